What follows belongs to an exercise in optimizing a design on an open flow for small area; a production flow would make more cautious choices.
RTL that was checked went through simulation tests only; none was proved equivalent to the original.
Order is by start time. A run may have started before the one above it ended, and the first run may already hold edits.
Not every run is shown, and edits may drop behaviour that the tests do not exercise.
Function not checked in runs 2, 3 and 7: the RTL went through the layout flow alone.
Power figures rest on the tool's default switching activity, not on a simulated workload.

$ cat design/flow/run.sh
#!/bin/bash
# synth_recipe.tcl (not shown) runs the flow's synth.tcl, then flattens the netlist and writes it again
# the make line also repeats each setting of config.mk as NAME=value (left out here)
make -C /OpenROAD-flow-scripts/flow DESIGN_CONFIG=/design/flow/config.mk WORK_HOME=/design/flow/orfs CLKGATE_MAP_FILE= SYNTH_SCRIPT=/design/flow/synth_recipe.tcl finish
$ cat design/flow/config.mk
export PLATFORM = sky130hd
export DESIGN_NAME = dpd_output_stage
export DESIGN_NICKNAME = dpd_output_stage
export VERILOG_FILES = /design/flow/design.v
export SDC_FILE = /design/flow/constraint.sdc
export NUM_CORES = 4
export LEC_CHECK = 0
export CAP_MARGIN = 20
export CORE_MARGIN = 2
export CORE_UTILIZATION = 40
export SLEW_MARGIN = 20
$ cat design/flow/constraint.sdc
create_clock -name core_clock -period 7.5 [get_ports {clk}]
set_input_delay 1.5000 -clock core_clock [delete_from_list [all_inputs] [get_ports {clk}]]
set_output_delay 1.5000 -clock core_clock [all_outputs]
set_load 0.01 [all_outputs]
$ cat design/flow/design.v
package dpd_pkg;
  localparam int DPD_DATA_WIDTH = 16;
  localparam int DPD_GAIN_WIDTH = 16;
  localparam int DPD_FRAC_SZ    = 12;
  typedef logic signed [DPD_DATA_WIDTH-1:0] data_t;
  typedef logic signed [DPD_GAIN_WIDTH-1:0] gain_t;
  typedef struct packed {
    logic               sat;
    logic signed [63:0] val;
  } sat_res_t;
  function automatic sat_res_t sat_f(input logic signed [63:0] p,
                                     input int                 frac,
                                     input int                 dw);
    sat_res_t           res;
    logic signed [63:0] rnd;
    logic signed [63:0] hi;
    logic signed [63:0] lo;
    rnd = (p + (64'sd1 <<< (frac - 1))) >>> frac;
    hi  = (64'sd1 <<< (dw - 1)) - 64'sd1;
    lo  = -(64'sd1 <<< (dw - 1));
    if (rnd > hi) begin
      res.sat = 1'b1;
      res.val = hi;
    end else if (rnd < lo) begin
      res.sat = 1'b1;
      res.val = lo;
    end else begin
      res.sat = 1'b0;
      res.val = rnd;
    end
    sat_f = res;
  endfunction
endpackage
module dpd_sync_fifo #(
  parameter int WIDTH = 32,
  parameter int AW    = 4
) (
  input  logic             clk,
  input  logic             rst_n,
  input  logic             i_wr,
  input  logic [WIDTH-1:0] i_wdata,
  input  logic             i_rd,
  output logic [WIDTH-1:0] o_rdata,
  output logic             o_full,
  output logic             o_empty,
  output logic [AW:0]      o_level
);
  localparam int DEPTH = 1 << AW;
  logic [WIDTH-1:0] r_mem [DEPTH];
  logic [AW:0]      r_wr_ptr;
  logic [AW:0]      r_rd_ptr;
  logic             w_do_rd;
  logic             w_do_wr;
  always_comb begin
    o_full  = (r_wr_ptr[AW] != r_rd_ptr[AW]) &&
              (r_wr_ptr[AW-1:0] == r_rd_ptr[AW-1:0]);
    o_empty = (r_wr_ptr == r_rd_ptr);
    o_level = r_wr_ptr - r_rd_ptr;
    o_rdata = r_mem[r_rd_ptr[AW-1:0]];
    w_do_rd = i_rd && !o_empty;
    w_do_wr = i_wr && (!o_full || w_do_rd);
  end
  always_ff @(posedge clk or negedge rst_n) begin
    if (!rst_n) begin
      r_wr_ptr <= {(AW+1){1'b0}};
      r_rd_ptr <= {(AW+1){1'b0}};
    end else begin
      if (w_do_wr) r_wr_ptr <= r_wr_ptr + {{AW{1'b0}}, 1'b1};
      if (w_do_rd) r_rd_ptr <= r_rd_ptr + {{AW{1'b0}}, 1'b1};
    end
  end
  always_ff @(posedge clk or negedge rst_n) begin
    if (!rst_n) begin
      for (int i = 0; i < DEPTH; i++) r_mem[i] <= {WIDTH{1'b0}};
    end else if (w_do_wr) begin
      r_mem[r_wr_ptr[AW-1:0]] <= i_wdata;
    end
  end
endmodule
module dpd_output_stage
#(
  parameter int DATA_WIDTH   = dpd_pkg::DPD_DATA_WIDTH,
  parameter int GAIN_WIDTH   = dpd_pkg::DPD_GAIN_WIDTH,
  parameter int FRAC_SZ      = dpd_pkg::DPD_FRAC_SZ,
  parameter int FIFO_AW      = 4,
  parameter int SATCNT_WIDTH = 16
) (
  input  logic                          clk,
  input  logic                          rst_n,
  input  logic                          ENABLE,
  input  logic                          valid_in,
  input  logic signed [DATA_WIDTH-1:0]  y_in_re,
  input  logic signed [DATA_WIDTH-1:0]  y_in_im,
  input  logic signed [GAIN_WIDTH-1:0]  gain,
  input  logic                          clr_status,
  input  logic                          dac_ready,
  output logic                          dac_valid,
  output logic signed [DATA_WIDTH-1:0]  dac_re,
  output logic signed [DATA_WIDTH-1:0]  dac_im,
  output logic                          fifo_full,
  output logic                          fifo_empty,
  output logic [FIFO_AW:0]              fifo_level,
  output logic                          overflow,
  output logic [SATCNT_WIDTH-1:0]       sat_count
);
  localparam int PW = DATA_WIDTH + GAIN_WIDTH;
  logic                         r_s1_valid;
  logic signed [PW-1:0]         r_p_re;
  logic signed [PW-1:0]         r_p_im;
  logic                         r_s2_valid;
  logic signed [DATA_WIDTH-1:0] r_s2_re;
  logic signed [DATA_WIDTH-1:0] r_s2_im;
  logic                         r_s2_sat;
  logic                         r_overflow;
  logic [SATCNT_WIDTH-1:0]      r_sat_count;
  dpd_pkg::sat_res_t            w_sat_re;
  dpd_pkg::sat_res_t            w_sat_im;
  logic                         w_accept;
  logic                         w_rd;
  logic                         w_wr;
  logic [2*DATA_WIDTH-1:0]      w_head;
  always_ff @(posedge clk or negedge rst_n) begin
    if (!rst_n) begin
      r_s1_valid <= 1'b0;
      r_p_re     <= {PW{1'b0}};
      r_p_im     <= {PW{1'b0}};
    end else begin
      r_s1_valid <= w_accept;
      if (w_accept) begin
        r_p_re <= PW'(y_in_re) * PW'(gain);
        r_p_im <= PW'(y_in_im) * PW'(gain);
      end
    end
  end
  always_comb begin
    w_accept = valid_in && ENABLE;
    w_sat_re = dpd_pkg::sat_f(64'(r_p_re), FRAC_SZ, DATA_WIDTH);
    w_sat_im = dpd_pkg::sat_f(64'(r_p_im), FRAC_SZ, DATA_WIDTH);
    w_rd     = dac_valid && dac_ready;
    w_wr     = r_s2_valid && (!fifo_full || w_rd);
  end
  always_ff @(posedge clk or negedge rst_n) begin
    if (!rst_n) begin
      r_s2_valid <= 1'b0;
      r_s2_re    <= {DATA_WIDTH{1'b0}};
      r_s2_im    <= {DATA_WIDTH{1'b0}};
      r_s2_sat   <= 1'b0;
    end else begin
      r_s2_valid <= r_s1_valid;
      if (r_s1_valid) begin
        r_s2_re  <= DATA_WIDTH'(w_sat_re.val);
        r_s2_im  <= DATA_WIDTH'(w_sat_im.val);
        r_s2_sat <= w_sat_re.sat | w_sat_im.sat;
      end
    end
  end
  always_ff @(posedge clk or negedge rst_n) begin
    if (!rst_n) begin
      r_sat_count <= {SATCNT_WIDTH{1'b0}};
      r_overflow  <= 1'b0;
    end else if (clr_status) begin
      r_sat_count <= {SATCNT_WIDTH{1'b0}};
      r_overflow  <= 1'b0;
    end else begin
      if (r_s2_valid && r_s2_sat && (r_sat_count != {SATCNT_WIDTH{1'b1}}))
        r_sat_count <= r_sat_count + {{(SATCNT_WIDTH-1){1'b0}}, 1'b1};
      if (r_s2_valid && !w_wr)
        r_overflow <= 1'b1;
    end
  end
  dpd_sync_fifo #(
    .WIDTH (2*DATA_WIDTH),
    .AW    (FIFO_AW)
  ) u_fifo (
    .clk     (clk),
    .rst_n   (rst_n),
    .i_wr    (w_wr),
    .i_wdata ({r_s2_re, r_s2_im}),
    .i_rd    (w_rd),
    .o_rdata (w_head),
    .o_full  (fifo_full),
    .o_empty (fifo_empty),
    .o_level (fifo_level)
  );
  always_comb begin
    dac_valid = !fifo_empty;
    if (dac_valid) begin
      dac_re = w_head[2*DATA_WIDTH-1:DATA_WIDTH];
      dac_im = w_head[DATA_WIDTH-1:0];
    end else begin
      dac_re = {DATA_WIDTH{1'b0}};
      dac_im = {DATA_WIDTH{1'b0}};
    end
    overflow  = r_overflow;
    sat_count = r_sat_count;
  end
endmodule
==> flow_summary.ini, run 1 <==
[clock_tree]
h-tree-depth = 2
cts-hold-fix-buffers = 0
clk_pin_slew_ns = 0.06
cts_setup_buffers = 0
cts_tree = done
root_buffer = clkbuf_16
cts_made_buffers = 61
clockBufferDepth = 3
cts_resized = 0
clk_latency_ns = 0.66
cts.sinks = 616

[synthesis]
ys.flop_type = dfrtp_1
syn_inst = 4199
synth-seq-area-share_pct = 33.25
yosys_warnings = 3
synth.mux.area_fraction_pct = 12.39
async_flop_share_pct = 100.0
synthDistinctLibCells = 72
synth_xor_area_share_pct = 1.927
synth_edf_count = 0
synth_compound_area_share_pct = 8.235
yosys.area_share.simple_pct = 9.863
synth_seq_cells = 616
yosys.area_share.adder_pct = 27.26
syn_avg_cell_area_um2 = 11.04
synth_comb_area_leader = adder cells
synthesis.nets = 4949
netlist_area_um2 = 46350

[job]
cap_violations = 0

[setup_path]
worstPathArrival_ns = 7.66
reg2regPathDepth = 9
cp-end-kind = register
cp_max_fo = 13
reg2reg_slack_ns = 3.68
crit_type = in2reg
cp.required_ns = 8.09
start_kind = primary input

[global_route]
grt_usage_pct = 21.67
use_met2_pct = 36.39
grt_overflow = 0
grt_max_degree = 152
use_met1_pct = 29.57
grt_pass1_vias = 33330
grt_use_met3_pct = 2.634
grt_pass1_wl_um = 199000
busiest_layer = met2
antenna_found_initial = 1

[min_path]
hp-class = reg2reg
holdPathStages = 2

[layout]
antenna_cells = 0
nFillCells = 10670
final_cell_mix = dfrtp_1, inv_1, fa_1
nets = 5126
layout-drive-gt1-share_pct = 21.66
layout_commonest_cell = dfrtp_1
final_cells = 5939
area_growth_pct = 14.62

[status]
status = finished clean

[sta]
slew_headroom_pct = 41.84
finalHoldViolCount = 0
fin_crit_ns = 7.077
fin_ws_ns = 0.4231
finalMaxSlewViolations = 0
clock.fmax_mhz = 141.3
finClkSkew_ns = 0.06426
finalSetupViolCount = 0
worst-slew-pin-transition_ns = 0.8725
fin_crit_sh_pct = 94.36
rsz0062_at_grt = false

[placement]
gp_congestion = 0.8282
dp_hpwl_um = 85060
placedCellCount = 5825
dp_slack_ns = -0.2395
port_buffers = 110

[die]
num_rows = 124
die_h_um = 344.4
dieArea_um2 = 118600
start_util_pct = 40.43
io_pins = 111
die_x_um = 344.4
core_um2 = 114700

[detailed_routing]
viasPerCell = 5.318
dr_total_vias = 31580
drt_iter0_markers = 2083
ant_nets = 0
wirelength_um = 126000
firstDrtPassIters = 5
post_drt_wl_per_cell_um = 21.22
drc = 0
[cell families (layout without fill, tap and decap cells)]
kind of cell,after synthesis,count (layout)
and+or+nand+nor,903,903
DFF,616,616
xor gates and xnor gates,102,102
adders and majority gates,696,696
AOI/OAI and AO/OA,524,524
muxes,510,510
buffers and inverters,848,1076
[per-stage QoR]
step / hold slack, ns / cell area, um2 / util [%] / TNS (ns)
CTS: 0.4869 / 53130 / 46.34 / 0
finish: 0.4815 / 53130 / 46.34 / 0
detailed placement: 0.4728 / 50800 / 44.31 / -1.120
floorplan: 0.3519 / 46350 / - / 0
global route: 0.4973 / 53130 / 46.34 / 0
global placement: 0.4640 / 50800 / 44.31 / -0.6102
[worst max-delay path, cell delays in order]
cell             delay, ns
clkdlybuf4s50_1       0.44
buf_12                0.17
nand2_1               0.12
inv_1                 0.10
fa_1                  0.73
fa_1                  0.50
fa_1                  0.45
fa_1                  0.52
fa_1                  0.54
inv_1                 0.05
fa_1                  0.47
inv_1                 0.04
ha_1                  0.32
a21oi_1               0.14
nand2_1               0.07
a21oi_1               0.18
nand4_1               0.15
o2111ai_1             0.34
a21oi_1               0.14
or4_1                 0.52
a31oi_1               0.17
[layout make-up]
type	instances	area, um2	share of cell area, %
timing repair buffer	382	3602	6.780
inverter	580	2177	4.098
tap	1512	1892	3.561
multi-input combinational	2735	27720	52.17
clock buffer	77	1697	3.193
clock inverter	37	626.9	1.180
sequential	616	15420	29.02
[flip-flops by register name, summed over array words and instances, names as in the netlist]
register         cells
u_fifo.r_mem       512
r_s2_im             16
r_p_im              21
r_s2_sat             1
r_s2_valid           1
r_s1_valid           1
u_fifo.r_wr_ptr      5
r_s2_re             16
r_sat_count         16
r_overflow           1
u_fifo.r_rd_ptr      5
r_p_re              21
[per-layer routing]
layer | vias up | share of wire (%)
met5 | - | 0
met4 | 0 | 2.7
met3 | 196 | 5.1
met2 | 803 | 48
met1 | 16410 | 44
li1 | 14170 | -
[final timing paths]
| path | from | to |
|---|---|---|
| hold reg to reg | u_fifo.r_mem[13][31] | u_fifo.r_mem[13][31] |
| max in group asynchronous | rst_n | r_s1_valid |
| min in group asynchronous | rst_n | u_fifo.r_mem[6][26] |
| setup reg to reg | u_fifo.r_rd_ptr[2] | u_fifo.r_mem[10][28] |
| setup / recovery | gain[1] | r_p_im[31] |
| hold / removal | u_fifo.r_mem[13][31] | u_fifo.r_mem[13][31] |
[synthesized netlist by cell type (all sizes together) (16+ instances only)]
library cell  instances  share of area, %
a21oi               109               1.2
a221oi               29              0.55
a22o                 28              0.53
a22oi               168               2.7
and2                258               3.5
and3                 31              0.42
buf                  61              0.69
clkbuf              207               1.7
dfrtp               616                33
fa                  523                23
ha                  173               4.7
inv                 579               4.7
mux2                508                12
nand2               336               2.7
nand3                67              0.75
nand4                57              0.77
nor2                 84              0.68
nor3                 16              0.18
o211ai               16              0.36
o21a                 23              0.37
o21ai                56              0.63
o221a                33              0.80
xnor2                67               1.3
xor2                 35              0.66
Power of run 1 is not shown: the default activity estimate is doubtful for this run.
==> inputs of run 2 (changes only) <==
==> design/flow/design.v (replaced) <==
package dpd_pkg;
  localparam int DPD_DATA_WIDTH = 16;
  localparam int DPD_GAIN_WIDTH = 16;
  localparam int DPD_FRAC_SZ    = 12;
endpackage
module dpd_fa (
  input  logic a,
  input  logic b,
  input  logic ci,
  output logic s,
  output logic co
);
  assign s  = a ^ b ^ ci;
  assign co = (a & b) | (a & ci) | (b & ci);
endmodule
module dpd_ha (
  input  logic a,
  input  logic b,
  output logic s,
  output logic co
);
  assign s  = a ^ b;
  assign co = a & b;
endmodule
module dpd_bsel (
  input  logic one,
  input  logic two,
  input  logic neg,
  input  logic xj,
  input  logic xj1,
  output logic pp
);
  assign pp = ((one & xj) | (two & xj1)) ^ neg;
endmodule
module dpd_mulrnd (
  input  logic [15:0] x,
  input  logic [7:0]  one,
  input  logic [7:0]  two,
  input  logic [7:0]  neg,
  output logic        sat,
  output logic [15:0] val
);
  logic pp0_0;
  assign pp0_0 = (one[0] & x[0]) ^ neg[0];
  logic pp0_1;
  assign pp0_1 = ((one[0] & x[1]) | (two[0] & x[0])) ^ neg[0];
  logic pp0_2;
  assign pp0_2 = ((one[0] & x[2]) | (two[0] & x[1])) ^ neg[0];
  logic pp0_3;
  assign pp0_3 = ((one[0] & x[3]) | (two[0] & x[2])) ^ neg[0];
  logic pp0_4;
  assign pp0_4 = ((one[0] & x[4]) | (two[0] & x[3])) ^ neg[0];
  logic pp0_5;
  assign pp0_5 = ((one[0] & x[5]) | (two[0] & x[4])) ^ neg[0];
  logic pp0_6;
  assign pp0_6 = ((one[0] & x[6]) | (two[0] & x[5])) ^ neg[0];
  logic pp0_7;
  assign pp0_7 = ((one[0] & x[7]) | (two[0] & x[6])) ^ neg[0];
  logic pp0_8;
  assign pp0_8 = ((one[0] & x[8]) | (two[0] & x[7])) ^ neg[0];
  logic pp0_9;
  assign pp0_9 = ((one[0] & x[9]) | (two[0] & x[8])) ^ neg[0];
  logic pp0_10;
  assign pp0_10 = ((one[0] & x[10]) | (two[0] & x[9])) ^ neg[0];
  logic pp0_11;
  assign pp0_11 = ((one[0] & x[11]) | (two[0] & x[10])) ^ neg[0];
  logic pp0_12;
  assign pp0_12 = ((one[0] & x[12]) | (two[0] & x[11])) ^ neg[0];
  logic pp0_13;
  assign pp0_13 = ((one[0] & x[13]) | (two[0] & x[12])) ^ neg[0];
  logic pp0_14;
  assign pp0_14 = ((one[0] & x[14]) | (two[0] & x[13])) ^ neg[0];
  logic pp0_15;
  assign pp0_15 = ((one[0] & x[15]) | (two[0] & x[14])) ^ neg[0];
  logic pp0_16;
  assign pp0_16 = ((one[0] & x[15]) | (two[0] & x[15])) ^ neg[0];
  logic npp0_16;
  assign npp0_16 = ~pp0_16;
  logic pp1_0;
  assign pp1_0 = (one[1] & x[0]) ^ neg[1];
  logic pp1_1;
  assign pp1_1 = ((one[1] & x[1]) | (two[1] & x[0])) ^ neg[1];
  logic pp1_2;
  assign pp1_2 = ((one[1] & x[2]) | (two[1] & x[1])) ^ neg[1];
  logic pp1_3;
  assign pp1_3 = ((one[1] & x[3]) | (two[1] & x[2])) ^ neg[1];
  logic pp1_4;
  assign pp1_4 = ((one[1] & x[4]) | (two[1] & x[3])) ^ neg[1];
  logic pp1_5;
  assign pp1_5 = ((one[1] & x[5]) | (two[1] & x[4])) ^ neg[1];
  logic pp1_6;
  assign pp1_6 = ((one[1] & x[6]) | (two[1] & x[5])) ^ neg[1];
  logic pp1_7;
  assign pp1_7 = ((one[1] & x[7]) | (two[1] & x[6])) ^ neg[1];
  logic pp1_8;
  assign pp1_8 = ((one[1] & x[8]) | (two[1] & x[7])) ^ neg[1];
  logic pp1_9;
  assign pp1_9 = ((one[1] & x[9]) | (two[1] & x[8])) ^ neg[1];
  logic pp1_10;
  assign pp1_10 = ((one[1] & x[10]) | (two[1] & x[9])) ^ neg[1];
  logic pp1_11;
  assign pp1_11 = ((one[1] & x[11]) | (two[1] & x[10])) ^ neg[1];
  logic pp1_12;
  assign pp1_12 = ((one[1] & x[12]) | (two[1] & x[11])) ^ neg[1];
  logic pp1_13;
  assign pp1_13 = ((one[1] & x[13]) | (two[1] & x[12])) ^ neg[1];
  logic pp1_14;
  assign pp1_14 = ((one[1] & x[14]) | (two[1] & x[13])) ^ neg[1];
  logic pp1_15;
  assign pp1_15 = ((one[1] & x[15]) | (two[1] & x[14])) ^ neg[1];
  logic pp1_16;
  assign pp1_16 = ((one[1] & x[15]) | (two[1] & x[15])) ^ neg[1];
  logic npp1_16;
  assign npp1_16 = ~pp1_16;
  logic pp2_0;
  assign pp2_0 = (one[2] & x[0]) ^ neg[2];
  logic pp2_1;
  assign pp2_1 = ((one[2] & x[1]) | (two[2] & x[0])) ^ neg[2];
  logic pp2_2;
  assign pp2_2 = ((one[2] & x[2]) | (two[2] & x[1])) ^ neg[2];
  logic pp2_3;
  assign pp2_3 = ((one[2] & x[3]) | (two[2] & x[2])) ^ neg[2];
  logic pp2_4;
  assign pp2_4 = ((one[2] & x[4]) | (two[2] & x[3])) ^ neg[2];
  logic pp2_5;
  assign pp2_5 = ((one[2] & x[5]) | (two[2] & x[4])) ^ neg[2];
  logic pp2_6;
  assign pp2_6 = ((one[2] & x[6]) | (two[2] & x[5])) ^ neg[2];
  logic pp2_7;
  assign pp2_7 = ((one[2] & x[7]) | (two[2] & x[6])) ^ neg[2];
  logic pp2_8;
  assign pp2_8 = ((one[2] & x[8]) | (two[2] & x[7])) ^ neg[2];
  logic pp2_9;
  assign pp2_9 = ((one[2] & x[9]) | (two[2] & x[8])) ^ neg[2];
  logic pp2_10;
  assign pp2_10 = ((one[2] & x[10]) | (two[2] & x[9])) ^ neg[2];
  logic pp2_11;
  assign pp2_11 = ((one[2] & x[11]) | (two[2] & x[10])) ^ neg[2];
  logic pp2_12;
  assign pp2_12 = ((one[2] & x[12]) | (two[2] & x[11])) ^ neg[2];
  logic pp2_13;
  assign pp2_13 = ((one[2] & x[13]) | (two[2] & x[12])) ^ neg[2];
  logic pp2_14;
  assign pp2_14 = ((one[2] & x[14]) | (two[2] & x[13])) ^ neg[2];
  logic pp2_15;
  assign pp2_15 = ((one[2] & x[15]) | (two[2] & x[14])) ^ neg[2];
  logic pp2_16;
  assign pp2_16 = ((one[2] & x[15]) | (two[2] & x[15])) ^ neg[2];
  logic npp2_16;
  assign npp2_16 = ~pp2_16;
  logic pp3_0;
  assign pp3_0 = (one[3] & x[0]) ^ neg[3];
  logic pp3_1;
  assign pp3_1 = ((one[3] & x[1]) | (two[3] & x[0])) ^ neg[3];
  logic pp3_2;
  assign pp3_2 = ((one[3] & x[2]) | (two[3] & x[1])) ^ neg[3];
  logic pp3_3;
  assign pp3_3 = ((one[3] & x[3]) | (two[3] & x[2])) ^ neg[3];
  logic pp3_4;
  assign pp3_4 = ((one[3] & x[4]) | (two[3] & x[3])) ^ neg[3];
  logic pp3_5;
  assign pp3_5 = ((one[3] & x[5]) | (two[3] & x[4])) ^ neg[3];
  logic pp3_6;
  assign pp3_6 = ((one[3] & x[6]) | (two[3] & x[5])) ^ neg[3];
  logic pp3_7;
  assign pp3_7 = ((one[3] & x[7]) | (two[3] & x[6])) ^ neg[3];
  logic pp3_8;
  assign pp3_8 = ((one[3] & x[8]) | (two[3] & x[7])) ^ neg[3];
  logic pp3_9;
  assign pp3_9 = ((one[3] & x[9]) | (two[3] & x[8])) ^ neg[3];
  logic pp3_10;
  assign pp3_10 = ((one[3] & x[10]) | (two[3] & x[9])) ^ neg[3];
  logic pp3_11;
  assign pp3_11 = ((one[3] & x[11]) | (two[3] & x[10])) ^ neg[3];
  logic pp3_12;
  assign pp3_12 = ((one[3] & x[12]) | (two[3] & x[11])) ^ neg[3];
  logic pp3_13;
  assign pp3_13 = ((one[3] & x[13]) | (two[3] & x[12])) ^ neg[3];
  logic pp3_14;
  assign pp3_14 = ((one[3] & x[14]) | (two[3] & x[13])) ^ neg[3];
  logic pp3_15;
  assign pp3_15 = ((one[3] & x[15]) | (two[3] & x[14])) ^ neg[3];
  logic pp3_16;
  assign pp3_16 = ((one[3] & x[15]) | (two[3] & x[15])) ^ neg[3];
  logic npp3_16;
  assign npp3_16 = ~pp3_16;
  logic pp4_0;
  assign pp4_0 = (one[4] & x[0]) ^ neg[4];
  logic pp4_1;
  assign pp4_1 = ((one[4] & x[1]) | (two[4] & x[0])) ^ neg[4];
  logic pp4_2;
  assign pp4_2 = ((one[4] & x[2]) | (two[4] & x[1])) ^ neg[4];
  logic pp4_3;
  assign pp4_3 = ((one[4] & x[3]) | (two[4] & x[2])) ^ neg[4];
  logic pp4_4;
  assign pp4_4 = ((one[4] & x[4]) | (two[4] & x[3])) ^ neg[4];
  logic pp4_5;
  assign pp4_5 = ((one[4] & x[5]) | (two[4] & x[4])) ^ neg[4];
  logic pp4_6;
  assign pp4_6 = ((one[4] & x[6]) | (two[4] & x[5])) ^ neg[4];
  logic pp4_7;
  assign pp4_7 = ((one[4] & x[7]) | (two[4] & x[6])) ^ neg[4];
  logic pp4_8;
  assign pp4_8 = ((one[4] & x[8]) | (two[4] & x[7])) ^ neg[4];
  logic pp4_9;
  assign pp4_9 = ((one[4] & x[9]) | (two[4] & x[8])) ^ neg[4];
  logic pp4_10;
  assign pp4_10 = ((one[4] & x[10]) | (two[4] & x[9])) ^ neg[4];
  logic pp4_11;
  assign pp4_11 = ((one[4] & x[11]) | (two[4] & x[10])) ^ neg[4];
  logic pp4_12;
  assign pp4_12 = ((one[4] & x[12]) | (two[4] & x[11])) ^ neg[4];
  logic pp4_13;
  assign pp4_13 = ((one[4] & x[13]) | (two[4] & x[12])) ^ neg[4];
  logic pp4_14;
  assign pp4_14 = ((one[4] & x[14]) | (two[4] & x[13])) ^ neg[4];
  logic pp4_15;
  assign pp4_15 = ((one[4] & x[15]) | (two[4] & x[14])) ^ neg[4];
  logic pp4_16;
  assign pp4_16 = ((one[4] & x[15]) | (two[4] & x[15])) ^ neg[4];
  logic npp4_16;
  assign npp4_16 = ~pp4_16;
  logic pp5_0;
  assign pp5_0 = (one[5] & x[0]) ^ neg[5];
  logic pp5_1;
  assign pp5_1 = ((one[5] & x[1]) | (two[5] & x[0])) ^ neg[5];
  logic pp5_2;
  assign pp5_2 = ((one[5] & x[2]) | (two[5] & x[1])) ^ neg[5];
  logic pp5_3;
  assign pp5_3 = ((one[5] & x[3]) | (two[5] & x[2])) ^ neg[5];
  logic pp5_4;
  assign pp5_4 = ((one[5] & x[4]) | (two[5] & x[3])) ^ neg[5];
  logic pp5_5;
  assign pp5_5 = ((one[5] & x[5]) | (two[5] & x[4])) ^ neg[5];
  logic pp5_6;
  assign pp5_6 = ((one[5] & x[6]) | (two[5] & x[5])) ^ neg[5];
  logic pp5_7;
  assign pp5_7 = ((one[5] & x[7]) | (two[5] & x[6])) ^ neg[5];
  logic pp5_8;
  assign pp5_8 = ((one[5] & x[8]) | (two[5] & x[7])) ^ neg[5];
  logic pp5_9;
  assign pp5_9 = ((one[5] & x[9]) | (two[5] & x[8])) ^ neg[5];
  logic pp5_10;
  assign pp5_10 = ((one[5] & x[10]) | (two[5] & x[9])) ^ neg[5];
  logic pp5_11;
  assign pp5_11 = ((one[5] & x[11]) | (two[5] & x[10])) ^ neg[5];
  logic pp5_12;
  assign pp5_12 = ((one[5] & x[12]) | (two[5] & x[11])) ^ neg[5];
  logic pp5_13;
  assign pp5_13 = ((one[5] & x[13]) | (two[5] & x[12])) ^ neg[5];
  logic pp5_14;
  assign pp5_14 = ((one[5] & x[14]) | (two[5] & x[13])) ^ neg[5];
  logic pp5_15;
  assign pp5_15 = ((one[5] & x[15]) | (two[5] & x[14])) ^ neg[5];
  logic pp5_16;
  assign pp5_16 = ((one[5] & x[15]) | (two[5] & x[15])) ^ neg[5];
  logic npp5_16;
  assign npp5_16 = ~pp5_16;
  logic pp6_0;
  assign pp6_0 = (one[6] & x[0]) ^ neg[6];
  logic pp6_1;
  assign pp6_1 = ((one[6] & x[1]) | (two[6] & x[0])) ^ neg[6];
  logic pp6_2;
  assign pp6_2 = ((one[6] & x[2]) | (two[6] & x[1])) ^ neg[6];
  logic pp6_3;
  assign pp6_3 = ((one[6] & x[3]) | (two[6] & x[2])) ^ neg[6];
  logic pp6_4;
  assign pp6_4 = ((one[6] & x[4]) | (two[6] & x[3])) ^ neg[6];
  logic pp6_5;
  assign pp6_5 = ((one[6] & x[5]) | (two[6] & x[4])) ^ neg[6];
  logic pp6_6;
  assign pp6_6 = ((one[6] & x[6]) | (two[6] & x[5])) ^ neg[6];
  logic pp6_7;
  assign pp6_7 = ((one[6] & x[7]) | (two[6] & x[6])) ^ neg[6];
  logic pp6_8;
  assign pp6_8 = ((one[6] & x[8]) | (two[6] & x[7])) ^ neg[6];
  logic pp6_9;
  assign pp6_9 = ((one[6] & x[9]) | (two[6] & x[8])) ^ neg[6];
  logic pp6_10;
  assign pp6_10 = ((one[6] & x[10]) | (two[6] & x[9])) ^ neg[6];
  logic pp6_11;
  assign pp6_11 = ((one[6] & x[11]) | (two[6] & x[10])) ^ neg[6];
  logic pp6_12;
  assign pp6_12 = ((one[6] & x[12]) | (two[6] & x[11])) ^ neg[6];
  logic pp6_13;
  assign pp6_13 = ((one[6] & x[13]) | (two[6] & x[12])) ^ neg[6];
  logic pp6_14;
  assign pp6_14 = ((one[6] & x[14]) | (two[6] & x[13])) ^ neg[6];
  logic pp6_15;
  assign pp6_15 = ((one[6] & x[15]) | (two[6] & x[14])) ^ neg[6];
  logic pp6_16;
  assign pp6_16 = ((one[6] & x[15]) | (two[6] & x[15])) ^ neg[6];
  logic npp6_16;
  assign npp6_16 = ~pp6_16;
  logic pp7_0;
  assign pp7_0 = (one[7] & x[0]) ^ neg[7];
  logic pp7_1;
  assign pp7_1 = ((one[7] & x[1]) | (two[7] & x[0])) ^ neg[7];
  logic pp7_2;
  assign pp7_2 = ((one[7] & x[2]) | (two[7] & x[1])) ^ neg[7];
  logic pp7_3;
  assign pp7_3 = ((one[7] & x[3]) | (two[7] & x[2])) ^ neg[7];
  logic pp7_4;
  assign pp7_4 = ((one[7] & x[4]) | (two[7] & x[3])) ^ neg[7];
  logic pp7_5;
  assign pp7_5 = ((one[7] & x[5]) | (two[7] & x[4])) ^ neg[7];
  logic pp7_6;
  assign pp7_6 = ((one[7] & x[6]) | (two[7] & x[5])) ^ neg[7];
  logic pp7_7;
  assign pp7_7 = ((one[7] & x[7]) | (two[7] & x[6])) ^ neg[7];
  logic pp7_8;
  assign pp7_8 = ((one[7] & x[8]) | (two[7] & x[7])) ^ neg[7];
  logic pp7_9;
  assign pp7_9 = ((one[7] & x[9]) | (two[7] & x[8])) ^ neg[7];
  logic pp7_10;
  assign pp7_10 = ((one[7] & x[10]) | (two[7] & x[9])) ^ neg[7];
  logic pp7_11;
  assign pp7_11 = ((one[7] & x[11]) | (two[7] & x[10])) ^ neg[7];
  logic pp7_12;
  assign pp7_12 = ((one[7] & x[12]) | (two[7] & x[11])) ^ neg[7];
  logic pp7_13;
  assign pp7_13 = ((one[7] & x[13]) | (two[7] & x[12])) ^ neg[7];
  logic pp7_14;
  assign pp7_14 = ((one[7] & x[14]) | (two[7] & x[13])) ^ neg[7];
  logic pp7_15;
  assign pp7_15 = ((one[7] & x[15]) | (two[7] & x[14])) ^ neg[7];
  logic pp7_16;
  assign pp7_16 = ((one[7] & x[15]) | (two[7] & x[15])) ^ neg[7];
  logic npp7_16;
  assign npp7_16 = ~pp7_16;
  logic s1;
  logic c2;
  dpd_ha u_s1 (.a(neg[5]), .b(pp0_10), .s(s1), .co(c2));
  logic s3;
  logic c4;
  assign s3 = ~(pp0_11 ^ pp1_9);
  assign c4 = pp0_11 | pp1_9;
  logic s5;
  logic c6;
  dpd_fa u_s5 (.a(neg[6]), .b(pp0_12), .ci(pp1_10), .s(s5), .co(c6));
  logic s7;
  logic c8;
  dpd_ha u_s7 (.a(pp2_8), .b(pp3_6), .s(s7), .co(c8));
  logic s9;
  logic c10;
  dpd_fa u_s9 (.a(pp0_13), .b(pp1_11), .ci(pp2_9), .s(s9), .co(c10));
  logic s11;
  logic c12;
  dpd_ha u_s11 (.a(pp3_7), .b(pp4_5), .s(s11), .co(c12));
  logic s13;
  logic c14;
  dpd_fa u_s13 (.a(neg[7]), .b(pp0_14), .ci(pp1_12), .s(s13), .co(c14));
  logic s15;
  logic c16;
  dpd_fa u_s15 (.a(pp2_10), .b(pp3_8), .ci(pp4_6), .s(s15), .co(c16));
  logic s17;
  logic c18;
  dpd_ha u_s17 (.a(pp5_4), .b(pp6_2), .s(s17), .co(c18));
  logic s19;
  logic c20;
  dpd_fa u_s19 (.a(pp0_15), .b(pp1_13), .ci(pp2_11), .s(s19), .co(c20));
  logic s21;
  logic c22;
  dpd_fa u_s21 (.a(pp3_9), .b(pp4_7), .ci(pp5_5), .s(s21), .co(c22));
  logic s23;
  logic c24;
  dpd_ha u_s23 (.a(pp6_3), .b(pp7_1), .s(s23), .co(c24));
  logic s25;
  logic c26;
  dpd_fa u_s25 (.a(pp0_16), .b(pp1_14), .ci(pp2_12), .s(s25), .co(c26));
  logic s27;
  logic c28;
  dpd_fa u_s27 (.a(pp3_10), .b(pp4_8), .ci(pp5_6), .s(s27), .co(c28));
  logic s29;
  logic c30;
  dpd_ha u_s29 (.a(pp6_4), .b(pp7_2), .s(s29), .co(c30));
  logic s31;
  logic c32;
  dpd_fa u_s31 (.a(pp0_16), .b(pp1_15), .ci(pp2_13), .s(s31), .co(c32));
  logic s33;
  logic c34;
  dpd_fa u_s33 (.a(pp3_11), .b(pp4_9), .ci(pp5_7), .s(s33), .co(c34));
  logic s35;
  logic c36;
  dpd_ha u_s35 (.a(pp6_5), .b(pp7_3), .s(s35), .co(c36));
  logic s37;
  logic c38;
  dpd_fa u_s37 (.a(npp0_16), .b(npp1_16), .ci(pp2_14), .s(s37), .co(c38));
  logic s39;
  logic c40;
  dpd_fa u_s39 (.a(pp3_12), .b(pp4_10), .ci(pp5_8), .s(s39), .co(c40));
  logic s41;
  logic c42;
  dpd_ha u_s41 (.a(pp6_6), .b(pp7_4), .s(s41), .co(c42));
  logic s43;
  logic c44;
  assign s43 = ~(pp2_15 ^ pp3_13);
  assign c44 = pp2_15 | pp3_13;
  logic s45;
  logic c46;
  dpd_fa u_s45 (.a(pp4_11), .b(pp5_9), .ci(pp6_7), .s(s45), .co(c46));
  logic s47;
  logic c48;
  dpd_fa u_s47 (.a(npp2_16), .b(pp3_14), .ci(pp4_12), .s(s47), .co(c48));
  logic s49;
  logic c50;
  assign s49 = ~pp3_15;
  assign c50 = pp3_15;
  logic s51;
  logic c52;
  dpd_ha u_s51 (.a(neg[3]), .b(pp0_6), .s(s51), .co(c52));
  logic s53;
  logic c54;
  dpd_ha u_s53 (.a(pp0_7), .b(pp1_5), .s(s53), .co(c54));
  logic s55;
  logic c56;
  dpd_fa u_s55 (.a(neg[4]), .b(pp0_8), .ci(pp1_6), .s(s55), .co(c56));
  logic s57;
  logic c58;
  dpd_ha u_s57 (.a(pp2_4), .b(pp3_2), .s(s57), .co(c58));
  logic s59;
  logic c60;
  dpd_fa u_s59 (.a(pp0_9), .b(pp1_7), .ci(pp2_5), .s(s59), .co(c60));
  logic s61;
  logic c62;
  dpd_ha u_s61 (.a(pp3_3), .b(pp4_1), .s(s61), .co(c62));
  logic s63;
  logic c64;
  dpd_fa u_s63 (.a(pp1_8), .b(pp2_6), .ci(pp3_4), .s(s63), .co(c64));
  logic s65;
  logic c66;
  dpd_fa u_s65 (.a(pp4_2), .b(pp5_0), .ci(s1), .s(s65), .co(c66));
  logic s67;
  logic c68;
  dpd_fa u_s67 (.a(pp2_7), .b(pp3_5), .ci(pp4_3), .s(s67), .co(c68));
  logic s69;
  logic c70;
  dpd_fa u_s69 (.a(pp5_1), .b(c2), .ci(s3), .s(s69), .co(c70));
  logic s71;
  logic c72;
  dpd_fa u_s71 (.a(pp4_4), .b(pp5_2), .ci(pp6_0), .s(s71), .co(c72));
  logic s73;
  logic c74;
  dpd_fa u_s73 (.a(s7), .b(c4), .ci(s5), .s(s73), .co(c74));
  logic s75;
  logic c76;
  dpd_fa u_s75 (.a(pp5_3), .b(pp6_1), .ci(c8), .s(s75), .co(c76));
  logic s77;
  logic c78;
  dpd_fa u_s77 (.a(s11), .b(c6), .ci(s9), .s(s77), .co(c78));
  logic s79;
  logic c80;
  dpd_fa u_s79 (.a(pp7_0), .b(c12), .ci(s17), .s(s79), .co(c80));
  logic s81;
  logic c82;
  dpd_fa u_s81 (.a(c10), .b(s13), .ci(s15), .s(s81), .co(c82));
  logic s83;
  logic c84;
  dpd_fa u_s83 (.a(c18), .b(s23), .ci(c14), .s(s83), .co(c84));
  logic s85;
  logic c86;
  dpd_fa u_s85 (.a(c16), .b(s19), .ci(s21), .s(s85), .co(c86));
  logic s87;
  logic c88;
  dpd_fa u_s87 (.a(c24), .b(s29), .ci(c20), .s(s87), .co(c88));
  logic s89;
  logic c90;
  dpd_fa u_s89 (.a(c22), .b(s25), .ci(s27), .s(s89), .co(c90));
  logic s91;
  logic c92;
  dpd_fa u_s91 (.a(c30), .b(s35), .ci(c26), .s(s91), .co(c92));
  logic s93;
  logic c94;
  dpd_fa u_s93 (.a(c28), .b(s31), .ci(s33), .s(s93), .co(c94));
  logic s95;
  logic c96;
  dpd_fa u_s95 (.a(c36), .b(s41), .ci(c32), .s(s95), .co(c96));
  logic s97;
  logic c98;
  dpd_fa u_s97 (.a(c34), .b(s37), .ci(s39), .s(s97), .co(c98));
  logic s99;
  logic c100;
  dpd_fa u_s99 (.a(pp7_5), .b(c42), .ci(c38), .s(s99), .co(c100));
  logic s101;
  logic c102;
  dpd_fa u_s101 (.a(c40), .b(s43), .ci(s45), .s(s101), .co(c102));
  logic s103;
  logic c104;
  dpd_fa u_s103 (.a(pp5_10), .b(pp6_8), .ci(pp7_6), .s(s103), .co(c104));
  logic s105;
  logic c106;
  dpd_fa u_s105 (.a(c44), .b(c46), .ci(s47), .s(s105), .co(c106));
  logic s107;
  logic c108;
  dpd_fa u_s107 (.a(pp4_13), .b(pp5_11), .ci(pp6_9), .s(s107), .co(c108));
  logic s109;
  logic c110;
  dpd_fa u_s109 (.a(pp7_7), .b(s49), .ci(c48), .s(s109), .co(c110));
  logic s111;
  logic c112;
  dpd_fa u_s111 (.a(npp3_16), .b(pp4_14), .ci(pp5_12), .s(s111), .co(c112));
  logic s113;
  logic c114;
  dpd_fa u_s113 (.a(pp6_10), .b(pp7_8), .ci(c50), .s(s113), .co(c114));
  logic s115;
  logic c116;
  assign s115 = ~(pp4_15 ^ pp5_13);
  assign c116 = pp4_15 | pp5_13;
  logic s117;
  logic c118;
  dpd_ha u_s117 (.a(pp6_11), .b(pp7_9), .s(s117), .co(c118));
  logic s119;
  logic c120;
  dpd_fa u_s119 (.a(npp4_16), .b(pp5_14), .ci(pp6_12), .s(s119), .co(c120));
  logic s121;
  logic c122;
  assign s121 = ~pp5_15;
  assign c122 = pp5_15;
  logic s123;
  logic c124;
  dpd_ha u_s123 (.a(neg[2]), .b(pp0_4), .s(s123), .co(c124));
  logic s125;
  logic c126;
  dpd_ha u_s125 (.a(pp0_5), .b(pp1_3), .s(s125), .co(c126));
  logic s127;
  logic c128;
  dpd_fa u_s127 (.a(pp1_4), .b(pp2_2), .ci(pp3_0), .s(s127), .co(c128));
  logic s129;
  logic c130;
  dpd_fa u_s129 (.a(pp2_3), .b(pp3_1), .ci(c52), .s(s129), .co(c130));
  logic s131;
  logic c132;
  dpd_fa u_s131 (.a(pp4_0), .b(c54), .ci(s57), .s(s131), .co(c132));
  logic s133;
  logic c134;
  dpd_fa u_s133 (.a(c58), .b(s61), .ci(c56), .s(s133), .co(c134));
  logic s135;
  logic c136;
  dpd_fa u_s135 (.a(c62), .b(c60), .ci(s63), .s(s135), .co(c136));
  logic s137;
  logic c138;
  dpd_fa u_s137 (.a(c64), .b(s67), .ci(c66), .s(s137), .co(c138));
  logic s139;
  logic c140;
  dpd_fa u_s139 (.a(c68), .b(s71), .ci(c70), .s(s139), .co(c140));
  logic s141;
  logic c142;
  dpd_fa u_s141 (.a(c72), .b(s75), .ci(c74), .s(s141), .co(c142));
  logic s143;
  logic c144;
  dpd_fa u_s143 (.a(c76), .b(s79), .ci(c78), .s(s143), .co(c144));
  logic s145;
  logic c146;
  dpd_fa u_s145 (.a(c80), .b(c82), .ci(s83), .s(s145), .co(c146));
  logic s147;
  logic c148;
  dpd_fa u_s147 (.a(c84), .b(c86), .ci(s87), .s(s147), .co(c148));
  logic s149;
  logic c150;
  dpd_fa u_s149 (.a(c88), .b(c90), .ci(s91), .s(s149), .co(c150));
  logic s151;
  logic c152;
  dpd_fa u_s151 (.a(c92), .b(c94), .ci(s95), .s(s151), .co(c152));
  logic s153;
  logic c154;
  dpd_fa u_s153 (.a(c96), .b(c98), .ci(s99), .s(s153), .co(c154));
  logic s155;
  logic c156;
  dpd_fa u_s155 (.a(s103), .b(c100), .ci(c102), .s(s155), .co(c156));
  logic s157;
  logic c158;
  dpd_fa u_s157 (.a(c104), .b(s107), .ci(c106), .s(s157), .co(c158));
  logic s159;
  logic c160;
  dpd_fa u_s159 (.a(c108), .b(s111), .ci(s113), .s(s159), .co(c160));
  logic s161;
  logic c162;
  dpd_fa u_s161 (.a(s117), .b(c112), .ci(s115), .s(s161), .co(c162));
  logic s163;
  logic c164;
  dpd_fa u_s163 (.a(pp7_10), .b(c118), .ci(c116), .s(s163), .co(c164));
  logic s165;
  logic c166;
  dpd_fa u_s165 (.a(pp6_13), .b(pp7_11), .ci(s121), .s(s165), .co(c166));
  logic s167;
  logic c168;
  dpd_fa u_s167 (.a(npp5_16), .b(pp6_14), .ci(pp7_12), .s(s167), .co(c168));
  logic s169;
  logic c170;
  assign s169 = ~pp6_15;
  assign c170 = pp6_15;
  logic s171;
  logic c172;
  dpd_ha u_s171 (.a(neg[1]), .b(pp0_2), .s(s171), .co(c172));
  logic s173;
  logic c174;
  dpd_ha u_s173 (.a(pp0_3), .b(pp1_1), .s(s173), .co(c174));
  logic s175;
  logic c176;
  dpd_fa u_s175 (.a(pp1_2), .b(pp2_0), .ci(s123), .s(s175), .co(c176));
  logic s177;
  logic c178;
  dpd_fa u_s177 (.a(pp2_1), .b(c124), .ci(s125), .s(s177), .co(c178));
  logic s179;
  logic c180;
  dpd_fa u_s179 (.a(s51), .b(c126), .ci(s127), .s(s179), .co(c180));
  logic s181;
  logic c182;
  dpd_fa u_s181 (.a(s53), .b(c128), .ci(s129), .s(s181), .co(c182));
  logic s183;
  logic c184;
  dpd_fa u_s183 (.a(s55), .b(c130), .ci(s131), .s(s183), .co(c184));
  logic s185;
  logic c186;
  dpd_fa u_s185 (.a(s59), .b(c132), .ci(s133), .s(s185), .co(c186));
  logic s187;
  logic c188;
  dpd_fa u_s187 (.a(s65), .b(c134), .ci(s135), .s(s187), .co(c188));
  logic s189;
  logic c190;
  dpd_fa u_s189 (.a(s69), .b(c136), .ci(s137), .s(s189), .co(c190));
  logic s191;
  logic c192;
  dpd_fa u_s191 (.a(s73), .b(c138), .ci(s139), .s(s191), .co(c192));
  logic s193;
  logic c194;
  dpd_fa u_s193 (.a(s77), .b(c140), .ci(s141), .s(s193), .co(c194));
  logic s195;
  logic c196;
  dpd_fa u_s195 (.a(s81), .b(c142), .ci(s143), .s(s195), .co(c196));
  logic s197;
  logic c198;
  dpd_fa u_s197 (.a(s85), .b(c144), .ci(s145), .s(s197), .co(c198));
  logic s199;
  logic c200;
  dpd_fa u_s199 (.a(s89), .b(c146), .ci(s147), .s(s199), .co(c200));
  logic s201;
  logic c202;
  dpd_fa u_s201 (.a(s93), .b(c148), .ci(s149), .s(s201), .co(c202));
  logic s203;
  logic c204;
  dpd_fa u_s203 (.a(s97), .b(c150), .ci(s151), .s(s203), .co(c204));
  logic s205;
  logic c206;
  dpd_fa u_s205 (.a(s101), .b(c152), .ci(s153), .s(s205), .co(c206));
  logic s207;
  logic c208;
  dpd_fa u_s207 (.a(s105), .b(c154), .ci(s155), .s(s207), .co(c208));
  logic s209;
  logic c210;
  dpd_fa u_s209 (.a(s109), .b(c156), .ci(s157), .s(s209), .co(c210));
  logic s211;
  logic c212;
  dpd_fa u_s211 (.a(c110), .b(s159), .ci(c158), .s(s211), .co(c212));
  logic s213;
  logic c214;
  dpd_fa u_s213 (.a(c114), .b(s161), .ci(c160), .s(s213), .co(c214));
  logic s215;
  logic c216;
  dpd_fa u_s215 (.a(s119), .b(c162), .ci(s163), .s(s215), .co(c216));
  logic s217;
  logic c218;
  dpd_fa u_s217 (.a(c120), .b(s165), .ci(c164), .s(s217), .co(c218));
  logic s219;
  logic c220;
  dpd_fa u_s219 (.a(c122), .b(s167), .ci(c166), .s(s219), .co(c220));
  logic s221;
  logic c222;
  dpd_fa u_s221 (.a(pp7_13), .b(s169), .ci(c168), .s(s221), .co(c222));
  logic s223;
  logic c224;
  dpd_fa u_s223 (.a(npp6_16), .b(pp7_14), .ci(c170), .s(s223), .co(c224));
  logic s225;
  logic c226;
  assign s225 = ~pp7_15;
  assign c226 = pp7_15;
  logic [31:0] ra, rb, sm;
  assign ra[0] = neg[0];
  assign rb[0] = pp0_0;
  assign ra[1] = pp0_1;
  assign rb[1] = 1'b0;
  assign ra[2] = pp1_0;
  assign rb[2] = s171;
  assign ra[3] = c172;
  assign rb[3] = s173;
  assign ra[4] = c174;
  assign rb[4] = s175;
  assign ra[5] = c176;
  assign rb[5] = s177;
  assign ra[6] = c178;
  assign rb[6] = s179;
  assign ra[7] = c180;
  assign rb[7] = s181;
  assign ra[8] = c182;
  assign rb[8] = s183;
  assign ra[9] = c184;
  assign rb[9] = s185;
  assign ra[10] = c186;
  assign rb[10] = s187;
  assign ra[11] = c188;
  assign rb[11] = s189;
  assign ra[12] = c190;
  assign rb[12] = s191;
  assign ra[13] = c192;
  assign rb[13] = s193;
  assign ra[14] = c194;
  assign rb[14] = s195;
  assign ra[15] = c196;
  assign rb[15] = s197;
  assign ra[16] = c198;
  assign rb[16] = s199;
  assign ra[17] = c200;
  assign rb[17] = s201;
  assign ra[18] = c202;
  assign rb[18] = s203;
  assign ra[19] = c204;
  assign rb[19] = s205;
  assign ra[20] = c206;
  assign rb[20] = s207;
  assign ra[21] = c208;
  assign rb[21] = s209;
  assign ra[22] = c210;
  assign rb[22] = s211;
  assign ra[23] = c212;
  assign rb[23] = s213;
  assign ra[24] = c214;
  assign rb[24] = s215;
  assign ra[25] = c216;
  assign rb[25] = s217;
  assign ra[26] = c218;
  assign rb[26] = s219;
  assign ra[27] = c220;
  assign rb[27] = s221;
  assign ra[28] = c222;
  assign rb[28] = s223;
  assign ra[29] = c224;
  assign rb[29] = s225;
  assign ra[30] = npp7_16;
  assign rb[30] = c226;
  assign ra[31] = 1'b1;
  assign rb[31] = 1'b0;
  logic [32:0] cy;
  logic [31:0] g, p;
  assign g = ra & rb;
  assign p = ra ^ rb;
  logic G0_1;
  logic P0_1;
  assign G0_1 = g[1] | (p[1] & g[0]);
  assign P0_1 = p[1] & p[0];
  logic G0_3;
  logic P0_3;
  assign G0_3 = g[3] | (p[3] & g[2]);
  assign P0_3 = p[3] & p[2];
  logic G0_5;
  logic P0_5;
  assign G0_5 = g[5] | (p[5] & g[4]);
  assign P0_5 = p[5] & p[4];
  logic G0_7;
  logic P0_7;
  assign G0_7 = g[7] | (p[7] & g[6]);
  assign P0_7 = p[7] & p[6];
  logic G0_9;
  logic P0_9;
  assign G0_9 = g[9] | (p[9] & g[8]);
  assign P0_9 = p[9] & p[8];
  logic G0_11;
  logic P0_11;
  assign G0_11 = g[11] | (p[11] & g[10]);
  assign P0_11 = p[11] & p[10];
  logic G0_13;
  logic P0_13;
  assign G0_13 = g[13] | (p[13] & g[12]);
  assign P0_13 = p[13] & p[12];
  logic G0_15;
  logic P0_15;
  assign G0_15 = g[15] | (p[15] & g[14]);
  assign P0_15 = p[15] & p[14];
  logic G0_17;
  logic P0_17;
  assign G0_17 = g[17] | (p[17] & g[16]);
  assign P0_17 = p[17] & p[16];
  logic G0_19;
  logic P0_19;
  assign G0_19 = g[19] | (p[19] & g[18]);
  assign P0_19 = p[19] & p[18];
  logic G0_21;
  logic P0_21;
  assign G0_21 = g[21] | (p[21] & g[20]);
  assign P0_21 = p[21] & p[20];
  logic G0_23;
  logic P0_23;
  assign G0_23 = g[23] | (p[23] & g[22]);
  assign P0_23 = p[23] & p[22];
  logic G0_25;
  logic P0_25;
  assign G0_25 = g[25] | (p[25] & g[24]);
  assign P0_25 = p[25] & p[24];
  logic G0_27;
  logic P0_27;
  assign G0_27 = g[27] | (p[27] & g[26]);
  assign P0_27 = p[27] & p[26];
  logic G0_29;
  logic P0_29;
  assign G0_29 = g[29] | (p[29] & g[28]);
  assign P0_29 = p[29] & p[28];
  logic G0_31;
  logic P0_31;
  assign G0_31 = g[31] | (p[31] & g[30]);
  assign P0_31 = p[31] & p[30];
  logic G1_2;
  logic P1_2;
  assign G1_2 = g[2] | (p[2] & G0_1);
  assign P1_2 = p[2] & P0_1;
  logic G1_3;
  logic P1_3;
  assign G1_3 = G0_3 | (P0_3 & G0_1);
  assign P1_3 = P0_3 & P0_1;
  logic G1_6;
  logic P1_6;
  assign G1_6 = g[6] | (p[6] & G0_5);
  assign P1_6 = p[6] & P0_5;
  logic G1_7;
  logic P1_7;
  assign G1_7 = G0_7 | (P0_7 & G0_5);
  assign P1_7 = P0_7 & P0_5;
  logic G1_10;
  logic P1_10;
  assign G1_10 = g[10] | (p[10] & G0_9);
  assign P1_10 = p[10] & P0_9;
  logic G1_11;
  logic P1_11;
  assign G1_11 = G0_11 | (P0_11 & G0_9);
  assign P1_11 = P0_11 & P0_9;
  logic G1_14;
  logic P1_14;
  assign G1_14 = g[14] | (p[14] & G0_13);
  assign P1_14 = p[14] & P0_13;
  logic G1_15;
  logic P1_15;
  assign G1_15 = G0_15 | (P0_15 & G0_13);
  assign P1_15 = P0_15 & P0_13;
  logic G1_18;
  logic P1_18;
  assign G1_18 = g[18] | (p[18] & G0_17);
  assign P1_18 = p[18] & P0_17;
  logic G1_19;
  logic P1_19;
  assign G1_19 = G0_19 | (P0_19 & G0_17);
  assign P1_19 = P0_19 & P0_17;
  logic G1_22;
  logic P1_22;
  assign G1_22 = g[22] | (p[22] & G0_21);
  assign P1_22 = p[22] & P0_21;
  logic G1_23;
  logic P1_23;
  assign G1_23 = G0_23 | (P0_23 & G0_21);
  assign P1_23 = P0_23 & P0_21;
  logic G1_26;
  logic P1_26;
  assign G1_26 = g[26] | (p[26] & G0_25);
  assign P1_26 = p[26] & P0_25;
  logic G1_27;
  logic P1_27;
  assign G1_27 = G0_27 | (P0_27 & G0_25);
  assign P1_27 = P0_27 & P0_25;
  logic G1_30;
  logic P1_30;
  assign G1_30 = g[30] | (p[30] & G0_29);
  assign P1_30 = p[30] & P0_29;
  logic G1_31;
  logic P1_31;
  assign G1_31 = G0_31 | (P0_31 & G0_29);
  assign P1_31 = P0_31 & P0_29;
  logic G2_4;
  logic P2_4;
  assign G2_4 = g[4] | (p[4] & G1_3);
  assign P2_4 = p[4] & P1_3;
  logic G2_5;
  logic P2_5;
  assign G2_5 = G0_5 | (P0_5 & G1_3);
  assign P2_5 = P0_5 & P1_3;
  logic G2_6;
  logic P2_6;
  assign G2_6 = G1_6 | (P1_6 & G1_3);
  assign P2_6 = P1_6 & P1_3;
  logic G2_7;
  logic P2_7;
  assign G2_7 = G1_7 | (P1_7 & G1_3);
  assign P2_7 = P1_7 & P1_3;
  logic G2_12;
  logic P2_12;
  assign G2_12 = g[12] | (p[12] & G1_11);
  assign P2_12 = p[12] & P1_11;
  logic G2_13;
  logic P2_13;
  assign G2_13 = G0_13 | (P0_13 & G1_11);
  assign P2_13 = P0_13 & P1_11;
  logic G2_14;
  logic P2_14;
  assign G2_14 = G1_14 | (P1_14 & G1_11);
  assign P2_14 = P1_14 & P1_11;
  logic G2_15;
  logic P2_15;
  assign G2_15 = G1_15 | (P1_15 & G1_11);
  assign P2_15 = P1_15 & P1_11;
  logic G2_20;
  logic P2_20;
  assign G2_20 = g[20] | (p[20] & G1_19);
  assign P2_20 = p[20] & P1_19;
  logic G2_21;
  logic P2_21;
  assign G2_21 = G0_21 | (P0_21 & G1_19);
  assign P2_21 = P0_21 & P1_19;
  logic G2_22;
  logic P2_22;
  assign G2_22 = G1_22 | (P1_22 & G1_19);
  assign P2_22 = P1_22 & P1_19;
  logic G2_23;
  logic P2_23;
  assign G2_23 = G1_23 | (P1_23 & G1_19);
  assign P2_23 = P1_23 & P1_19;
  logic G2_28;
  logic P2_28;
  assign G2_28 = g[28] | (p[28] & G1_27);
  assign P2_28 = p[28] & P1_27;
  logic G2_29;
  logic P2_29;
  assign G2_29 = G0_29 | (P0_29 & G1_27);
  assign P2_29 = P0_29 & P1_27;
  logic G2_30;
  logic P2_30;
  assign G2_30 = G1_30 | (P1_30 & G1_27);
  assign P2_30 = P1_30 & P1_27;
  logic G2_31;
  logic P2_31;
  assign G2_31 = G1_31 | (P1_31 & G1_27);
  assign P2_31 = P1_31 & P1_27;
  logic G3_8;
  logic P3_8;
  assign G3_8 = g[8] | (p[8] & G2_7);
  assign P3_8 = p[8] & P2_7;
  logic G3_9;
  logic P3_9;
  assign G3_9 = G0_9 | (P0_9 & G2_7);
  assign P3_9 = P0_9 & P2_7;
  logic G3_10;
  logic P3_10;
  assign G3_10 = G1_10 | (P1_10 & G2_7);
  assign P3_10 = P1_10 & P2_7;
  logic G3_11;
  logic P3_11;
  assign G3_11 = G1_11 | (P1_11 & G2_7);
  assign P3_11 = P1_11 & P2_7;
  logic G3_12;
  logic P3_12;
  assign G3_12 = G2_12 | (P2_12 & G2_7);
  assign P3_12 = P2_12 & P2_7;
  logic G3_13;
  logic P3_13;
  assign G3_13 = G2_13 | (P2_13 & G2_7);
  assign P3_13 = P2_13 & P2_7;
  logic G3_14;
  logic P3_14;
  assign G3_14 = G2_14 | (P2_14 & G2_7);
  assign P3_14 = P2_14 & P2_7;
  logic G3_15;
  logic P3_15;
  assign G3_15 = G2_15 | (P2_15 & G2_7);
  assign P3_15 = P2_15 & P2_7;
  logic G3_24;
  logic P3_24;
  assign G3_24 = g[24] | (p[24] & G2_23);
  assign P3_24 = p[24] & P2_23;
  logic G3_25;
  logic P3_25;
  assign G3_25 = G0_25 | (P0_25 & G2_23);
  assign P3_25 = P0_25 & P2_23;
  logic G3_26;
  logic P3_26;
  assign G3_26 = G1_26 | (P1_26 & G2_23);
  assign P3_26 = P1_26 & P2_23;
  logic G3_27;
  logic P3_27;
  assign G3_27 = G1_27 | (P1_27 & G2_23);
  assign P3_27 = P1_27 & P2_23;
  logic G3_28;
  logic P3_28;
  assign G3_28 = G2_28 | (P2_28 & G2_23);
  assign P3_28 = P2_28 & P2_23;
  logic G3_29;
  logic P3_29;
  assign G3_29 = G2_29 | (P2_29 & G2_23);
  assign P3_29 = P2_29 & P2_23;
  logic G3_30;
  logic P3_30;
  assign G3_30 = G2_30 | (P2_30 & G2_23);
  assign P3_30 = P2_30 & P2_23;
  logic G3_31;
  logic P3_31;
  assign G3_31 = G2_31 | (P2_31 & G2_23);
  assign P3_31 = P2_31 & P2_23;
  logic G4_16;
  logic P4_16;
  assign G4_16 = g[16] | (p[16] & G3_15);
  assign P4_16 = p[16] & P3_15;
  logic G4_17;
  logic P4_17;
  assign G4_17 = G0_17 | (P0_17 & G3_15);
  assign P4_17 = P0_17 & P3_15;
  logic G4_18;
  logic P4_18;
  assign G4_18 = G1_18 | (P1_18 & G3_15);
  assign P4_18 = P1_18 & P3_15;
  logic G4_19;
  logic P4_19;
  assign G4_19 = G1_19 | (P1_19 & G3_15);
  assign P4_19 = P1_19 & P3_15;
  logic G4_20;
  logic P4_20;
  assign G4_20 = G2_20 | (P2_20 & G3_15);
  assign P4_20 = P2_20 & P3_15;
  logic G4_21;
  logic P4_21;
  assign G4_21 = G2_21 | (P2_21 & G3_15);
  assign P4_21 = P2_21 & P3_15;
  logic G4_22;
  logic P4_22;
  assign G4_22 = G2_22 | (P2_22 & G3_15);
  assign P4_22 = P2_22 & P3_15;
  logic G4_23;
  logic P4_23;
  assign G4_23 = G2_23 | (P2_23 & G3_15);
  assign P4_23 = P2_23 & P3_15;
  logic G4_24;
  logic P4_24;
  assign G4_24 = G3_24 | (P3_24 & G3_15);
  assign P4_24 = P3_24 & P3_15;
  logic G4_25;
  logic P4_25;
  assign G4_25 = G3_25 | (P3_25 & G3_15);
  assign P4_25 = P3_25 & P3_15;
  logic G4_26;
  logic P4_26;
  assign G4_26 = G3_26 | (P3_26 & G3_15);
  assign P4_26 = P3_26 & P3_15;
  logic G4_27;
  logic P4_27;
  assign G4_27 = G3_27 | (P3_27 & G3_15);
  assign P4_27 = P3_27 & P3_15;
  logic G4_28;
  logic P4_28;
  assign G4_28 = G3_28 | (P3_28 & G3_15);
  assign P4_28 = P3_28 & P3_15;
  logic G4_29;
  logic P4_29;
  assign G4_29 = G3_29 | (P3_29 & G3_15);
  assign P4_29 = P3_29 & P3_15;
  logic G4_30;
  logic P4_30;
  assign G4_30 = G3_30 | (P3_30 & G3_15);
  assign P4_30 = P3_30 & P3_15;
  logic G4_31;
  logic P4_31;
  assign G4_31 = G3_31 | (P3_31 & G3_15);
  assign P4_31 = P3_31 & P3_15;
  assign sm[12] = p[12] ^ G3_11;
  assign sm[13] = p[13] ^ G3_12;
  assign sm[14] = p[14] ^ G3_13;
  assign sm[15] = p[15] ^ G3_14;
  assign sm[16] = p[16] ^ G3_15;
  assign sm[17] = p[17] ^ G4_16;
  assign sm[18] = p[18] ^ G4_17;
  assign sm[19] = p[19] ^ G4_18;
  assign sm[20] = p[20] ^ G4_19;
  assign sm[21] = p[21] ^ G4_20;
  assign sm[22] = p[22] ^ G4_21;
  assign sm[23] = p[23] ^ G4_22;
  assign sm[24] = p[24] ^ G4_23;
  assign sm[25] = p[25] ^ G4_24;
  assign sm[26] = p[26] ^ G4_25;
  assign sm[27] = p[27] ^ G4_26;
  assign sm[28] = p[28] ^ G4_27;
  assign sm[29] = p[29] ^ G4_28;
  assign sm[30] = p[30] ^ G4_29;
  assign sm[31] = p[31] ^ G4_30;
  assign sm[11:0] = 12'd0;
  assign sat = (sm[31:27] != {5{sm[27]}});
  assign val = sat ? {sm[31], {15{~sm[31]}}} : sm[27:12];
endmodule
module dpd_aoi222 (
  input  logic a0, a1, b0, b1, c0, c1,
  output logic y
);
  assign y = ~((a0 & a1) | (b0 & b1) | (c0 & c1));
endmodule
module dpd_rdbit (
  input  logic [15:0] d,
  input  logic [15:0] s,
  output logic        q
);
  logic [4:0] y;
  for (genvar k = 0; k < 5; k++) begin : g_aoi
    dpd_aoi222 u_aoi (.a0(d[3*k]), .a1(s[3*k]), .b0(d[3*k+1]), .b1(s[3*k+1]),
                      .c0(d[3*k+2]), .c1(s[3*k+2]), .y(y[k]));
  end
  assign q = ~(&y) | (d[15] & s[15]);
endmodule
module dpd_sync_fifo #(
  parameter int WIDTH = 32
) (
  input  logic [16*WIDTH-1:0] i_mem,
  input  logic [15:0]         i_sel,
  output logic [WIDTH-1:0]    o_rdata
);
  for (genvar b = 0; b < WIDTH; b++) begin : g_bit
    logic [15:0] d;
    for (genvar e = 0; e < 16; e++) begin : g_e
      assign d[e] = i_mem[e*WIDTH+b];
    end
    dpd_rdbit u_bit (.d(d), .s(i_sel), .q(o_rdata[b]));
  end
endmodule
module dpd_output_stage (
  input  logic               clk,
  input  logic               rst_n,
  input  logic               ENABLE,
  input  logic               valid_in,
  input  logic signed [15:0] y_in_re,
  input  logic signed [15:0] y_in_im,
  input  logic signed [15:0] gain,
  input  logic               clr_status,
  input  logic               dac_ready,
  output logic               dac_valid,
  output logic signed [15:0] dac_re,
  output logic signed [15:0] dac_im,
  output logic               fifo_full,
  output logic               fifo_empty,
  output logic [4:0]         fifo_level,
  output logic               overflow,
  output logic [15:0]        sat_count
);
  logic               r_s1_valid;
  logic        [15:0] r_s1_re, r_s1_im, r_s1_gain;
  logic               r_s2_valid;
  logic        [15:0] r_s2_re, r_s2_im;
  logic               r_s2_sat;
  logic        [31:0] r_mem [16];
  logic        [4:0]  r_level;
  logic               r_overflow;
  logic        [15:0] r_sat_count;
  logic        [7:0]  w_one, w_two, w_neg;
  logic        [15:0] w_re, w_im;
  logic               w_sat_re, w_sat_im;
  logic               w_rd, w_wr;
  logic        [15:0] w_sel;
  logic        [511:0] w_mem;
  logic        [31:0] w_head;
  always_comb begin
    for (int i = 0; i < 8; i++) begin
      logic b0, b1, b2;
      b0 = (i == 0) ? 1'b0 : r_s1_gain[2*i-1];
      b1 = r_s1_gain[2*i];
      b2 = r_s1_gain[2*i+1];
      w_neg[i] = b2;
      w_one[i] = b1 ^ b0;
      w_two[i] = (b2 & ~b1 & ~b0) | (~b2 & b1 & b0);
    end
  end
  dpd_mulrnd u_mul_re (.x(r_s1_re), .one(w_one), .two(w_two), .neg(w_neg),
                       .sat(w_sat_re), .val(w_re));
  dpd_mulrnd u_mul_im (.x(r_s1_im), .one(w_one), .two(w_two), .neg(w_neg),
                       .sat(w_sat_im), .val(w_im));
  always_ff @(posedge clk or negedge rst_n) begin
    if (!rst_n) begin
      r_s1_valid <= 1'b0;
      r_s2_valid <= 1'b0;
    end else begin
      r_s1_valid <= valid_in && ENABLE;
      r_s2_valid <= r_s1_valid;
    end
  end
  always_ff @(posedge clk) begin
    r_s1_re   <= y_in_re;
    r_s1_im   <= y_in_im;
    r_s1_gain <= gain;
    r_s2_re   <= w_re;
    r_s2_im   <= w_im;
    r_s2_sat  <= w_sat_re | w_sat_im;
  end
  assign fifo_full  = r_level[4];
  assign fifo_empty = (r_level == 5'd0);
  assign fifo_level = r_level;
  assign dac_valid  = !fifo_empty;
  assign w_rd = dac_valid && dac_ready;
  assign w_wr = r_s2_valid && (!fifo_full || w_rd);
  always_ff @(posedge clk or negedge rst_n) begin
    if (!rst_n)
      r_level <= 5'd0;
    else if (w_wr && !w_rd)
      r_level <= r_level + 5'd1;
    else if (w_rd && !w_wr)
      r_level <= r_level - 5'd1;
  end
  always_ff @(posedge clk) begin
    if (w_wr) begin
      r_mem[0] <= {r_s2_re, r_s2_im};
      for (int i = 1; i < 16; i++) r_mem[i] <= r_mem[i-1];
    end
  end
  always_comb begin
    for (int i = 0; i < 16; i++) begin
      w_sel[i] = (r_level == 5'(i + 1));
      w_mem[i*32 +: 32] = r_mem[i];
    end
  end
  dpd_sync_fifo #(.WIDTH(32)) u_rd (.i_mem(w_mem), .i_sel(w_sel), .o_rdata(w_head));
  assign dac_re = w_head[31:16];
  assign dac_im = w_head[15:0];
  always_ff @(posedge clk or negedge rst_n) begin
    if (!rst_n) begin
      r_sat_count <= 16'd0;
      r_overflow  <= 1'b0;
    end else if (clr_status) begin
      r_sat_count <= 16'd0;
      r_overflow  <= 1'b0;
    end else begin
      if (r_s2_valid && r_s2_sat && (r_sat_count != 16'hffff))
        r_sat_count <= r_sat_count + 16'd1;
      if (r_s2_valid && !w_wr)
        r_overflow <= 1'b1;
    end
  end
  assign overflow  = r_overflow;
  assign sat_count = r_sat_count;
endmodule
--- a/design/flow/config.mk
+++ b/design/flow/config.mk
@@ -9,3 +9,4 @@
 export CORE_MARGIN = 2
 export CORE_UTILIZATION = 40
 export SLEW_MARGIN = 20
+export SYNTH_HIERARCHICAL = 1
==> run 2 against run 1 <==
  * Setup slack better by 0.099 ns
  * Critical path depth is 3 lower
  * Clock skew is 0.032 ns lower
  * Cell area is 30% lower
  * Highest routed layer unchanged
  * First-iteration DRC count is 34% higher
  * Final cell count is 40% lower
  * Worst hold slack worse by 0.15 ns
  * Die area is 29% lower
  * Register-to-register slack worse by 3.2 ns
  * Non-clock buffer count is 213 lower
  * Flip-flop and latch count is 1 higher
  * Maximum frequency is 1.4% higher
==> flow_summary.ini, run 2 <==
[clock_tree]
root_buffer = clkbuf_16
clk_pin_slew_ns = 0.06
cts_tree = done
cts_resized = 0
h-tree-depth = 3
cts.sinks = 617
clockBufferDepth = 3
clk_latency_ns = 0.61
cts-hold-fix-buffers = 0
cts_made_buffers = 67
cts_setup_buffers = 0

[detailed_routing]
dr_total_vias = 21370
drt_iter0_markers = 2787
post_drt_wl_per_cell_um = 23.48
drc = 0
ant_nets = 0
viasPerCell = 6.016
wirelength_um = 83390
firstDrtPassIters = 12

[layout]
top_register = r_mem
largest_reg_flops = 512
nets = 2770
fin_area_um2 = 37410
final_cell_mix = edfxtp_1, xnor2_1, a22oi_1
layout-drive-gt1-share_pct = 10.32
area_growth_pct = 13.93
layout_commonest_cell = edfxtp_1

[synthesis]
yosys_warnings = 8
synthDistinctLibCells = 73
syn_inst = 2348
synth_top_area_share_pct = 46.82
synth_seq_cells = 617
synth_edf_count = 512
synthTopCellsByCount = edfxtp_1, xnor2_1, a22oi_1, fa_1, a222oi_1
synth-seq-area-share_pct = 53.59
synth_area_leaders = edfxtp_1, fa_1, xnor2_1
yosysMostFrequentCell = edfxtp_1
synth_area_leader_cell = edfxtp_1
netlist_area_um2 = 32840
ys.flop_type = edfxtp_1
syn_avg_cell_area_um2 = 13.98
synthesis.nets = 2688
async_flop_share_pct = 3.890

[placement]
dp_hpwl_um = 52350
postPlaceCellArea_um2 = 35230
port_buffers = 110
dp_slack_ns = 0.6215
gp_congestion = 0.8884

[sta]
timing.setup.tns_ns = 0
finalSetupViolCount = 0
fin_ws_ns = 0.5224
fin_crit_sh_pct = 93.04
worst-slew-pin-transition_ns = 1.160
rsz0062_at_grt = false
hold_ws_ns = 0.3273
clock.fmax_mhz = 143.3
finalHoldViolCount = 0
fin_crit_ns = 6.978
finalMaxSlewViolations = 0
finClkSkew_ns = 0.03201
slew_headroom_pct = 22.68

[setup_path]
start_kind = register
worstReg2RegEnd = r_s2_sat
reg2reg_slack_ns = 0.52
r2r-start = r_s1_gain[5]
cp.required_ns = 7.98
cp-end-kind = register
worstPathArrival_ns = 7.45
crit_type = reg2reg
cp_max_fo = 24
reg2regPathDepth = 18

[min_path]
hp-class = reg2reg
holdPathEnd = r_s2_valid
min_from = r_s1_valid
holdPathStages = 0

[die]
num_rows = 105
io_pins = 111
start_util_pct = 40.18
die_x_um = 290.5
die_h_um = 290.5
dieArea_um2 = 84400
core_um2 = 81720

[global_route]
grt_pass1_vias = 21560
grt_pass1_wl_um = 128100
antenna_found_initial = 0
grt_max_degree = 210
grt_overflow = 0
grt_usage_pct = 19.24

[job]
cap_violations = 0

[status]
status = finished clean
[run 2: per-module statistics from Yosys, one instance, submodules excluded, excerpt]
| module | flops+latches | cells inside | copies in the design | cell area [um2] |
|---|---|---|---|---|
| dpd_aoi222 | 0 | 1 | 160 | 10.01 |
| dpd_fa | 0 | 1 | 178 | 20.02 |
| dpd_ha | 0 | 1 | 34 | 12.51 |
| dpd_mulrnd | 0 | 545 | 2 | 4020 |
| dpd_output_stage | 617 | 790 | 1 | 18680 |
| dpd_rdbit | 0 | 3 | 32 | 16.27 |
[run 2: through the flow]
stage	util (%)	cells
after global placement	43.11	3431
final	45.78	3552
after detailed placement	43.11	3431
after floorplan	-	2348
after CTS	45.77	3551
after global routing	45.78	3551
[run 2: how the worst max path moves through the flow]
stage	startpoint	end	depth (start not counted)
floorplan	dac_ready	r_level[4]	7
global route	r_s1_gain[5]	r_s2_sat	18
global placement	r_s1_gain[3]	r_s2_sat	18
CTS	r_s1_gain[3]	r_s2_sat	18
finish	r_s1_gain[5]	r_s2_sat	18
detailed placement	r_s1_gain[3]	r_s2_sat	18
[run 2: worst max-delay path, cell delays in order (launching register included)]
cell and delay [ns]:
dfxtp_2 0.80, xor2_2 0.75, buf_4 0.40, a22oi_1 0.15, xnor2_1 0.32, fa_1 0.48
fa_1 0.40, fa_1 0.53, fa_1 0.41, ha_1 0.37, nand4_1 0.15, nor4_1 0.32
a32o_1 0.24, a21o_1 0.30, mux2i_1 0.23, o22ai_1 0.17, or2_1 0.26, mux2_2 0.26
or2_2 0.26
[run 2: layout make-up]
type                            instances  area, um2
Fill cell                            7301      44310
Antenna cell                            1      2.502
Multi-Input combinational cell       1538      14590
Inverter                               37      138.9
Tap cell                             1070       1339
Clock inverter                         35      409.1
Sequential cell                       617      17610
Timing Repair Buffer                  169       1559
Clock buffer                           85       1765
[run 2: per-layer routing]
| metal | part of all wire, % | GRT usage [%] |
|---|---|---|
| met1 | 43 | 26.91 |
| met2 | 47 | 30.84 |
| met3 | 7.6 | 3.342 |
| met4 | 2.1 | 5.611 |
| met5 | 0 | 0 |
[run 2: logic make-up (layout without fill, tap and decap cells)]
logic type / Yosys count / in the layout / synth area share (%)
mux: 12 / 12 / 0.3734
buf+inv: 193 / 326 / 2.443
other cells: 0 / 1 / 0
compound gates: 607 / 607 / 15.01
fa+ha+maj: 286 / 286 / 15.01
flops: 617 / 617 / 53.59
simple gates: 325 / 325 / 5.243
xor+xnor: 308 / 308 / 8.330
Power of run 2 is not shown: the default activity estimate is doubtful for this run.
==> inputs of run 3 (changes only) <==
--- a/design/flow/config.mk
+++ b/design/flow/config.mk
@@ -8,5 +8,7 @@
 export CAP_MARGIN = 20
 export CORE_MARGIN = 2
 export CORE_UTILIZATION = 40
+export CTS_CLUSTER_DIAMETER = 150
+export CTS_CLUSTER_SIZE = 30
 export SLEW_MARGIN = 20
 export SYNTH_HIERARCHICAL = 1
==> run 3 against run 2 <==
  * Via count down 1.5%
  * Synthesized cell count unchanged
  * Final cell count down 2.1%
  * Routed wire length down 1.5%
  * Clock skew up 0.0017 ns
  * First-iteration DRC count up 6.7%
  * Sequential share of layout area up 1.9 points
  * Die area unchanged
  * Still clean on timing, DRC and antenna
  * Critical path depth unchanged
==> flow_summary.ini, run 3 <==
[synthesis]
ys.flop_type = edfxtp_1
syn_avg_cell_area_um2 = 13.98
netlist_area_um2 = 32840
synth_edf_count = 512
synth_area_leader_cell = edfxtp_1
synthTopCellsByCount = edfxtp_1, xnor2_1, a22oi_1, fa_1, a222oi_1
synthDistinctLibCells = 73
synthesis.nets = 2688
synth_top_area_share_pct = 46.82
synth_area_leaders = edfxtp_1, fa_1, xnor2_1
synth-seq-area-share_pct = 53.59
yosysMostFrequentCell = edfxtp_1
yosys_warnings = 8
synth_seq_cells = 617
async_flop_share_pct = 3.890
syn_inst = 2348

[setup_path]
worstReg2RegEnd = r_s2_sat
cp_max_fo = 24
critPathBufInv = 1
worstPathArrival_ns = 7.43
reg2regPathDepth = 18
max_stage_delay_ns = 0.84
r2r-start = r_s1_gain[3]
crit_path_frequent_cell = fa_1
reg2reg_slack_ns = 0.57
cp-end-kind = register
cp.required_ns = 8.00
crit_family = adder cells
crit_type = reg2reg
slowest_stage = dfxtp_2
cp_cell_sequence = xor2_2, buf_4, a22oi_1, xnor2_1, fa_1, fa_1, fa_1, fa_1, ha_1, nand4_1, nor4_1, a32o_1, a21o_1, mux2i_1, o22ai_1, or2_1, mux2_2, or2_2
start_kind = register

[job]
cap_violations = 0

[sta]
clock.fmax_mhz = 144.3
worst-slew-pin-transition_ns = 1.102
finalSetupViolCount = 0
finalMaxSlewViolations = 0
finClkSkew_ns = 0.03369
slew_headroom_pct = 26.50
fin_crit_ns = 6.930
finalHoldViolCount = 0
timing.setup.tns_ns = 0
rsz0062_at_grt = false
fin_crit_sh_pct = 92.40

[clock_tree]
clk_pin_slew_ns = 0.12
cts.sinks = 617
clockBufferDepth = 3
root_buffer = clkbuf_16
cts-hold-fix-buffers = 0
cts_setup_buffers = 0
h-tree-depth = 1
cts_tree = done
cts_made_buffers = 25
cts_resized = 0
clk_latency_ns = 0.62

[detailed_routing]
wirelength_um = 82160
drt_iter0_markers = 2974
drc = 0
firstDrtPassIters = 8
dr_total_vias = 21050
post_drt_wl_per_cell_um = 23.64
viasPerCell = 6.055
ant_nets = 0

[layout]
final_cells = 3476
multi_input_area_um2 = 14590
antenna_cells = 0
nets = 2728
regArea_um2 = 17610
layout-drive-gt1-share_pct = 7.855
largest_reg_flops = 512
layout_commonest_cell = edfxtp_1
nFillCells = 7444
area_growth_pct = 9.557
final_cell_mix = edfxtp_1, xnor2_1, a22oi_1
top_register = r_mem
fin_area_um2 = 35970
fin_util_pct = 44.02

[global_route]
grt_pass1_wl_um = 125900
grt_overflow = 0
grt_max_degree = 210
antenna_found_initial = 0
grt_pass1_vias = 21130
grt_usage_pct = 18.77

[die]
io_pins = 111
start_util_pct = 40.18
dieArea_um2 = 84400
core_um2 = 81720
die_x_um = 290.5
die_h_um = 290.5
num_rows = 105

[min_path]
hp-class = reg2reg
min_from = r_s1_valid
holdPathStages = 0
holdPathEnd = r_s2_valid

[placement]
gp_congestion = 0.8884
placedCellCount = 3431
port_buffers = 110
dp_hpwl_um = 52350
postPlaceCellArea_um2 = 35230

[status]
status = finished clean
-- run 3: cell count changes in the layout (fill, tap and decap cells not counted), sizes merged --
cell      delta
diode        -1
bufinv       -6
inv          -3
clkbuf      -43
clkinv      -21
clkinvlp     -2
-- run 3: kinds of logic after synthesis --
family / after synthesis / synth area share [%]
AO/OA/AOI/OAI: 607 / 15.01
XOR/XNOR: 308 / 8.330
adder cells (fa/ha/maj): 286 / 15.01
buffers and inverters: 193 / 2.443
flip-flops: 617 / 53.59
multiplexers: 12 / 0.3734
AND/OR/NAND/NOR: 325 / 5.243
-- run 3: worst max path at each step --
stage	slack, ns	endpoint	cells after the start	from
5_1_grt	0.21	r_s2_sat	18	r_s1_gain[3]
2_1_floorplan	-3.87	r_level[4]	7	dac_ready
4_1_cts	0.59	r_s2_sat	18	r_s1_gain[3]
3_5_place_dp	0.62	r_s2_sat	18	r_s1_gain[3]
3_3_place_gp	0.71	r_s2_sat	18	r_s1_gain[3]
6_report	0.57	r_s2_sat	18	r_s1_gain[3]
-- run 3: per-module statistics from Yosys (local to each module, per instance), a selection --
module,flops+latches,copies in the design
dpd_aoi222,0,160
dpd_fa,0,178
dpd_ha,0,34
dpd_mulrnd,0,2
dpd_output_stage,617,1
dpd_rdbit,0,32
-- run 3: worst register-to-register path: stages (launching register included) --
cell and delay [ns]:
dfxtp_2 0.84, xor2_2 0.73, buf_4 0.39, a22oi_1 0.16
xnor2_1 0.33, fa_1 0.46, fa_1 0.40, fa_1 0.53
fa_1 0.41, ha_1 0.37, nand4_1 0.15, nor4_1 0.32
a32o_1 0.24, a21o_1 0.30, mux2i_1 0.23, o22ai_1 0.17
or2_1 0.26, mux2_2 0.27, or2_2 0.26
-- run 3: through the flow --
step / hold slack, ns / worst slack, ns
finish: 0.3652 / 0.5702
floorplan: 0.3312 / -3.873
CTS: 0.3672 / 0.5930
global route: 0.3740 / 0.2084
detailed placement: 0.3435 / 0.6215
global placement: 0.3357 / 0.7123
-- run 3: final cells by class --
| cell class | count | area share [%] |
|---|---|---|
| Clock buffer | 42 | 1.916 |
| Clock inverter | 3 | 0.1461 |
| Inverter | 37 | 0.3861 |
| Multi-Input combinational cell | 1538 | 40.55 |
| Sequential cell | 617 | 48.94 |
| Tap cell | 1070 | 3.722 |
| Timing Repair Buffer | 169 | 4.334 |
-- run 3: routing by layer --
metal / global-route usage (%) / routed length [um] / part of all wire, % / up-vias
met2: 30.80 / 39140 / 48 / 940
met3: 2.386 / 6349 / 7.7 / 85
met5: 0 / 0 / 0 / -
li1: - / - / - / 9253
met4: 3.993 / 1278 / 1.6 / 0
met1: 26.79 / 35390 / 43 / 10770
Power of run 3 is not shown: the default activity estimate is doubtful for this run.
==> inputs of run 4 (changes only) <==
--- a/design/flow/design.v
+++ b/design/flow/design.v
@@ -32,6 +32,22 @@
 );
   assign pp = ((one & xj) | (two & xj1)) ^ neg;
 endmodule
+module dpd_o22ai (
+  input  logic a1,
+  input  logic a2,
+  input  logic b1,
+  input  logic b2,
+  output logic y
+);
+  assign y = ~((a1 | a2) & (b1 | b2));
+endmodule
+module dpd_xor2 (
+  input  logic a,
+  input  logic b,
+  output logic y
+);
+  assign y = a ^ b;
+endmodule
 module dpd_mulrnd (
   input  logic [15:0] x,
   input  logic [7:0]  one,
@@ -40,292 +56,553 @@
   output logic        sat,
   output logic [15:0] val
 );
+  logic [15:0] xn;
+  logic [7:0] onen, twon;
+  assign xn = ~x;
+  assign onen = ~one;
+  assign twon = ~two;
   logic pp0_0;
   assign pp0_0 = (one[0] & x[0]) ^ neg[0];
   logic pp0_1;
-  assign pp0_1 = ((one[0] & x[1]) | (two[0] & x[0])) ^ neg[0];
+  logic q0_1;
+  dpd_o22ai u_q0_1 (.a1(onen[0]), .a2(xn[1]), .b1(twon[0]), .b2(xn[0]), .y(q0_1));
+  dpd_xor2 u_pp0_1 (.a(q0_1), .b(neg[0]), .y(pp0_1));
   logic pp0_2;
-  assign pp0_2 = ((one[0] & x[2]) | (two[0] & x[1])) ^ neg[0];
+  logic q0_2;
+  dpd_o22ai u_q0_2 (.a1(onen[0]), .a2(xn[2]), .b1(twon[0]), .b2(xn[1]), .y(q0_2));
+  dpd_xor2 u_pp0_2 (.a(q0_2), .b(neg[0]), .y(pp0_2));
   logic pp0_3;
-  assign pp0_3 = ((one[0] & x[3]) | (two[0] & x[2])) ^ neg[0];
+  logic q0_3;
+  dpd_o22ai u_q0_3 (.a1(onen[0]), .a2(xn[3]), .b1(twon[0]), .b2(xn[2]), .y(q0_3));
+  dpd_xor2 u_pp0_3 (.a(q0_3), .b(neg[0]), .y(pp0_3));
   logic pp0_4;
-  assign pp0_4 = ((one[0] & x[4]) | (two[0] & x[3])) ^ neg[0];
+  logic q0_4;
+  dpd_o22ai u_q0_4 (.a1(onen[0]), .a2(xn[4]), .b1(twon[0]), .b2(xn[3]), .y(q0_4));
+  dpd_xor2 u_pp0_4 (.a(q0_4), .b(neg[0]), .y(pp0_4));
   logic pp0_5;
-  assign pp0_5 = ((one[0] & x[5]) | (two[0] & x[4])) ^ neg[0];
+  logic q0_5;
+  dpd_o22ai u_q0_5 (.a1(onen[0]), .a2(xn[5]), .b1(twon[0]), .b2(xn[4]), .y(q0_5));
+  dpd_xor2 u_pp0_5 (.a(q0_5), .b(neg[0]), .y(pp0_5));
   logic pp0_6;
-  assign pp0_6 = ((one[0] & x[6]) | (two[0] & x[5])) ^ neg[0];
+  logic q0_6;
+  dpd_o22ai u_q0_6 (.a1(onen[0]), .a2(xn[6]), .b1(twon[0]), .b2(xn[5]), .y(q0_6));
+  dpd_xor2 u_pp0_6 (.a(q0_6), .b(neg[0]), .y(pp0_6));
   logic pp0_7;
-  assign pp0_7 = ((one[0] & x[7]) | (two[0] & x[6])) ^ neg[0];
+  logic q0_7;
+  dpd_o22ai u_q0_7 (.a1(onen[0]), .a2(xn[7]), .b1(twon[0]), .b2(xn[6]), .y(q0_7));
+  dpd_xor2 u_pp0_7 (.a(q0_7), .b(neg[0]), .y(pp0_7));
   logic pp0_8;
-  assign pp0_8 = ((one[0] & x[8]) | (two[0] & x[7])) ^ neg[0];
+  logic q0_8;
+  dpd_o22ai u_q0_8 (.a1(onen[0]), .a2(xn[8]), .b1(twon[0]), .b2(xn[7]), .y(q0_8));
+  dpd_xor2 u_pp0_8 (.a(q0_8), .b(neg[0]), .y(pp0_8));
   logic pp0_9;
-  assign pp0_9 = ((one[0] & x[9]) | (two[0] & x[8])) ^ neg[0];
+  logic q0_9;
+  dpd_o22ai u_q0_9 (.a1(onen[0]), .a2(xn[9]), .b1(twon[0]), .b2(xn[8]), .y(q0_9));
+  dpd_xor2 u_pp0_9 (.a(q0_9), .b(neg[0]), .y(pp0_9));
   logic pp0_10;
-  assign pp0_10 = ((one[0] & x[10]) | (two[0] & x[9])) ^ neg[0];
+  logic q0_10;
+  dpd_o22ai u_q0_10 (.a1(onen[0]), .a2(xn[10]), .b1(twon[0]), .b2(xn[9]), .y(q0_10));
+  dpd_xor2 u_pp0_10 (.a(q0_10), .b(neg[0]), .y(pp0_10));
   logic pp0_11;
-  assign pp0_11 = ((one[0] & x[11]) | (two[0] & x[10])) ^ neg[0];
+  logic q0_11;
+  dpd_o22ai u_q0_11 (.a1(onen[0]), .a2(xn[11]), .b1(twon[0]), .b2(xn[10]), .y(q0_11));
+  dpd_xor2 u_pp0_11 (.a(q0_11), .b(neg[0]), .y(pp0_11));
   logic pp0_12;
-  assign pp0_12 = ((one[0] & x[12]) | (two[0] & x[11])) ^ neg[0];
+  logic q0_12;
+  dpd_o22ai u_q0_12 (.a1(onen[0]), .a2(xn[12]), .b1(twon[0]), .b2(xn[11]), .y(q0_12));
+  dpd_xor2 u_pp0_12 (.a(q0_12), .b(neg[0]), .y(pp0_12));
   logic pp0_13;
-  assign pp0_13 = ((one[0] & x[13]) | (two[0] & x[12])) ^ neg[0];
+  logic q0_13;
+  dpd_o22ai u_q0_13 (.a1(onen[0]), .a2(xn[13]), .b1(twon[0]), .b2(xn[12]), .y(q0_13));
+  dpd_xor2 u_pp0_13 (.a(q0_13), .b(neg[0]), .y(pp0_13));
   logic pp0_14;
-  assign pp0_14 = ((one[0] & x[14]) | (two[0] & x[13])) ^ neg[0];
+  logic q0_14;
+  dpd_o22ai u_q0_14 (.a1(onen[0]), .a2(xn[14]), .b1(twon[0]), .b2(xn[13]), .y(q0_14));
+  dpd_xor2 u_pp0_14 (.a(q0_14), .b(neg[0]), .y(pp0_14));
   logic pp0_15;
-  assign pp0_15 = ((one[0] & x[15]) | (two[0] & x[14])) ^ neg[0];
+  logic q0_15;
+  dpd_o22ai u_q0_15 (.a1(onen[0]), .a2(xn[15]), .b1(twon[0]), .b2(xn[14]), .y(q0_15));
+  dpd_xor2 u_pp0_15 (.a(q0_15), .b(neg[0]), .y(pp0_15));
   logic pp0_16;
-  assign pp0_16 = ((one[0] & x[15]) | (two[0] & x[15])) ^ neg[0];
+  logic q0_16;
+  dpd_o22ai u_q0_16 (.a1(onen[0]), .a2(xn[15]), .b1(twon[0]), .b2(xn[15]), .y(q0_16));
+  dpd_xor2 u_pp0_16 (.a(q0_16), .b(neg[0]), .y(pp0_16));
   logic npp0_16;
   assign npp0_16 = ~pp0_16;
   logic pp1_0;
   assign pp1_0 = (one[1] & x[0]) ^ neg[1];
   logic pp1_1;
-  assign pp1_1 = ((one[1] & x[1]) | (two[1] & x[0])) ^ neg[1];
+  logic q1_1;
+  dpd_o22ai u_q1_1 (.a1(onen[1]), .a2(xn[1]), .b1(twon[1]), .b2(xn[0]), .y(q1_1));
+  dpd_xor2 u_pp1_1 (.a(q1_1), .b(neg[1]), .y(pp1_1));
   logic pp1_2;
-  assign pp1_2 = ((one[1] & x[2]) | (two[1] & x[1])) ^ neg[1];
+  logic q1_2;
+  dpd_o22ai u_q1_2 (.a1(onen[1]), .a2(xn[2]), .b1(twon[1]), .b2(xn[1]), .y(q1_2));
+  dpd_xor2 u_pp1_2 (.a(q1_2), .b(neg[1]), .y(pp1_2));
   logic pp1_3;
-  assign pp1_3 = ((one[1] & x[3]) | (two[1] & x[2])) ^ neg[1];
+  logic q1_3;
+  dpd_o22ai u_q1_3 (.a1(onen[1]), .a2(xn[3]), .b1(twon[1]), .b2(xn[2]), .y(q1_3));
+  dpd_xor2 u_pp1_3 (.a(q1_3), .b(neg[1]), .y(pp1_3));
   logic pp1_4;
-  assign pp1_4 = ((one[1] & x[4]) | (two[1] & x[3])) ^ neg[1];
+  logic q1_4;
+  dpd_o22ai u_q1_4 (.a1(onen[1]), .a2(xn[4]), .b1(twon[1]), .b2(xn[3]), .y(q1_4));
+  dpd_xor2 u_pp1_4 (.a(q1_4), .b(neg[1]), .y(pp1_4));
   logic pp1_5;
-  assign pp1_5 = ((one[1] & x[5]) | (two[1] & x[4])) ^ neg[1];
+  logic q1_5;
+  dpd_o22ai u_q1_5 (.a1(onen[1]), .a2(xn[5]), .b1(twon[1]), .b2(xn[4]), .y(q1_5));
+  dpd_xor2 u_pp1_5 (.a(q1_5), .b(neg[1]), .y(pp1_5));
   logic pp1_6;
-  assign pp1_6 = ((one[1] & x[6]) | (two[1] & x[5])) ^ neg[1];
+  logic q1_6;
+  dpd_o22ai u_q1_6 (.a1(onen[1]), .a2(xn[6]), .b1(twon[1]), .b2(xn[5]), .y(q1_6));
+  dpd_xor2 u_pp1_6 (.a(q1_6), .b(neg[1]), .y(pp1_6));
   logic pp1_7;
-  assign pp1_7 = ((one[1] & x[7]) | (two[1] & x[6])) ^ neg[1];
+  logic q1_7;
+  dpd_o22ai u_q1_7 (.a1(onen[1]), .a2(xn[7]), .b1(twon[1]), .b2(xn[6]), .y(q1_7));
+  dpd_xor2 u_pp1_7 (.a(q1_7), .b(neg[1]), .y(pp1_7));
   logic pp1_8;
-  assign pp1_8 = ((one[1] & x[8]) | (two[1] & x[7])) ^ neg[1];
+  logic q1_8;
+  dpd_o22ai u_q1_8 (.a1(onen[1]), .a2(xn[8]), .b1(twon[1]), .b2(xn[7]), .y(q1_8));
+  dpd_xor2 u_pp1_8 (.a(q1_8), .b(neg[1]), .y(pp1_8));
   logic pp1_9;
-  assign pp1_9 = ((one[1] & x[9]) | (two[1] & x[8])) ^ neg[1];
+  logic q1_9;
+  dpd_o22ai u_q1_9 (.a1(onen[1]), .a2(xn[9]), .b1(twon[1]), .b2(xn[8]), .y(q1_9));
+  dpd_xor2 u_pp1_9 (.a(q1_9), .b(neg[1]), .y(pp1_9));
   logic pp1_10;
-  assign pp1_10 = ((one[1] & x[10]) | (two[1] & x[9])) ^ neg[1];
+  logic q1_10;
+  dpd_o22ai u_q1_10 (.a1(onen[1]), .a2(xn[10]), .b1(twon[1]), .b2(xn[9]), .y(q1_10));
+  dpd_xor2 u_pp1_10 (.a(q1_10), .b(neg[1]), .y(pp1_10));
   logic pp1_11;
-  assign pp1_11 = ((one[1] & x[11]) | (two[1] & x[10])) ^ neg[1];
+  logic q1_11;
+  dpd_o22ai u_q1_11 (.a1(onen[1]), .a2(xn[11]), .b1(twon[1]), .b2(xn[10]), .y(q1_11));
+  dpd_xor2 u_pp1_11 (.a(q1_11), .b(neg[1]), .y(pp1_11));
   logic pp1_12;
-  assign pp1_12 = ((one[1] & x[12]) | (two[1] & x[11])) ^ neg[1];
+  logic q1_12;
+  dpd_o22ai u_q1_12 (.a1(onen[1]), .a2(xn[12]), .b1(twon[1]), .b2(xn[11]), .y(q1_12));
+  dpd_xor2 u_pp1_12 (.a(q1_12), .b(neg[1]), .y(pp1_12));
   logic pp1_13;
-  assign pp1_13 = ((one[1] & x[13]) | (two[1] & x[12])) ^ neg[1];
+  logic q1_13;
+  dpd_o22ai u_q1_13 (.a1(onen[1]), .a2(xn[13]), .b1(twon[1]), .b2(xn[12]), .y(q1_13));
+  dpd_xor2 u_pp1_13 (.a(q1_13), .b(neg[1]), .y(pp1_13));
   logic pp1_14;
-  assign pp1_14 = ((one[1] & x[14]) | (two[1] & x[13])) ^ neg[1];
+  logic q1_14;
+  dpd_o22ai u_q1_14 (.a1(onen[1]), .a2(xn[14]), .b1(twon[1]), .b2(xn[13]), .y(q1_14));
+  dpd_xor2 u_pp1_14 (.a(q1_14), .b(neg[1]), .y(pp1_14));
   logic pp1_15;
-  assign pp1_15 = ((one[1] & x[15]) | (two[1] & x[14])) ^ neg[1];
+  logic q1_15;
+  dpd_o22ai u_q1_15 (.a1(onen[1]), .a2(xn[15]), .b1(twon[1]), .b2(xn[14]), .y(q1_15));
+  dpd_xor2 u_pp1_15 (.a(q1_15), .b(neg[1]), .y(pp1_15));
   logic pp1_16;
-  assign pp1_16 = ((one[1] & x[15]) | (two[1] & x[15])) ^ neg[1];
+  logic q1_16;
+  dpd_o22ai u_q1_16 (.a1(onen[1]), .a2(xn[15]), .b1(twon[1]), .b2(xn[15]), .y(q1_16));
+  dpd_xor2 u_pp1_16 (.a(q1_16), .b(neg[1]), .y(pp1_16));
   logic npp1_16;
   assign npp1_16 = ~pp1_16;
   logic pp2_0;
   assign pp2_0 = (one[2] & x[0]) ^ neg[2];
   logic pp2_1;
-  assign pp2_1 = ((one[2] & x[1]) | (two[2] & x[0])) ^ neg[2];
+  logic q2_1;
+  dpd_o22ai u_q2_1 (.a1(onen[2]), .a2(xn[1]), .b1(twon[2]), .b2(xn[0]), .y(q2_1));
+  dpd_xor2 u_pp2_1 (.a(q2_1), .b(neg[2]), .y(pp2_1));
   logic pp2_2;
-  assign pp2_2 = ((one[2] & x[2]) | (two[2] & x[1])) ^ neg[2];
+  logic q2_2;
+  dpd_o22ai u_q2_2 (.a1(onen[2]), .a2(xn[2]), .b1(twon[2]), .b2(xn[1]), .y(q2_2));
+  dpd_xor2 u_pp2_2 (.a(q2_2), .b(neg[2]), .y(pp2_2));
   logic pp2_3;
-  assign pp2_3 = ((one[2] & x[3]) | (two[2] & x[2])) ^ neg[2];
+  logic q2_3;
+  dpd_o22ai u_q2_3 (.a1(onen[2]), .a2(xn[3]), .b1(twon[2]), .b2(xn[2]), .y(q2_3));
+  dpd_xor2 u_pp2_3 (.a(q2_3), .b(neg[2]), .y(pp2_3));
   logic pp2_4;
-  assign pp2_4 = ((one[2] & x[4]) | (two[2] & x[3])) ^ neg[2];
+  logic q2_4;
+  dpd_o22ai u_q2_4 (.a1(onen[2]), .a2(xn[4]), .b1(twon[2]), .b2(xn[3]), .y(q2_4));
+  dpd_xor2 u_pp2_4 (.a(q2_4), .b(neg[2]), .y(pp2_4));
   logic pp2_5;
-  assign pp2_5 = ((one[2] & x[5]) | (two[2] & x[4])) ^ neg[2];
+  logic q2_5;
+  dpd_o22ai u_q2_5 (.a1(onen[2]), .a2(xn[5]), .b1(twon[2]), .b2(xn[4]), .y(q2_5));
+  dpd_xor2 u_pp2_5 (.a(q2_5), .b(neg[2]), .y(pp2_5));
   logic pp2_6;
-  assign pp2_6 = ((one[2] & x[6]) | (two[2] & x[5])) ^ neg[2];
+  logic q2_6;
+  dpd_o22ai u_q2_6 (.a1(onen[2]), .a2(xn[6]), .b1(twon[2]), .b2(xn[5]), .y(q2_6));
+  dpd_xor2 u_pp2_6 (.a(q2_6), .b(neg[2]), .y(pp2_6));
   logic pp2_7;
-  assign pp2_7 = ((one[2] & x[7]) | (two[2] & x[6])) ^ neg[2];
+  logic q2_7;
+  dpd_o22ai u_q2_7 (.a1(onen[2]), .a2(xn[7]), .b1(twon[2]), .b2(xn[6]), .y(q2_7));
+  dpd_xor2 u_pp2_7 (.a(q2_7), .b(neg[2]), .y(pp2_7));
   logic pp2_8;
-  assign pp2_8 = ((one[2] & x[8]) | (two[2] & x[7])) ^ neg[2];
+  logic q2_8;
+  dpd_o22ai u_q2_8 (.a1(onen[2]), .a2(xn[8]), .b1(twon[2]), .b2(xn[7]), .y(q2_8));
+  dpd_xor2 u_pp2_8 (.a(q2_8), .b(neg[2]), .y(pp2_8));
   logic pp2_9;
-  assign pp2_9 = ((one[2] & x[9]) | (two[2] & x[8])) ^ neg[2];
+  logic q2_9;
+  dpd_o22ai u_q2_9 (.a1(onen[2]), .a2(xn[9]), .b1(twon[2]), .b2(xn[8]), .y(q2_9));
+  dpd_xor2 u_pp2_9 (.a(q2_9), .b(neg[2]), .y(pp2_9));
   logic pp2_10;
-  assign pp2_10 = ((one[2] & x[10]) | (two[2] & x[9])) ^ neg[2];
+  logic q2_10;
+  dpd_o22ai u_q2_10 (.a1(onen[2]), .a2(xn[10]), .b1(twon[2]), .b2(xn[9]), .y(q2_10));
+  dpd_xor2 u_pp2_10 (.a(q2_10), .b(neg[2]), .y(pp2_10));
   logic pp2_11;
-  assign pp2_11 = ((one[2] & x[11]) | (two[2] & x[10])) ^ neg[2];
+  logic q2_11;
+  dpd_o22ai u_q2_11 (.a1(onen[2]), .a2(xn[11]), .b1(twon[2]), .b2(xn[10]), .y(q2_11));
+  dpd_xor2 u_pp2_11 (.a(q2_11), .b(neg[2]), .y(pp2_11));
   logic pp2_12;
-  assign pp2_12 = ((one[2] & x[12]) | (two[2] & x[11])) ^ neg[2];
+  logic q2_12;
+  dpd_o22ai u_q2_12 (.a1(onen[2]), .a2(xn[12]), .b1(twon[2]), .b2(xn[11]), .y(q2_12));
+  dpd_xor2 u_pp2_12 (.a(q2_12), .b(neg[2]), .y(pp2_12));
   logic pp2_13;
-  assign pp2_13 = ((one[2] & x[13]) | (two[2] & x[12])) ^ neg[2];
+  logic q2_13;
+  dpd_o22ai u_q2_13 (.a1(onen[2]), .a2(xn[13]), .b1(twon[2]), .b2(xn[12]), .y(q2_13));
+  dpd_xor2 u_pp2_13 (.a(q2_13), .b(neg[2]), .y(pp2_13));
   logic pp2_14;
-  assign pp2_14 = ((one[2] & x[14]) | (two[2] & x[13])) ^ neg[2];
+  logic q2_14;
+  dpd_o22ai u_q2_14 (.a1(onen[2]), .a2(xn[14]), .b1(twon[2]), .b2(xn[13]), .y(q2_14));
+  dpd_xor2 u_pp2_14 (.a(q2_14), .b(neg[2]), .y(pp2_14));
   logic pp2_15;
-  assign pp2_15 = ((one[2] & x[15]) | (two[2] & x[14])) ^ neg[2];
+  logic q2_15;
+  dpd_o22ai u_q2_15 (.a1(onen[2]), .a2(xn[15]), .b1(twon[2]), .b2(xn[14]), .y(q2_15));
+  dpd_xor2 u_pp2_15 (.a(q2_15), .b(neg[2]), .y(pp2_15));
   logic pp2_16;
-  assign pp2_16 = ((one[2] & x[15]) | (two[2] & x[15])) ^ neg[2];
+  logic q2_16;
+  dpd_o22ai u_q2_16 (.a1(onen[2]), .a2(xn[15]), .b1(twon[2]), .b2(xn[15]), .y(q2_16));
+  dpd_xor2 u_pp2_16 (.a(q2_16), .b(neg[2]), .y(pp2_16));
   logic npp2_16;
   assign npp2_16 = ~pp2_16;
   logic pp3_0;
   assign pp3_0 = (one[3] & x[0]) ^ neg[3];
   logic pp3_1;
-  assign pp3_1 = ((one[3] & x[1]) | (two[3] & x[0])) ^ neg[3];
+  logic q3_1;
+  dpd_o22ai u_q3_1 (.a1(onen[3]), .a2(xn[1]), .b1(twon[3]), .b2(xn[0]), .y(q3_1));
+  dpd_xor2 u_pp3_1 (.a(q3_1), .b(neg[3]), .y(pp3_1));
   logic pp3_2;
-  assign pp3_2 = ((one[3] & x[2]) | (two[3] & x[1])) ^ neg[3];
+  logic q3_2;
+  dpd_o22ai u_q3_2 (.a1(onen[3]), .a2(xn[2]), .b1(twon[3]), .b2(xn[1]), .y(q3_2));
+  dpd_xor2 u_pp3_2 (.a(q3_2), .b(neg[3]), .y(pp3_2));
   logic pp3_3;
-  assign pp3_3 = ((one[3] & x[3]) | (two[3] & x[2])) ^ neg[3];
+  logic q3_3;
+  dpd_o22ai u_q3_3 (.a1(onen[3]), .a2(xn[3]), .b1(twon[3]), .b2(xn[2]), .y(q3_3));
+  dpd_xor2 u_pp3_3 (.a(q3_3), .b(neg[3]), .y(pp3_3));
   logic pp3_4;
-  assign pp3_4 = ((one[3] & x[4]) | (two[3] & x[3])) ^ neg[3];
+  logic q3_4;
+  dpd_o22ai u_q3_4 (.a1(onen[3]), .a2(xn[4]), .b1(twon[3]), .b2(xn[3]), .y(q3_4));
+  dpd_xor2 u_pp3_4 (.a(q3_4), .b(neg[3]), .y(pp3_4));
   logic pp3_5;
-  assign pp3_5 = ((one[3] & x[5]) | (two[3] & x[4])) ^ neg[3];
+  logic q3_5;
+  dpd_o22ai u_q3_5 (.a1(onen[3]), .a2(xn[5]), .b1(twon[3]), .b2(xn[4]), .y(q3_5));
+  dpd_xor2 u_pp3_5 (.a(q3_5), .b(neg[3]), .y(pp3_5));
   logic pp3_6;
-  assign pp3_6 = ((one[3] & x[6]) | (two[3] & x[5])) ^ neg[3];
+  logic q3_6;
+  dpd_o22ai u_q3_6 (.a1(onen[3]), .a2(xn[6]), .b1(twon[3]), .b2(xn[5]), .y(q3_6));
+  dpd_xor2 u_pp3_6 (.a(q3_6), .b(neg[3]), .y(pp3_6));
   logic pp3_7;
-  assign pp3_7 = ((one[3] & x[7]) | (two[3] & x[6])) ^ neg[3];
+  logic q3_7;
+  dpd_o22ai u_q3_7 (.a1(onen[3]), .a2(xn[7]), .b1(twon[3]), .b2(xn[6]), .y(q3_7));
+  dpd_xor2 u_pp3_7 (.a(q3_7), .b(neg[3]), .y(pp3_7));
   logic pp3_8;
-  assign pp3_8 = ((one[3] & x[8]) | (two[3] & x[7])) ^ neg[3];
+  logic q3_8;
+  dpd_o22ai u_q3_8 (.a1(onen[3]), .a2(xn[8]), .b1(twon[3]), .b2(xn[7]), .y(q3_8));
+  dpd_xor2 u_pp3_8 (.a(q3_8), .b(neg[3]), .y(pp3_8));
   logic pp3_9;
-  assign pp3_9 = ((one[3] & x[9]) | (two[3] & x[8])) ^ neg[3];
+  logic q3_9;
+  dpd_o22ai u_q3_9 (.a1(onen[3]), .a2(xn[9]), .b1(twon[3]), .b2(xn[8]), .y(q3_9));
+  dpd_xor2 u_pp3_9 (.a(q3_9), .b(neg[3]), .y(pp3_9));
   logic pp3_10;
-  assign pp3_10 = ((one[3] & x[10]) | (two[3] & x[9])) ^ neg[3];
+  logic q3_10;
+  dpd_o22ai u_q3_10 (.a1(onen[3]), .a2(xn[10]), .b1(twon[3]), .b2(xn[9]), .y(q3_10));
+  dpd_xor2 u_pp3_10 (.a(q3_10), .b(neg[3]), .y(pp3_10));
   logic pp3_11;
-  assign pp3_11 = ((one[3] & x[11]) | (two[3] & x[10])) ^ neg[3];
+  logic q3_11;
+  dpd_o22ai u_q3_11 (.a1(onen[3]), .a2(xn[11]), .b1(twon[3]), .b2(xn[10]), .y(q3_11));
+  dpd_xor2 u_pp3_11 (.a(q3_11), .b(neg[3]), .y(pp3_11));
   logic pp3_12;
-  assign pp3_12 = ((one[3] & x[12]) | (two[3] & x[11])) ^ neg[3];
+  logic q3_12;
+  dpd_o22ai u_q3_12 (.a1(onen[3]), .a2(xn[12]), .b1(twon[3]), .b2(xn[11]), .y(q3_12));
+  dpd_xor2 u_pp3_12 (.a(q3_12), .b(neg[3]), .y(pp3_12));
   logic pp3_13;
-  assign pp3_13 = ((one[3] & x[13]) | (two[3] & x[12])) ^ neg[3];
+  logic q3_13;
+  dpd_o22ai u_q3_13 (.a1(onen[3]), .a2(xn[13]), .b1(twon[3]), .b2(xn[12]), .y(q3_13));
+  dpd_xor2 u_pp3_13 (.a(q3_13), .b(neg[3]), .y(pp3_13));
   logic pp3_14;
-  assign pp3_14 = ((one[3] & x[14]) | (two[3] & x[13])) ^ neg[3];
+  logic q3_14;
+  dpd_o22ai u_q3_14 (.a1(onen[3]), .a2(xn[14]), .b1(twon[3]), .b2(xn[13]), .y(q3_14));
+  dpd_xor2 u_pp3_14 (.a(q3_14), .b(neg[3]), .y(pp3_14));
   logic pp3_15;
-  assign pp3_15 = ((one[3] & x[15]) | (two[3] & x[14])) ^ neg[3];
+  logic q3_15;
+  dpd_o22ai u_q3_15 (.a1(onen[3]), .a2(xn[15]), .b1(twon[3]), .b2(xn[14]), .y(q3_15));
+  dpd_xor2 u_pp3_15 (.a(q3_15), .b(neg[3]), .y(pp3_15));
   logic pp3_16;
-  assign pp3_16 = ((one[3] & x[15]) | (two[3] & x[15])) ^ neg[3];
+  logic q3_16;
+  dpd_o22ai u_q3_16 (.a1(onen[3]), .a2(xn[15]), .b1(twon[3]), .b2(xn[15]), .y(q3_16));
+  dpd_xor2 u_pp3_16 (.a(q3_16), .b(neg[3]), .y(pp3_16));
   logic npp3_16;
   assign npp3_16 = ~pp3_16;
   logic pp4_0;
   assign pp4_0 = (one[4] & x[0]) ^ neg[4];
   logic pp4_1;
-  assign pp4_1 = ((one[4] & x[1]) | (two[4] & x[0])) ^ neg[4];
+  logic q4_1;
+  dpd_o22ai u_q4_1 (.a1(onen[4]), .a2(xn[1]), .b1(twon[4]), .b2(xn[0]), .y(q4_1));
+  dpd_xor2 u_pp4_1 (.a(q4_1), .b(neg[4]), .y(pp4_1));
   logic pp4_2;
-  assign pp4_2 = ((one[4] & x[2]) | (two[4] & x[1])) ^ neg[4];
+  logic q4_2;
+  dpd_o22ai u_q4_2 (.a1(onen[4]), .a2(xn[2]), .b1(twon[4]), .b2(xn[1]), .y(q4_2));
+  dpd_xor2 u_pp4_2 (.a(q4_2), .b(neg[4]), .y(pp4_2));
   logic pp4_3;
-  assign pp4_3 = ((one[4] & x[3]) | (two[4] & x[2])) ^ neg[4];
+  logic q4_3;
+  dpd_o22ai u_q4_3 (.a1(onen[4]), .a2(xn[3]), .b1(twon[4]), .b2(xn[2]), .y(q4_3));
+  dpd_xor2 u_pp4_3 (.a(q4_3), .b(neg[4]), .y(pp4_3));
   logic pp4_4;
-  assign pp4_4 = ((one[4] & x[4]) | (two[4] & x[3])) ^ neg[4];
+  logic q4_4;
+  dpd_o22ai u_q4_4 (.a1(onen[4]), .a2(xn[4]), .b1(twon[4]), .b2(xn[3]), .y(q4_4));
+  dpd_xor2 u_pp4_4 (.a(q4_4), .b(neg[4]), .y(pp4_4));
   logic pp4_5;
-  assign pp4_5 = ((one[4] & x[5]) | (two[4] & x[4])) ^ neg[4];
+  logic q4_5;
+  dpd_o22ai u_q4_5 (.a1(onen[4]), .a2(xn[5]), .b1(twon[4]), .b2(xn[4]), .y(q4_5));
+  dpd_xor2 u_pp4_5 (.a(q4_5), .b(neg[4]), .y(pp4_5));
   logic pp4_6;
-  assign pp4_6 = ((one[4] & x[6]) | (two[4] & x[5])) ^ neg[4];
+  logic q4_6;
+  dpd_o22ai u_q4_6 (.a1(onen[4]), .a2(xn[6]), .b1(twon[4]), .b2(xn[5]), .y(q4_6));
+  dpd_xor2 u_pp4_6 (.a(q4_6), .b(neg[4]), .y(pp4_6));
   logic pp4_7;
-  assign pp4_7 = ((one[4] & x[7]) | (two[4] & x[6])) ^ neg[4];
+  logic q4_7;
+  dpd_o22ai u_q4_7 (.a1(onen[4]), .a2(xn[7]), .b1(twon[4]), .b2(xn[6]), .y(q4_7));
+  dpd_xor2 u_pp4_7 (.a(q4_7), .b(neg[4]), .y(pp4_7));
   logic pp4_8;
-  assign pp4_8 = ((one[4] & x[8]) | (two[4] & x[7])) ^ neg[4];
+  logic q4_8;
+  dpd_o22ai u_q4_8 (.a1(onen[4]), .a2(xn[8]), .b1(twon[4]), .b2(xn[7]), .y(q4_8));
+  dpd_xor2 u_pp4_8 (.a(q4_8), .b(neg[4]), .y(pp4_8));
   logic pp4_9;
-  assign pp4_9 = ((one[4] & x[9]) | (two[4] & x[8])) ^ neg[4];
+  logic q4_9;
+  dpd_o22ai u_q4_9 (.a1(onen[4]), .a2(xn[9]), .b1(twon[4]), .b2(xn[8]), .y(q4_9));
+  dpd_xor2 u_pp4_9 (.a(q4_9), .b(neg[4]), .y(pp4_9));
   logic pp4_10;
-  assign pp4_10 = ((one[4] & x[10]) | (two[4] & x[9])) ^ neg[4];
+  logic q4_10;
+  dpd_o22ai u_q4_10 (.a1(onen[4]), .a2(xn[10]), .b1(twon[4]), .b2(xn[9]), .y(q4_10));
+  dpd_xor2 u_pp4_10 (.a(q4_10), .b(neg[4]), .y(pp4_10));
   logic pp4_11;
-  assign pp4_11 = ((one[4] & x[11]) | (two[4] & x[10])) ^ neg[4];
+  logic q4_11;
+  dpd_o22ai u_q4_11 (.a1(onen[4]), .a2(xn[11]), .b1(twon[4]), .b2(xn[10]), .y(q4_11));
+  dpd_xor2 u_pp4_11 (.a(q4_11), .b(neg[4]), .y(pp4_11));
   logic pp4_12;
-  assign pp4_12 = ((one[4] & x[12]) | (two[4] & x[11])) ^ neg[4];
+  logic q4_12;
+  dpd_o22ai u_q4_12 (.a1(onen[4]), .a2(xn[12]), .b1(twon[4]), .b2(xn[11]), .y(q4_12));
+  dpd_xor2 u_pp4_12 (.a(q4_12), .b(neg[4]), .y(pp4_12));
   logic pp4_13;
-  assign pp4_13 = ((one[4] & x[13]) | (two[4] & x[12])) ^ neg[4];
+  logic q4_13;
+  dpd_o22ai u_q4_13 (.a1(onen[4]), .a2(xn[13]), .b1(twon[4]), .b2(xn[12]), .y(q4_13));
+  dpd_xor2 u_pp4_13 (.a(q4_13), .b(neg[4]), .y(pp4_13));
   logic pp4_14;
-  assign pp4_14 = ((one[4] & x[14]) | (two[4] & x[13])) ^ neg[4];
+  logic q4_14;
+  dpd_o22ai u_q4_14 (.a1(onen[4]), .a2(xn[14]), .b1(twon[4]), .b2(xn[13]), .y(q4_14));
+  dpd_xor2 u_pp4_14 (.a(q4_14), .b(neg[4]), .y(pp4_14));
   logic pp4_15;
-  assign pp4_15 = ((one[4] & x[15]) | (two[4] & x[14])) ^ neg[4];
+  logic q4_15;
+  dpd_o22ai u_q4_15 (.a1(onen[4]), .a2(xn[15]), .b1(twon[4]), .b2(xn[14]), .y(q4_15));
+  dpd_xor2 u_pp4_15 (.a(q4_15), .b(neg[4]), .y(pp4_15));
   logic pp4_16;
-  assign pp4_16 = ((one[4] & x[15]) | (two[4] & x[15])) ^ neg[4];
+  logic q4_16;
+  dpd_o22ai u_q4_16 (.a1(onen[4]), .a2(xn[15]), .b1(twon[4]), .b2(xn[15]), .y(q4_16));
+  dpd_xor2 u_pp4_16 (.a(q4_16), .b(neg[4]), .y(pp4_16));
   logic npp4_16;
   assign npp4_16 = ~pp4_16;
   logic pp5_0;
   assign pp5_0 = (one[5] & x[0]) ^ neg[5];
   logic pp5_1;
-  assign pp5_1 = ((one[5] & x[1]) | (two[5] & x[0])) ^ neg[5];
+  logic q5_1;
+  dpd_o22ai u_q5_1 (.a1(onen[5]), .a2(xn[1]), .b1(twon[5]), .b2(xn[0]), .y(q5_1));
+  dpd_xor2 u_pp5_1 (.a(q5_1), .b(neg[5]), .y(pp5_1));
   logic pp5_2;
-  assign pp5_2 = ((one[5] & x[2]) | (two[5] & x[1])) ^ neg[5];
+  logic q5_2;
+  dpd_o22ai u_q5_2 (.a1(onen[5]), .a2(xn[2]), .b1(twon[5]), .b2(xn[1]), .y(q5_2));
+  dpd_xor2 u_pp5_2 (.a(q5_2), .b(neg[5]), .y(pp5_2));
   logic pp5_3;
-  assign pp5_3 = ((one[5] & x[3]) | (two[5] & x[2])) ^ neg[5];
+  logic q5_3;
+  dpd_o22ai u_q5_3 (.a1(onen[5]), .a2(xn[3]), .b1(twon[5]), .b2(xn[2]), .y(q5_3));
+  dpd_xor2 u_pp5_3 (.a(q5_3), .b(neg[5]), .y(pp5_3));
   logic pp5_4;
-  assign pp5_4 = ((one[5] & x[4]) | (two[5] & x[3])) ^ neg[5];
+  logic q5_4;
+  dpd_o22ai u_q5_4 (.a1(onen[5]), .a2(xn[4]), .b1(twon[5]), .b2(xn[3]), .y(q5_4));
+  dpd_xor2 u_pp5_4 (.a(q5_4), .b(neg[5]), .y(pp5_4));
   logic pp5_5;
-  assign pp5_5 = ((one[5] & x[5]) | (two[5] & x[4])) ^ neg[5];
+  logic q5_5;
+  dpd_o22ai u_q5_5 (.a1(onen[5]), .a2(xn[5]), .b1(twon[5]), .b2(xn[4]), .y(q5_5));
+  dpd_xor2 u_pp5_5 (.a(q5_5), .b(neg[5]), .y(pp5_5));
   logic pp5_6;
-  assign pp5_6 = ((one[5] & x[6]) | (two[5] & x[5])) ^ neg[5];
+  logic q5_6;
+  dpd_o22ai u_q5_6 (.a1(onen[5]), .a2(xn[6]), .b1(twon[5]), .b2(xn[5]), .y(q5_6));
+  dpd_xor2 u_pp5_6 (.a(q5_6), .b(neg[5]), .y(pp5_6));
   logic pp5_7;
-  assign pp5_7 = ((one[5] & x[7]) | (two[5] & x[6])) ^ neg[5];
+  logic q5_7;
+  dpd_o22ai u_q5_7 (.a1(onen[5]), .a2(xn[7]), .b1(twon[5]), .b2(xn[6]), .y(q5_7));
+  dpd_xor2 u_pp5_7 (.a(q5_7), .b(neg[5]), .y(pp5_7));
   logic pp5_8;
-  assign pp5_8 = ((one[5] & x[8]) | (two[5] & x[7])) ^ neg[5];
+  logic q5_8;
+  dpd_o22ai u_q5_8 (.a1(onen[5]), .a2(xn[8]), .b1(twon[5]), .b2(xn[7]), .y(q5_8));
+  dpd_xor2 u_pp5_8 (.a(q5_8), .b(neg[5]), .y(pp5_8));
   logic pp5_9;
-  assign pp5_9 = ((one[5] & x[9]) | (two[5] & x[8])) ^ neg[5];
+  logic q5_9;
+  dpd_o22ai u_q5_9 (.a1(onen[5]), .a2(xn[9]), .b1(twon[5]), .b2(xn[8]), .y(q5_9));
+  dpd_xor2 u_pp5_9 (.a(q5_9), .b(neg[5]), .y(pp5_9));
   logic pp5_10;
-  assign pp5_10 = ((one[5] & x[10]) | (two[5] & x[9])) ^ neg[5];
+  logic q5_10;
+  dpd_o22ai u_q5_10 (.a1(onen[5]), .a2(xn[10]), .b1(twon[5]), .b2(xn[9]), .y(q5_10));
+  dpd_xor2 u_pp5_10 (.a(q5_10), .b(neg[5]), .y(pp5_10));
   logic pp5_11;
-  assign pp5_11 = ((one[5] & x[11]) | (two[5] & x[10])) ^ neg[5];
+  logic q5_11;
+  dpd_o22ai u_q5_11 (.a1(onen[5]), .a2(xn[11]), .b1(twon[5]), .b2(xn[10]), .y(q5_11));
+  dpd_xor2 u_pp5_11 (.a(q5_11), .b(neg[5]), .y(pp5_11));
   logic pp5_12;
-  assign pp5_12 = ((one[5] & x[12]) | (two[5] & x[11])) ^ neg[5];
+  logic q5_12;
+  dpd_o22ai u_q5_12 (.a1(onen[5]), .a2(xn[12]), .b1(twon[5]), .b2(xn[11]), .y(q5_12));
+  dpd_xor2 u_pp5_12 (.a(q5_12), .b(neg[5]), .y(pp5_12));
   logic pp5_13;
-  assign pp5_13 = ((one[5] & x[13]) | (two[5] & x[12])) ^ neg[5];
+  logic q5_13;
+  dpd_o22ai u_q5_13 (.a1(onen[5]), .a2(xn[13]), .b1(twon[5]), .b2(xn[12]), .y(q5_13));
+  dpd_xor2 u_pp5_13 (.a(q5_13), .b(neg[5]), .y(pp5_13));
   logic pp5_14;
-  assign pp5_14 = ((one[5] & x[14]) | (two[5] & x[13])) ^ neg[5];
+  logic q5_14;
+  dpd_o22ai u_q5_14 (.a1(onen[5]), .a2(xn[14]), .b1(twon[5]), .b2(xn[13]), .y(q5_14));
+  dpd_xor2 u_pp5_14 (.a(q5_14), .b(neg[5]), .y(pp5_14));
   logic pp5_15;
-  assign pp5_15 = ((one[5] & x[15]) | (two[5] & x[14])) ^ neg[5];
+  logic q5_15;
+  dpd_o22ai u_q5_15 (.a1(onen[5]), .a2(xn[15]), .b1(twon[5]), .b2(xn[14]), .y(q5_15));
+  dpd_xor2 u_pp5_15 (.a(q5_15), .b(neg[5]), .y(pp5_15));
   logic pp5_16;
-  assign pp5_16 = ((one[5] & x[15]) | (two[5] & x[15])) ^ neg[5];
+  logic q5_16;
+  dpd_o22ai u_q5_16 (.a1(onen[5]), .a2(xn[15]), .b1(twon[5]), .b2(xn[15]), .y(q5_16));
+  dpd_xor2 u_pp5_16 (.a(q5_16), .b(neg[5]), .y(pp5_16));
   logic npp5_16;
   assign npp5_16 = ~pp5_16;
   logic pp6_0;
   assign pp6_0 = (one[6] & x[0]) ^ neg[6];
   logic pp6_1;
-  assign pp6_1 = ((one[6] & x[1]) | (two[6] & x[0])) ^ neg[6];
+  logic q6_1;
+  dpd_o22ai u_q6_1 (.a1(onen[6]), .a2(xn[1]), .b1(twon[6]), .b2(xn[0]), .y(q6_1));
+  dpd_xor2 u_pp6_1 (.a(q6_1), .b(neg[6]), .y(pp6_1));
   logic pp6_2;
-  assign pp6_2 = ((one[6] & x[2]) | (two[6] & x[1])) ^ neg[6];
+  logic q6_2;
+  dpd_o22ai u_q6_2 (.a1(onen[6]), .a2(xn[2]), .b1(twon[6]), .b2(xn[1]), .y(q6_2));
+  dpd_xor2 u_pp6_2 (.a(q6_2), .b(neg[6]), .y(pp6_2));
   logic pp6_3;
-  assign pp6_3 = ((one[6] & x[3]) | (two[6] & x[2])) ^ neg[6];
+  logic q6_3;
+  dpd_o22ai u_q6_3 (.a1(onen[6]), .a2(xn[3]), .b1(twon[6]), .b2(xn[2]), .y(q6_3));
+  dpd_xor2 u_pp6_3 (.a(q6_3), .b(neg[6]), .y(pp6_3));
   logic pp6_4;
-  assign pp6_4 = ((one[6] & x[4]) | (two[6] & x[3])) ^ neg[6];
+  logic q6_4;
+  dpd_o22ai u_q6_4 (.a1(onen[6]), .a2(xn[4]), .b1(twon[6]), .b2(xn[3]), .y(q6_4));
+  dpd_xor2 u_pp6_4 (.a(q6_4), .b(neg[6]), .y(pp6_4));
   logic pp6_5;
-  assign pp6_5 = ((one[6] & x[5]) | (two[6] & x[4])) ^ neg[6];
+  logic q6_5;
+  dpd_o22ai u_q6_5 (.a1(onen[6]), .a2(xn[5]), .b1(twon[6]), .b2(xn[4]), .y(q6_5));
+  dpd_xor2 u_pp6_5 (.a(q6_5), .b(neg[6]), .y(pp6_5));
   logic pp6_6;
-  assign pp6_6 = ((one[6] & x[6]) | (two[6] & x[5])) ^ neg[6];
+  logic q6_6;
+  dpd_o22ai u_q6_6 (.a1(onen[6]), .a2(xn[6]), .b1(twon[6]), .b2(xn[5]), .y(q6_6));
+  dpd_xor2 u_pp6_6 (.a(q6_6), .b(neg[6]), .y(pp6_6));
   logic pp6_7;
-  assign pp6_7 = ((one[6] & x[7]) | (two[6] & x[6])) ^ neg[6];
+  logic q6_7;
+  dpd_o22ai u_q6_7 (.a1(onen[6]), .a2(xn[7]), .b1(twon[6]), .b2(xn[6]), .y(q6_7));
+  dpd_xor2 u_pp6_7 (.a(q6_7), .b(neg[6]), .y(pp6_7));
   logic pp6_8;
-  assign pp6_8 = ((one[6] & x[8]) | (two[6] & x[7])) ^ neg[6];
+  logic q6_8;
+  dpd_o22ai u_q6_8 (.a1(onen[6]), .a2(xn[8]), .b1(twon[6]), .b2(xn[7]), .y(q6_8));
+  dpd_xor2 u_pp6_8 (.a(q6_8), .b(neg[6]), .y(pp6_8));
   logic pp6_9;
-  assign pp6_9 = ((one[6] & x[9]) | (two[6] & x[8])) ^ neg[6];
+  logic q6_9;
+  dpd_o22ai u_q6_9 (.a1(onen[6]), .a2(xn[9]), .b1(twon[6]), .b2(xn[8]), .y(q6_9));
+  dpd_xor2 u_pp6_9 (.a(q6_9), .b(neg[6]), .y(pp6_9));
   logic pp6_10;
-  assign pp6_10 = ((one[6] & x[10]) | (two[6] & x[9])) ^ neg[6];
+  logic q6_10;
+  dpd_o22ai u_q6_10 (.a1(onen[6]), .a2(xn[10]), .b1(twon[6]), .b2(xn[9]), .y(q6_10));
+  dpd_xor2 u_pp6_10 (.a(q6_10), .b(neg[6]), .y(pp6_10));
   logic pp6_11;
-  assign pp6_11 = ((one[6] & x[11]) | (two[6] & x[10])) ^ neg[6];
+  logic q6_11;
+  dpd_o22ai u_q6_11 (.a1(onen[6]), .a2(xn[11]), .b1(twon[6]), .b2(xn[10]), .y(q6_11));
+  dpd_xor2 u_pp6_11 (.a(q6_11), .b(neg[6]), .y(pp6_11));
   logic pp6_12;
-  assign pp6_12 = ((one[6] & x[12]) | (two[6] & x[11])) ^ neg[6];
+  logic q6_12;
+  dpd_o22ai u_q6_12 (.a1(onen[6]), .a2(xn[12]), .b1(twon[6]), .b2(xn[11]), .y(q6_12));
+  dpd_xor2 u_pp6_12 (.a(q6_12), .b(neg[6]), .y(pp6_12));
   logic pp6_13;
-  assign pp6_13 = ((one[6] & x[13]) | (two[6] & x[12])) ^ neg[6];
+  logic q6_13;
+  dpd_o22ai u_q6_13 (.a1(onen[6]), .a2(xn[13]), .b1(twon[6]), .b2(xn[12]), .y(q6_13));
+  dpd_xor2 u_pp6_13 (.a(q6_13), .b(neg[6]), .y(pp6_13));
   logic pp6_14;
-  assign pp6_14 = ((one[6] & x[14]) | (two[6] & x[13])) ^ neg[6];
+  logic q6_14;
+  dpd_o22ai u_q6_14 (.a1(onen[6]), .a2(xn[14]), .b1(twon[6]), .b2(xn[13]), .y(q6_14));
+  dpd_xor2 u_pp6_14 (.a(q6_14), .b(neg[6]), .y(pp6_14));
   logic pp6_15;
-  assign pp6_15 = ((one[6] & x[15]) | (two[6] & x[14])) ^ neg[6];
+  logic q6_15;
+  dpd_o22ai u_q6_15 (.a1(onen[6]), .a2(xn[15]), .b1(twon[6]), .b2(xn[14]), .y(q6_15));
+  dpd_xor2 u_pp6_15 (.a(q6_15), .b(neg[6]), .y(pp6_15));
   logic pp6_16;
-  assign pp6_16 = ((one[6] & x[15]) | (two[6] & x[15])) ^ neg[6];
+  logic q6_16;
+  dpd_o22ai u_q6_16 (.a1(onen[6]), .a2(xn[15]), .b1(twon[6]), .b2(xn[15]), .y(q6_16));
+  dpd_xor2 u_pp6_16 (.a(q6_16), .b(neg[6]), .y(pp6_16));
   logic npp6_16;
   assign npp6_16 = ~pp6_16;
   logic pp7_0;
   assign pp7_0 = (one[7] & x[0]) ^ neg[7];
   logic pp7_1;
-  assign pp7_1 = ((one[7] & x[1]) | (two[7] & x[0])) ^ neg[7];
+  logic q7_1;
+  dpd_o22ai u_q7_1 (.a1(onen[7]), .a2(xn[1]), .b1(twon[7]), .b2(xn[0]), .y(q7_1));
+  dpd_xor2 u_pp7_1 (.a(q7_1), .b(neg[7]), .y(pp7_1));
   logic pp7_2;
-  assign pp7_2 = ((one[7] & x[2]) | (two[7] & x[1])) ^ neg[7];
+  logic q7_2;
+  dpd_o22ai u_q7_2 (.a1(onen[7]), .a2(xn[2]), .b1(twon[7]), .b2(xn[1]), .y(q7_2));
+  dpd_xor2 u_pp7_2 (.a(q7_2), .b(neg[7]), .y(pp7_2));
   logic pp7_3;
-  assign pp7_3 = ((one[7] & x[3]) | (two[7] & x[2])) ^ neg[7];
+  logic q7_3;
+  dpd_o22ai u_q7_3 (.a1(onen[7]), .a2(xn[3]), .b1(twon[7]), .b2(xn[2]), .y(q7_3));
+  dpd_xor2 u_pp7_3 (.a(q7_3), .b(neg[7]), .y(pp7_3));
   logic pp7_4;
-  assign pp7_4 = ((one[7] & x[4]) | (two[7] & x[3])) ^ neg[7];
+  logic q7_4;
+  dpd_o22ai u_q7_4 (.a1(onen[7]), .a2(xn[4]), .b1(twon[7]), .b2(xn[3]), .y(q7_4));
+  dpd_xor2 u_pp7_4 (.a(q7_4), .b(neg[7]), .y(pp7_4));
   logic pp7_5;
-  assign pp7_5 = ((one[7] & x[5]) | (two[7] & x[4])) ^ neg[7];
+  logic q7_5;
+  dpd_o22ai u_q7_5 (.a1(onen[7]), .a2(xn[5]), .b1(twon[7]), .b2(xn[4]), .y(q7_5));
+  dpd_xor2 u_pp7_5 (.a(q7_5), .b(neg[7]), .y(pp7_5));
   logic pp7_6;
-  assign pp7_6 = ((one[7] & x[6]) | (two[7] & x[5])) ^ neg[7];
+  logic q7_6;
+  dpd_o22ai u_q7_6 (.a1(onen[7]), .a2(xn[6]), .b1(twon[7]), .b2(xn[5]), .y(q7_6));
+  dpd_xor2 u_pp7_6 (.a(q7_6), .b(neg[7]), .y(pp7_6));
   logic pp7_7;
-  assign pp7_7 = ((one[7] & x[7]) | (two[7] & x[6])) ^ neg[7];
+  logic q7_7;
+  dpd_o22ai u_q7_7 (.a1(onen[7]), .a2(xn[7]), .b1(twon[7]), .b2(xn[6]), .y(q7_7));
+  dpd_xor2 u_pp7_7 (.a(q7_7), .b(neg[7]), .y(pp7_7));
   logic pp7_8;
-  assign pp7_8 = ((one[7] & x[8]) | (two[7] & x[7])) ^ neg[7];
+  logic q7_8;
+  dpd_o22ai u_q7_8 (.a1(onen[7]), .a2(xn[8]), .b1(twon[7]), .b2(xn[7]), .y(q7_8));
+  dpd_xor2 u_pp7_8 (.a(q7_8), .b(neg[7]), .y(pp7_8));
   logic pp7_9;
-  assign pp7_9 = ((one[7] & x[9]) | (two[7] & x[8])) ^ neg[7];
+  logic q7_9;
+  dpd_o22ai u_q7_9 (.a1(onen[7]), .a2(xn[9]), .b1(twon[7]), .b2(xn[8]), .y(q7_9));
+  dpd_xor2 u_pp7_9 (.a(q7_9), .b(neg[7]), .y(pp7_9));
   logic pp7_10;
-  assign pp7_10 = ((one[7] & x[10]) | (two[7] & x[9])) ^ neg[7];
+  logic q7_10;
+  dpd_o22ai u_q7_10 (.a1(onen[7]), .a2(xn[10]), .b1(twon[7]), .b2(xn[9]), .y(q7_10));
+  dpd_xor2 u_pp7_10 (.a(q7_10), .b(neg[7]), .y(pp7_10));
   logic pp7_11;
-  assign pp7_11 = ((one[7] & x[11]) | (two[7] & x[10])) ^ neg[7];
+  logic q7_11;
+  dpd_o22ai u_q7_11 (.a1(onen[7]), .a2(xn[11]), .b1(twon[7]), .b2(xn[10]), .y(q7_11));
+  dpd_xor2 u_pp7_11 (.a(q7_11), .b(neg[7]), .y(pp7_11));
   logic pp7_12;
-  assign pp7_12 = ((one[7] & x[12]) | (two[7] & x[11])) ^ neg[7];
+  logic q7_12;
+  dpd_o22ai u_q7_12 (.a1(onen[7]), .a2(xn[12]), .b1(twon[7]), .b2(xn[11]), .y(q7_12));
+  dpd_xor2 u_pp7_12 (.a(q7_12), .b(neg[7]), .y(pp7_12));
   logic pp7_13;
-  assign pp7_13 = ((one[7] & x[13]) | (two[7] & x[12])) ^ neg[7];
+  logic q7_13;
+  dpd_o22ai u_q7_13 (.a1(onen[7]), .a2(xn[13]), .b1(twon[7]), .b2(xn[12]), .y(q7_13));
+  dpd_xor2 u_pp7_13 (.a(q7_13), .b(neg[7]), .y(pp7_13));
   logic pp7_14;
-  assign pp7_14 = ((one[7] & x[14]) | (two[7] & x[13])) ^ neg[7];
+  logic q7_14;
+  dpd_o22ai u_q7_14 (.a1(onen[7]), .a2(xn[14]), .b1(twon[7]), .b2(xn[13]), .y(q7_14));
+  dpd_xor2 u_pp7_14 (.a(q7_14), .b(neg[7]), .y(pp7_14));
   logic pp7_15;
-  assign pp7_15 = ((one[7] & x[15]) | (two[7] & x[14])) ^ neg[7];
+  logic q7_15;
+  dpd_o22ai u_q7_15 (.a1(onen[7]), .a2(xn[15]), .b1(twon[7]), .b2(xn[14]), .y(q7_15));
+  dpd_xor2 u_pp7_15 (.a(q7_15), .b(neg[7]), .y(pp7_15));
   logic pp7_16;
-  assign pp7_16 = ((one[7] & x[15]) | (two[7] & x[15])) ^ neg[7];
+  logic q7_16;
+  dpd_o22ai u_q7_16 (.a1(onen[7]), .a2(xn[15]), .b1(twon[7]), .b2(xn[15]), .y(q7_16));
+  dpd_xor2 u_pp7_16 (.a(q7_16), .b(neg[7]), .y(pp7_16));
   logic npp7_16;
   assign npp7_16 = ~pp7_16;
   logic s1;
--- a/design/flow/config.mk
+++ b/design/flow/config.mk
@@ -9,6 +9,6 @@
 export CORE_MARGIN = 2
 export CORE_UTILIZATION = 40
 export CTS_CLUSTER_DIAMETER = 150
-export CTS_CLUSTER_SIZE = 30
+export CTS_CLUSTER_SIZE = 20
 export SLEW_MARGIN = 20
 export SYNTH_HIERARCHICAL = 1
==> run 4 against run 3 <==
  * Largest cell class unchanged
  * Synthesized cell count shrank 3.3%
  * Sequential share of layout area rose by 0.089 points
  * Clock skew shrank 0.0072 ns
  * Cell area fell by 0.18%
  * Clock-buffer cell count rose by 21
  * Utilization up 1.4 points
  * Setup slack improved by 0.28 ns
  * Non-clock buffer count shrank 16
==> flow_summary.ini, run 4 <==
[status]
status = finished clean

[layout]
nets = 2787
layout_commonest_cell = edfxtp_1
top_register = r_mem
area_growth_pct = 12.27
largest_reg_flops = 512
final_cell_mix = edfxtp_1, xor2_1, o22ai_1
antenna_cells = 0
layout-drive-gt1-share_pct = 5.692
nFillCells = 7082

[sta]
finalHoldViolCount = 0
clock.fmax_mhz = 150.4
fin_crit_ns = 6.651
finalSetupViolCount = 0
finalMaxSlewViolations = 0
hold_ws_ns = 0.3547
finClkSkew_ns = 0.02653
fin_crit_sh_pct = 88.67
worst-slew-pin-transition_ns = 1.131
rsz0062_at_grt = false
slew_headroom_pct = 24.60

[global_route]
grt_usage_pct = 19.66
grt_pass1_vias = 21330
grt_pass1_wl_um = 127000
grt_max_degree = 195
grt_overflow = 0
antenna_found_initial = 0

[detailed_routing]
viasPerCell = 6.009
wl_met2_um = 38980
met1_length_um = 35630
ant_nets = 0
wirelength_um = 82240
firstDrtPassIters = 10
drt_iter0_markers = 2898
routed.top_layer = met4
drc = 0
post_drt_wl_per_cell_um = 23.32
wl_met3_um = 6039
dr_total_vias = 21190

[setup_path]
reg2regPathDepth = 17
crit_type = reg2reg
cp-end-kind = register
cp_max_fo = 24
start_kind = register
cp.required_ns = 7.98
worstPathArrival_ns = 7.13

[synthesis]
synth_seq_cells = 617
syn_avg_cell_area_um2 = 14.09
synthesis.nets = 2610
synth-seq-area-share_pct = 55.02
synth_area_leader_cell = edfxtp_1
netlist_area_um2 = 31980
synthTopCellsByCount = edfxtp_1, xor2_1, o22ai_1, fa_1, a222oi_1
ys.flop_type = edfxtp_1
synth_edf_count = 512
synthDistinctLibCells = 59
synth_top_area_share_pct = 48.07
synth_area_leaders = edfxtp_1, fa_1, xor2_1
yosysMostFrequentCell = edfxtp_1
async_flop_share_pct = 3.890
syn_inst = 2270
yosys_warnings = 8

[die]
core_um2 = 79130
start_util_pct = 40.42
num_rows = 103
die_h_um = 286.8
io_pins = 111
die_x_um = 286.8
dieArea_um2 = 82240

[clock_tree]
h-tree-depth = 2
clockBufferDepth = 3
clk_pin_slew_ns = 0.09
cts_tree = done
cts.sinks = 617
cts_setup_buffers = 0
root_buffer = clkbuf_16
clk_latency_ns = 0.59
cts_made_buffers = 38
cts_resized = 0
cts-hold-fix-buffers = 0

[power_and_ir_drop]
cellInternalPower_mw = 9.000
p_switching_mw = 6.649
finalPower_mw = 15.65
leakagePower_nw = 12.67
ir_worst_vdd_mv = 0.5886
clockPowerShare_pct = 13.8
sequentialPowerShare_pct = 27.7
p_sw_share_pct = 42.49
combPwrFrac_pct = 58.4
power_density_nw_per_um2 = 435.8

[placement]
port_buffers = 110
gp_congestion = 0.8795
dp_hpwl_um = 52220

[job]
cap_violations = 0

[min_path]
holdPathStages = 0
hp-class = reg2reg
[run 4: layout make-up]
class / count / area [um2] / area share [%]
Timing Repair Buffer: 153 / 1456 / 4.056
Clock inverter: 7 / 141.4 / 0.3937
Tap cell: 1050 / 1314 / 3.659
Inverter: 127 / 476.7 / 1.328
Sequential cell: 617 / 17610 / 49.03
Multi-Input combinational cell: 1510 / 13870 / 38.62
Clock buffer: 63 / 1045 / 2.910
[run 4: cells by family after synthesis]
group | Yosys count | share of synthesized area (%)
AO/OA/AOI/OAI | 589 | 13.70
XOR/XNOR | 316 | 8.653
adder cells (fa/ha/maj) | 286 | 15.41
buffers and inverters | 143 | 1.866
flip-flops | 617 | 55.02
multiplexers | 6 | 0.2113
AND/OR/NAND/NOR | 313 | 5.140
[run 4: per-layer routing]
| metal | track usage (%) | vias to the layer above |
|---|---|---|
| met2 | 31.96 | 972 |
| met5 | 0 | - |
| met1 | 27.91 | 10750 |
| met4 | 5.182 | 0 |
| met3 | 2.540 | 110 |
| li1 | - | 9362 |
[run 4: worst paths after layout]
| kind | start | slack [ns] | to |
|---|---|---|---|
| hold / removal | r_s1_valid | 0.35 | r_s2_valid |
| setup / recovery | r_s1_gain[13] | 0.85 | r_s2_sat |
| setup reg to reg | r_s1_gain[13] | 0.85 | r_s2_sat |
| hold reg to reg | r_s1_valid | 0.35 | r_s2_valid |
| min in group asynchronous | rst_n | 0.89 | r_s2_valid |
| max in group asynchronous | rst_n | 6.23 | r_s1_valid |
[run 4: through the flow]
stage	std cells	instance area [um2]	utilization (%)	worst slack [ns]	setup TNS, ns
2_1_floorplan	2270	32010	-	-3.873	-1495.40
3_3_place_gp	3457	34730	43.89	1.083	0
3_5_place_dp	3457	34730	43.89	0.8969	0
4_1_cts	3527	35910	45.39	0.8732	0
5_1_grt	3527	35910	45.38	0.5284	0
6_report	3527	35910	45.38	0.8494	0
[run 4: power by group through the flow]
stage,Combinational (mW),Sequential (mW),Clock [mW]
finish,9.14,4.34,2.17
global route,10.1,4.38,2.37
CTS,9.10,4.34,2.25
detailed placement,9.06,4.41,0
global placement,8.86,4.40,0
floorplan,6.61,4.42,0
[run 4: critical path: stages, from the launching register on]
cell and delay, ns:
dfxtp_2 0.77, xor2_1 0.38, inv_1 0.37, o22ai_1 0.31, xor2_1 0.19, ha_1 0.28, fa_1 0.46, fa_1 0.60
fa_1 0.43, ha_1 0.36, a21oi_1 0.18, o21ai_0 0.21, a221o_1 0.42, a221o_1 0.40, or3_4 0.41, a21oi_4 0.31
a21oi_1 0.15, or2_2 0.30
[run 4: per-module statistics from Yosys (local to each module, per instance), excerpt]
module	area (um2)	flip-flops and latches	copies in the design	cells
dpd_aoi222	10.01	0	160	1
dpd_fa	20.02	0	178	1
dpd_ha	12.51	0	34	1
dpd_mulrnd	1673	0	2	250
dpd_o22ai	6.256	0	256	1
dpd_output_stage	18680	617	1	790
dpd_rdbit	16.27	0	32	3
dpd_xor2	8.758	0	256	1
==> inputs of run 5 (changes only) <==
--- a/design/flow/config.mk
+++ b/design/flow/config.mk
@@ -9,6 +9,6 @@
 export CORE_MARGIN = 2
 export CORE_UTILIZATION = 40
 export CTS_CLUSTER_DIAMETER = 150
-export CTS_CLUSTER_SIZE = 20
+export CTS_CLUSTER_SIZE = 25
 export SLEW_MARGIN = 20
 export SYNTH_HIERARCHICAL = 1
==> run 5 against run 4 <==
  * Synthesized cell count is the same
  * Routed wire length is essentially flat
  * First-iteration DRC count shrank 3.9%
  * Highest routed layer unchanged
  * Clock-buffer cell count shrank 13
  * Largest cell class unchanged
  * Power shrank 1.8%
  * Maximum frequency is essentially flat
  * Combinational power is essentially flat
  * Sequential share of layout area grew 0.32 points
  * Largest power group unchanged
  * Register-to-register slack is essentially flat
  * Non-clock buffer count is the same
==> flow_summary.ini, run 5 <==
[placement]
dp_hpwl_um = 52220
gp_congestion = 0.8795
port_buffers = 110
dp_slack_ns = 0.8969

[setup_path]
crit_type = reg2reg
max_stage_delay_ns = 0.77
slowest_stage = dfxtp_2
cp_cell_sequence = xor2_1, inv_1, o22ai_1, xor2_1, ha_1, fa_1, fa_1, fa_1, ha_1, a21oi_1, o21ai_0, a221o_1, a221o_1, or3_4, a21oi_4, a21oi_1, or2_2
cp_max_fo = 24
worstPathArrival_ns = 7.19
start_kind = register
critPathBufInv = 1
crit_path_frequent_cell = fa_1
cp.required_ns = 8.04
crit_family = adder cells
cp-end-kind = register

[synthesis]
synth_comb_area_leader = adder cells
yosysMostFrequentCell = edfxtp_1
synth_area_leaders = edfxtp_1, fa_1, xor2_1
synth_compound_area_share_pct = 13.70
yosys.area_share.adder_pct = 15.41
async_flop_share_pct = 3.890
synthDistinctLibCells = 59
netlist_area_um2 = 31980
synth.mux.area_fraction_pct = 0.2112
synthTopCellsByCount = edfxtp_1, xor2_1, o22ai_1, fa_1, a222oi_1
synth_top_area_share_pct = 48.07
synth_xor_area_share_pct = 8.653
synth_area_leader_cell = edfxtp_1
synthesis.nets = 2610
syn_avg_cell_area_um2 = 14.09
yosys.area_share.simple_pct = 5.140
ys.flop_type = edfxtp_1
synth_edf_count = 512
syn_inst = 2270
synth_seq_cells = 617
yosys_warnings = 8
synth-seq-area-share_pct = 55.02

[layout]
fin_util_pct = 45.09
nets = 2779
area_growth_pct = 11.55
top_register = r_mem
layout_commonest_cell = edfxtp_1
final_cell_mix = edfxtp_1, xor2_1, o22ai_1
multi_input_area_um2 = 13870
antenna_cells = 0
layout-drive-gt1-share_pct = 5.359
regArea_um2 = 17610
nFillCells = 7104
largest_reg_flops = 512

[power_and_ir_drop]
p_sw_share_pct = 42.79
sequentialPowerShare_pct = 28.2
leakagePower_nw = 12.56
combPwrFrac_pct = 59.3
p_switching_mw = 6.578
ir_worst_vdd_mv = 0.5900
power_density_nw_per_um2 = 430.9
cellInternalPower_mw = 8.795
clockPowerShare_pct = 12.5

[sta]
finalSetupViolCount = 0
finClkSkew_ns = 0.02871
finalHoldViolCount = 0
fin_crit_sh_pct = 88.70
fin_ws_ns = 0.8477
hold_ws_ns = 0.3854
rsz0062_at_grt = false
fin_crit_ns = 6.652
clock.fmax_mhz = 150.3
slew_headroom_pct = 28.25
worst-slew-pin-transition_ns = 1.076
finalMaxSlewViolations = 0

[die]
dieArea_um2 = 82240
num_rows = 103
start_util_pct = 40.42
die_h_um = 286.8
die_x_um = 286.8
io_pins = 111
core_um2 = 79130

[clock_tree]
clockBufferDepth = 3
root_buffer = clkbuf_16
cts-hold-fix-buffers = 0
h-tree-depth = 1
clk_latency_ns = 0.65
cts_setup_buffers = 0
cts_made_buffers = 30
cts.sinks = 617
clk_pin_slew_ns = 0.10
cts_resized = 0
cts_tree = done

[detailed_routing]
viasPerCell = 6.036
wirelength_um = 82180
drt_iter0_markers = 2785
ant_nets = 0
dr_total_vias = 21200
drc = 0
post_drt_wl_per_cell_um = 23.39
firstDrtPassIters = 8

[min_path]
hp-class = reg2reg

[global_route]
grt_overflow = 0
grt_usage_pct = 19.54
grt_pass1_vias = 21180
grt_max_degree = 195
antenna_found_initial = 0
grt_pass1_wl_um = 126500

[job]
cap_violations = 0

[status]
status = finished clean
[run 5: cell counts after synthesis]
Identical to the previous run, type by type.
[run 5: logic make-up after synthesis]
logic type	count (synthesis)
DFF	617
AOI/OAI and AO/OA	589
xor gates and xnor gates	316
and+or+nand+nor	313
adders and majority gates	286
buffers and inverters	143
muxes	6
[run 5: power groups by stage]
| stage | Combinational, mW | Clock (mW) | Sequential (mW) |
|---|---|---|---|
| 2_1_floorplan | 6.61 | 0 | 4.42 |
| 3_3_place_gp | 8.86 | 0 | 4.40 |
| 3_5_place_dp | 9.06 | 0 | 4.41 |
| 4_1_cts | 9.10 | 2.00 | 4.34 |
| 5_1_grt | 10.1 | 2.10 | 4.38 |
| 6_report | 9.12 | 1.92 | 4.34 |
[run 5: path summary, 6_finish.rpt]
kind	start	endpoint	slack, ns	cells after the start
setup reg to reg	r_s1_gain[13]	r_s2_sat	0.85	17
hold / removal	r_s1_valid	r_s2_valid	0.39	0
hold reg to reg	r_s1_valid	r_s2_valid	0.39	0
max in group asynchronous	rst_n	r_sat_count[3]	6.28	1
setup / recovery	r_s1_gain[13]	r_s2_sat	0.85	17
min in group asynchronous	rst_n	r_level[0]	0.82	1
[run 5: layout make-up]
type                       count  share of cell area, %
clock buffer                  50                  2.315
clock inverter                 6                 0.3647
inverter                     127                  1.336
multi-input combinational   1510                  38.87
sequential                   617                  49.35
tap                         1050                  3.682
timing repair buffer         153                  4.082
[run 5: layer usage]
metal	vias up	GRT usage, %	part of all wire (%)
met3	115	2.405	7.6
met5	-	0	0
met2	992	31.94	48
met1	10750	27.83	43
li1	9343	-	-
met4	0	4.740	2.0
[run 5: modules after synthesis (local to each module, per instance), a selection]
module | cell area (um2) | cells inside | flops+latches | copies in the design
dpd_ha | 12.51 | 1 | 0 | 34
dpd_mulrnd | 1673 | 250 | 0 | 2
dpd_rdbit | 16.27 | 3 | 0 | 32
dpd_aoi222 | 10.01 | 1 | 0 | 160
dpd_fa | 20.02 | 1 | 0 | 178
dpd_output_stage | 18680 | 790 | 617 | 1
dpd_xor2 | 8.758 | 1 | 0 | 256
dpd_o22ai | 6.256 | 1 | 0 | 256
[run 5: metrics by stage]
stage	std cells	setup TNS [ns]	total power, mW	instance area, um2
2_1_floorplan	2270	-1495.40	11.03	32010
3_3_place_gp	3457	0	13.25	34730
3_5_place_dp	3457	0	13.47	34730
4_1_cts	3513	0	15.44	35680
5_1_grt	3513	0	16.62	35680
6_report	3513	0	15.37	35680
==> inputs of run 6 (changes only) <==
==> design/flow/flow/run.sh (new file) <==
#!/bin/bash
# Standard layout, with the port buffers made from the smallest buffer cell.
set -e
export BUFFER_PORTS_ARGS="-buffer_cell sky130_fd_sc_hd__buf_1"
bash standard.sh > standard.log 2>&1
==> design/flow/standard.sh (new file) <==
#!/bin/bash
# synth_recipe.tcl (not shown) runs the flow's synth.tcl, then flattens the netlist and writes it again
# the make line also repeats each setting of config.mk as NAME=value (left out here)
make -C /OpenROAD-flow-scripts/flow DESIGN_CONFIG=/design/flow/config.mk WORK_HOME=/design/flow/orfs CLKGATE_MAP_FILE= SYNTH_SCRIPT=/design/flow/synth_recipe.tcl "${@:-finish}"
removed: design/flow/run.sh
==> run 6 against run 5 <==
  * Critical path depth stayed put
  * Global-route usage hardly changed
  * Register-to-register slack improved by 0.03 ns
  * Cell area is 2.2% lower
  * Final cell count down 0.11%
  * Clock-buffer cell count shrank 1
  * Clock skew is 0.011 ns lower
  * Critical endpoint unchanged
==> flow_summary.ini, run 6 <==
[status]
status = finished clean

[global_route]
antenna_found_initial = 1
grt_overflow = 0
grt_pass1_wl_um = 126500
grt_usage_pct = 19.53
grt_max_degree = 179
grt_pass1_vias = 21310

[power_and_ir_drop]
ir_worst_vdd_mv = 0.5146
power_density_nw_per_um2 = 433.5
finalPower_mw = 15.13
leakagePower_nw = 12.23

[clock_tree]
clockBufferDepth = 3
cts_setup_buffers = 0
clk_latency_ns = 0.64
cts.sinks = 617
cts-hold-fix-buffers = 0
root_buffer = clkbuf_16
cts_resized = 0
cts_tree = done
h-tree-depth = 1
clk_pin_slew_ns = 0.10
cts_made_buffers = 29

[synthesis]
yosys_warnings = 8
ys.flop_type = edfxtp_1
syn_avg_cell_area_um2 = 14.09
netlist_area_um2 = 31980
synth-seq-area-share_pct = 55.02
synthDistinctLibCells = 59
synth_seq_cells = 617
yosysMostFrequentCell = edfxtp_1
synth_area_leaders = edfxtp_1, fa_1, xor2_1
synth_area_leader_cell = edfxtp_1
syn_inst = 2270
async_flop_share_pct = 3.890
synth_edf_count = 512
synthesis.nets = 2610
synth_top_area_share_pct = 48.07
synthTopCellsByCount = edfxtp_1, xor2_1, o22ai_1, fa_1, a222oi_1

[setup_path]
crit_type = reg2reg
worstPathArrival_ns = 7.16
cp.required_ns = 8.03
cp-end-kind = register
cp_max_fo = 16
start_kind = register

[die]
core_um2 = 79130
num_rows = 103
die_x_um = 286.8
dieArea_um2 = 82240
die_h_um = 286.8
io_pins = 111
start_util_pct = 40.42

[sta]
fin_crit_sh_pct = 88.36
finalSetupViolCount = 0
fin_crit_ns = 6.627
finalHoldViolCount = 0
rsz0062_at_grt = false
clock.fmax_mhz = 150.9
finalMaxSlewViolations = 0
timing.setup.tns_ns = 0
worst-slew-pin-transition_ns = 1.004
slew_headroom_pct = 33.05
finClkSkew_ns = 0.01730
hold_ws_ns = 0.3567

[detailed_routing]
dr_total_vias = 21090
ant_nets = 0
firstDrtPassIters = 10
wirelength_um = 81670
viasPerCell = 6.011
drc = 0
post_drt_wl_per_cell_um = 23.28
drt_iter0_markers = 2851

[layout]
final_cells = 3509
final_cell_mix = edfxtp_1, xor2_1, o22ai_1
antenna_cells = 0
fin_util_pct = 44.10
top_register = r_mem
area_growth_pct = 9.111
largest_reg_flops = 512
layout-drive-gt1-share_pct = 5.165
layout_commonest_cell = edfxtp_1
nets = 2776

[placement]
dp_hpwl_um = 51870
gp_congestion = 0.8883
placedCellCount = 3455
port_buffers = 110

[job]
cap_violations = 0

[min_path]
hp-class = reg2reg
==> run 6: cell counts after synthesis <==
No cell type changed its count.
==> run 6: kinds of logic (layout without fill, tap and decap cells) <==
logic type	count (synthesis)	in the layout	share of synthesized area, %
DFF	617	617	55.02
AOI/OAI and AO/OA	589	589	13.70
xor gates and xnor gates	316	316	8.653
and+or+nand+nor	313	313	5.140
adders and majority gates	286	286	15.41
buffers and inverters	143	332	1.866
muxes	6	6	0.2113
==> run 6: cell type report <==
cell class              instances  area (um2)
repair buffers                151       749.5
multi-input cells            1510       13890
inverters                     127       476.7
clock inverters                 5       62.56
clock buffers                  49       800.8
flip-flops and latches        617       17610
well taps                    1050        1314
fillers                      7143       44230
==> run 6: per-stage QoR <==
stage | area (um2) | worst slack (ns)
after global placement | 34030 | 1.074
final | 34900 | 0.8733
after CTS | 34890 | 0.9320
after floorplan | 32010 | -3.873
after global routing | 34900 | 0.6155
after detailed placement | 34030 | 0.9651
==> run 6: report_power, final <==
part           internal (mW)  switching (mW)
Sequential              4.15           0.190
Combinational           3.65            5.31
Clock                  0.748            1.08
Total                   8.55            6.58
==> run 6: critical path, stage by stage (launching register included) <==
cell and delay [ns]:
dfxtp_1 0.40, xor2_1 0.50, inv_1 0.45, o22ai_1 0.30, xor2_1 0.26, fa_1 0.48, fa_1 0.41, fa_1 0.53
fa_1 0.41, ha_1 0.35, a21oi_1 0.20, o21ai_0 0.21, a221o_1 0.42, a221o_1 0.40, or3_4 0.42, a21oi_4 0.31
a21oi_1 0.16, or2_2 0.30
==> run 6: path summary, 6_finish.rpt <==
check                      slack (ns)  depth (start not counted)         start              to
max                              0.87                         17  r_s1_gain[8]        r_s2_sat
min reg2reg                      0.36                          0    r_s1_valid      r_s2_valid
max reg2reg                      0.87                         17  r_s1_gain[8]        r_s2_sat
min in group asynchronous        0.81                          2         rst_n      r_level[0]
max in group asynchronous        6.44                          2         rst_n  r_sat_count[0]
min                              0.36                          0    r_s1_valid      r_s2_valid
==> run 6: per-layer routing <==
metal	global-route usage (%)	vias to the layer above	wire length (um)
met5	0	-	0
met4	5.169	0	1557
met3	2.659	85	7066
met2	31.58	1014	38820
met1	27.77	10660	34230
li1	-	9330	-
==> run 6: Yosys stat by module (local to each module, per instance), excerpt <==
module	cells inside	area, um2
dpd_output_stage	790	18680
dpd_mulrnd	250	1673
dpd_fa	1	20.02
dpd_rdbit	3	16.27
dpd_ha	1	12.51
dpd_aoi222	1	10.01
dpd_xor2	1	8.758
dpd_o22ai	1	6.256
==> inputs of run 7 (changes only) <==
--- a/design/flow/design.v
+++ b/design/flow/design.v
@@ -1417,7 +1417,8 @@
   output logic [15:0]        sat_count
 );
   logic               r_s1_valid;
-  logic        [15:0] r_s1_re, r_s1_im, r_s1_gain;
+  logic        [15:0] r_s1_re, r_s1_im;
+  logic               r_s1_sat;
   logic               r_s2_valid;
   logic        [15:0] r_s2_re, r_s2_im;
   logic               r_s2_sat;
@@ -1435,17 +1436,17 @@
   always_comb begin
     for (int i = 0; i < 8; i++) begin
       logic b0, b1, b2;
-      b0 = (i == 0) ? 1'b0 : r_s1_gain[2*i-1];
-      b1 = r_s1_gain[2*i];
-      b2 = r_s1_gain[2*i+1];
+      b0 = (i == 0) ? 1'b0 : gain[2*i-1];
+      b1 = gain[2*i];
+      b2 = gain[2*i+1];
       w_neg[i] = b2;
       w_one[i] = b1 ^ b0;
       w_two[i] = (b2 & ~b1 & ~b0) | (~b2 & b1 & b0);
     end
   end
-  dpd_mulrnd u_mul_re (.x(r_s1_re), .one(w_one), .two(w_two), .neg(w_neg),
+  dpd_mulrnd u_mul_re (.x(y_in_re), .one(w_one), .two(w_two), .neg(w_neg),
                        .sat(w_sat_re), .val(w_re));
-  dpd_mulrnd u_mul_im (.x(r_s1_im), .one(w_one), .two(w_two), .neg(w_neg),
+  dpd_mulrnd u_mul_im (.x(y_in_im), .one(w_one), .two(w_two), .neg(w_neg),
                        .sat(w_sat_im), .val(w_im));
   always_ff @(posedge clk or negedge rst_n) begin
     if (!rst_n) begin
@@ -1457,12 +1458,12 @@
     end
   end
   always_ff @(posedge clk) begin
-    r_s1_re   <= y_in_re;
-    r_s1_im   <= y_in_im;
-    r_s1_gain <= gain;
-    r_s2_re   <= w_re;
-    r_s2_im   <= w_im;
-    r_s2_sat  <= w_sat_re | w_sat_im;
+    r_s1_re   <= w_re;
+    r_s1_im   <= w_im;
+    r_s1_sat  <= w_sat_re | w_sat_im;
+    r_s2_re   <= r_s1_re;
+    r_s2_im   <= r_s1_im;
+    r_s2_sat  <= r_s1_sat;
   end
   assign fifo_full  = r_level[4];
   assign fifo_empty = (r_level == 5'd0);
==> run 7 against run 6 <==
  * Still clean on timing, DRC and antenna
  * Clock-buffer cell count grew 1
  * Maximum frequency is 2.4% lower
  * Worst hold slack worse by 0.029 ns
  * Sequential share of layout area shrank 0.95 points
  * Synthesized cell count shrank 0.66%
  * Clock skew grew 0.013 ns
  * Global-route usage shrank 0.38 points
  * Power grew 1.5%
  * Clock power fell by 5%
  * Utilization is 0.27 points higher
==> flow_summary.ini, run 7 <==
[status]
status = finished clean

[sta]
finalSetupViolCount = 0
finalHoldViolCount = 0
finClkSkew_ns = 0.03050
clock.fmax_mhz = 147.4
hold_ws_ns = 0.3280
fin_crit_sh_pct = 90.49
timing.setup.tns_ns = 0
fin_crit_ns = 6.787
finalMaxSlewViolations = 0
worst-slew-pin-transition_ns = 1.029
slew_headroom_pct = 31.39
rsz0062_at_grt = false
fin_ws_ns = 0.7135

[layout]
regArea_um2 = 17300
nets = 2808
area_growth_pct = 10.28
final_cell_mix = edfxtp_1, xor2_1, o22ai_1
fin_area_um2 = 34940
layout-drive-gt1-share_pct = 6.867
top_register = r_mem
largest_reg_flops = 512
antenna_cells = 0
layout_commonest_cell = edfxtp_1
final_cells = 3540
multi_input_area_um2 = 13870
fin_util_pct = 44.37
nFillCells = 7060

[clock_tree]
root_buffer = clkbuf_16
cts_tree = done
cts_resized = 0
cts_made_buffers = 28
clk_latency_ns = 0.60
clk_pin_slew_ns = 0.09
cts_setup_buffers = 0
h-tree-depth = 1
clockBufferDepth = 3
cts-hold-fix-buffers = 0
cts.sinks = 602

[placement]
dp_hpwl_um = 52880
placedCellCount = 3486
gp_congestion = 0.8971
port_buffers = 110
dp_slack_ns = 0.09923
postPlaceCellArea_um2 = 34060

[setup_path]
cp.required_ns = 8.01
max_stage_delay_ns = 0.56
crit_path_frequent_cell = fa_1
cp-end-kind = register
worstPathArrival_ns = 7.29
crit_family = adder cells
start_kind = primary input
crit_type = in2reg
critPathBufInv = 4
reg2reg_slack_ns = 4.90
reg2regPathDepth = 4
slowest_stage = fa_1
cp_cell_sequence = clkbuf_2, nand2_1, o21ai_0, inv_1, buf_4, o22ai_1, xor2_1, fa_1, fa_1, fa_1, fa_1, ha_1, nand4_1, nor3_1, a221oi_4, a21o_1, a21oi_1, a21o_2, inv_1, o21a_1, nor3_1
cp_max_fo = 13
r2r-start = r_level[4]
worstReg2RegEnd = r_mem[14][13]

[synthesis]
yosys_warnings = 8
synth-seq-area-share_pct = 54.59
synth_seq_cells = 602
synthTopCellsByCount = edfxtp_1, xor2_1, o22ai_1, fa_1, a222oi_1
synth_area_leader_cell = edfxtp_1
async_flop_share_pct = 3.987
syn_inst = 2255
synth_edf_count = 512
ys.flop_type = edfxtp_1
netlist_area_um2 = 31680
synthDistinctLibCells = 59
synth_area_leaders = edfxtp_1, fa_1, xor2_1
synth_top_area_share_pct = 48.53
yosysMostFrequentCell = edfxtp_1
syn_avg_cell_area_um2 = 14.05
synthesis.nets = 2595

[die]
num_rows = 103
start_util_pct = 40.24
dieArea_um2 = 81480
die_h_um = 285.4
io_pins = 111
die_x_um = 285.4
core_um2 = 78740

[global_route]
grt_pass1_vias = 21050
grt_overflow = 0
grt_pass1_wl_um = 124600
grt_usage_pct = 19.15
antenna_found_initial = 0
grt_max_degree = 220

[detailed_routing]
drt_iter0_markers = 2728
post_drt_wl_per_cell_um = 22.70
firstDrtPassIters = 9
ant_nets = 0
wirelength_um = 80370
dr_total_vias = 21140
viasPerCell = 5.972
drc = 0

[min_path]
holdPathEnd = r_s2_re[12]
min_from = r_s1_re[12]
hp-class = reg2reg
holdPathStages = 0

[power_and_ir_drop]
power_density_nw_per_um2 = 439.3
finalPower_mw = 15.35
leakagePower_nw = 12.35
ir_worst_vdd_mv = 0.5245

[job]
cap_violations = 0
run 7: worst reg2reg max path, cell delays in order, from the launching register on:
cell      delay (ns)
dfrtp_1         0.50
a21boi_4        0.47
buf_16          0.24
buf_12          0.36
buf_16          0.53
run 7: logic make-up (layout without fill, tap and decap cells):
family,Yosys count,in the layout,share of synthesized area (%)
AO/OA/AOI/OAI,589,589,13.83
XOR/XNOR,316,316,8.735
adder cells (fa/ha/maj),286,286,15.56
buffers and inverters,143,378,1.884
flip-flops,602,602,54.59
multiplexers,6,6,0.2133
AND/OR/NAND/NOR,313,313,5.189
run 7: area by class of cell:
| type | instances | area share, % |
|---|---|---|
| clock inverters | 2 | 0.1325 |
| multi-input cells | 1510 | 39.69 |
| inverters | 127 | 1.364 |
| well taps | 1050 | 3.760 |
| repair buffers | 199 | 3.309 |
| flip-flops and latches | 602 | 49.50 |
| clock buffers | 50 | 2.242 |
run 7: per-layer routing:
layer  global-route usage [%]  routed length [um]  vias up
li1                         -                   -     9376
met1                    27.19               34940    10790
met2                    31.90               38400      877
met3                    1.962                5557       96
met4                    4.215                1475        0
met5                        0                   0        -
run 7: worst max path at each step:
| stage | start | endpoint | cells after the start | slack [ns] |
|---|---|---|---|---|
| finish | gain[1] | r_s1_im[7] | 21 | 0.71 |
| global route | gain[1] | r_s1_re[10] | 19 | 0.28 |
| CTS | gain[1] | r_s1_im[7] | 21 | 0.73 |
| detailed placement | gain[1] | r_s1_re[10] | 20 | 0.1 |
| global placement | gain[1] | r_s1_im[7] | 21 | 0.15 |
| floorplan | dac_ready | r_level[4] | 7 | -3.87 |
run 7: power by group:
part           internal, mW  switching (mW)
Clock                 0.725           0.992
Sequential             4.14           0.193
Combinational          3.85            5.45
Total                  8.71            6.64
run 7: modules after synthesis, one instance, submodules excluded, a selection:
module | times used | cells inside | flip-flops and latches | area, um2
dpd_output_stage | 1 | 775 | 602 | 18380
dpd_mulrnd | 2 | 250 | 0 | 1673
dpd_fa | 178 | 1 | 0 | 20.02
dpd_rdbit | 32 | 3 | 0 | 16.27
dpd_ha | 34 | 1 | 0 | 12.51
dpd_aoi222 | 160 | 1 | 0 | 10.01
dpd_xor2 | 256 | 1 | 0 | 8.758
dpd_o22ai | 256 | 1 | 0 | 6.256
==> inputs of run 8 (changes only) <==
--- a/design/flow/design.v
+++ b/design/flow/design.v
@@ -50,19 +50,16 @@
 endmodule
 module dpd_mulrnd (
   input  logic [15:0] x,
-  input  logic [7:0]  one,
-  input  logic [7:0]  two,
+  input  logic [7:0]  onen,
+  input  logic [7:0]  twon,
   input  logic [7:0]  neg,
   output logic        sat,
   output logic [15:0] val
 );
   logic [15:0] xn;
-  logic [7:0] onen, twon;
   assign xn = ~x;
-  assign onen = ~one;
-  assign twon = ~two;
   logic pp0_0;
-  assign pp0_0 = (one[0] & x[0]) ^ neg[0];
+  assign pp0_0 = (~onen[0] & x[0]) ^ neg[0];
   logic pp0_1;
   logic q0_1;
   dpd_o22ai u_q0_1 (.a1(onen[0]), .a2(xn[1]), .b1(twon[0]), .b2(xn[0]), .y(q0_1));
@@ -130,7 +127,7 @@
   logic npp0_16;
   assign npp0_16 = ~pp0_16;
   logic pp1_0;
-  assign pp1_0 = (one[1] & x[0]) ^ neg[1];
+  assign pp1_0 = (~onen[1] & x[0]) ^ neg[1];
   logic pp1_1;
   logic q1_1;
   dpd_o22ai u_q1_1 (.a1(onen[1]), .a2(xn[1]), .b1(twon[1]), .b2(xn[0]), .y(q1_1));
@@ -198,7 +195,7 @@
   logic npp1_16;
   assign npp1_16 = ~pp1_16;
   logic pp2_0;
-  assign pp2_0 = (one[2] & x[0]) ^ neg[2];
+  assign pp2_0 = (~onen[2] & x[0]) ^ neg[2];
   logic pp2_1;
   logic q2_1;
   dpd_o22ai u_q2_1 (.a1(onen[2]), .a2(xn[1]), .b1(twon[2]), .b2(xn[0]), .y(q2_1));
@@ -266,7 +263,7 @@
   logic npp2_16;
   assign npp2_16 = ~pp2_16;
   logic pp3_0;
-  assign pp3_0 = (one[3] & x[0]) ^ neg[3];
+  assign pp3_0 = (~onen[3] & x[0]) ^ neg[3];
   logic pp3_1;
   logic q3_1;
   dpd_o22ai u_q3_1 (.a1(onen[3]), .a2(xn[1]), .b1(twon[3]), .b2(xn[0]), .y(q3_1));
@@ -334,7 +331,7 @@
   logic npp3_16;
   assign npp3_16 = ~pp3_16;
   logic pp4_0;
-  assign pp4_0 = (one[4] & x[0]) ^ neg[4];
+  assign pp4_0 = (~onen[4] & x[0]) ^ neg[4];
   logic pp4_1;
   logic q4_1;
   dpd_o22ai u_q4_1 (.a1(onen[4]), .a2(xn[1]), .b1(twon[4]), .b2(xn[0]), .y(q4_1));
@@ -402,7 +399,7 @@
   logic npp4_16;
   assign npp4_16 = ~pp4_16;
   logic pp5_0;
-  assign pp5_0 = (one[5] & x[0]) ^ neg[5];
+  assign pp5_0 = (~onen[5] & x[0]) ^ neg[5];
   logic pp5_1;
   logic q5_1;
   dpd_o22ai u_q5_1 (.a1(onen[5]), .a2(xn[1]), .b1(twon[5]), .b2(xn[0]), .y(q5_1));
@@ -470,7 +467,7 @@
   logic npp5_16;
   assign npp5_16 = ~pp5_16;
   logic pp6_0;
-  assign pp6_0 = (one[6] & x[0]) ^ neg[6];
+  assign pp6_0 = (~onen[6] & x[0]) ^ neg[6];
   logic pp6_1;
   logic q6_1;
   dpd_o22ai u_q6_1 (.a1(onen[6]), .a2(xn[1]), .b1(twon[6]), .b2(xn[0]), .y(q6_1));
@@ -538,7 +535,7 @@
   logic npp6_16;
   assign npp6_16 = ~pp6_16;
   logic pp7_0;
-  assign pp7_0 = (one[7] & x[0]) ^ neg[7];
+  assign pp7_0 = (~onen[7] & x[0]) ^ neg[7];
   logic pp7_1;
   logic q7_1;
   dpd_o22ai u_q7_1 (.a1(onen[7]), .a2(xn[1]), .b1(twon[7]), .b2(xn[0]), .y(q7_1));
@@ -1417,8 +1414,7 @@
   output logic [15:0]        sat_count
 );
   logic               r_s1_valid;
-  logic        [15:0] r_s1_re, r_s1_im;
-  logic               r_s1_sat;
+  logic        [15:0] r_s1_re, r_s1_im, r_s1_gain;
   logic               r_s2_valid;
   logic        [15:0] r_s2_re, r_s2_im;
   logic               r_s2_sat;
@@ -1426,7 +1422,7 @@
   logic        [4:0]  r_level;
   logic               r_overflow;
   logic        [15:0] r_sat_count;
-  logic        [7:0]  w_one, w_two, w_neg;
+  logic        [7:0]  w_onen, w_twon, w_neg;
   logic        [15:0] w_re, w_im;
   logic               w_sat_re, w_sat_im;
   logic               w_rd, w_wr;
@@ -1436,17 +1432,17 @@
   always_comb begin
     for (int i = 0; i < 8; i++) begin
       logic b0, b1, b2;
-      b0 = (i == 0) ? 1'b0 : gain[2*i-1];
-      b1 = gain[2*i];
-      b2 = gain[2*i+1];
+      b0 = (i == 0) ? 1'b0 : r_s1_gain[2*i-1];
+      b1 = r_s1_gain[2*i];
+      b2 = r_s1_gain[2*i+1];
       w_neg[i] = b2;
-      w_one[i] = b1 ^ b0;
-      w_two[i] = (b2 & ~b1 & ~b0) | (~b2 & b1 & b0);
+      w_onen[i] = ~(b1 ^ b0);
+      w_twon[i] = ~((b2 & ~b1 & ~b0) | (~b2 & b1 & b0));
     end
   end
-  dpd_mulrnd u_mul_re (.x(y_in_re), .one(w_one), .two(w_two), .neg(w_neg),
+  dpd_mulrnd u_mul_re (.x(r_s1_re), .onen(w_onen), .twon(w_twon), .neg(w_neg),
                        .sat(w_sat_re), .val(w_re));
-  dpd_mulrnd u_mul_im (.x(y_in_im), .one(w_one), .two(w_two), .neg(w_neg),
+  dpd_mulrnd u_mul_im (.x(r_s1_im), .onen(w_onen), .twon(w_twon), .neg(w_neg),
                        .sat(w_sat_im), .val(w_im));
   always_ff @(posedge clk or negedge rst_n) begin
     if (!rst_n) begin
@@ -1458,12 +1454,12 @@
     end
   end
   always_ff @(posedge clk) begin
-    r_s1_re   <= w_re;
-    r_s1_im   <= w_im;
-    r_s1_sat  <= w_sat_re | w_sat_im;
-    r_s2_re   <= r_s1_re;
-    r_s2_im   <= r_s1_im;
-    r_s2_sat  <= r_s1_sat;
+    r_s1_re   <= y_in_re;
+    r_s1_im   <= y_in_im;
+    r_s1_gain <= gain;
+    r_s2_re   <= w_re;
+    r_s2_im   <= w_im;
+    r_s2_sat  <= w_sat_re | w_sat_im;
   end
   assign fifo_full  = r_level[4];
   assign fifo_empty = (r_level == 5'd0);
==> run 8 against run 7 <==
  * Highest routed layer unchanged
  * Die area rose by 0.66%
  * Power fell by 1.7%
  * Synthesized area rose by 0.67%
  * Global-route usage rose by 0.46 points
  * Critical endpoint is now r_s2_im[1]
  * Still clean
  * Sequential share of layout area rose by 0.86 points
  * First-iteration DRC count fell by 7.9%
  * Clock-buffer cell count rose by 1
  * Sequential power barely moved
==> flow_summary.ini, run 8 <==
[status]
status = finished clean

[power_and_ir_drop]
clockPowerShare_pct = 11.9
sequentialPowerShare_pct = 28.7
ir_worst_vdd_mv = 0.4244
p_sw_share_pct = 43.37
power_density_nw_per_um2 = 431.8
leakagePower_nw = 12.28
combPwrFrac_pct = 59.4
cellInternalPower_mw = 8.549
p_switching_mw = 6.547

[layout]
largest_reg_flops = 512
fin_area_um2 = 34960
layout-drive-gt1-share_pct = 7.266
antenna_cells = 0
nets = 2753
nFillCells = 7047
regArea_um2 = 17610
layout_commonest_cell = edfxtp_1
area_growth_pct = 9.607
fin_util_pct = 44.25
multi_input_area_um2 = 13960
top_register = r_mem
final_cell_mix = edfxtp_1, xor2_1, o22ai_1

[clock_tree]
clockBufferDepth = 3
root_buffer = clkbuf_16
cts_tree = done
cts-hold-fix-buffers = 0
cts_setup_buffers = 0
cts.sinks = 617
clk_pin_slew_ns = 0.10
h-tree-depth = 1
clk_latency_ns = 0.63
cts_resized = 0
cts_made_buffers = 29

[sta]
fin_crit_ns = 6.802
rsz0062_at_grt = false
worst-slew-pin-transition_ns = 1.110
finalSetupViolCount = 0
finalHoldViolCount = 0
clock.fmax_mhz = 147.0
finalMaxSlewViolations = 0
fin_ws_ns = 0.6978
finClkSkew_ns = 0.04012
fin_crit_sh_pct = 90.70
slew_headroom_pct = 25.94

[synthesis]
synth_seq_cells = 617
synthTopCellsByCount = edfxtp_1, xor2_1, o22ai_1, fa_1, a222oi_1
yosys_warnings = 8
ys.flop_type = edfxtp_1
async_flop_share_pct = 3.890
yosysMostFrequentCell = edfxtp_1
synthDistinctLibCells = 65
synth_area_leaders = edfxtp_1, fa_1, xor2_1
synth_top_area_share_pct = 48.20
syn_inst = 2229
syn_avg_cell_area_um2 = 14.31
netlist_area_um2 = 31900
synthesis.nets = 2569
synth-seq-area-share_pct = 55.17
synth_area_leader_cell = edfxtp_1
synth_edf_count = 512

[die]
core_um2 = 79000
die_h_um = 286.4
dieArea_um2 = 82010
num_rows = 103
start_util_pct = 40.37
die_x_um = 286.4
io_pins = 111

[placement]
dp_slack_ns = 0.5816
postPlaceCellArea_um2 = 34090
port_buffers = 110
dp_hpwl_um = 51760
gp_congestion = 0.8824

[setup_path]
start_kind = register
cp_max_fo = 24
cp.required_ns = 7.96
cp-end-kind = register
crit_type = reg2reg
worstPathArrival_ns = 7.26

[global_route]
grt_use_met3_pct = 2.727
busiest_layer = met2
use_met2_pct = 32.28
grt_pass1_vias = 21230
use_met1_pct = 27.70
grt_usage_pct = 19.61
grt_pass1_wl_um = 126700
grt_overflow = 0
antenna_found_initial = 0
grt_max_degree = 193

[detailed_routing]
post_drt_wl_per_cell_um = 23.70
drt_iter0_markers = 2512
firstDrtPassIters = 9
viasPerCell = 6.024
dr_total_vias = 21000
wirelength_um = 82620
drc = 0
ant_nets = 0

[min_path]
hp-class = reg2reg

[job]
cap_violations = 0
==> run 8: cell type report <==
cell class	count	area share, %
Sequential cell	617	50.36
Multi-Input combinational cell	1502	39.93
Tap cell	1050	3.758
Timing Repair Buffer	167	2.477
Clock buffer	51	2.312
Inverter	96	1.031
Clock inverter	3	0.1288
==> run 8: modules after synthesis, one instance, submodules excluded, a selection <==
module            flops+latches  times used
dpd_output_stage            617           1
dpd_mulrnd                    0           2
dpd_fa                        0         178
dpd_rdbit                     0          32
dpd_ha                        0          34
dpd_aoi222                    0         160
dpd_xor2                      0         256
dpd_o22ai                     0         256
==> run 8: kinds of logic after synthesis <==
logic type	Yosys count	share of synthesized area [%]
mux	8	0.2511
simple gates	317	5.374
buf+inv	110	1.530
fa+ha+maj	288	15.53
flops	617	55.17
compound gates	573	13.42
xor+xnor	316	8.724
==> run 8: worst paths after layout <==
path                              startpoint              to  slack [ns]  cells past startpoint
min in group asynchronous              rst_n      r_level[3]        0.84                      2
worst min register to register    r_s1_valid      r_s2_valid        0.36                      0
worst max-delay path            r_s1_gain[9]      r_s2_im[1]        0.70                     18
worst min-delay path              r_s1_valid      r_s2_valid        0.36                      0
max in group asynchronous              rst_n  r_sat_count[0]        6.41                      2
worst max register to register  r_s1_gain[9]      r_s2_im[1]        0.70                     18
==> run 8: power groups by stage <==
stage	combinational, mW	clock, mW	sequential, mW
2_1_floorplan	6.62	0	4.41
3_3_place_gp	8.73	0	4.39
3_5_place_dp	8.91	0	4.40
4_1_cts	8.97	1.88	4.33
5_1_grt	9.94	1.99	4.36
6_report	8.97	1.80	4.33
==> run 8: worst max-delay path, cell delays in order, from the launching register on <==
cell      delay (ns)
dfxtp_2         0.81
nor2_1          0.12
a21oi_2         0.81
o22ai_1         0.17
xor2_1          0.21
fa_1            0.45
fa_1            0.45
fa_1            0.52
fa_1            0.42
ha_1            0.35
a21o_1          0.19
a21o_1          0.20
a221oi_2        0.29
o22ai_1         0.16
nor3_1          0.33
mux2i_1         0.30
nor2_1          0.12
o22ai_2         0.53
a21oi_1         0.17
==> run 8: through the flow <==
step                      setup TNS [ns]  cells  power (mW)  hold WS, ns
after floorplan                 -1495.40   2229       11.03       0.3312
after global placement                 0   3432       13.12       0.3358
after detailed placement               0   3432       13.31       0.3365
after CTS                              0   3486       15.18       0.3591
after global routing                   0   3486       16.29       0.3841
final                                  0   3486       15.10       0.3571
==> run 8: routing by layer <==
metal  share of wire [%]  routed length (um)  vias up
li1                    -                   -     9253
met1                  42               35020    10720
met2                  48               39560      942
met3                 8.0                6586       89
met4                 1.8                1457        0
met5                   0                   0        -
==> inputs of run 9 (changes only) <==
--- a/design/flow/config.mk
+++ b/design/flow/config.mk
@@ -7,7 +7,7 @@
 export LEC_CHECK = 0
 export CAP_MARGIN = 20
 export CORE_MARGIN = 2
-export CORE_UTILIZATION = 40
+export CORE_UTILIZATION = 60
 export CTS_CLUSTER_DIAMETER = 150
 export CTS_CLUSTER_SIZE = 25
 export SLEW_MARGIN = 20
==> run 9 against run 8 <==
  * Still clean
  * Global-route usage up 8.4 points
  * Final cell count down 10%
  * Setup slack better by 0.079 ns
  * Maximum frequency up 1.2%
  * Largest power group unchanged
==> flow_summary.ini, run 9 <==
[layout]
layout_commonest_cell = edfxtp_1
multi_input_area_um2 = 13960
area_growth_pct = 8.461
final_cell_mix = edfxtp_1, xor2_1, o22ai_1
fin_area_um2 = 34590
top_register = r_mem
fin_util_pct = 65.83
antenna_cells = 0
layout-drive-gt1-share_pct = 7.497
nets = 2758
regArea_um2 = 17610
nFillCells = 3933
largest_reg_flops = 512

[clock_tree]
cts_setup_buffers = 0
h-tree-depth = 1
clockBufferDepth = 3
cts_resized = 0
root_buffer = clkbuf_16
cts.sinks = 617
clk_pin_slew_ns = 0.10
cts_tree = done
cts-hold-fix-buffers = 0
clk_latency_ns = 0.64
cts_made_buffers = 29

[synthesis]
yosysMostFrequentCell = edfxtp_1
synth.mux.area_fraction_pct = 0.2511
synth_compound_area_share_pct = 13.42
synth_xor_area_share_pct = 8.724
yosys.area_share.adder_pct = 15.53
async_flop_share_pct = 3.890
synth_area_leaders = edfxtp_1, fa_1, xor2_1
syn_avg_cell_area_um2 = 14.31
synth_area_leader_cell = edfxtp_1
syn_inst = 2229
synth_edf_count = 512
yosys_warnings = 8
synthDistinctLibCells = 65
synth_seq_cells = 617
synth_top_area_share_pct = 48.20
ys.flop_type = edfxtp_1
netlist_area_um2 = 31900
synthTopCellsByCount = edfxtp_1, xor2_1, o22ai_1, fa_1, a222oi_1
yosys.area_share.simple_pct = 5.374
synth_comb_area_leader = adder cells
synth-seq-area-share_pct = 55.17
synthesis.nets = 2569

[die]
num_rows = 84
die_h_um = 234.6
start_util_pct = 60.70
die_x_um = 234.6
core_um2 = 52550
dieArea_um2 = 55020
io_pins = 111

[setup_path]
worstPathArrival_ns = 7.22
slowest_stage = dfxtp_2
cp_max_fo = 24
cp.required_ns = 7.99
start_kind = register
reg2reg_slack_ns = 0.78
max_stage_delay_ns = 0.77
crit_path_frequent_cell = fa_1
crit_type = reg2reg
cp_cell_sequence = nor2_1, a21oi_2, buf_4, o22ai_1, xor2_1, fa_1, fa_1, fa_1, fa_1, ha_1, a21o_1, a21o_1, a221oi_2, o22ai_1, nor3_1, mux2i_1, nor2_1, o22ai_2, a21oi_1
cp-end-kind = register

[sta]
rsz0062_at_grt = false
timing.setup.tns_ns = 0
fin_crit_sh_pct = 89.64
finClkSkew_ns = 0.01874
finalHoldViolCount = 0
finalSetupViolCount = 0
worst-slew-pin-transition_ns = 1.023
clock.fmax_mhz = 148.7
finalMaxSlewViolations = 0
slew_headroom_pct = 31.49
fin_crit_ns = 6.723

[power_and_ir_drop]
power_density_nw_per_um2 = 430.9
clockPowerShare_pct = 12.4
p_switching_mw = 6.313
finalPower_mw = 14.91
sequentialPowerShare_pct = 29.0
p_sw_share_pct = 42.35
ir_worst_vdd_mv = 0.5374
combPwrFrac_pct = 58.6
cellInternalPower_mw = 8.594
leakagePower_nw = 12.32

[global_route]
antenna_found_initial = 0
grt_usage_pct = 27.99
grt_max_degree = 218
grt_pass1_wl_um = 118900
grt_overflow = 0
grt_pass1_vias = 20480

[detailed_routing]
drt_iter0_markers = 2892
firstDrtPassIters = 8
dr_total_vias = 20990
drc = 0
wirelength_um = 78180
post_drt_wl_per_cell_um = 24.99
viasPerCell = 6.708
ant_nets = 0

[min_path]
hp-class = reg2reg

[job]
cap_violations = 0

[placement]
dp_hpwl_um = 49410
gp_congestion = 0.9354
port_buffers = 110
postPlaceCellArea_um2 = 33680

[status]
status = finished clean
[run 9: worst paths after layout]
path | end | depth (start not counted) | startpoint
max in group asynchronous | r_s1_valid | 2 | rst_n
worst min-delay path | r_s2_valid | 0 | r_s1_valid
worst max-delay path | r_s2_re[3] | 19 | r_s1_gain[7]
min in group asynchronous | r_sat_count[9] | 2 | rst_n
worst max register to register | r_s2_re[3] | 19 | r_s1_gain[7]
worst min register to register | r_s2_valid | 0 | r_s1_valid
[run 9: area by class of cell]
cell class	count	share of cell area, %
Clock buffer	50	2.326
Clock inverter	4	0.2351
Timing Repair Buffer	172	2.669
Sequential cell	617	50.90
Inverter	96	1.042
Multi-Input combinational cell	1502	40.34
Tap cell	688	2.488
[run 9: through the flow]
stage                     hold WS [ns]  instances  setup slack, ns
final                           0.3625       3129           0.7767
after global placement          0.3351       3074            1.082
after detailed placement        0.3503       3074           0.8992
after floorplan                 0.3312       2229           -3.873
after global routing            0.3706       3129           0.3872
after CTS                       0.3701       3128           0.8846
[run 9: cells by family after synthesis]
family                   Yosys count
multiplexers                       8
AO/OA/AOI/OAI                    573
XOR/XNOR                         316
buffers and inverters            110
adder cells (fa/ha/maj)          288
AND/OR/NAND/NOR                  317
flip-flops                       617
[run 9: per-layer routing]
layer / share of wire (%) / global-route usage, %
met2: 48 / 45.02
met1: 42 / 40.47
met3: 8.0 / 4.155
met5: 0 / 0
met4: 2.2 / 6.938
[run 9: critical path: cells and delay by family, from the launching register on]
family                     cells  cell delay (ns)
AOI/OAI and AO/OA              8             2.17
DFF                            1             0.77
and+or+nand+nor                3             0.58
adders and majority gates      5             2.21
muxes                          1             0.29
xor gates and xnor gates       1             0.20
buffers and inverters          1             0.35
[run 9: per-module statistics from Yosys, one instance, submodules excluded, a selection]
module	cells inside	flip-flops and latches	copies in the design
dpd_output_stage	797	617	1
dpd_fa	1	0	178
dpd_rdbit	3	0	32
dpd_ha	1	0	34
dpd_aoi222	1	0	160
dpd_xor2	1	0	256
dpd_o22ai	1	0	256
[run 9: power groups by stage]
| stage | Clock [mW] | Sequential, mW | Combinational (mW) |
|---|---|---|---|
| after floorplan | 0 | 4.41 | 6.62 |
| after global placement | 0 | 4.38 | 8.53 |
| after detailed placement | 0 | 4.39 | 8.71 |
| after CTS | 1.90 | 4.32 | 8.76 |
| after global routing | 2.01 | 4.35 | 9.72 |
| final | 1.85 | 4.32 | 8.74 |
==> inputs of run 10 (changes only) <==
--- a/design/flow/config.mk
+++ b/design/flow/config.mk
@@ -7,8 +7,9 @@
 export LEC_CHECK = 0
 export CAP_MARGIN = 20
 export CORE_MARGIN = 2
-export CORE_UTILIZATION = 60
-export CTS_CLUSTER_DIAMETER = 150
-export CTS_CLUSTER_SIZE = 25
+export CORE_UTILIZATION = 40
+export CTS_BUF_LIST = sky130_fd_sc_hd__clkbuf_8
+export CTS_CLUSTER_DIAMETER = 100
+export CTS_CLUSTER_SIZE = 16
 export SLEW_MARGIN = 20
 export SYNTH_HIERARCHICAL = 1
==> run 10 against run 9 <==
  * Non-clock buffer count fell by 5
  * Still clean
  * Global-route usage shrank 8.2 points
  * Largest power group unchanged
  * Critical endpoint is now r_s2_re[0]
  * Maximum frequency down 1.3%
==> flow_summary.ini, run 10 <==
[status]
status = finished clean

[layout]
nets = 2769
largest_reg_flops = 512
fin_util_pct = 44.15
area_growth_pct = 9.340
layout-drive-gt1-share_pct = 7.987
top_register = r_mem
fin_area_um2 = 34870
final_cells = 3507
layout_commonest_cell = edfxtp_1
final_cell_mix = edfxtp_1, xor2_1, o22ai_1
nFillCells = 7068

[synthesis]
synthDistinctLibCells = 65
synth_comb_area_leader = adder cells
netlist_area_um2 = 31900
synth-seq-area-share_pct = 55.17
syn_avg_cell_area_um2 = 14.31
yosys.area_share.adder_pct = 15.53
synth_top_area_share_pct = 48.20
synth_compound_area_share_pct = 13.42
yosysMostFrequentCell = edfxtp_1
ys.flop_type = edfxtp_1
synthesis.nets = 2569
synthTopCellsByCount = edfxtp_1, xor2_1, o22ai_1, fa_1, a222oi_1
async_flop_share_pct = 3.890
yosys_warnings = 8
synth.mux.area_fraction_pct = 0.2511
synth_edf_count = 512
yosys.area_share.simple_pct = 5.374
synth_xor_area_share_pct = 8.724
synth_seq_cells = 617
synth_area_leader_cell = edfxtp_1
synth_area_leaders = edfxtp_1, fa_1, xor2_1
syn_inst = 2229

[setup_path]
slowest_stage = xnor2_2
reg2regPathDepth = 18
crit_type = reg2reg
critPathBufInv = 1
start_kind = register
crit_path_frequent_cell = fa_1
worstPathArrival_ns = 7.32
crit_family = adder cells
reg2reg_slack_ns = 0.69
r2r-start = r_s1_gain[9]
max_stage_delay_ns = 0.93
cp_max_fo = 24
worstReg2RegEnd = r_s2_re[0]
cp.required_ns = 8.01
cp_cell_sequence = xnor2_2, buf_4, o22ai_1, xor2_1, fa_1, fa_1, fa_1, fa_1, ha_1, nand4_1, nor2_1, nand3_1, a31oi_1, o21a_1, o22a_2, xnor2_2, o22ai_2, a21oi_1
cp-end-kind = register

[detailed_routing]
wirelength_um = 83010
ant_nets = 0
post_drt_wl_per_cell_um = 23.67
drt_iter0_markers = 2682
firstDrtPassIters = 10
drc = 0
viasPerCell = 6.019
dr_total_vias = 21110

[sta]
worst-slew-pin-transition_ns = 1.125
finalMaxSlewViolations = 0
rsz0062_at_grt = false
fin_ws_ns = 0.6869
fin_crit_sh_pct = 90.84
clock.fmax_mhz = 146.8
finalHoldViolCount = 0
fin_crit_ns = 6.813
slew_headroom_pct = 24.63
finalSetupViolCount = 0
timing.setup.tns_ns = 0
finClkSkew_ns = 0.02944
hold_ws_ns = 0.3793

[power_and_ir_drop]
ir_worst_vdd_mv = 0.4240
power_density_nw_per_um2 = 428.4
finalPower_mw = 14.94
leakagePower_nw = 12.34

[clock_tree]
cts_resized = 0
clk_latency_ns = 0.67
cts_setup_buffers = 0
clockBufferDepth = 3
cts_tree = done
cts.sinks = 617
cts_made_buffers = 45
h-tree-depth = 2
cts-hold-fix-buffers = 0
root_buffer = clkbuf_8
clk_pin_slew_ns = 0.10

[job]
cap_violations = 0

[min_path]
hp-class = reg2reg
min_from = r_s1_valid
holdPathEnd = r_s2_valid
holdPathStages = 0

[die]
die_h_um = 286.4
core_um2 = 79000
die_x_um = 286.4
num_rows = 103
io_pins = 111
start_util_pct = 40.37
dieArea_um2 = 82010

[global_route]
grt_max_degree = 193
grt_overflow = 0
antenna_found_initial = 2
grt_pass1_vias = 21400
grt_usage_pct = 19.77
grt_pass1_wl_um = 127100

[placement]
placedCellCount = 3432
dp_hpwl_um = 51760
gp_congestion = 0.8824
dp_slack_ns = 0.5816
postPlaceCellArea_um2 = 34090
port_buffers = 110
==> run 10: cell type report <==
class                           count  area [um2]  share of cell area, %
Tap cell                         1050        1314                  3.767
Inverter                           96       360.3                  1.033
Clock inverter                     26       127.6                 0.3659
Antenna cell                        3       7.507                0.02153
Timing Repair Buffer              167       865.8                  2.483
Multi-Input combinational cell   1502       13960                  40.03
Sequential cell                   617       17610                  50.49
Clock buffer                       46       633.1                  1.815
==> run 10: per-module statistics from Yosys (local to each module, per instance), a selection <==
module            cells inside  copies in the design  area (um2)
dpd_xor2                     1                   256       8.758
dpd_aoi222                   1                   160       10.01
dpd_fa                       1                   178       20.02
dpd_output_stage           797                     1       18670
dpd_ha                       1                    34       12.51
dpd_mulrnd                 226                     2        1635
dpd_rdbit                    3                    32       16.27
dpd_o22ai                    1                   256       6.256
==> run 10: cell families after synthesis <==
kind of cell / after synthesis
DFF: 617
AOI/OAI and AO/OA: 573
and+or+nand+nor: 317
xor gates and xnor gates: 316
adders and majority gates: 288
buffers and inverters: 110
muxes: 8
==> run 10: worst max-delay path by stage <==
| stage | startpoint | cells after the start | endpoint |
|---|---|---|---|
| 2_1_floorplan | dac_ready | 7 | r_level[4] |
| 3_3_place_gp | r_s1_gain[9] | 19 | r_s2_sat |
| 3_5_place_dp | r_s1_gain[9] | 18 | r_s2_im[1] |
| 4_1_cts | r_s1_gain[9] | 18 | r_s2_im[1] |
| 5_1_grt | r_s1_gain[9] | 18 | r_s2_re[0] |
| 6_report | r_s1_gain[9] | 18 | r_s2_re[0] |
==> run 10: report_power, final <==
group          switching [mW]  internal [mW]  total (mW)  leakage (nW)
Combinational            5.30           3.67        8.96          6.15
Sequential              0.193           4.13        4.33          5.72
Clock                    1.07          0.580        1.65         0.468
==> run 10: routing by layer <==
metal / GRT usage [%] / wire length [um]
met1: 27.66 / 35460
met2: 32.26 / 39320
met3: 2.925 / 6318
met4: 5.353 / 1917
met5: 0 / 0
==> inputs of run 11 (changes only) <==
==> design/flow/flow/run.sh (replaced) <==
#!/bin/bash
# Standard layout, with the port buffers made from the smallest buffer cell
# and, after global routing, non-critical gates downsized (power recovery).
set -e
export BUFFER_PORTS_ARGS="-buffer_cell sky130_fd_sc_hd__buf_1"
export RECOVER_POWER=100
bash standard.sh > standard.log 2>&1
==> run 11 against run 10 <==
  * Now fails the layout checks on max-capacitance violations, max-slew violations
  * Die area is the same
  * Flip-flop and latch count is the same
  * Clock-buffer cell count is the same
  * Highest routed layer unchanged
  * Non-clock buffer count is the same
  * Final cell count is essentially flat
  * Largest cell class unchanged
  * Critical path type unchanged
==> flow_summary.ini, run 11 <==
[sta]
fin_crit_sh_pct = 91.92
worst-slew-pin-transition_ns = 4.261
finalSetupViolCount = 0
hold_ws_ns = 0.3844
slew_headroom_pct = -184.1
rsz0062_at_grt = false
finClkSkew_ns = 0.03214
finalHoldViolCount = 0
finalMaxSlewViolations = 458
clock.fmax_mhz = 145.1
fin_crit_ns = 6.894

[global_route]
grt_pass1_wl_um = 127100
grt_overflow = 0
grt_pass1_vias = 21400
antenna_found_initial = 2
grt_usage_pct = 19.77
grt_max_degree = 193

[die]
start_util_pct = 40.37
core_um2 = 79000
die_h_um = 286.4
die_x_um = 286.4
dieArea_um2 = 82010
io_pins = 111
num_rows = 103

[synthesis]
synth-seq-area-share_pct = 55.17
synthTopCellsByCount = edfxtp_1, xor2_1, o22ai_1, fa_1, a222oi_1
async_flop_share_pct = 3.890
synthDistinctLibCells = 65
syn_avg_cell_area_um2 = 14.31
synth_seq_cells = 617
synth_area_leader_cell = edfxtp_1
synth_area_leaders = edfxtp_1, fa_1, xor2_1
synthesis.nets = 2569
yosysMostFrequentCell = edfxtp_1
synth_top_area_share_pct = 48.20
synth_edf_count = 512
syn_inst = 2229
yosys_warnings = 8
netlist_area_um2 = 31900
ys.flop_type = edfxtp_1

[layout]
largest_reg_flops = 512
layout_commonest_cell = edfxtp_1
final_cell_mix = edfxtp_1, xor2_1, o22ai_1
final_cells = 3506
nets = 2769
fin_util_pct = 44.00
area_growth_pct = 8.975
fin_area_um2 = 34760
top_register = r_mem
layout-drive-gt1-share_pct = 7.172

[clock_tree]
cts-hold-fix-buffers = 0
cts_resized = 0
cts_setup_buffers = 0
h-tree-depth = 2
clk_latency_ns = 0.67
root_buffer = clkbuf_8
clk_pin_slew_ns = 0.10
clockBufferDepth = 3
cts.sinks = 617
cts_made_buffers = 45
cts_tree = done

[placement]
placedCellCount = 3432
postPlaceCellArea_um2 = 34090
dp_hpwl_um = 51760
gp_congestion = 0.8824
port_buffers = 110

[power_and_ir_drop]
p_sw_share_pct = 43.68
sequentialPowerShare_pct = 29.4
power_density_nw_per_um2 = 426.1
clockPowerShare_pct = 11.1
ir_worst_vdd_mv = 0.4258
p_switching_mw = 6.470
leakagePower_nw = 12.30
cellInternalPower_mw = 8.341
combPwrFrac_pct = 59.5

[setup_path]
cp_max_fo = 24
start_kind = register
cp-end-kind = register
worstPathArrival_ns = 7.39
cp.required_ns = 7.99
crit_type = reg2reg

[min_path]
hp-class = reg2reg

[detailed_routing]
post_drt_wl_per_cell_um = 23.76
drt_iter0_markers = 2600
viasPerCell = 6.052
firstDrtPassIters = 11
wirelength_um = 83290
drc = 0
ant_nets = 0
dr_total_vias = 21220

[status]
status = finished with violations
so_faults = max-capacitance violations, max-slew violations

[job]
cap_violations = 5
==> run 11: cell counts after synthesis <==
Identical to the previous run, type by type.
==> run 11: final timing paths <==
check / slack, ns / depth (start not counted) / startpoint / end
max: 0.61 / 18 / r_s1_gain[9] / r_s2_re[10]
min: 0.38 / 0 / r_s1_valid / r_s2_valid
max reg2reg: 0.61 / 18 / r_s1_gain[9] / r_s2_re[10]
min reg2reg: 0.38 / 0 / r_s1_valid / r_s2_valid
max in group asynchronous: 5.54 / 2 / rst_n / r_level[2]
min in group asynchronous: 1.17 / 2 / rst_n / r_sat_count[12]
==> run 11: logic make-up after synthesis <==
group,share of synthesized area (%)
flip-flops,55.17
AO/OA/AOI/OAI,13.42
AND/OR/NAND/NOR,5.374
XOR/XNOR,8.724
adder cells (fa/ha/maj),15.53
buffers and inverters,1.530
multiplexers,0.2511
==> run 11: power groups by stage <==
stage                     clock, mW  sequential [mW]  combinational [mW]
after global placement            0             4.39                8.73
after global routing           1.83             4.39                9.78
after detailed placement          0             4.40                8.91
after CTS                      1.73             4.33                8.98
final                          1.65             4.35                8.81
after floorplan                   0             4.41                6.62
==> run 11: final cells by class <==
cell class	instances	area [um2]
fill	7096	44240
sequential	617	17610
multi-input combinational	1502	13890
tap	1050	1314
timing repair buffer	167	820.8
clock buffer	46	633.1
inverter	96	360.3
clock inverter	26	127.6
antenna	2	5.005
==> run 11: through the flow <==
| step | setup TNS [ns] | power, mW | worst slack, ns |
|---|---|---|---|
| after floorplan | -1495.40 | 11.03 | -3.873 |
| after global placement | 0 | 13.12 | 0.8809 |
| after detailed placement | 0 | 13.31 | 0.5816 |
| after CTS | 0 | 15.03 | 0.5331 |
| after global routing | 0 | 16.00 | 0.2647 |
| final | 0 | 14.81 | 0.6063 |
==> run 11: per-module statistics from Yosys, one instance, submodules excluded, excerpt <==
module	cells	copies in the design	flip-flops and latches	cell area, um2
dpd_mulrnd	226	2	0	1635
dpd_o22ai	1	256	0	6.256
dpd_ha	1	34	0	12.51
dpd_rdbit	3	32	0	16.27
dpd_fa	1	178	0	20.02
dpd_output_stage	797	1	617	18670
dpd_aoi222	1	160	0	10.01
dpd_xor2	1	256	0	8.758
==> run 11: metal layers <==
layer	track usage, %	routed length [um]	up-vias
met5	0	0	-
met4	5.353	1919	0
met3	2.925	6662	124
met2	32.26	39610	995
met1	27.66	35100	10820
li1	-	-	9280
==> run 11: critical path, stage by stage, from the launching register on <==
cell     delay (ns)
dfxtp_2        0.56
xnor2_2        0.98
buf_4          0.41
o22ai_1        0.13
xor2_1         0.24
fa_1           0.46
fa_1           0.40
fa_1           0.54
fa_1           0.47
ha_1           0.36
nand4_1        0.14
nor2_1         0.27
nand3_1        0.12
a31oi_1        0.33
o21a_1         0.25
o22a_1         0.24
xnor2_1        0.13
o22ai_2        0.50
a21oi_1        0.16
==> inputs of run 12 (changes only) <==
--- a/design/flow/design.v
+++ b/design/flow/design.v
@@ -641,16 +641,18 @@
   dpd_ha u_s23 (.a(pp6_3), .b(pp7_1), .s(s23), .co(c24));
   logic s25;
   logic c26;
-  dpd_fa u_s25 (.a(pp0_16), .b(pp1_14), .ci(pp2_12), .s(s25), .co(c26));
+  assign s25 = ~(npp0_16 ^ pp1_14);
+  assign c26 = npp0_16 | pp1_14;
   logic s27;
   logic c28;
-  dpd_fa u_s27 (.a(pp3_10), .b(pp4_8), .ci(pp5_6), .s(s27), .co(c28));
+  dpd_fa u_s27 (.a(pp2_12), .b(pp3_10), .ci(pp4_8), .s(s27), .co(c28));
   logic s29;
   logic c30;
-  dpd_ha u_s29 (.a(pp6_4), .b(pp7_2), .s(s29), .co(c30));
+  dpd_fa u_s29 (.a(pp5_6), .b(pp6_4), .ci(pp7_2), .s(s29), .co(c30));
   logic s31;
   logic c32;
-  dpd_fa u_s31 (.a(pp0_16), .b(pp1_15), .ci(pp2_13), .s(s31), .co(c32));
+  assign s31 = ~(pp1_15 ^ pp2_13);
+  assign c32 = pp1_15 | pp2_13;
   logic s33;
   logic c34;
   dpd_fa u_s33 (.a(pp3_11), .b(pp4_9), .ci(pp5_7), .s(s33), .co(c34));
@@ -659,222 +661,222 @@
   dpd_ha u_s35 (.a(pp6_5), .b(pp7_3), .s(s35), .co(c36));
   logic s37;
   logic c38;
-  dpd_fa u_s37 (.a(npp0_16), .b(npp1_16), .ci(pp2_14), .s(s37), .co(c38));
+  dpd_fa u_s37 (.a(npp1_16), .b(pp2_14), .ci(pp3_12), .s(s37), .co(c38));
   logic s39;
   logic c40;
-  dpd_fa u_s39 (.a(pp3_12), .b(pp4_10), .ci(pp5_8), .s(s39), .co(c40));
+  dpd_fa u_s39 (.a(pp4_10), .b(pp5_8), .ci(pp6_6), .s(s39), .co(c40));
   logic s41;
   logic c42;
-  dpd_ha u_s41 (.a(pp6_6), .b(pp7_4), .s(s41), .co(c42));
+  assign s41 = ~(pp2_15 ^ pp3_13);
+  assign c42 = pp2_15 | pp3_13;
   logic s43;
   logic c44;
-  assign s43 = ~(pp2_15 ^ pp3_13);
-  assign c44 = pp2_15 | pp3_13;
+  dpd_ha u_s43 (.a(pp4_11), .b(pp5_9), .s(s43), .co(c44));
   logic s45;
   logic c46;
-  dpd_fa u_s45 (.a(pp4_11), .b(pp5_9), .ci(pp6_7), .s(s45), .co(c46));
+  dpd_fa u_s45 (.a(npp2_16), .b(pp3_14), .ci(pp4_12), .s(s45), .co(c46));
   logic s47;
   logic c48;
-  dpd_fa u_s47 (.a(npp2_16), .b(pp3_14), .ci(pp4_12), .s(s47), .co(c48));
+  assign s47 = ~pp3_15;
+  assign c48 = pp3_15;
   logic s49;
   logic c50;
-  assign s49 = ~pp3_15;
-  assign c50 = pp3_15;
+  dpd_ha u_s49 (.a(neg[3]), .b(pp0_6), .s(s49), .co(c50));
   logic s51;
   logic c52;
-  dpd_ha u_s51 (.a(neg[3]), .b(pp0_6), .s(s51), .co(c52));
+  dpd_ha u_s51 (.a(pp0_7), .b(pp1_5), .s(s51), .co(c52));
   logic s53;
   logic c54;
-  dpd_ha u_s53 (.a(pp0_7), .b(pp1_5), .s(s53), .co(c54));
+  dpd_fa u_s53 (.a(neg[4]), .b(pp0_8), .ci(pp1_6), .s(s53), .co(c54));
   logic s55;
   logic c56;
-  dpd_fa u_s55 (.a(neg[4]), .b(pp0_8), .ci(pp1_6), .s(s55), .co(c56));
+  dpd_ha u_s55 (.a(pp2_4), .b(pp3_2), .s(s55), .co(c56));
   logic s57;
   logic c58;
-  dpd_ha u_s57 (.a(pp2_4), .b(pp3_2), .s(s57), .co(c58));
+  dpd_fa u_s57 (.a(pp0_9), .b(pp1_7), .ci(pp2_5), .s(s57), .co(c58));
   logic s59;
   logic c60;
-  dpd_fa u_s59 (.a(pp0_9), .b(pp1_7), .ci(pp2_5), .s(s59), .co(c60));
+  dpd_ha u_s59 (.a(pp3_3), .b(pp4_1), .s(s59), .co(c60));
   logic s61;
   logic c62;
-  dpd_ha u_s61 (.a(pp3_3), .b(pp4_1), .s(s61), .co(c62));
+  dpd_fa u_s61 (.a(pp1_8), .b(pp2_6), .ci(pp3_4), .s(s61), .co(c62));
   logic s63;
   logic c64;
-  dpd_fa u_s63 (.a(pp1_8), .b(pp2_6), .ci(pp3_4), .s(s63), .co(c64));
+  dpd_fa u_s63 (.a(pp4_2), .b(pp5_0), .ci(s1), .s(s63), .co(c64));
   logic s65;
   logic c66;
-  dpd_fa u_s65 (.a(pp4_2), .b(pp5_0), .ci(s1), .s(s65), .co(c66));
+  dpd_fa u_s65 (.a(pp2_7), .b(pp3_5), .ci(pp4_3), .s(s65), .co(c66));
   logic s67;
   logic c68;
-  dpd_fa u_s67 (.a(pp2_7), .b(pp3_5), .ci(pp4_3), .s(s67), .co(c68));
+  dpd_fa u_s67 (.a(pp5_1), .b(c2), .ci(s3), .s(s67), .co(c68));
   logic s69;
   logic c70;
-  dpd_fa u_s69 (.a(pp5_1), .b(c2), .ci(s3), .s(s69), .co(c70));
+  dpd_fa u_s69 (.a(pp4_4), .b(pp5_2), .ci(pp6_0), .s(s69), .co(c70));
   logic s71;
   logic c72;
-  dpd_fa u_s71 (.a(pp4_4), .b(pp5_2), .ci(pp6_0), .s(s71), .co(c72));
+  dpd_fa u_s71 (.a(s7), .b(c4), .ci(s5), .s(s71), .co(c72));
   logic s73;
   logic c74;
-  dpd_fa u_s73 (.a(s7), .b(c4), .ci(s5), .s(s73), .co(c74));
+  dpd_fa u_s73 (.a(pp5_3), .b(pp6_1), .ci(c8), .s(s73), .co(c74));
   logic s75;
   logic c76;
-  dpd_fa u_s75 (.a(pp5_3), .b(pp6_1), .ci(c8), .s(s75), .co(c76));
+  dpd_fa u_s75 (.a(s11), .b(c6), .ci(s9), .s(s75), .co(c76));
   logic s77;
   logic c78;
-  dpd_fa u_s77 (.a(s11), .b(c6), .ci(s9), .s(s77), .co(c78));
+  dpd_fa u_s77 (.a(pp7_0), .b(c12), .ci(s17), .s(s77), .co(c78));
   logic s79;
   logic c80;
-  dpd_fa u_s79 (.a(pp7_0), .b(c12), .ci(s17), .s(s79), .co(c80));
+  dpd_fa u_s79 (.a(c10), .b(s13), .ci(s15), .s(s79), .co(c80));
   logic s81;
   logic c82;
-  dpd_fa u_s81 (.a(c10), .b(s13), .ci(s15), .s(s81), .co(c82));
+  dpd_fa u_s81 (.a(c18), .b(s23), .ci(c14), .s(s81), .co(c82));
   logic s83;
   logic c84;
-  dpd_fa u_s83 (.a(c18), .b(s23), .ci(c14), .s(s83), .co(c84));
+  dpd_fa u_s83 (.a(c16), .b(s19), .ci(s21), .s(s83), .co(c84));
   logic s85;
   logic c86;
-  dpd_fa u_s85 (.a(c16), .b(s19), .ci(s21), .s(s85), .co(c86));
+  dpd_fa u_s85 (.a(c24), .b(c20), .ci(c22), .s(s85), .co(c86));
   logic s87;
   logic c88;
-  dpd_fa u_s87 (.a(c24), .b(s29), .ci(c20), .s(s87), .co(c88));
+  dpd_fa u_s87 (.a(s25), .b(s27), .ci(s29), .s(s87), .co(c88));
   logic s89;
   logic c90;
-  dpd_fa u_s89 (.a(c22), .b(s25), .ci(s27), .s(s89), .co(c90));
+  dpd_fa u_s89 (.a(s35), .b(c26), .ci(c28), .s(s89), .co(c90));
   logic s91;
   logic c92;
-  dpd_fa u_s91 (.a(c30), .b(s35), .ci(c26), .s(s91), .co(c92));
+  dpd_fa u_s91 (.a(c30), .b(s31), .ci(s33), .s(s91), .co(c92));
   logic s93;
   logic c94;
-  dpd_fa u_s93 (.a(c28), .b(s31), .ci(s33), .s(s93), .co(c94));
+  dpd_fa u_s93 (.a(pp7_4), .b(c36), .ci(c32), .s(s93), .co(c94));
   logic s95;
   logic c96;
-  dpd_fa u_s95 (.a(c36), .b(s41), .ci(c32), .s(s95), .co(c96));
+  dpd_fa u_s95 (.a(c34), .b(s37), .ci(s39), .s(s95), .co(c96));
   logic s97;
   logic c98;
-  dpd_fa u_s97 (.a(c34), .b(s37), .ci(s39), .s(s97), .co(c98));
+  dpd_fa u_s97 (.a(pp6_7), .b(pp7_5), .ci(s43), .s(s97), .co(c98));
   logic s99;
   logic c100;
-  dpd_fa u_s99 (.a(pp7_5), .b(c42), .ci(c38), .s(s99), .co(c100));
+  dpd_fa u_s99 (.a(c38), .b(c40), .ci(s41), .s(s99), .co(c100));
   logic s101;
   logic c102;
-  dpd_fa u_s101 (.a(c40), .b(s43), .ci(s45), .s(s101), .co(c102));
+  dpd_fa u_s101 (.a(pp5_10), .b(pp6_8), .ci(pp7_6), .s(s101), .co(c102));
   logic s103;
   logic c104;
-  dpd_fa u_s103 (.a(pp5_10), .b(pp6_8), .ci(pp7_6), .s(s103), .co(c104));
+  dpd_fa u_s103 (.a(c44), .b(c42), .ci(s45), .s(s103), .co(c104));
   logic s105;
   logic c106;
-  dpd_fa u_s105 (.a(c44), .b(c46), .ci(s47), .s(s105), .co(c106));
+  dpd_fa u_s105 (.a(pp4_13), .b(pp5_11), .ci(pp6_9), .s(s105), .co(c106));
   logic s107;
   logic c108;
-  dpd_fa u_s107 (.a(pp4_13), .b(pp5_11), .ci(pp6_9), .s(s107), .co(c108));
+  dpd_fa u_s107 (.a(pp7_7), .b(s47), .ci(c46), .s(s107), .co(c108));
   logic s109;
   logic c110;
-  dpd_fa u_s109 (.a(pp7_7), .b(s49), .ci(c48), .s(s109), .co(c110));
+  dpd_fa u_s109 (.a(npp3_16), .b(pp4_14), .ci(pp5_12), .s(s109), .co(c110));
   logic s111;
   logic c112;
-  dpd_fa u_s111 (.a(npp3_16), .b(pp4_14), .ci(pp5_12), .s(s111), .co(c112));
+  dpd_fa u_s111 (.a(pp6_10), .b(pp7_8), .ci(c48), .s(s111), .co(c112));
   logic s113;
   logic c114;
-  dpd_fa u_s113 (.a(pp6_10), .b(pp7_8), .ci(c50), .s(s113), .co(c114));
+  assign s113 = ~(pp4_15 ^ pp5_13);
+  assign c114 = pp4_15 | pp5_13;
   logic s115;
   logic c116;
-  assign s115 = ~(pp4_15 ^ pp5_13);
-  assign c116 = pp4_15 | pp5_13;
+  dpd_ha u_s115 (.a(pp6_11), .b(pp7_9), .s(s115), .co(c116));
   logic s117;
   logic c118;
-  dpd_ha u_s117 (.a(pp6_11), .b(pp7_9), .s(s117), .co(c118));
+  dpd_fa u_s117 (.a(npp4_16), .b(pp5_14), .ci(pp6_12), .s(s117), .co(c118));
   logic s119;
   logic c120;
-  dpd_fa u_s119 (.a(npp4_16), .b(pp5_14), .ci(pp6_12), .s(s119), .co(c120));
+  assign s119 = ~pp5_15;
+  assign c120 = pp5_15;
   logic s121;
   logic c122;
-  assign s121 = ~pp5_15;
-  assign c122 = pp5_15;
+  dpd_ha u_s121 (.a(neg[2]), .b(pp0_4), .s(s121), .co(c122));
   logic s123;
   logic c124;
-  dpd_ha u_s123 (.a(neg[2]), .b(pp0_4), .s(s123), .co(c124));
+  dpd_ha u_s123 (.a(pp0_5), .b(pp1_3), .s(s123), .co(c124));
   logic s125;
   logic c126;
-  dpd_ha u_s125 (.a(pp0_5), .b(pp1_3), .s(s125), .co(c126));
+  dpd_fa u_s125 (.a(pp1_4), .b(pp2_2), .ci(pp3_0), .s(s125), .co(c126));
   logic s127;
   logic c128;
-  dpd_fa u_s127 (.a(pp1_4), .b(pp2_2), .ci(pp3_0), .s(s127), .co(c128));
+  dpd_fa u_s127 (.a(pp2_3), .b(pp3_1), .ci(c50), .s(s127), .co(c128));
   logic s129;
   logic c130;
-  dpd_fa u_s129 (.a(pp2_3), .b(pp3_1), .ci(c52), .s(s129), .co(c130));
+  dpd_fa u_s129 (.a(pp4_0), .b(c52), .ci(s55), .s(s129), .co(c130));
   logic s131;
   logic c132;
-  dpd_fa u_s131 (.a(pp4_0), .b(c54), .ci(s57), .s(s131), .co(c132));
+  dpd_fa u_s131 (.a(c56), .b(s59), .ci(c54), .s(s131), .co(c132));
   logic s133;
   logic c134;
-  dpd_fa u_s133 (.a(c58), .b(s61), .ci(c56), .s(s133), .co(c134));
+  dpd_fa u_s133 (.a(c60), .b(c58), .ci(s61), .s(s133), .co(c134));
   logic s135;
   logic c136;
-  dpd_fa u_s135 (.a(c62), .b(c60), .ci(s63), .s(s135), .co(c136));
+  dpd_fa u_s135 (.a(c62), .b(s65), .ci(c64), .s(s135), .co(c136));
   logic s137;
   logic c138;
-  dpd_fa u_s137 (.a(c64), .b(s67), .ci(c66), .s(s137), .co(c138));
+  dpd_fa u_s137 (.a(c66), .b(s69), .ci(c68), .s(s137), .co(c138));
   logic s139;
   logic c140;
-  dpd_fa u_s139 (.a(c68), .b(s71), .ci(c70), .s(s139), .co(c140));
+  dpd_fa u_s139 (.a(c70), .b(s73), .ci(c72), .s(s139), .co(c140));
   logic s141;
   logic c142;
-  dpd_fa u_s141 (.a(c72), .b(s75), .ci(c74), .s(s141), .co(c142));
+  dpd_fa u_s141 (.a(c74), .b(s77), .ci(c76), .s(s141), .co(c142));
   logic s143;
   logic c144;
-  dpd_fa u_s143 (.a(c76), .b(s79), .ci(c78), .s(s143), .co(c144));
+  dpd_fa u_s143 (.a(c78), .b(c80), .ci(s81), .s(s143), .co(c144));
   logic s145;
   logic c146;
-  dpd_fa u_s145 (.a(c80), .b(c82), .ci(s83), .s(s145), .co(c146));
+  dpd_fa u_s145 (.a(c82), .b(c84), .ci(s85), .s(s145), .co(c146));
   logic s147;
   logic c148;
-  dpd_fa u_s147 (.a(c84), .b(c86), .ci(s87), .s(s147), .co(c148));
+  dpd_fa u_s147 (.a(c86), .b(c88), .ci(s89), .s(s147), .co(c148));
   logic s149;
   logic c150;
-  dpd_fa u_s149 (.a(c88), .b(c90), .ci(s91), .s(s149), .co(c150));
+  dpd_fa u_s149 (.a(c90), .b(c92), .ci(s93), .s(s149), .co(c150));
   logic s151;
   logic c152;
-  dpd_fa u_s151 (.a(c92), .b(c94), .ci(s95), .s(s151), .co(c152));
+  dpd_fa u_s151 (.a(s97), .b(c94), .ci(c96), .s(s151), .co(c152));
   logic s153;
   logic c154;
-  dpd_fa u_s153 (.a(c96), .b(c98), .ci(s99), .s(s153), .co(c154));
+  dpd_fa u_s153 (.a(s101), .b(c98), .ci(c100), .s(s153), .co(c154));
   logic s155;
   logic c156;
-  dpd_fa u_s155 (.a(s103), .b(c100), .ci(c102), .s(s155), .co(c156));
+  dpd_fa u_s155 (.a(c102), .b(s105), .ci(c104), .s(s155), .co(c156));
   logic s157;
   logic c158;
-  dpd_fa u_s157 (.a(c104), .b(s107), .ci(c106), .s(s157), .co(c158));
+  dpd_fa u_s157 (.a(c106), .b(s109), .ci(s111), .s(s157), .co(c158));
   logic s159;
   logic c160;
-  dpd_fa u_s159 (.a(c108), .b(s111), .ci(s113), .s(s159), .co(c160));
+  dpd_fa u_s159 (.a(s115), .b(c110), .ci(s113), .s(s159), .co(c160));
   logic s161;
   logic c162;
-  dpd_fa u_s161 (.a(s117), .b(c112), .ci(s115), .s(s161), .co(c162));
+  dpd_fa u_s161 (.a(pp7_10), .b(c116), .ci(c114), .s(s161), .co(c162));
   logic s163;
   logic c164;
-  dpd_fa u_s163 (.a(pp7_10), .b(c118), .ci(c116), .s(s163), .co(c164));
+  dpd_fa u_s163 (.a(pp6_13), .b(pp7_11), .ci(s119), .s(s163), .co(c164));
   logic s165;
   logic c166;
-  dpd_fa u_s165 (.a(pp6_13), .b(pp7_11), .ci(s121), .s(s165), .co(c166));
+  dpd_fa u_s165 (.a(npp5_16), .b(pp6_14), .ci(pp7_12), .s(s165), .co(c166));
   logic s167;
   logic c168;
-  dpd_fa u_s167 (.a(npp5_16), .b(pp6_14), .ci(pp7_12), .s(s167), .co(c168));
+  assign s167 = ~pp6_15;
+  assign c168 = pp6_15;
   logic s169;
   logic c170;
-  assign s169 = ~pp6_15;
-  assign c170 = pp6_15;
+  dpd_ha u_s169 (.a(neg[1]), .b(pp0_2), .s(s169), .co(c170));
   logic s171;
   logic c172;
-  dpd_ha u_s171 (.a(neg[1]), .b(pp0_2), .s(s171), .co(c172));
+  dpd_ha u_s171 (.a(pp0_3), .b(pp1_1), .s(s171), .co(c172));
   logic s173;
   logic c174;
-  dpd_ha u_s173 (.a(pp0_3), .b(pp1_1), .s(s173), .co(c174));
+  dpd_fa u_s173 (.a(pp1_2), .b(pp2_0), .ci(s121), .s(s173), .co(c174));
   logic s175;
   logic c176;
-  dpd_fa u_s175 (.a(pp1_2), .b(pp2_0), .ci(s123), .s(s175), .co(c176));
+  dpd_fa u_s175 (.a(pp2_1), .b(c122), .ci(s123), .s(s175), .co(c176));
   logic s177;
   logic c178;
-  dpd_fa u_s177 (.a(pp2_1), .b(c124), .ci(s125), .s(s177), .co(c178));
+  dpd_fa u_s177 (.a(s49), .b(c124), .ci(s125), .s(s177), .co(c178));
   logic s179;
   logic c180;
   dpd_fa u_s179 (.a(s51), .b(c126), .ci(s127), .s(s179), .co(c180));
@@ -883,134 +885,131 @@
   dpd_fa u_s181 (.a(s53), .b(c128), .ci(s129), .s(s181), .co(c182));
   logic s183;
   logic c184;
-  dpd_fa u_s183 (.a(s55), .b(c130), .ci(s131), .s(s183), .co(c184));
+  dpd_fa u_s183 (.a(s57), .b(c130), .ci(s131), .s(s183), .co(c184));
   logic s185;
   logic c186;
-  dpd_fa u_s185 (.a(s59), .b(c132), .ci(s133), .s(s185), .co(c186));
+  dpd_fa u_s185 (.a(s63), .b(c132), .ci(s133), .s(s185), .co(c186));
   logic s187;
   logic c188;
-  dpd_fa u_s187 (.a(s65), .b(c134), .ci(s135), .s(s187), .co(c188));
+  dpd_fa u_s187 (.a(s67), .b(c134), .ci(s135), .s(s187), .co(c188));
   logic s189;
   logic c190;
-  dpd_fa u_s189 (.a(s69), .b(c136), .ci(s137), .s(s189), .co(c190));
+  dpd_fa u_s189 (.a(s71), .b(c136), .ci(s137), .s(s189), .co(c190));
   logic s191;
   logic c192;
-  dpd_fa u_s191 (.a(s73), .b(c138), .ci(s139), .s(s191), .co(c192));
+  dpd_fa u_s191 (.a(s75), .b(c138), .ci(s139), .s(s191), .co(c192));
   logic s193;
   logic c194;
-  dpd_fa u_s193 (.a(s77), .b(c140), .ci(s141), .s(s193), .co(c194));
+  dpd_fa u_s193 (.a(s79), .b(c140), .ci(s141), .s(s193), .co(c194));
   logic s195;
   logic c196;
-  dpd_fa u_s195 (.a(s81), .b(c142), .ci(s143), .s(s195), .co(c196));
+  dpd_fa u_s195 (.a(s83), .b(c142), .ci(s143), .s(s195), .co(c196));
   logic s197;
   logic c198;
-  dpd_fa u_s197 (.a(s85), .b(c144), .ci(s145), .s(s197), .co(c198));
+  dpd_fa u_s197 (.a(s87), .b(c144), .ci(s145), .s(s197), .co(c198));
   logic s199;
   logic c200;
-  dpd_fa u_s199 (.a(s89), .b(c146), .ci(s147), .s(s199), .co(c200));
+  dpd_fa u_s199 (.a(s91), .b(c146), .ci(s147), .s(s199), .co(c200));
   logic s201;
   logic c202;
-  dpd_fa u_s201 (.a(s93), .b(c148), .ci(s149), .s(s201), .co(c202));
+  dpd_fa u_s201 (.a(s95), .b(c148), .ci(s149), .s(s201), .co(c202));
   logic s203;
   logic c204;
-  dpd_fa u_s203 (.a(s97), .b(c150), .ci(s151), .s(s203), .co(c204));
+  dpd_fa u_s203 (.a(s99), .b(c150), .ci(s151), .s(s203), .co(c204));
   logic s205;
   logic c206;
-  dpd_fa u_s205 (.a(s101), .b(c152), .ci(s153), .s(s205), .co(c206));
+  dpd_fa u_s205 (.a(s103), .b(c152), .ci(s153), .s(s205), .co(c206));
   logic s207;
   logic c208;
-  dpd_fa u_s207 (.a(s105), .b(c154), .ci(s155), .s(s207), .co(c208));
+  dpd_fa u_s207 (.a(s107), .b(c154), .ci(s155), .s(s207), .co(c208));
   logic s209;
   logic c210;
-  dpd_fa u_s209 (.a(s109), .b(c156), .ci(s157), .s(s209), .co(c210));
+  dpd_fa u_s209 (.a(c108), .b(s157), .ci(c156), .s(s209), .co(c210));
   logic s211;
   logic c212;
-  dpd_fa u_s211 (.a(c110), .b(s159), .ci(c158), .s(s211), .co(c212));
+  dpd_fa u_s211 (.a(c112), .b(s159), .ci(c158), .s(s211), .co(c212));
   logic s213;
   logic c214;
-  dpd_fa u_s213 (.a(c114), .b(s161), .ci(c160), .s(s213), .co(c214));
+  dpd_fa u_s213 (.a(s117), .b(c160), .ci(s161), .s(s213), .co(c214));
   logic s215;
   logic c216;
-  dpd_fa u_s215 (.a(s119), .b(c162), .ci(s163), .s(s215), .co(c216));
+  dpd_fa u_s215 (.a(c118), .b(s163), .ci(c162), .s(s215), .co(c216));
   logic s217;
   logic c218;
   dpd_fa u_s217 (.a(c120), .b(s165), .ci(c164), .s(s217), .co(c218));
   logic s219;
   logic c220;
-  dpd_fa u_s219 (.a(c122), .b(s167), .ci(c166), .s(s219), .co(c220));
+  dpd_fa u_s219 (.a(pp7_13), .b(s167), .ci(c166), .s(s219), .co(c220));
   logic s221;
   logic c222;
-  dpd_fa u_s221 (.a(pp7_13), .b(s169), .ci(c168), .s(s221), .co(c222));
+  dpd_fa u_s221 (.a(npp6_16), .b(pp7_14), .ci(c168), .s(s221), .co(c222));
   logic s223;
   logic c224;
-  dpd_fa u_s223 (.a(npp6_16), .b(pp7_14), .ci(c170), .s(s223), .co(c224));
-  logic s225;
-  logic c226;
-  assign s225 = ~pp7_15;
-  assign c226 = pp7_15;
+  assign s223 = ~pp7_15;
+  assign c224 = pp7_15;
   logic [31:0] ra, rb, sm;
   assign ra[0] = neg[0];
   assign rb[0] = pp0_0;
   assign ra[1] = pp0_1;
   assign rb[1] = 1'b0;
   assign ra[2] = pp1_0;
-  assign rb[2] = s171;
-  assign ra[3] = c172;
-  assign rb[3] = s173;
-  assign ra[4] = c174;
-  assign rb[4] = s175;
-  assign ra[5] = c176;
-  assign rb[5] = s177;
-  assign ra[6] = c178;
-  assign rb[6] = s179;
-  assign ra[7] = c180;
-  assign rb[7] = s181;
-  assign ra[8] = c182;
-  assign rb[8] = s183;
-  assign ra[9] = c184;
-  assign rb[9] = s185;
-  assign ra[10] = c186;
-  assign rb[10] = s187;
-  assign ra[11] = c188;
-  assign rb[11] = s189;
-  assign ra[12] = c190;
-  assign rb[12] = s191;
-  assign ra[13] = c192;
-  assign rb[13] = s193;
-  assign ra[14] = c194;
-  assign rb[14] = s195;
-  assign ra[15] = c196;
-  assign rb[15] = s197;
-  assign ra[16] = c198;
-  assign rb[16] = s199;
-  assign ra[17] = c200;
-  assign rb[17] = s201;
-  assign ra[18] = c202;
-  assign rb[18] = s203;
-  assign ra[19] = c204;
-  assign rb[19] = s205;
-  assign ra[20] = c206;
-  assign rb[20] = s207;
-  assign ra[21] = c208;
-  assign rb[21] = s209;
-  assign ra[22] = c210;
-  assign rb[22] = s211;
-  assign ra[23] = c212;
-  assign rb[23] = s213;
-  assign ra[24] = c214;
-  assign rb[24] = s215;
-  assign ra[25] = c216;
-  assign rb[25] = s217;
-  assign ra[26] = c218;
-  assign rb[26] = s219;
-  assign ra[27] = c220;
-  assign rb[27] = s221;
-  assign ra[28] = c222;
-  assign rb[28] = s223;
-  assign ra[29] = c224;
-  assign rb[29] = s225;
+  assign rb[2] = s169;
+  assign ra[3] = c170;
+  assign rb[3] = s171;
+  assign ra[4] = c172;
+  assign rb[4] = s173;
+  assign ra[5] = c174;
+  assign rb[5] = s175;
+  assign ra[6] = c176;
+  assign rb[6] = s177;
+  assign ra[7] = c178;
+  assign rb[7] = s179;
+  assign ra[8] = c180;
+  assign rb[8] = s181;
+  assign ra[9] = c182;
+  assign rb[9] = s183;
+  assign ra[10] = c184;
+  assign rb[10] = s185;
+  assign ra[11] = c186;
+  assign rb[11] = s187;
+  assign ra[12] = c188;
+  assign rb[12] = s189;
+  assign ra[13] = c190;
+  assign rb[13] = s191;
+  assign ra[14] = c192;
+  assign rb[14] = s193;
+  assign ra[15] = c194;
+  assign rb[15] = s195;
+  assign ra[16] = c196;
+  assign rb[16] = s197;
+  assign ra[17] = c198;
+  assign rb[17] = s199;
+  assign ra[18] = c200;
+  assign rb[18] = s201;
+  assign ra[19] = c202;
+  assign rb[19] = s203;
+  assign ra[20] = c204;
+  assign rb[20] = s205;
+  assign ra[21] = c206;
+  assign rb[21] = s207;
+  assign ra[22] = c208;
+  assign rb[22] = s209;
+  assign ra[23] = c210;
+  assign rb[23] = s211;
+  assign ra[24] = c212;
+  assign rb[24] = s213;
+  assign ra[25] = c214;
+  assign rb[25] = s215;
+  assign ra[26] = c216;
+  assign rb[26] = s217;
+  assign ra[27] = c218;
+  assign rb[27] = s219;
+  assign ra[28] = c220;
+  assign rb[28] = s221;
+  assign ra[29] = c222;
+  assign rb[29] = s223;
   assign ra[30] = npp7_16;
-  assign rb[30] = c226;
+  assign rb[30] = c224;
   assign ra[31] = 1'b1;
   assign rb[31] = 1'b0;
   logic [32:0] cy;
==> design/flow/flow/run.sh (replaced) <==
#!/bin/bash
# Standard layout, with the port buffers made from the smallest buffer cell.
set -e
export BUFFER_PORTS_ARGS="-buffer_cell sky130_fd_sc_hd__buf_1"
bash standard.sh > standard.log 2>&1
==> run 12 against run 11 <==
  * Now clean on timing, DRC and antenna
  * Flip-flop and latch count stayed put
  * Sequential power hardly changed
  * Synthesized area is 0.24% lower
  * Die area is 0.23% lower
  * Critical path type unchanged
  * Maximum frequency is 1.2% lower
==> flow_summary.ini, run 12 <==
[status]
status = finished clean

[sta]
finalSetupViolCount = 0
finClkSkew_ns = 0.06163
clock.fmax_mhz = 143.3
fin_crit_ns = 6.976
slew_headroom_pct = 26.83
worst-slew-pin-transition_ns = 1.092
finalMaxSlewViolations = 0
hold_ws_ns = 0.3575
rsz0062_at_grt = false
timing.setup.tns_ns = 0
fin_crit_sh_pct = 93.01
finalHoldViolCount = 0

[clock_tree]
cts_made_buffers = 46
clk_latency_ns = 0.69
cts_tree = done
cts_setup_buffers = 0
h-tree-depth = 2
root_buffer = clkbuf_8
clk_pin_slew_ns = 0.10
cts.sinks = 617
clockBufferDepth = 3

[setup_path]
crit_family = compound AO/OA/AOI/OAI gates
startpoint = r_s1_gain[7]
worstReg2RegEnd = r_s2_re[8]
cp_cell_sequence = nor2_1, a21oi_2, buf_4, o22ai_1, xor2_1, ha_1, fa_1, fa_1, fa_1, ha_1, a21oi_1, nor2b_1, o311ai_0, o211ai_2, o41ai_2, o2bb2a_1, a211oi_1, a211o_1, buf_4, mux2i_1
reg2reg_slack_ns = 0.52
reg2regPathDepth = 20
cp-end-kind = register
start_kind = register
worstPathArrival_ns = 7.56
cp.required_ns = 8.09
cp_num_cells = 20
r2r-start = r_s1_gain[7]
critPathBufInv = 2
critPathCapture = r_s2_re[8]
cp_max_fo = 18
crit_type = reg2reg
crit_path_frequent_cell = fa_1
max_stage_delay_ns = 0.71
slowest_stage = a21oi_2

[global_route]
grt_usage_pct = 19.33
grt_max_degree = 214
grt_pass1_vias = 20890
grt_pass1_wl_um = 124200
antenna_found_initial = 2
grt_overflow = 0

[detailed_routing]
drc = 0
drt_iter0_markers = 2760
post_drt_wl_per_cell_um = 23.20
wirelength_um = 81400
dr_total_vias = 20950
viasPerCell = 5.970
firstDrtPassIters = 9
ant_nets = 0

[layout]
top_register = r_mem
layout-drive-gt1-share_pct = 7.733
layout_commonest_cell = edfxtp_1
area_growth_pct = 9.811
final_cell_mix = edfxtp_1, xor2_1, o22ai_1
nets = 2768
largest_reg_flops = 512

[synthesis]
yosysMostFrequentCell = edfxtp_1
yosys_warnings = 8
synthesis.nets = 2559
synthTopCellsByCount = edfxtp_1, xor2_1, o22ai_1, fa_1, a222oi_1
synthDistinctLibCells = 66
netlist_area_um2 = 31820
synth_area_leaders = edfxtp_1, fa_1, xor2_1
syn_avg_cell_area_um2 = 14.33
async_flop_share_pct = 3.890
synth_seq_cells = 617
synth-seq-area-share_pct = 55.30
syn_inst = 2221
synth_edf_count = 512
synth_top_area_share_pct = 48.32
ys.flop_type = edfxtp_1
synth_area_leader_cell = edfxtp_1

[die]
die_h_um = 286.1
num_rows = 103
dieArea_um2 = 81820
die_x_um = 286.1
core_um2 = 78870
start_util_pct = 40.35
io_pins = 111

[power_and_ir_drop]
power_density_nw_per_um2 = 405.6
leakagePower_nw = 12.43
ir_worst_vdd_mv = 0.3520

[job]
cap_violations = 0

[placement]
dp_hpwl_um = 50930
gp_congestion = 0.8595
port_buffers = 110

[min_path]
hp-class = reg2reg
min_from = r_s1_valid
-- run 12: changes by cell type after synthesis, sizes merged, moves of 8 or more --
cell / change
a21oi: -18
inv: +20
mux2i: +26
nand2b: -20
o22ai: -8
or2: +8
or2b: +14
-- run 12: per-module statistics from Yosys, one instance, submodules excluded, a selection --
module	cells	area (um2)	times used	flip-flops and latches
dpd_fa	1	20.02	174	0
dpd_o22ai	1	6.256	256	0
dpd_aoi222	1	10.01	160	0
dpd_xor2	1	8.758	256	0
dpd_ha	1	12.51	32	0
dpd_output_stage	797	18670	1	617
-- run 12: worst min-delay path by stage --
stage / depth (start not counted) / to / slack, ns
floorplan: 0 / r_s2_valid / 0.33
global placement: 0 / r_s2_valid / 0.33
detailed placement: 0 / r_s2_valid / 0.34
CTS: 0 / r_s2_valid / 0.36
global route: 0 / r_s2_valid / 0.36
finish: 0 / r_s2_valid / 0.36
-- run 12: per-stage QoR --
| stage | util (%) | area [um2] | setup WS, ns | power, mW | cells |
|---|---|---|---|---|---|
| 5_1_grt | 44.30 | 34940 | 0.1660 | 15.33 | 3508 |
| 2_1_floorplan | - | 31850 | -3.873 | 10.41 | 2221 |
| 4_1_cts | 44.26 | 34910 | 0.4388 | 14.27 | 3506 |
| 6_report | 44.30 | 34940 | 0.5240 | 14.17 | 3509 |
| 3_5_place_dp | 43.26 | 34120 | 0.5271 | 12.54 | 3431 |
| 3_3_place_gp | 43.25 | 34110 | 0.7528 | 12.33 | 3431 |
-- run 12: layout make-up --
| cell class | instances | area [um2] |
|---|---|---|
| inverter | 116 | 435.4 |
| tap | 1050 | 1314 |
| sequential | 617 | 17610 |
| clock buffer | 46 | 633.1 |
| clock inverter | 29 | 155.1 |
| antenna | 2 | 5.005 |
| multi-input combinational | 1474 | 13810 |
| timing repair buffer | 175 | 983.4 |
| fill | 7138 | 43930 |
-- run 12: power breakdown --
part	switching, mW	leakage (nW)	internal [mW]
clock	1.09	0.473	0.586
combinational	4.72	6.23	3.46
sequential	0.196	5.72	4.12
total	6.01	12.4	8.16
-- run 12: logic make-up after synthesis --
family                   count (synthesis)  share of synthesized area, %
AO/OA/AOI/OAI                          541                         12.79
multiplexers                            36                         1.164
XOR/XNOR                               310                         8.533
flip-flops                             617                         55.30
adder cells (fa/ha/maj)                284                         15.32
AND/OR/NAND/NOR                        303                         5.120
buffers and inverters                  130                         1.769
-- run 12: what timing repair did --
item / 4_1_cts / 5_1_grt
hold buffers: 0 / 0
hold endpoints to repair: 0 / 0
setup endpoints to repair: 0 / 1
gates resized for setup: 0 / 1
-- run 12: metal layers --
metal / track usage [%] / routed length, um / vias to the layer above
met5: 0 / 12 / -
met4: 5.013 / 1760 / 2
met3: 2.855 / 5969 / 132
met2: 31.98 / 39150 / 906
met1: 26.71 / 34500 / 10660
li1: - / - / 9246
==> inputs of run 13 (changes only) <==
==> design/flow/flow/run.sh (replaced) <==
#!/bin/bash
# Standard layout, with the port buffers made from the smallest buffer cell
# and a clock tree of clkbuf_8 cells without dummy loads.
set -e
export BUFFER_PORTS_ARGS="-buffer_cell sky130_fd_sc_hd__buf_1"
export CTS_ARGS="-sink_clustering_enable -repair_clock_nets -sink_clustering_size 16 -sink_clustering_max_diameter 100 -buf_list sky130_fd_sc_hd__clkbuf_8 -dont_use_dummy_load"
bash standard.sh > standard.log 2>&1
==> run 13 against run 12 <==
  * Still clean on timing, DRC and antenna
  * Sequential share of layout area is 0.22 points higher
  * Final cell count down 0.85%
  * Die area unchanged
  * Clock skew is 0.036 ns higher
  * Routed wire length rose by 0.16%
  * Combinational power about the same
  * Critical path depth grew 1
  * Sequential power barely moved
  * Clock power down 7%
  * Cell area decreased by 0.46%
  * Power decreased by 0.94%
  * Non-clock buffer count stayed put
  * Highest routed layer unchanged
==> flow_summary.ini, run 13 <==
[status]
status = finished clean

[clock_tree]
clk_latency_ns = 0.66
root_buffer = clkbuf_8
cts_made_buffers = 46
cts.sinks = 617
cts_setup_buffers = 0
cts-hold-fix-buffers = 0
cts_resized = 0
clk_pin_slew_ns = 0.10
cts_tree = done
h-tree-depth = 2
clockBufferDepth = 3

[sta]
rsz0062_at_grt = false
slew_headroom_pct = 28.45
finalHoldViolCount = 0
finalSetupViolCount = 0
clock.fmax_mhz = 141.8
finClkSkew_ns = 0.09722
timing.setup.tns_ns = 0
hold_ws_ns = 0.3546
fin_crit_ns = 7.053
worst-slew-pin-transition_ns = 1.068
fin_crit_sh_pct = 94.04
finalMaxSlewViolations = 0

[synthesis]
synthDistinctLibCells = 66
netlist_area_um2 = 31820
synth_area_leaders = edfxtp_1, fa_1, xor2_1
synth_edf_count = 512
synth_top_area_share_pct = 48.32
async_flop_share_pct = 3.890
yosysMostFrequentCell = edfxtp_1
synth_area_leader_cell = edfxtp_1
syn_avg_cell_area_um2 = 14.33
synthesis.nets = 2559
yosys_warnings = 8
synthTopCellsByCount = edfxtp_1, xor2_1, o22ai_1, fa_1, a222oi_1
syn_inst = 2221
synth_seq_cells = 617
ys.flop_type = edfxtp_1
synth-seq-area-share_pct = 55.30

[detailed_routing]
drc = 0
dr_total_vias = 20970
viasPerCell = 6.026
firstDrtPassIters = 14
post_drt_wl_per_cell_um = 23.43
drt_iter0_markers = 2779
ant_nets = 0
wirelength_um = 81530

[die]
die_h_um = 286.1
dieArea_um2 = 81820
die_x_um = 286.1
start_util_pct = 40.35
core_um2 = 78870
num_rows = 103
io_pins = 111

[layout]
fin_util_pct = 44.10
final_cells = 3479
largest_reg_flops = 512
nFillCells = 7133
layout-drive-gt1-share_pct = 7.537
fin_area_um2 = 34780
area_growth_pct = 9.307
top_register = r_mem
layout_commonest_cell = edfxtp_1
final_cell_mix = edfxtp_1, xor2_1, o22ai_1
nets = 2768

[global_route]
grt_pass1_wl_um = 123900
grt_max_degree = 214
grt_pass1_vias = 20790
grt_usage_pct = 19.29
antenna_found_initial = 2
grt_overflow = 0

[power_and_ir_drop]
ir_worst_vdd_mv = 0.3472
p_sw_share_pct = 42.13
power_density_nw_per_um2 = 403.6
combPwrFrac_pct = 58.1
leakagePower_nw = 12.28
clockPowerShare_pct = 11.2
p_switching_mw = 5.915
sequentialPowerShare_pct = 30.8
cellInternalPower_mw = 8.124

[placement]
dp_hpwl_um = 50930
port_buffers = 110
postPlaceCellArea_um2 = 34120
placedCellCount = 3431
gp_congestion = 0.8595

[setup_path]
start_kind = register
crit_type = reg2reg
cp.required_ns = 8.07
worstPathArrival_ns = 7.62
cp_max_fo = 32
cp-end-kind = register

[min_path]
hp-class = reg2reg

[job]
cap_violations = 0
## run 13: per-layer routing
layer  vias to the layer above  wire length (um)  track usage (%)
met3                       117              6191            2.775
li1                       9216                 -                -
met2                       951             39370            31.82
met4                         4              1617            4.974
met1                     10680             34330            26.79
met5                         -                20                0
## run 13: critical path, stage by stage (launching register included)
cell,delay (ns)
dfxtp_2,0.72
buf_4,0.43
nor2_1,0.11
a21oi_2,0.12
buf_4,0.34
o22ai_1,0.13
xor2_1,0.19
fa_1,0.47
fa_1,0.42
fa_1,0.52
fa_1,0.44
ha_1,0.37
a21oi_1,0.18
nor2b_1,0.09
o311ai_0,0.47
o211ai_2,0.21
o41ai_2,0.38
o2bb2a_1,0.29
a211oi_1,0.25
a211o_1,0.34
buf_4,0.27
mux2i_1,0.23
## run 13: path summary, 6_finish.rpt
kind                       slack (ns)              to         start  cells past startpoint
setup / recovery                 0.45      r_s2_re[8]  r_s1_gain[3]                     21
setup reg to reg                 0.45      r_s2_re[8]  r_s1_gain[3]                     21
max in group asynchronous        6.42  r_sat_count[5]         rst_n                      2
hold reg to reg                  0.35      r_s2_valid    r_s1_valid                      0
min in group asynchronous        0.79      r_level[3]         rst_n                      2
hold / removal                   0.35      r_s2_valid    r_s1_valid                      0
## run 13: kinds of logic (layout without fill, tap and decap cells)
family          after synthesis  after routing  synth area share (%)
compound gates              541            541                 12.79
xor+xnor                    310            310                 8.533
fa+ha+maj                   284            284                 15.32
buf+inv                     130            337                 1.769
flops                       617            617                 55.30
mux                          36             36                 1.164
other cells                   0              1                     0
simple gates                303            303                 5.120
## run 13: per-module statistics from Yosys, one instance, submodules excluded, a selection
module            cells  cell area (um2)  flops+latches  times used
dpd_output_stage    797            18670            617           1
dpd_xor2              1            8.758              0         256
dpd_o22ai             1            6.256              0         256
dpd_aoi222            1            10.01              0         160
dpd_rdbit             3            16.27              0          32
dpd_mulrnd          225             1650              0           2
dpd_fa                1            20.02              0         174
dpd_ha                1            12.51              0          32
## run 13: cell type report
cell class	instances	area (um2)	area share, %
Timing Repair Buffer	175	983.4	2.827
Inverter	116	435.4	1.252
Antenna cell	1	2.502	0.007195
Tap cell	1050	1314	3.777
Multi-Input combinational cell	1474	13810	39.70
Clock buffer	46	633.1	1.820
Sequential cell	617	17610	50.62
## run 13: power groups by stage
stage	sequential [mW]	combinational [mW]	clock [mW]
CTS	4.32	8.19	1.65
finish	4.32	8.15	1.57
global placement	4.38	7.96	0
floorplan	4.40	6.01	0
global route	4.35	9.10	1.76
detailed placement	4.39	8.15	0
## run 13: stage by stage
step           setup WS, ns  total power [mW]
6_report             0.4469             14.04
5_1_grt             0.02316             15.21
4_1_cts              0.4632             14.16
3_5_place_dp         0.5271             12.54
3_3_place_gp         0.7528             12.33
2_1_floorplan        -3.873             10.41

-- what the ideal ports hide --
How much do the figures lean on ideal ports? The routed layouts below were timed once more, with nothing changed but the port constraints.
Step 1, drivers: a clkbuf_16 drives clk and a buf_2 each remaining input, both assumed.
Step 2 also shifts input and output timing later by t, the mid clock arrival at the registers, as if the neighbouring blocks saw the same clock.
a / b / c = ideal / step 1 / step 2; a / b = the first two.
run	t, ns	setup WS [ns]	worst hold slack (ns)	latest minus earliest clock arrival (ns)	pins driven straight from the clock port
run 1	0.708	0.423 / 0.467 / -0.241	0.482 / 0.482 / 0.482	0.082 / 0.083	1
run 2	0.658	0.522 / 0.522 / 0.522	0.327 / 0.327 / 0.327	0.034 / 0.034	1
run 3	0.655	0.570 / 0.570 / 0.570	0.365 / 0.365 / 0.365	0.041 / 0.041	1
run 4	0.651	0.849 / 0.849 / 0.849	0.355 / 0.355 / 0.355	0.028 / 0.028	1
run 5	0.702	0.848 / 0.848 / 0.848	0.385 / 0.385 / 0.385	0.030 / 0.031	1
run 6	0.702	0.873 / 0.873 / 0.873	0.357 / 0.357 / 0.357	0.017 / 0.017	1
run 7	0.641	0.713 / 0.748 / 0.107	0.328 / 0.328 / 0.328	0.031 / 0.031	1
run 8	0.669	0.698 / 0.698 / 0.698	0.357 / 0.357 / 0.357	0.044 / 0.045	1
run 9	0.692	0.777 / 0.777 / 0.777	0.362 / 0.362 / 0.362	0.021 / 0.021	1
run 10	0.715	0.687 / 0.687 / 0.687	0.379 / 0.379 / 0.379	0.030 / 0.030	1
run 11	0.718	0.606 / 0.606 / 0.244	0.384 / 0.384 / 0.384	0.036 / 0.035	1
run 12	0.721	0.524 / 0.524 / 0.524	0.357 / 0.357 / 0.357	0.068 / 0.068	1
run 13	0.675	0.447 / 0.447 / 0.447	0.355 / 0.355 / 0.355	0.101 / 0.102	1
Met with ideal ports but missed after step 2: setup timing in run 1. The setup slack of run 1, which loses most, moves by +0.044 ns with the drivers and by -0.664 ns with both steps.
